From an optimization exercise on the open Yosys and OpenROAD flow, aimed at small area and a short achievable clock period; shortcuts taken in it are not production practice. RTL that was checked went through simulation tests only; none was proved equivalent to the original. Order is by start time. A run may have started before the one above it ended, and the first run may already hold edits. Not every run is shown, and edits may drop behaviour that the tests do not exercise. For runs 2 to 7, 9, 10, 14 to 17, 20, 21 and 24, only the layout was checked, not whether the RTL still works. No activity file was given, so power comes from the tool's default toggle rates.

$ cat flow/design.v
package ws2812b_pkg;
    localparam int COLOR_W = 8;
    localparam int PIXEL_W = 24;
    localparam int CYCLES_SHORT = 4;
    localparam int CYCLES_LONG  = 7;
    localparam int CYCLES_RET   = 500;
    typedef struct packed {
        logic [COLOR_W-1:0] r;
        logic [COLOR_W-1:0] g;
        logic [COLOR_W-1:0] b;
    } rgb_t;
    typedef enum logic [1:0] {
        ST_IDLE,
        ST_FETCH,
        ST_LOAD,
        ST_PRESENT
    } feeder_state_t;
endpackage
import ws2812b_pkg::*;
module ws2812b_pixel_ram
#(
    parameter int LEDCOUNT = 36,
    parameter int ADDR_W   = 6
) (
    input  logic               clk,
    input  logic               i_wr_en,
    input  logic               i_wr_bank,
    input  logic [ADDR_W-1:0]  i_wr_addr,
    input  logic [PIXEL_W-1:0] i_wr_data,
    input  logic               i_rd_en,
    input  logic               i_rd_bank,
    input  logic [ADDR_W-1:0]  i_rd_addr,
    output logic [PIXEL_W-1:0] o_rd_data
);
    localparam int                MEM_AW     = $clog2(2 * LEDCOUNT);
    localparam logic [MEM_AW-1:0] BANK1_BASE = MEM_AW'(LEDCOUNT);
    logic [PIXEL_W-1:0] r_mem [0:2*LEDCOUNT-1];
    logic [PIXEL_W-1:0] r_rd_data;
    logic [MEM_AW-1:0]  w_wr_idx;
    logic [MEM_AW-1:0]  w_rd_idx;
    assign w_wr_idx  = MEM_AW'(i_wr_addr) + (i_wr_bank ? BANK1_BASE : '0);
    assign w_rd_idx  = MEM_AW'(i_rd_addr) + (i_rd_bank ? BANK1_BASE : '0);
    assign o_rd_data = r_rd_data;
    always_ff @(posedge clk) begin
        if (i_wr_en) begin
            r_mem[w_wr_idx] <= i_wr_data;
        end
        if (i_rd_en) begin
            r_rd_data <= r_mem[w_rd_idx];
        end
    end
endmodule
import ws2812b_pkg::*;
module ws2812b_frame_feeder
#(
    parameter int LEDCOUNT = 36,
    parameter int ADDR_W   = 6,
    parameter int FPS_DIV  = 90000
) (
    input  logic               clk,
    input  logic               resetn,
    input  logic               wr_en,
    input  logic [ADDR_W-1:0]  wr_addr,
    input  logic [PIXEL_W-1:0] wr_data,
    input  logic               commit,
    output logic               bitstream_available,
    output logic [PIXEL_W-1:0] bitstream,
    input  logic               bitstream_read,
    output logic               frame_busy,
    output logic               frame_done,
    output logic               commit_pending,
    output logic               frame_overrun
);
    localparam int                 TICK_W      = $clog2(FPS_DIV);
    localparam logic [TICK_W-1:0]  TICK_RELOAD = TICK_W'(FPS_DIV - 1);
    localparam int                 LIMIT_W     = ADDR_W + 1;
    localparam logic [LIMIT_W-1:0] LED_LIMIT   = LIMIT_W'(LEDCOUNT);
    localparam logic [ADDR_W-1:0]  LAST_IDX    = ADDR_W'(LEDCOUNT - 1);
    ws2812b_pkg::feeder_state_t r_state;
    ws2812b_pkg::feeder_state_t w_next_state;
    logic [TICK_W-1:0]  r_tick_cnt;
    logic               r_front;
    logic               r_pending;
    logic [ADDR_W-1:0]  r_index;
    logic               r_avail;
    logic [PIXEL_W-1:0] r_bitstream;
    logic               r_busy;
    logic               r_done;
    logic               r_overrun;
    logic               w_tick;
    logic               w_start;
    logic               w_swap;
    logic               w_rd_en;
    logic               w_load;
    logic               w_take;
    logic               w_last;
    logic               w_drop;
    logic               w_wr_en;
    logic [PIXEL_W-1:0] w_rd_data;
    logic [PIXEL_W-1:0] w_grb;
    assign w_grb = {w_rd_data[15:8], w_rd_data[23:16], w_rd_data[7:0]};
    assign w_tick  = (r_tick_cnt == '0);
    assign w_wr_en = wr_en && ({1'b0, wr_addr} < LED_LIMIT);
    always_ff @(posedge clk) begin
        if (!resetn) begin
            r_tick_cnt <= TICK_RELOAD;
        end else if (w_tick) begin
            r_tick_cnt <= TICK_RELOAD;
        end else begin
            r_tick_cnt <= r_tick_cnt - 1'b1;
        end
    end
    always_ff @(posedge clk) begin
        if (!resetn) begin
            r_state <= ST_IDLE;
        end else begin
            r_state <= w_next_state;
        end
    end
    always_comb begin
        w_next_state = r_state;
        case (r_state)
            ST_IDLE:    if (w_tick) w_next_state = ST_FETCH;
            ST_FETCH:   w_next_state = ST_LOAD;
            ST_LOAD:    w_next_state = ST_PRESENT;
            ST_PRESENT: begin
                if (bitstream_read) begin
                    w_next_state = (r_index == LAST_IDX) ? ST_IDLE : ST_FETCH;
                end
            end
            default:    w_next_state = ST_IDLE;
        endcase
    end
    always_comb begin
        w_start = (r_state == ST_IDLE) && w_tick;
        w_swap  = w_start && (r_pending || commit);
        w_rd_en = (r_state == ST_FETCH);
        w_load  = (r_state == ST_LOAD);
        w_take  = (r_state == ST_PRESENT) && bitstream_read;
        w_last  = w_take && (r_index == LAST_IDX);
        w_drop  = w_tick && (r_state != ST_IDLE);
    end
    always_ff @(posedge clk) begin
        if (!resetn) begin
            r_front     <= 1'b0;
            r_pending   <= 1'b0;
            r_index     <= '0;
            r_avail     <= 1'b0;
            r_bitstream <= '0;
            r_busy      <= 1'b0;
            r_done      <= 1'b0;
            r_overrun   <= 1'b0;
        end else begin
            r_done    <= w_last;
            r_overrun <= w_drop;
            r_pending <= w_swap ? 1'b0 : (r_pending | commit);
            if (w_swap) begin
                r_front <= ~r_front;
            end
            if (w_start) begin
                r_index <= '0;
                r_busy  <= 1'b1;
            end else if (w_last) begin
                r_busy  <= 1'b0;
            end else if (w_take) begin
                r_index <= r_index + 1'b1;
            end
            if (w_load) begin
                r_bitstream <= w_grb;
                r_avail     <= 1'b1;
            end else if (w_take) begin
                r_avail     <= 1'b0;
            end
        end
    end
    ws2812b_pixel_ram #(
        .LEDCOUNT (LEDCOUNT),
        .ADDR_W   (ADDR_W)
    ) u_pixel_ram (
        .clk       (clk),
        .i_wr_en   (w_wr_en),
        .i_wr_bank (~r_front),
        .i_wr_addr (wr_addr),
        .i_wr_data (wr_data),
        .i_rd_en   (w_rd_en),
        .i_rd_bank (r_front),
        .i_rd_addr (r_index),
        .o_rd_data (w_rd_data)
    );
    assign bitstream_available = r_avail;
    assign bitstream           = r_bitstream;
    assign frame_busy          = r_busy;
    assign frame_done          = r_done;
    assign commit_pending      = r_pending;
    assign frame_overrun       = r_overrun;
endmodule
$ cat flow/run.sh
#!/bin/bash
# synth_recipe.tcl (not shown) runs the flow's synth.tcl, then flattens the netlist and writes it again
# the make line also repeats each setting of config.mk as NAME=value (left out here)
make -C /OpenROAD-flow-scripts/flow DESIGN_CONFIG=/design/flow/config.mk WORK_HOME=/design/flow/orfs CLKGATE_MAP_FILE= SYNTH_SCRIPT=/design/flow/synth_recipe.tcl finish
$ cat flow/config.mk
export PLATFORM = sky130hd
export DESIGN_NAME = ws2812b_frame_feeder
export DESIGN_NICKNAME = ws2812b_frame_feeder
export VERILOG_FILES = /design/flow/design.v
export SDC_FILE = /design/flow/constraint.sdc
export NUM_CORES = 4
export LEC_CHECK = 0
export CAP_MARGIN = 20
export CORE_MARGIN = 2
export CORE_UTILIZATION = 40
export SLEW_MARGIN = 20
$ cat flow/constraint.sdc
create_clock -name core_clock -period 5.0 [get_ports {clk}]
set_input_delay 1.0000 -clock core_clock [delete_from_list [all_inputs] [get_ports {clk}]]
set_output_delay 1.0000 -clock core_clock [all_outputs]
set_load 0.01 [all_outputs]
==> results of run 1 <==
==> synth_stat cells, types with 11 or more instances <==
| cell type | count | area (µm²) |
|---|---|---|
| a211oi_1 | 25 | 188 |
| a311oi_1 | 24 | 210 |
| dfxtp_1 | 55 | 1100 |
| xnor2_1 | 11 | 96.3 |
| xor2_1 | 11 | 96.3 |
| mux2i_1 | 146 | 1460 |
| nor2_1 | 123 | 462 |
| a22oi_1 | 49 | 368 |
| buf_4 | 25 | 188 |
| ha_1 | 15 | 188 |
| clkbuf_1 | 75 | 282 |
| edfxtp_1 | 1752 | 52600 |
| nand2_1 | 26 | 97.6 |
| a21oi_1 | 30 | 150 |
| buf_2 | 52 | 260 |
| nor2b_1 | 26 | 163 |
| mux4_2 | 480 | 10800 |
==> logic make-up after synthesis <==
family          synth area share
flops                      0.775
xor+xnor                 0.00302
buf+inv                   0.0121
simple gates              0.0150
mux                        0.177
compound gates            0.0147
fa+ha+maj                0.00271
==> flip-flops by register name (all words and copies together) (netlist names) <==
name and flops:
u_pixel_ram.r_mem 1728, r_bitstream 24, u_pixel_ram.r_rd_data 24, r_tick_cnt 17
r_index 6, r_state 2, r_avail 1, r_busy 1
r_done 1, r_front 1, r_overrun 1, r_pending 1
==> power by group through the flow <==
stage	clock network (mW)	registers (mW)	logic (mW)
floorplan	0	16.9	0.0408
global placement	0	16.9	0.370
detailed placement	0	16.9	0.382
CTS	13.4	16.6	0.382
global route	13.9	16.6	0.402
finish	13.1	16.6	0.372
==> layer usage <==
layer / track usage / vias to the layer above / share of wire
met5: 0 / - / 0
met4: 0.0609 / 0 / 0.032
met3: 0.0324 / 242 / 0.056
met2: 0.309 / 924 / 0.50
met1: 0.248 / 16796 / 0.41
li1: - / 13317 / -
==> path summary, 6_finish.rpt <==
path | from | to | depth (start not counted)
worst min-delay path | r_tick_cnt[0] | r_tick_cnt[0] | 1
worst max register to register | r_front | u_pixel_ram.r_rd_data[8] | 7
worst max-delay path | r_front | u_pixel_ram.r_rd_data[8] | 7
worst min register to register | r_tick_cnt[0] | r_tick_cnt[0] | 1
==> layout make-up <==
cell class	instances	area [µm²]	share of cell area
sequential	1807	53700	0.675
multi-input combinational	1028	15100	0.190
clock buffer	239	4790	0.0601
tap	2310	2890	0.0363
timing repair buffer	240	2180	0.0274
clock inverter	91	896	0.0113
inverter	10	37.5	0.000471
antenna	4	10.0	0.000126
==> worst max-delay path: cells and delay by family (launching register included) <==
kind                     cells  cell delay (ns)
AO/OA/AOI/OAI                3             1.50
adder cells (fa/ha/maj)      1             0.67
multiplexers                 2             0.39
flip-flops                   1             0.67
buffers and inverters        1             0.29
==> through the flow <==
stage | util | hold WS [ns] | power [mW]
final | 0.464 | 0.422 | 30.1
after global routing | 0.464 | 0.436 | 30.9
after CTS | 0.464 | 0.424 | 30.4
after detailed placement | 0.431 | 0.411 | 17.3
after global placement | 0.430 | 0.394 | 17.3
after floorplan | - | 0.379 | 17.0
==> impl_metrics.yaml, run 1 <==
placed_design:
  dp_hpwl_um: 99900
  dpl.cell_count: 5395
  pre_cts_ws_ns: 0.745
  routabilityCongestion: 0.927
  placed_cell_area_um2: 73900
  port_buffers: 63
power:
  irDropWorstVdd_mv: 0.296
  p_sw_mw: 5.89
  p_per_area_nw_per_um2: 378
  p_sw_frac: 0.196
  p_leak_nw: 23.7
  intPower_mw: 24.2
  seqPwrFrac: 0.552
  pwr-share-clk: 0.435
  combPwrFrac: 0.012
cells_and_area:
  fin_area_um2: 79600
  final_cells: 5729
  layout_common_cells: "edfxtp_1, mux4_2, clkbuf_16, buf_4, mux2i_1"
  final_common_cell: "edfxtp_1"
  fin_nets: 3316
  fillers: 14005
  drive_gt1_frac: 0.294
  synthToLayoutAreaGrowth_pct: 15.0
cts:
  clkLatencyLatePin_ns: 0.80
  holdBufCountCts: 0
  post_cts_resized: 0
  clkSinkCount: 1807
  cts_max_level: 4
  root_buffer: "clkbuf_16"
  cts_tree: "done"
  post_cts.repair.setup_buffers: 0
  cts_inserted_buffers: 179
  worst_setup_hold_path_clk_slew_ns: 0.06
  clock_path_buffers: 3
timing:
  setup_tns_ns: 0
  finalHoldViolCount: 0
  finalCritPeriodShare: 0.776
  fmax_ghz: 0.258
  rsz0062_at_grt: "no"
  max_slew_margin: 0.260
  worstMarginPinSlew_ns: 1.11
  layout_min_cycle_time_ns: 3.88
  finClkSkew_ns: 0.0286
  setup_viol: 0
  maxSlewViolCount: 0
  finalWorstSetupSlack_ns: 1.12
drt:
  via_per_inst: 5.46
  ant_nets: 0
  routed_wirelength_um: 163000
  drcViolationCount: 0
  drt_pre_antenna_iters: 5
  num_vias: 31279
  first_iter_violations: 3180
  wl_per_cell_um: 28.5
global_route:
  gr-total-overflow: 0
  grt_pass1_wl_um: 233000
  grt_pass1_vias: 31878
  grt_max_degree: 73
  grt_antenna_before_repair: 15
  grt_usage: 0.186
worst_hold_path:
  hold_class: "reg2reg"
worst_setup_path:
  path_cells: "ha_4 -> buf_12 -> mux4_2 -> mux2i_1 -> a22oi_1 -> a21oi_1 -> a311oi_1"
  critical_path_arrival_ns: 4.39
  reg2reg_slack_ns: 1.12
  required_ns: 5.50
  slowest_delay_ns: 0.73
  worstSetupEndpointType: "flop"
  cp_slowest_cell: "a22oi_1"
  startpoint_type: "flop"
  worstPathMaxFanout: 27
  criticalPathCategory: "reg2reg"
floorplanning:
  rows: 152
  die_h_um: 420
  core_um2: 172000
  ios: 64
  start_util: 0.403
  die_x_um: 420
  die_area_um2: 177000
yosys:
  synthCells: 3007
  synth-seq-cells: 1807
  synth-async-reset-ratio: 0
  synthesis.nets: 3057
  avgSynthCellArea_um2: 23.0
  synth_warnings: 2
  yosysSeqAreaShare: 0.775
  synth_cell_type_count: 48
  synth_area_um2: 69300
  ys.flop_type: "edfxtp_1"
  synth_edf_count: 1752
run_status:
  outcome: "no timing/DRC/antenna violations"
job:
  drv_cap: 0
==> inputs of run 2 (changes only) <==
==> flow/design.v (replaced) <==
package ws2812b_pkg;
    localparam int COLOR_W = 8;
    localparam int PIXEL_W = 24;
    localparam int CYCLES_SHORT = 4;
    localparam int CYCLES_LONG  = 7;
    localparam int CYCLES_RET   = 500;
    typedef struct packed {
        logic [COLOR_W-1:0] r;
        logic [COLOR_W-1:0] g;
        logic [COLOR_W-1:0] b;
    } rgb_t;
endpackage
import ws2812b_pkg::*;
module ws2812b_pixel_ram
#(
    parameter int LEDCOUNT = 36,
    parameter int ADDR_W   = 6
) (
    input  logic               clk,
    input  logic               i_wr_en,
    input  logic               i_wr_bank,
    input  logic [ADDR_W-1:0]  i_wr_addr,
    input  logic [PIXEL_W-1:0] i_wr_data,
    input  logic               i_rd_bank,
    input  logic [5:0]         i_rd_hi,
    input  logic [5:0]         i_rd_lo,
    output logic [PIXEL_W-1:0] o_rd_data
);
    logic [LEDCOUNT-1:0][PIXEL_W-1:0] r_bank0;
    logic [LEDCOUNT-1:0][PIXEL_W-1:0] r_bank1;
    logic [LEDCOUNT-1:0]              w_we0;
    logic [LEDCOUNT-1:0]              w_we1;
    logic [LEDCOUNT-1:0]              w_sel;
    always_comb begin
        for (int i = 0; i < LEDCOUNT; i++) begin
            w_we0[i] = i_wr_en && !i_wr_bank && (i_wr_addr == ADDR_W'(i));
            w_we1[i] = i_wr_en &&  i_wr_bank && (i_wr_addr == ADDR_W'(i));
            w_sel[i] = i_rd_hi[i / 6] && i_rd_lo[i % 6];
        end
    end
    always_ff @(posedge clk) begin
        for (int i = 0; i < LEDCOUNT; i++) begin
            if (w_we0[i]) r_bank0[i] <= i_wr_data;
            if (w_we1[i]) r_bank1[i] <= i_wr_data;
        end
    end
    always_comb begin
        o_rd_data = '0;
        for (int i = 0; i < LEDCOUNT; i++) begin
            o_rd_data = o_rd_data
                      | ({PIXEL_W{w_sel[i] && !i_rd_bank}} & r_bank0[i])
                      | ({PIXEL_W{w_sel[i] &&  i_rd_bank}} & r_bank1[i]);
        end
    end
endmodule
import ws2812b_pkg::*;
module ws2812b_frame_feeder
#(
    parameter int LEDCOUNT = 36,
    parameter int ADDR_W   = 6,
    parameter int FPS_DIV  = 90000
) (
    input  logic               clk,
    input  logic               resetn,
    input  logic               wr_en,
    input  logic [ADDR_W-1:0]  wr_addr,
    input  logic [PIXEL_W-1:0] wr_data,
    input  logic               commit,
    output logic               bitstream_available,
    output logic [PIXEL_W-1:0] bitstream,
    input  logic               bitstream_read,
    output logic               frame_busy,
    output logic               frame_done,
    output logic               commit_pending,
    output logic               frame_overrun
);
    localparam logic [16:0] TICK_SEED = 17'h1ffff;
    localparam logic [16:0] TICK_PRE  = 17'h1b6e1;
    logic [16:0] r_lfsr;
    logic        r_tick;
    logic        r_busy;
    logic        r_load;
    logic        r_avail;
    logic        r_front;
    logic        r_pending;
    logic        r_done;
    logic        r_overrun;
    logic [5:0]  r_hi;        
    logic [5:0]  r_lo;        
    logic [PIXEL_W-1:0] r_bitstream;
    logic        w_start;
    logic        w_swap;
    logic        w_fetch;
    logic        w_take;
    logic        w_last;
    logic        w_wr_en;
    logic [PIXEL_W-1:0] w_rd_data;
    assign w_start = !r_busy && r_tick;
    assign w_swap  = w_start && (r_pending || commit);
    assign w_fetch = r_busy && !r_load && !r_avail;
    assign w_take  = r_avail && bitstream_read;
    assign w_last  = w_take && r_hi[5] && r_lo[5];
    assign w_wr_en = wr_en && (wr_addr < ADDR_W'(LEDCOUNT));
    always_ff @(posedge clk) begin
        if (!resetn || r_tick) begin
            r_lfsr <= TICK_SEED;
        end else begin
            r_lfsr <= {r_lfsr[15:0], r_lfsr[16] ^ r_lfsr[13]};
        end
    end
    always_ff @(posedge clk) begin
        if (!resetn) begin
            r_tick    <= 1'b0;
            r_busy    <= 1'b0;
            r_load    <= 1'b0;
            r_avail   <= 1'b0;
            r_front   <= 1'b0;
            r_pending <= 1'b0;
            r_done    <= 1'b0;
            r_overrun <= 1'b0;
        end else begin
            r_tick    <= (r_lfsr == TICK_PRE);
            r_load    <= w_fetch;
            r_done    <= w_last;
            r_overrun <= r_tick && r_busy;
            r_pending <= !w_swap && (r_pending || commit);
            if (w_swap) r_front <= !r_front;
            if (w_start)     r_busy <= 1'b1;
            else if (w_last) r_busy <= 1'b0;
            if (r_load)      r_avail <= 1'b1;
            else if (w_take) r_avail <= 1'b0;
        end
    end
    always_ff @(posedge clk) begin
        if (w_start) begin
            r_hi <= 6'b000001;
            r_lo <= 6'b000001;
        end else if (w_take) begin
            r_lo <= {r_lo[4:0], r_lo[5]};
            if (r_lo[5]) r_hi <= {r_hi[4:0], r_hi[5]};
        end
    end
    always_ff @(posedge clk) begin
        r_bitstream <= {w_rd_data[15:8], w_rd_data[23:16], w_rd_data[7:0]};
    end
    ws2812b_pixel_ram #(
        .LEDCOUNT (LEDCOUNT),
        .ADDR_W   (ADDR_W)
    ) u_pixel_ram (
        .clk       (clk),
        .i_wr_en   (w_wr_en),
        .i_wr_bank (!r_front),
        .i_wr_addr (wr_addr),
        .i_wr_data (wr_data),
        .i_rd_bank (r_front),
        .i_rd_hi   (r_hi),
        .i_rd_lo   (r_lo),
        .o_rd_data (w_rd_data)
    );
    assign bitstream_available = r_avail;
    assign bitstream           = r_bitstream;
    assign frame_busy          = r_busy;
    assign frame_done          = r_done;
    assign commit_pending      = r_pending;
    assign frame_overrun       = r_overrun;
endmodule
==> run 2 against run 1 <==
Net effect: sequential cell count fell by 18; final cell count rose by 12%; cell area fell by 2.5%; first-iteration DRC count rose to 3.9 times the previous value; power rose by 0.21%; register-to-register slack got worse by 0.55 ns; count of clock-buffer cells in the layout fell by 2; largest power group unchanged.
==> impl_metrics.yaml, run 2 <==
drt:
  num_vias: 47944
  drcViolationCount: 0
  ant_nets: 0
  via_per_inst: 7.46
  first_iter_violations: 12436
  routed_wirelength_um: 339000
  drt_pre_antenna_iters: 14
  wl_per_cell_um: 52.8
floorplanning:
  die_h_um: 412
  core_um2: 165000
  ios: 64
  die_x_um: 412
  rows: 149
  start_util: 0.403
  die_area_um2: 170000
cells_and_area:
  fillers: 13906
  final_common_cell: "edfxtp_1"
  reg.largest.list: "u_pixel_ram.r_bank0: 864 flops, u_pixel_ram.r_bank1: 864 flops, r_bitstream: 24 flops"
  fin_nets: 4086
  synthToLayoutAreaGrowth_pct: 16.7
  layout_common_cells: "edfxtp_1, a22oi_1, buf_4, a22o_1, clkbuf_16"
  seqCellArea_um2: 53200
  drive_gt1_frac: 0.159
  multi_input_area_um2: 12800
yosys:
  yosysSeqAreaShare: 0.798
  ys.flop_type: "edfxtp_1"
  netlist.top_cell.by_area: "edfxtp_1"
  synth_edf_count: 1728
  synth_area_leaders: "edfxtp_1, a22oi_1, a22o_1"
  synth-async-reset-ratio: 0
  synth_area_um2: 66500
  synth_common_cells: "edfxtp_1, a22oi_1, a22o_1, clkbuf_1, a221oi_1"
  synthCells: 3789
  avgSynthCellArea_um2: 17.6
  synth_top_area_frac: 0.780
  synth_cell_type_count: 59
  synth-seq-cells: 1789
  synthesis.nets: 3824
  synth_most_common_cell: "edfxtp_1"
  synth_warnings: 2
power:
  p_leak_nw: 23.6
  p_per_area_nw_per_um2: 388
  irDropWorstVdd_mv: 0.383
  finalPower_mw: 30.1
placed_design:
  dp_hpwl_um: 214000
  pre_cts_ws_ns: 0.866
  routabilityCongestion: 1.05
  port_buffers: 63
timing:
  whs_ns: 0.415
  finClkSkew_ns: 0.0516
  fmax_ghz: 0.226
  setup_tns_ns: 0
  finalCritPeriodShare: 0.887
  finalHoldViolCount: 0
  finalWorstSetupSlack_ns: 0.566
  rsz0062_at_grt: "no"
  max_slew_margin: 0.0522
  worstMarginPinSlew_ns: 1.41
  maxSlewViolCount: 0
  layout_min_cycle_time_ns: 4.43
  setup_viol: 0
global_route:
  grt_antenna_before_repair: 40
  grt_usage: 0.392
  grt_pass1_vias: 41762
  gr-total-overflow: 0
  grt_max_degree: 73
  grt_pass1_wl_um: 430000
worst_setup_path:
  critical_path_arrival_ns: 5.10
  worstPathMaxFanout: 25
  criticalPathCategory: "reg2reg"
  startpoint_type: "flop"
  cp_slowest_cell: "nor4_1"
  critPathMostFrequentCell: "buf_12"
  worstSetupEndpointType: "flop"
  required_ns: 5.66
  slowest_delay_ns: 0.87
  path_cells: "buf_12 -> buf_12 -> nand2b_1 -> buf_4 -> o22ai_1 -> nor4_1 -> nand4_1 -> or4_1"
  cp_num_buf_inv: 3
  path_delay_family: "simple AND/OR/NAND/NOR gates"
cts:
  root_buffer: "clkbuf_16"
  cts_tree: "done"
  clkSinkCount: 1789
  clkLatencyLatePin_ns: 0.86
  cts_inserted_buffers: 182
  post_cts_resized: 0
  clock_path_buffers: 3
  holdBufCountCts: 0
  worst_setup_hold_path_clk_slew_ns: 0.06
  cts_max_level: 4
  post_cts.repair.setup_buffers: 0
worst_hold_path:
  hold_class: "reg2reg"
job:
  drv_cap: 0
run_status:
  outcome: "no timing/DRC/antenna violations"
## run 2: worst paths after layout
path,cells past startpoint,to,start,slack [ns]
min reg2reg,1,r_load,r_load,0.42
min,1,r_load,r_load,0.42
max reg2reg,8,r_bitstream[4],r_front,0.57
max,8,r_bitstream[4],r_front,0.57
## run 2: power by group
part	switching [mW]	internal, mW
Sequential	0.0145	16.5
Clock	6.06	7.11
Combinational	0.453	0.0502
Total	6.52	23.6
## run 2: worst reg2reg max path: cells and delay by family (launching register included)
| family | cells | cell delay [ns] |
|---|---|---|
| compound gates | 1 | 0.19 |
| buf+inv | 3 | 0.87 |
| flops | 1 | 0.76 |
| simple gates | 4 | 2.46 |
## run 2: area by class of cell
cell class / instances / area share
flip-flops and latches: 1789 / 0.685
multi-input cells: 1718 / 0.165
clock buffers: 237 / 0.0624
repair buffers: 356 / 0.0418
well taps: 2189 / 0.0353
clock inverters: 96 / 0.00935
diodes: 35 / 0.00113
inverters: 4 / 0.000193
## run 2: kinds of logic (layout without fill, tap and decap cells)
logic type,count (synthesis),count (layout),share of synthesized area
and+or+nand+nor,529,529,0.0426
AOI/OAI and AO/OA,1123,1123,0.131
muxes,64,64,0.00982
buffers and inverters,282,693,0.0178
xor gates and xnor gates,2,2,0.000263
DFF,1789,1789,0.798
other,0,35,0
## run 2: through the flow
| step | std cells | util | area, µm² |
|---|---|---|---|
| 3_5_place_dp | 6055 | 0.436 | 72000 |
| 4_1_cts | 6388 | 0.470 | 77500 |
| 3_3_place_gp | 6049 | 0.435 | 71800 |
| 6_report | 6424 | 0.471 | 77700 |
| 5_1_grt | 6391 | 0.470 | 77600 |
| 2_1_floorplan | 3789 | - | 66500 |
## run 2: metal layers
metal,global-route usage,wire [µm],up-vias,share of wire
li1,-,-,16481,-
met1,0.493,114000,24453,0.34
met2,0.528,135000,5753,0.40
met3,0.204,62700,1231,0.18
met4,0.245,27000,26,0.080
met5,0,221,-,0.00065
==> inputs of run 3 (changes only) <==
--- a/flow/design.v
+++ b/flow/design.v
@@ -11,47 +11,64 @@
     } rgb_t;
 endpackage
 import ws2812b_pkg::*;
+module ws2812b_aoi222 (
+    input  logic a1, b1, a2, b2, a3, b3,
+    output logic y
+);
+    assign y = !((a1 && b1) || (a2 && b2) || (a3 && b3));
+endmodule
+module ws2812b_or24n (
+    input  logic [23:0] i_n,
+    output logic        y
+);
+    assign y = !(&i_n);
+endmodule
 module ws2812b_pixel_ram
 #(
     parameter int LEDCOUNT = 36,
     parameter int ADDR_W   = 6
 ) (
-    input  logic               clk,
-    input  logic               i_wr_en,
-    input  logic               i_wr_bank,
-    input  logic [ADDR_W-1:0]  i_wr_addr,
-    input  logic [PIXEL_W-1:0] i_wr_data,
-    input  logic               i_rd_bank,
-    input  logic [5:0]         i_rd_hi,
-    input  logic [5:0]         i_rd_lo,
-    output logic [PIXEL_W-1:0] o_rd_data
+    input  logic                  clk,
+    input  logic                  i_wr_en,
+    input  logic                  i_wr_bank,
+    input  logic [ADDR_W-1:0]     i_wr_addr,
+    input  logic [PIXEL_W-1:0]    i_wr_data,
+    input  logic [2*LEDCOUNT-1:0] i_rd_sel,     
+    output logic [PIXEL_W-1:0]    o_rd_data
 );
-    logic [LEDCOUNT-1:0][PIXEL_W-1:0] r_bank0;
-    logic [LEDCOUNT-1:0][PIXEL_W-1:0] r_bank1;
-    logic [LEDCOUNT-1:0]              w_we0;
-    logic [LEDCOUNT-1:0]              w_we1;
-    logic [LEDCOUNT-1:0]              w_sel;
+    localparam int WORDS  = 2 * LEDCOUNT;
+    localparam int GROUPS = WORDS / 3;
+    logic [WORDS-1:0][PIXEL_W-1:0] r_mem;
+    logic [WORDS-1:0]              w_we;
     always_comb begin
         for (int i = 0; i < LEDCOUNT; i++) begin
-            w_we0[i] = i_wr_en && !i_wr_bank && (i_wr_addr == ADDR_W'(i));
-            w_we1[i] = i_wr_en &&  i_wr_bank && (i_wr_addr == ADDR_W'(i));
-            w_sel[i] = i_rd_hi[i / 6] && i_rd_lo[i % 6];
+            w_we[i]            = i_wr_en && !i_wr_bank && (i_wr_addr == ADDR_W'(i));
+            w_we[LEDCOUNT + i] = i_wr_en &&  i_wr_bank && (i_wr_addr == ADDR_W'(i));
         end
     end
     always_ff @(posedge clk) begin
-        for (int i = 0; i < LEDCOUNT; i++) begin
-            if (w_we0[i]) r_bank0[i] <= i_wr_data;
-            if (w_we1[i]) r_bank1[i] <= i_wr_data;
+        for (int i = 0; i < WORDS; i++) begin
+            if (w_we[i]) r_mem[i] <= i_wr_data;
         end
     end
-    always_comb begin
-        o_rd_data = '0;
-        for (int i = 0; i < LEDCOUNT; i++) begin
-            o_rd_data = o_rd_data
-                      | ({PIXEL_W{w_sel[i] && !i_rd_bank}} & r_bank0[i])
-                      | ({PIXEL_W{w_sel[i] &&  i_rd_bank}} & r_bank1[i]);
+    genvar b, g;
+    generate
+        for (b = 0; b < PIXEL_W; b++) begin : g_bit
+            logic [GROUPS-1:0] w_term_n;
+            for (g = 0; g < GROUPS; g++) begin : g_grp
+                ws2812b_aoi222 u_aoi (
+                    .a1 (i_rd_sel[3*g]),     .b1 (r_mem[3*g][b]),
+                    .a2 (i_rd_sel[3*g + 1]), .b2 (r_mem[3*g + 1][b]),
+                    .a3 (i_rd_sel[3*g + 2]), .b3 (r_mem[3*g + 2][b]),
+                    .y  (w_term_n[g])
+                );
+            end
+            ws2812b_or24n u_or (
+                .i_n (w_term_n),
+                .y   (o_rd_data[b])
+            );
         end
-    end
+    endgenerate
 endmodule
 import ws2812b_pkg::*;
 module ws2812b_frame_feeder
@@ -85,8 +102,10 @@
     logic        r_pending;
     logic        r_done;
     logic        r_overrun;
-    logic [5:0]  r_hi;        
+    logic [5:0]  r_hi0;       
+    logic [5:0]  r_hi1;       
     logic [5:0]  r_lo;        
+    logic [2*LEDCOUNT-1:0] w_rd_sel;
     logic [PIXEL_W-1:0] r_bitstream;
     logic        w_start;
     logic        w_swap;
@@ -99,7 +118,7 @@
     assign w_swap  = w_start && (r_pending || commit);
     assign w_fetch = r_busy && !r_load && !r_avail;
     assign w_take  = r_avail && bitstream_read;
-    assign w_last  = w_take && r_hi[5] && r_lo[5];
+    assign w_last  = w_take && (r_hi0[5] || r_hi1[5]) && r_lo[5];
     assign w_wr_en = wr_en && (wr_addr < ADDR_W'(LEDCOUNT));
     always_ff @(posedge clk) begin
         if (!resetn || r_tick) begin
@@ -133,11 +152,21 @@
     end
     always_ff @(posedge clk) begin
         if (w_start) begin
-            r_hi <= 6'b000001;
-            r_lo <= 6'b000001;
+            r_hi0 <= {5'b0, !(r_front ^ w_swap)};
+            r_hi1 <= {5'b0,  (r_front ^ w_swap)};
+            r_lo  <= 6'b000001;
         end else if (w_take) begin
             r_lo <= {r_lo[4:0], r_lo[5]};
-            if (r_lo[5]) r_hi <= {r_hi[4:0], r_hi[5]};
+            if (r_lo[5]) begin
+                r_hi0 <= {r_hi0[4:0], r_hi0[5]};
+                r_hi1 <= {r_hi1[4:0], r_hi1[5]};
+            end
+        end
+    end
+    always_comb begin
+        for (int i = 0; i < LEDCOUNT; i++) begin
+            w_rd_sel[i]            = r_hi0[i / 6] && r_lo[i % 6];
+            w_rd_sel[LEDCOUNT + i] = r_hi1[i / 6] && r_lo[i % 6];
         end
     end
     always_ff @(posedge clk) begin
@@ -152,9 +181,7 @@
         .i_wr_bank (!r_front),
         .i_wr_addr (wr_addr),
         .i_wr_data (wr_data),
-        .i_rd_bank (r_front),
-        .i_rd_hi   (r_hi),
-        .i_rd_lo   (r_lo),
+        .i_rd_sel  (w_rd_sel),
         .o_rd_data (w_rd_data)
     );
     assign bitstream_available = r_avail;
--- a/flow/config.mk
+++ b/flow/config.mk
@@ -7,5 +7,7 @@
 export LEC_CHECK = 0
 export CAP_MARGIN = 20
 export CORE_MARGIN = 2
-export CORE_UTILIZATION = 40
+export CORE_UTILIZATION = 65
+export SETUP_SLACK_MARGIN = 2.5
 export SLEW_MARGIN = 20
+export SYNTH_HIERARCHICAL = 1
==> run 3 against run 2 <==
Net effect: still clean; critical path depth down 1; die area down 42%; synthesized cell count down 24%; clock skew down 0.032 ns; area after synthesis down 7.1%; non-clock buffer count down 68; critical path type unchanged.
==> impl_metrics.yaml, run 3 <==
timing:
  max_slew_margin: 0.201
  finalCritPeriodShare: 0.588
  layout_min_cycle_time_ns: 2.94
  setup_tns_ns: 0
  fmax_ghz: 0.340
  rsz0062_at_grt: "yes"
  finClkSkew_ns: 0.0197
  finalWorstSetupSlack_ns: 2.06
  setup_viol: 0
  finalHoldViolCount: 0
  worstMarginPinSlew_ns: 1.20
  whs_ns: 0.420
  maxSlewViolCount: 0
cts:
  clkLatencyLatePin_ns: 0.78
  clock_path_buffers: 3
  root_buffer: "clkbuf_16"
  worst_setup_hold_path_clk_slew_ns: 0.06
  cts_inserted_buffers: 169
  cts_tree: "done"
  clkSinkCount: 1795
  cts_max_level: 4
cells_and_area:
  fin_util: 0.779
  fin_nets: 3412
  fin_area_um2: 73600
  seqCellArea_um2: 53300
  largest-register: "u_pixel_ram.r_mem"
  final_cells: 4794
  multi_input_area_um2: 10200
  fillers: 5050
  drive_gt1_frac: 0.226
  largest_reg_flops: 1728
  final_common_cell: "edfxtp_1"
  layout_common_cells: "edfxtp_1, a222oi_1, clkbuf_16, buf_4, nand4_1"
  synthToLayoutAreaGrowth_pct: 19.1
  reg.largest.list: "u_pixel_ram.r_mem: 1728 flops, r_bitstream: 24 flops, r_lfsr: 17 flops"
global_route:
  grt_antenna_before_repair: 11
  grt_pass1_wl_um: 267000
  grt_max_degree: 73
  grt_usage: 0.400
  grt_pass1_vias: 34875
  gr-total-overflow: 0
yosys:
  synthesis.nets: 2901
  synth-async-reset-ratio: 0
  synth-seq-cells: 1795
  synth_cell_type_count: 35
  synth_area_leaders: "edfxtp_1, a222oi_1, dfxtp_1"
  synth_warnings: 8
  synth_edf_count: 1730
  synth_common_cells: "edfxtp_1, a222oi_1, nand4_1, nor2_1, and2_1"
  synth_most_common_cell: "edfxtp_1"
  ys.flop_type: "edfxtp_1"
  synthCells: 2866
  synth_area_um2: 61800
  yosysSeqAreaShare: 0.861
  avgSynthCellArea_um2: 21.6
  synth_top_area_frac: 0.840
  netlist.top_cell.by_area: "edfxtp_1"
worst_setup_path:
  required_ns: 5.66
  r2r_cells: 7
  startpoint_type: "flop"
  worstSetupEndpointType: "flop"
  critical_path_arrival_ns: 3.60
  worstPathMaxFanout: 10
  reg2reg_slack_ns: 2.06
  criticalPathCategory: "reg2reg"
power:
  irDropWorstVdd_mv: 0.467
  p_per_area_nw_per_um2: 410
  p_leak_nw: 23.0
  finalPower_mw: 30.2
worst_hold_path:
  min_path_cells: 1
  hold_class: "reg2reg"
drt:
  wl_per_cell_um: 40.8
  via_per_inst: 7.71
  drcViolationCount: 0
  ant_nets: 0
  first_iter_violations: 9236
  num_vias: 36976
  routed_wirelength_um: 196000
  drt_pre_antenna_iters: 12
floorplanning:
  ios: 64
  die_x_um: 312
  die_h_um: 312
  start_util: 0.654
  rows: 113
  core_um2: 94600
  die_area_um2: 97600
placed_design:
  pre_cts_ws_ns: 0.825
  port_buffers: 63
  dpl.cell_count: 4261
  routabilityCongestion: 0.939
  dp_hpwl_um: 113000
  placed_cell_area_um2: 65100
run_status:
  outcome: "no timing/DRC/antenna violations"
job:
  drv_cap: 0
## run 3: cell count changes after synthesis, moves of 39 or more
cell	previous run	this run
a22o_1	226	10
clkbuf_1	184	19
nand4_1	57	145
nand2_1	117	36
a222oi_1	42	576
a221oi_1	159	0
o2bb2ai_1	46	0
and3_1	40	1
mux2i_1	54	0
a21oi_1	99	8
a22oi_1	379	0
o22ai_1	88	0
and2_1	15	73
## run 3: final timing paths
path / start / to
max: r_hi1[1] / r_bitstream[18]
min: r_load / r_load
max reg2reg: r_hi1[1] / r_bitstream[18]
min reg2reg: r_load / r_load
## run 3: per-module statistics from Yosys (local to each module, per instance), excerpt
module                flops+latches  cell area [µm²]
ws2812b_frame_feeder             67             2400
ws2812b_or24n                     0             51.3
ws2812b_aoi222                    0             10.0
## run 3: layout make-up
cell class,instances,share of cell area
Sequential cell,1795,0.724
Clock inverter,86,0.0132
Timing Repair Buffer,288,0.0375
Antenna cell,5,0.000170
Clock buffer,232,0.0649
Inverter,4,0.000204
Tap cell,1265,0.0215
Multi-Input combinational cell,1119,0.138
## run 3: logic make-up (layout without fill, tap and decap cells)
logic type	count (synthesis)	in the layout	share of synthesized area
buf+inv	32	610	0.00239
simple gates	439	519	0.0406
compound gates	599	599	0.0958
xor+xnor	1	1	0.000142
other cells	0	5	0
flops	1795	1795	0.861
## run 3: report_power, final
group / internal [mW] / total, mW / switching (mW)
Combinational: 0.0772 / 0.543 / 0.466
Sequential: 16.5 / 16.5 / 0.0220
Clock: 7.77 / 13.2 / 5.39
Total: 24.3 / 30.2 / 5.88
## run 3: critical path, cell delays in order, from the launching register on
cell      delay (ns)
dfxtp_2         0.41
and2_4          0.24
buf_12          0.15
a222oi_1        0.60
nand4_1         0.60
nor4_4          0.54
buf_4           0.21
nand2_1         0.06
## run 3: metal layers
layer  track usage  routed length (µm)  vias up
met5             0                  84        -
li1              -                   -    14433
met2         0.608               90200     3305
met1         0.535               64700    18701
met3         0.100               27400      525
met4         0.234               13400       12
## run 3: timing repair
| action | CTS | global route |
|---|---|---|
| cloned | 76 | 8 |
| setup endpoints to repair | 1781 | 244 |
| hold buffers | 0 | 0 |
| resized for setup | 353 | 26 |
| pin swaps | 228 | 82 |
| setup buffers | 108 | 17 |
==> inputs of run 4 (changes only) <==
--- a/flow/design.v
+++ b/flow/design.v
@@ -17,11 +17,46 @@
 );
     assign y = !((a1 && b1) || (a2 && b2) || (a3 && b3));
 endmodule
+module ws2812b_nand4 (
+    input  logic a, b, c, d,
+    output logic y
+);
+    assign y = !(a && b && c && d);
+endmodule
+module ws2812b_nor3 (
+    input  logic a, b, c,
+    output logic y
+);
+    assign y = !(a || b || c);
+endmodule
+module ws2812b_nand2 (
+    input  logic a, b,
+    output logic y
+);
+    assign y = !(a && b);
+endmodule
 module ws2812b_or24n (
     input  logic [23:0] i_n,
     output logic        y
 );
-    assign y = !(&i_n);
+    logic [5:0] w_or4;
+    logic [1:0] w_nor;
+    genvar k;
+    generate
+        for (k = 0; k < 6; k++) begin : g_l1
+            ws2812b_nand4 u_nand4 (
+                .a (i_n[4*k]), .b (i_n[4*k + 1]), .c (i_n[4*k + 2]), .d (i_n[4*k + 3]),
+                .y (w_or4[k])
+            );
+        end
+        for (k = 0; k < 2; k++) begin : g_l2
+            ws2812b_nor3 u_nor3 (
+                .a (w_or4[3*k]), .b (w_or4[3*k + 1]), .c (w_or4[3*k + 2]),
+                .y (w_nor[k])
+            );
+        end
+    endgenerate
+    ws2812b_nand2 u_nand2 (.a (w_nor[0]), .b (w_nor[1]), .y (y));
 endmodule
 module ws2812b_pixel_ram
 #(
==> run 4 against run 3 <==
Net effect: still clean on timing, DRC and antenna; clock skew up 0.00091 ns; critical path depth is the same; non-clock buffer count is 38 higher; synthesized cell count stayed put; die area grew 0.38%; clock power is 8% lower; first-iteration DRC count fell by 1.8%; sequential cell count unchanged; critical path type unchanged; largest cell class unchanged; largest power group unchanged.
==> impl_metrics.yaml, run 4 <==
run_status:
  outcome: "no timing/DRC/antenna violations"
yosys:
  synthCells: 2866
  synth_edf_count: 1730
  synth_top_area_frac: 0.837
  synthesis.nets: 2901
  synth_cell_type_count: 35
  ys.flop_type: "edfxtp_1"
  synth_most_common_cell: "edfxtp_1"
  yosysSeqAreaShare: 0.858
  synth_common_cells: "edfxtp_1, a222oi_1, nand4_1, nor2_1, and2_1"
  avgSynthCellArea_um2: 21.7
  synth-async-reset-ratio: 0
  netlist.top_cell.by_area: "edfxtp_1"
  synth_warnings: 8
  synth_area_leaders: "edfxtp_1, a222oi_1, dfxtp_1"
  synth-seq-cells: 1795
  synth_area_um2: 62100
worst_setup_path:
  path_delay_family: "simple AND/OR/NAND/NOR gates"
  reg2reg_slack_ns: 2.13
  criticalPathCategory: "reg2reg"
  critical_path_arrival_ns: 3.52
  path_cells: "buf_6 -> buf_12 -> and2_4 -> a222oi_1 -> nand4_1 -> nor3_4 -> nand2_1"
  required_ns: 5.65
  worstSetupEndpointType: "flop"
  reg2reg_from: "r_lo[0]"
  worstPathMaxFanout: 6
  rr_endpoint: "r_bitstream[0]"
  startpoint_type: "flop"
  slowest_delay_ns: 0.81
  r2r_cells: 7
  cp_slowest_cell: "a222oi_1"
  cp_num_buf_inv: 2
timing:
  finalCritPeriodShare: 0.575
  finalWorstSetupSlack_ns: 2.13
  rsz0062_at_grt: "yes"
  layout_min_cycle_time_ns: 2.87
  finalHoldViolCount: 0
  worstMarginPinSlew_ns: 1.21
  setup_viol: 0
  whs_ns: 0.435
  fmax_ghz: 0.348
  max_slew_margin: 0.191
  setup_tns_ns: 0
  finClkSkew_ns: 0.0206
  maxSlewViolCount: 0
cts:
  cts_tree: "done"
  clock_path_buffers: 3
  worst_setup_hold_path_clk_slew_ns: 0.06
  root_buffer: "clkbuf_16"
  cts_inserted_buffers: 166
  clkSinkCount: 1795
  clkLatencyLatePin_ns: 0.78
  cts_max_level: 4
drt:
  drcViolationCount: 0
  first_iter_violations: 9070
  ant_nets: 0
  num_vias: 37062
  drt_pre_antenna_iters: 12
  via_per_inst: 7.70
  routed_wirelength_um: 189000
  wl_per_cell_um: 39.2
floorplanning:
  core_um2: 94900
  die_x_um: 313
  ios: 64
  rows: 113
  die_area_um2: 98000
  start_util: 0.654
  die_h_um: 313
cells_and_area:
  layout_common_cells: "edfxtp_1, a222oi_1, buf_4, clkbuf_16, nand4_1"
  largest_reg_flops: 1728
  fillers: 4953
  fin_nets: 3441
  synthToLayoutAreaGrowth_pct: 19.1
  largest-register: "u_pixel_ram.r_mem"
  drive_gt1_frac: 0.232
  reg.largest.list: "u_pixel_ram.r_mem: 1728 flops, r_bitstream: 24 flops, r_lfsr: 17 flops"
  final_common_cell: "edfxtp_1"
  fin_area_um2: 73900
power:
  irDropWorstVdd_mv: 0.447
  finalPower_mw: 29.3
  p_per_area_nw_per_um2: 396
  p_leak_nw: 23.1
placed_design:
  dp_hpwl_um: 105000
  pre_cts_ws_ns: 0.582
  placed_cell_area_um2: 65200
  port_buffers: 63
  routabilityCongestion: 0.910
global_route:
  grt_pass1_wl_um: 259000
  gr-total-overflow: 0
  grt_pass1_vias: 34398
  grt_max_degree: 73
  grt_antenna_before_repair: 10
  grt_usage: 0.384
worst_hold_path:
  min_from: "r_lfsr[11]"
  hold_class: "reg2reg"
  min_path_cells: 1
  worstHoldEndpoint: "r_tick"
job:
  drv_cap: 0
[run 4: area by class of cell]
| class | instances | area [µm²] | area share |
|---|---|---|---|
| clock inverters | 90 | 728 | 0.00985 |
| flip-flops and latches | 1795 | 53300 | 0.721 |
| multi-input cells | 1113 | 10400 | 0.140 |
| inverters | 4 | 15.0 | 0.000203 |
| well taps | 1265 | 1580 | 0.0214 |
| repair buffers | 326 | 3410 | 0.0461 |
| clock buffers | 216 | 4550 | 0.0615 |
| diodes | 5 | 12.5 | 0.000169 |
[run 4: per-stage QoR]
stage | std cells | util
2_1_floorplan | 2866 | -
3_3_place_gp | 4244 | 0.687
3_5_place_dp | 4244 | 0.687
4_1_cts | 4761 | 0.774
5_1_grt | 4809 | 0.779
6_report | 4814 | 0.779
[run 4: what timing repair did]
item / 4_1_cts / 5_1_grt
setup endpoints to repair: 1781 / 1262
setup buffers: 135 / 44
hold buffers: 0 / 0
gates resized for setup: 330 / 39
gates cloned: 76 / 4
pin swaps: 214 / 101
[run 4: per-module statistics from Yosys, one instance, submodules excluded, a selection]
module                times used  cells inside  flip-flops and latches
ws2812b_frame_feeder           1           238                      67
ws2812b_aoi222               576             1                       0
ws2812b_nor3                  48             1                       0
ws2812b_nand4                144             1                       0
ws2812b_nand2                 24             1                       0
[run 4: worst max-delay path by stage]
stage	start	slack (ns)	endpoint	depth (start not counted)
3_5_place_dp	wr_addr[2]	0.58	u_pixel_ram.r_mem[213]	6
5_1_grt	r_lo[2]	2.18	r_bitstream[15]	8
3_3_place_gp	wr_addr[2]	0.63	u_pixel_ram.r_mem[52]	6
4_1_cts	r_lo[1]	2.32	r_bitstream[12]	7
2_1_floorplan	wr_addr[4]	2.03	u_pixel_ram.r_mem[144]	6
6_report	r_lo[0]	2.13	r_bitstream[0]	7
[run 4: kinds of logic (layout without fill, tap and decap cells)]
| kind of cell | count (synthesis) | count (layout) | share of synthesized area |
|---|---|---|---|
| flops | 1795 | 1795 | 0.858 |
| buf+inv | 32 | 636 | 0.00238 |
| xor+xnor | 1 | 1 | 0.000141 |
| compound gates | 599 | 599 | 0.0954 |
| simple gates | 439 | 513 | 0.0443 |
| other cells | 0 | 5 | 0 |
[run 4: power breakdown]
group,leakage (nW),switching [mW],internal [mW]
clock network,2.58,5.29,6.93
logic,4.45,0.447,0.0804
registers,16.1,0.0135,16.5
total,23.1,5.75,23.5
[run 4: worst register-to-register path, stage by stage (launching register included)]
cell and delay (ns):
dfxtp_4 0.39, buf_6 0.13, buf_12 0.12, and2_4 0.17, a222oi_1 0.81, nand4_1 0.44
nor3_4 0.57, nand2_1 0.10
[run 4: routing by layer]
layer  up-vias  share of wire  GRT usage  wire length, µm
met5         -        0.00014          0               27
met4         6          0.048      0.156             9040
met3       389           0.15     0.0987            28300
met2      3256           0.46      0.577            86500
met1     18926           0.34      0.551            64900
li1      14485              -          -                -
==> inputs of run 5 (changes only) <==
--- a/flow/config.mk
+++ b/flow/config.mk
@@ -8,6 +8,8 @@
 export CAP_MARGIN = 20
 export CORE_MARGIN = 2
 export CORE_UTILIZATION = 65
+export CTS_CLUSTER_DIAMETER = 100
+export CTS_CLUSTER_SIZE = 28
 export SETUP_SLACK_MARGIN = 2.5
 export SLEW_MARGIN = 20
 export SYNTH_HIERARCHICAL = 1
==> run 5 against run 4 <==
Net effect: cell area is 4.1% lower; power is 17% lower; worst hold slack better by 0.0010 ns; via count is 2.2% lower; sequential cell count stayed put; sequential power hardly changed; critical path depth is 1 lower; die area stayed put; first-iteration DRC count is 0.24% lower; sequential share of layout area is 3.1 points higher; final cell count is 3.7% lower; critical endpoint is now r_bitstream[12].
==> impl_metrics.yaml, run 5 <==
timing:
  max_slew_margin: 0.223
  setup_viol: 0
  maxSlewViolCount: 0
  fmax_ghz: 0.350
  finalHoldViolCount: 0
  finClkSkew_ns: 0.0337
  finalCritPeriodShare: 0.571
  worstMarginPinSlew_ns: 1.17
  layout_min_cycle_time_ns: 2.85
  whs_ns: 0.436
  rsz0062_at_grt: "yes"
  setup_tns_ns: 0
drt:
  routed_wirelength_um: 184000
  ant_nets: 0
  wl_per_cell_um: 39.6
  num_vias: 36233
  first_iter_violations: 9048
  drcViolationCount: 0
  drt_pre_antenna_iters: 10
  via_per_inst: 7.81
global_route:
  grt_antenna_before_repair: 10
  grt_usage: 0.370
  grt_max_degree: 73
  grt_pass1_wl_um: 250000
  gr-total-overflow: 0
  grt_pass1_vias: 33065
cts:
  worst_setup_hold_path_clk_slew_ns: 0.11
  clock_path_buffers: 3
  clkSinkCount: 1795
  cts_tree: "done"
  cts_inserted_buffers: 74
  root_buffer: "clkbuf_16"
  cts_max_level: 3
  clkLatencyLatePin_ns: 0.70
power:
  pwr-share-clk: 0.300
  intPower_mw: 19.6
  irDropWorstVdd_mv: 0.338
  p_per_area_nw_per_um2: 343
  p_sw_frac: 0.195
  combPwrFrac: 0.021
  seqPwrFrac: 0.678
  p_leak_nw: 21.6
  finalPower_mw: 24.3
  p_sw_mw: 4.74
yosys:
  ys.flop_type: "edfxtp_1"
  avgSynthCellArea_um2: 21.7
  synth_top_area_frac: 0.837
  synth-seq-cells: 1795
  synth_area_leaders: "edfxtp_1, a222oi_1, dfxtp_1"
  yosysSeqAreaShare: 0.858
  synth_area_um2: 62100
  synth_common_cells: "edfxtp_1, a222oi_1, nand4_1, nor2_1, and2_1"
  synthesis.nets: 2901
  synth-async-reset-ratio: 0
  synth_warnings: 8
  netlist.top_cell.by_area: "edfxtp_1"
  synthCells: 2866
  synth_edf_count: 1730
  synth_most_common_cell: "edfxtp_1"
  synth_cell_type_count: 35
worst_hold_path:
  hold_class: "reg2reg"
cells_and_area:
  largest_reg_flops: 1728
  reg.largest.list: "u_pixel_ram.r_mem: 1728 flops, r_bitstream: 24 flops, r_lfsr: 17 flops"
  layout_common_cells: "edfxtp_1, a222oi_1, buf_4, nand4_1, nor2_4"
  fin_nets: 3346
  final_common_cell: "edfxtp_1"
  synthToLayoutAreaGrowth_pct: 14.2
  largest-register: "u_pixel_ram.r_mem"
  drive_gt1_frac: 0.199
worst_setup_path:
  path_delay_family: "simple AND/OR/NAND/NOR gates"
  slowest_delay_ns: 0.82
  critical_path_arrival_ns: 3.41
  path_cells: "and2_4 -> buf_12 -> a222oi_1 -> nand4_1 -> nor3_4 -> nand2_2"
  cp_slowest_cell: "a222oi_1"
  worstPathMaxFanout: 24
  worstSetupEndpointType: "flop"
  required_ns: 5.56
  startpoint_type: "flop"
  criticalPathCategory: "reg2reg"
  cp_num_buf_inv: 1
floorplanning:
  core_um2: 94900
  rows: 113
  start_util: 0.654
  die_area_um2: 98000
  die_x_um: 313
  ios: 64
  die_h_um: 313
placed_design:
  port_buffers: 63
  routabilityCongestion: 0.910
  dp_hpwl_um: 105000
run_status:
  outcome: "no timing/DRC/antenna violations"
job:
  drv_cap: 0
## run 5: path summary, 6_finish.rpt
check,startpoint,end,slack [ns],cells after the start
max,r_lo[0],r_bitstream[12],2.15,6
min,r_lfsr[11],r_tick,0.44,1
max reg2reg,r_lo[0],r_bitstream[12],2.15,6
min reg2reg,r_lfsr[11],r_tick,0.44,1
## run 5: power groups by stage
stage                     sequential, mW  combinational [mW]  clock (mW)
after floorplan                     16.8              0.0674           0
after global placement              16.8               0.439           0
after detailed placement            16.8               0.459           0
after CTS                           16.5               0.507        7.34
after global routing                16.5               0.533        7.85
final                               16.5               0.521        7.30
## run 5: per-stage QoR
stage	area (µm²)	setup slack (ns)	cells	utilization
global placement	65200	0.632	4244	0.687
CTS	70400	2.31	4591	0.742
floorplan	62700	2.03	2866	-
finish	70900	2.15	4638	0.748
detailed placement	65200	0.582	4244	0.687
global route	70900	2.23	4635	0.748
## run 5: timing repair
action	4_1_cts	5_1_grt
resized for setup	340	29
setup buffers	138	34
cloned	74	10
hold buffers	0	0
pin swaps	204	99
setup endpoints to repair	1781	752
## run 5: cell families after synthesis
| logic type | Yosys count | synth area share |
|---|---|---|
| AO/OA/AOI/OAI | 599 | 0.0954 |
| AND/OR/NAND/NOR | 439 | 0.0443 |
| XOR/XNOR | 1 | 0.000141 |
| flip-flops | 1795 | 0.858 |
| buffers and inverters | 32 | 0.00238 |
## run 5: layout make-up
type                            count  area [µm²]
Antenna cell                        3        7.51
Clock buffer                      133        2180
Clock inverter                      2        38.8
Fill cell                        5305       23900
Inverter                            4        15.0
Multi-Input combinational cell   1113       10400
Sequential cell                  1795       53300
Tap cell                         1265        1580
Timing Repair Buffer              323        3430
## run 5: worst reg2reg max path: stages (launching register included)
cell and delay (ns):
dfxtp_4 0.41, and2_4 0.17, buf_12 0.15, a222oi_1 0.83, nand4_1 0.58, nor3_4 0.43
nand2_2 0.14
## run 5: routing by layer
metal / vias up / part of all wire / GRT usage
met1: 18472 / 0.35 / 0.543
met2: 3196 / 0.45 / 0.553
li1: 14203 / - / -
met4: 10 / 0.051 / 0.157
met3: 352 / 0.15 / 0.0785
met5: - / 0.00038 / 0
## run 5: modules after synthesis, one instance, submodules excluded, excerpt
module / flops+latches / cell area, µm² / times used / cells
ws2812b_frame_feeder: 67 / 2400 / 1 / 238
ws2812b_nand4: 0 / 6.26 / 144 / 1
ws2812b_nand2: 0 / 3.75 / 24 / 1
ws2812b_nor3: 0 / 10.0 / 48 / 1
ws2812b_aoi222: 0 / 10.0 / 576 / 1
==> inputs of run 6 (changes only) <==
--- a/flow/design.v
+++ b/flow/design.v
@@ -29,79 +29,82 @@
 );
     assign y = !(a || b || c);
 endmodule
-module ws2812b_nand2 (
-    input  logic a, b,
-    output logic y
-);
-    assign y = !(a && b);
-endmodule
-module ws2812b_or24n (
-    input  logic [23:0] i_n,
-    output logic        y
-);
-    logic [5:0] w_or4;
-    logic [1:0] w_nor;
-    genvar k;
+module ws2812b_mux2i (
+    input  logic a0, a1, s,
+    output logic y
+);
+    assign y = !(s ? a1 : a0);
+endmodule
+module ws2812b_rd_bank_bit (
+    input  logic [35:0] i_sel,
+    input  logic [35:0] i_data,
+    output logic        o_n
+);
+    logic [11:0] w_t_n;
+    logic [2:0]  w_or;
+    genvar g;
     generate
-        for (k = 0; k < 6; k++) begin : g_l1
+        for (g = 0; g < 12; g++) begin : g_aoi
+            ws2812b_aoi222 u_aoi (
+                .a1 (i_sel[3*g]),     .b1 (i_data[3*g]),
+                .a2 (i_sel[3*g + 1]), .b2 (i_data[3*g + 1]),
+                .a3 (i_sel[3*g + 2]), .b3 (i_data[3*g + 2]),
+                .y  (w_t_n[g])
+            );
+        end
+        for (g = 0; g < 3; g++) begin : g_nand
             ws2812b_nand4 u_nand4 (
-                .a (i_n[4*k]), .b (i_n[4*k + 1]), .c (i_n[4*k + 2]), .d (i_n[4*k + 3]),
-                .y (w_or4[k])
+                .a (w_t_n[4*g]), .b (w_t_n[4*g + 1]), .c (w_t_n[4*g + 2]), .d (w_t_n[4*g + 3]),
+                .y (w_or[g])
             );
         end
-        for (k = 0; k < 2; k++) begin : g_l2
-            ws2812b_nor3 u_nor3 (
-                .a (w_or4[3*k]), .b (w_or4[3*k + 1]), .c (w_or4[3*k + 2]),
-                .y (w_nor[k])
-            );
-        end
     endgenerate
-    ws2812b_nand2 u_nand2 (.a (w_nor[0]), .b (w_nor[1]), .y (y));
+    ws2812b_nor3 u_nor3 (.a (w_or[0]), .b (w_or[1]), .c (w_or[2]), .y (o_n));
 endmodule
 module ws2812b_pixel_ram
 #(
     parameter int LEDCOUNT = 36,
     parameter int ADDR_W   = 6
 ) (
-    input  logic                  clk,
-    input  logic                  i_wr_en,
-    input  logic                  i_wr_bank,
-    input  logic [ADDR_W-1:0]     i_wr_addr,
-    input  logic [PIXEL_W-1:0]    i_wr_data,
-    input  logic [2*LEDCOUNT-1:0] i_rd_sel,     
-    output logic [PIXEL_W-1:0]    o_rd_data
-);
-    localparam int WORDS  = 2 * LEDCOUNT;
-    localparam int GROUPS = WORDS / 3;
-    logic [WORDS-1:0][PIXEL_W-1:0] r_mem;
-    logic [WORDS-1:0]              w_we;
+    input  logic                clk,
+    input  logic                i_wr_en,
+    input  logic                i_wr_bank,
+    input  logic [ADDR_W-1:0]   i_wr_addr,
+    input  logic [PIXEL_W-1:0]  i_wr_data,
+    input  logic                i_rd_bank,
+    input  logic [LEDCOUNT-1:0] i_rd_sel,     
+    output logic [PIXEL_W-1:0]  o_rd_data
+);
+    logic [LEDCOUNT-1:0][PIXEL_W-1:0] r_bank0;
+    logic [LEDCOUNT-1:0][PIXEL_W-1:0] r_bank1;
+    logic [LEDCOUNT-1:0]              w_we0;
+    logic [LEDCOUNT-1:0]              w_we1;
     always_comb begin
         for (int i = 0; i < LEDCOUNT; i++) begin
-            w_we[i]            = i_wr_en && !i_wr_bank && (i_wr_addr == ADDR_W'(i));
-            w_we[LEDCOUNT + i] = i_wr_en &&  i_wr_bank && (i_wr_addr == ADDR_W'(i));
-        end
-    end
-    always_ff @(posedge clk) begin
-        for (int i = 0; i < WORDS; i++) begin
-            if (w_we[i]) r_mem[i] <= i_wr_data;
-        end
-    end
-    genvar b, g;
+            w_we0[i] = i_wr_en && !i_wr_bank && (i_wr_addr == ADDR_W'(i));
+            w_we1[i] = i_wr_en &&  i_wr_bank && (i_wr_addr == ADDR_W'(i));
+        end
+    end
+    always_ff @(posedge clk) begin
+        for (int i = 0; i < LEDCOUNT; i++) begin
+            if (w_we0[i]) r_bank0[i] <= i_wr_data;
+            if (w_we1[i]) r_bank1[i] <= i_wr_data;
+        end
+    end
+    genvar b, i;
     generate
         for (b = 0; b < PIXEL_W; b++) begin : g_bit
-            logic [GROUPS-1:0] w_term_n;
-            for (g = 0; g < GROUPS; g++) begin : g_grp
-                ws2812b_aoi222 u_aoi (
-                    .a1 (i_rd_sel[3*g]),     .b1 (r_mem[3*g][b]),
-                    .a2 (i_rd_sel[3*g + 1]), .b2 (r_mem[3*g + 1][b]),
-                    .a3 (i_rd_sel[3*g + 2]), .b3 (r_mem[3*g + 2][b]),
-                    .y  (w_term_n[g])
-                );
+            logic [LEDCOUNT-1:0] w_col0;
+            logic [LEDCOUNT-1:0] w_col1;
+            logic                w_rd0_n;
+            logic                w_rd1_n;
+            for (i = 0; i < LEDCOUNT; i++) begin : g_col
+                assign w_col0[i] = r_bank0[i][b];
+                assign w_col1[i] = r_bank1[i][b];
             end
-            ws2812b_or24n u_or (
-                .i_n (w_term_n),
-                .y   (o_rd_data[b])
-            );
+            ws2812b_rd_bank_bit u_rd0 (.i_sel (i_rd_sel), .i_data (w_col0), .o_n (w_rd0_n));
+            ws2812b_rd_bank_bit u_rd1 (.i_sel (i_rd_sel), .i_data (w_col1), .o_n (w_rd1_n));
+            ws2812b_mux2i u_mux (.a0 (w_rd0_n), .a1 (w_rd1_n), .s (i_rd_bank), .y (o_rd_data[b]));
         end
     endgenerate
 endmodule
@@ -137,10 +140,7 @@
     logic        r_pending;
     logic        r_done;
     logic        r_overrun;
-    logic [5:0]  r_hi0;       
-    logic [5:0]  r_hi1;       
-    logic [5:0]  r_lo;        
-    logic [2*LEDCOUNT-1:0] w_rd_sel;
+    logic [LEDCOUNT-1:0] r_sel;    
     logic [PIXEL_W-1:0] r_bitstream;
     logic        w_start;
     logic        w_swap;
@@ -153,7 +153,7 @@
     assign w_swap  = w_start && (r_pending || commit);
     assign w_fetch = r_busy && !r_load && !r_avail;
     assign w_take  = r_avail && bitstream_read;
-    assign w_last  = w_take && (r_hi0[5] || r_hi1[5]) && r_lo[5];
+    assign w_last  = w_take && r_sel[LEDCOUNT-1];
     assign w_wr_en = wr_en && (wr_addr < ADDR_W'(LEDCOUNT));
     always_ff @(posedge clk) begin
         if (!resetn || r_tick) begin
@@ -187,21 +187,9 @@
     end
     always_ff @(posedge clk) begin
         if (w_start) begin
-            r_hi0 <= {5'b0, !(r_front ^ w_swap)};
-            r_hi1 <= {5'b0,  (r_front ^ w_swap)};
-            r_lo  <= 6'b000001;
+            r_sel <= LEDCOUNT'(1);
         end else if (w_take) begin
-            r_lo <= {r_lo[4:0], r_lo[5]};
-            if (r_lo[5]) begin
-                r_hi0 <= {r_hi0[4:0], r_hi0[5]};
-                r_hi1 <= {r_hi1[4:0], r_hi1[5]};
-            end
-        end
-    end
-    always_comb begin
-        for (int i = 0; i < LEDCOUNT; i++) begin
-            w_rd_sel[i]            = r_hi0[i / 6] && r_lo[i % 6];
-            w_rd_sel[LEDCOUNT + i] = r_hi1[i / 6] && r_lo[i % 6];
+            r_sel <= {r_sel[LEDCOUNT-2:0], r_sel[LEDCOUNT-1]};
         end
     end
     always_ff @(posedge clk) begin
@@ -216,7 +204,8 @@
         .i_wr_bank (!r_front),
         .i_wr_addr (wr_addr),
         .i_wr_data (wr_data),
-        .i_rd_sel  (w_rd_sel),
+        .i_rd_bank (r_front),
+        .i_rd_sel  (r_sel),
         .o_rd_data (w_rd_data)
     );
     assign bitstream_available = r_avail;
==> run 6 against run 5 <==
Net effect: power up 0.46%; critical path type unchanged; combinational power up 4.0%; register-to-register slack better by 0.25 ns; clock skew down 0.0090 ns; count of clock-buffer cells in the layout down 13; via count down 2.3%.
==> impl_metrics.yaml, run 6 <==
global_route:
  grt_usage: 0.357
  grt_antenna_before_repair: 3
  grt_pass1_wl_um: 243000
  gr-total-overflow: 0
  grt_pass1_vias: 32231
  grt_max_degree: 73
power:
  p_sw_frac: 0.194
  p_leak_nw: 20.9
  seqPwrFrac: 0.681
  p_sw_mw: 4.74
  combPwrFrac: 0.022
  irDropWorstVdd_mv: 0.297
  p_per_area_nw_per_um2: 350
  pwr-share-clk: 0.297
  intPower_mw: 19.7
worst_setup_path:
  required_ns: 5.52
  critical_path_arrival_ns: 3.12
  startpoint_type: "flop"
  worstSetupEndpointType: "flop"
  criticalPathCategory: "reg2reg"
  worstPathMaxFanout: 10
cts:
  cts_tree: "done"
  cts_max_level: 3
  clkSinkCount: 1813
  worst_setup_hold_path_clk_slew_ns: 0.10
  cts_inserted_buffers: 74
  clkLatencyLatePin_ns: 0.69
  clock_path_buffers: 3
  root_buffer: "clkbuf_16"
drt:
  wl_per_cell_um: 38.8
  via_per_inst: 7.77
  routed_wirelength_um: 177000
  ant_nets: 0
  num_vias: 35403
  first_iter_violations: 8365
  drcViolationCount: 0
  drt_pre_antenna_iters: 12
timing:
  finClkSkew_ns: 0.0247
  finalCritPeriodShare: 0.520
  whs_ns: 0.429
  finalHoldViolCount: 0
  setup_tns_ns: 0
  worstMarginPinSlew_ns: 1.16
  rsz0062_at_grt: "no"
  layout_min_cycle_time_ns: 2.60
  maxSlewViolCount: 0
  setup_viol: 0
  max_slew_margin: 0.225
  fmax_ghz: 0.385
yosys:
  synth-seq-cells: 1813
  ys.flop_type: "edfxtp_1"
  synth_area_um2: 62400
  synth_top_area_frac: 0.832
  synth_edf_count: 1728
  synth_cell_type_count: 32
  netlist.top_cell.by_area: "edfxtp_1"
  synth_common_cells: "edfxtp_1, a222oi_1, nand4_1, dfxtp_1, nor2_1"
  synth_most_common_cell: "edfxtp_1"
  avgSynthCellArea_um2: 21.6
  yosysSeqAreaShare: 0.859
  synth_warnings: 8
  synthCells: 2883
  synth_area_leaders: "edfxtp_1, a222oi_1, dfxtp_1"
  synthesis.nets: 2918
  synth-async-reset-ratio: 0
placed_design:
  dpl.cell_count: 4288
  placed_cell_area_um2: 65700
  port_buffers: 63
  dp_hpwl_um: 103000
  routabilityCongestion: 0.872
floorplanning:
  die_x_um: 314
  die_h_um: 314
  die_area_um2: 98400
  core_um2: 95000
  start_util: 0.656
  rows: 113
  ios: 64
run_status:
  outcome: "no timing/DRC/antenna violations"
cells_and_area:
  drive_gt1_frac: 0.165
  layout_common_cells: "edfxtp_1, a222oi_1, buf_4, nand4_1, nor2_4"
  reg.largest.list: "u_pixel_ram.r_bank0: 864 flops, u_pixel_ram.r_bank1: 864 flops, r_sel: 36 flops"
  fin_area_um2: 69900
  final_cells: 4559
  final_common_cell: "edfxtp_1"
  fin_nets: 3278
  synthToLayoutAreaGrowth_pct: 12.1
job:
  drv_cap: 0
worst_hold_path:
  hold_class: "reg2reg"
==> run 6: changes by cell type in the layout (fill, tap and decap cells not counted), sizes merged, moves of 20 or more <==
cell / change
nand2: +38
and2: -88
buf: -54
a21oi: +31
mux2i: +24
dfxtp: +20
==> run 6: area by class of cell <==
| class | instances | area, µm² |
|---|---|---|
| diodes | 5 | 12.5 |
| clock buffers | 120 | 2130 |
| clock inverters | 2 | 17.5 |
| fillers | 5504 | 25100 |
| inverters | 3 | 11.3 |
| multi-input cells | 1081 | 9800 |
| flip-flops and latches | 1813 | 53700 |
| well taps | 1265 | 1580 |
| repair buffers | 270 | 2610 |
==> run 6: kinds of logic after synthesis <==
kind of cell / count (synthesis) / share of synthesized area
compound gates: 617 / 0.0958
xor+xnor: 1 / 0.000140
buf+inv: 32 / 0.00259
flops: 1813 / 0.859
mux: 24 / 0.00385
simple gates: 396 / 0.0381
==> run 6: final timing paths <==
check	from	slack [ns]	cells past startpoint	endpoint
hold / removal	r_load	0.43	1	r_load
setup reg to reg	r_sel[23]	2.40	5	r_bitstream[4]
hold reg to reg	r_load	0.43	1	r_load
setup / recovery	r_sel[23]	2.40	5	r_bitstream[4]
==> run 6: power groups by stage <==
stage               Combinational [mW]  Sequential, mW  Clock (mW)
floorplan                       0.0896            17.0           0
global placement                 0.485            17.0           0
detailed placement               0.505            17.0           0
CTS                              0.535            16.6        7.29
global route                     0.557            16.6        7.78
finish                           0.542            16.6        7.25
==> run 6: critical path, stage by stage, from the launching register on <==
cell      delay, ns
dfxtp_4        0.42
buf_4          0.21
a222oi_1       0.61
nand4_1        0.45
nor3_4         0.49
mux2i_1        0.25
==> run 6: Yosys stat by module, one instance, submodules excluded, a selection <==
| module | cell area [µm²] | cells inside | copies in the design | flops+latches |
|---|---|---|---|---|
| ws2812b_mux2i | 10.0 | 1 | 24 | 0 |
| ws2812b_nand4 | 6.26 | 1 | 144 | 0 |
| ws2812b_frame_feeder | 2520 | 255 | 1 | 85 |
| ws2812b_nor3 | 10.0 | 1 | 48 | 0 |
| ws2812b_aoi222 | 10.0 | 1 | 576 | 0 |
==> run 6: metrics by stage <==
step,power [mW],setup WS [ns],utilization
2_1_floorplan,17.1,2.03,-
3_3_place_gp,17.5,0.724,0.692
3_5_place_dp,17.5,0.705,0.692
4_1_cts,24.5,2.47,0.733
5_1_grt,25.0,2.50,0.735
6_report,24.4,2.40,0.735
==> run 6: metal layers <==
layer / track usage / part of all wire / vias to the layer above
li1: - / - / 14047
met1: 0.523 / 0.35 / 18246
met2: 0.555 / 0.47 / 2793
met3: 0.0616 / 0.13 / 315
met4: 0.128 / 0.046 / 2
met5: 0 / 0.000045 / -
==> run 6: what timing repair did <==
item                        CTS  global route
setup buffers                81            19
hold buffers                  0             0
cloned                       44             0
setup endpoints to repair  1780          1246
pin swaps                    84            19
resized for setup           184            28
==> inputs of run 7 (changes only) <==
--- a/flow/design.v
+++ b/flow/design.v
@@ -38,10 +38,9 @@
 module ws2812b_rd_bank_bit (
     input  logic [35:0] i_sel,
     input  logic [35:0] i_data,
-    output logic        o_n
+    output logic [2:0]  o_or
 );
     logic [11:0] w_t_n;
-    logic [2:0]  w_or;
     genvar g;
     generate
         for (g = 0; g < 12; g++) begin : g_aoi
@@ -55,11 +54,10 @@
         for (g = 0; g < 3; g++) begin : g_nand
             ws2812b_nand4 u_nand4 (
                 .a (w_t_n[4*g]), .b (w_t_n[4*g + 1]), .c (w_t_n[4*g + 2]), .d (w_t_n[4*g + 3]),
-                .y (w_or[g])
+                .y (o_or[g])
             );
         end
     endgenerate
-    ws2812b_nor3 u_nor3 (.a (w_or[0]), .b (w_or[1]), .c (w_or[2]), .y (o_n));
 endmodule
 module ws2812b_pixel_ram
 #(
@@ -73,7 +71,7 @@
     input  logic [PIXEL_W-1:0]  i_wr_data,
     input  logic                i_rd_bank,
     input  logic [LEDCOUNT-1:0] i_rd_sel,     
-    output logic [PIXEL_W-1:0]  o_rd_data
+    output logic [PIXEL_W-1:0]  o_rd_data     
 );
     logic [LEDCOUNT-1:0][PIXEL_W-1:0] r_bank0;
     logic [LEDCOUNT-1:0][PIXEL_W-1:0] r_bank1;
@@ -90,6 +88,11 @@
             if (w_we0[i]) r_bank0[i] <= i_wr_data;
             if (w_we1[i]) r_bank1[i] <= i_wr_data;
         end
+    end
+    logic [PIXEL_W-1:0][5:0] r_part;
+    logic [PIXEL_W-1:0][5:0] w_part;
+    always_ff @(posedge clk) begin
+        r_part <= w_part;
     end
     genvar b, i;
     generate
@@ -102,8 +105,10 @@
                 assign w_col0[i] = r_bank0[i][b];
                 assign w_col1[i] = r_bank1[i][b];
             end
-            ws2812b_rd_bank_bit u_rd0 (.i_sel (i_rd_sel), .i_data (w_col0), .o_n (w_rd0_n));
-            ws2812b_rd_bank_bit u_rd1 (.i_sel (i_rd_sel), .i_data (w_col1), .o_n (w_rd1_n));
+            ws2812b_rd_bank_bit u_rd0 (.i_sel (i_rd_sel), .i_data (w_col0), .o_or (w_part[b][2:0]));
+            ws2812b_rd_bank_bit u_rd1 (.i_sel (i_rd_sel), .i_data (w_col1), .o_or (w_part[b][5:3]));
+            ws2812b_nor3 u_nor0 (.a (r_part[b][0]), .b (r_part[b][1]), .c (r_part[b][2]), .y (w_rd0_n));
+            ws2812b_nor3 u_nor1 (.a (r_part[b][3]), .b (r_part[b][4]), .c (r_part[b][5]), .y (w_rd1_n));
             ws2812b_mux2i u_mux (.a0 (w_rd0_n), .a1 (w_rd1_n), .s (i_rd_bank), .y (o_rd_data[b]));
         end
     endgenerate
--- a/flow/config.mk
+++ b/flow/config.mk
@@ -10,6 +10,6 @@
 export CORE_UTILIZATION = 65
 export CTS_CLUSTER_DIAMETER = 100
 export CTS_CLUSTER_SIZE = 28
-export SETUP_SLACK_MARGIN = 2.5
+export SETUP_SLACK_MARGIN = 2.8
 export SLEW_MARGIN = 20
 export SYNTH_HIERARCHICAL = 1
==> run 7 against run 6 <==
Net effect: sequential share of layout area is 0.86 points higher; synthesized cell count up 5.0%; first-iteration DRC count grew 3.1%; core utilization down 0.66 points; critical path depth up 4; highest routed layer unchanged; die area increased by 4.6%; routed wire length up 2.1%.
==> impl_metrics.yaml, run 7 <==
power:
  irDropWorstVdd_mv: 0.320
  p_per_area_nw_per_um2: 358
  p_leak_nw: 22.0
cts:
  holdBufCountCts: 0
  cts_tree: "done"
  clkSinkCount: 1957
  worst_setup_hold_path_clk_slew_ns: 0.09
  cts_inserted_buffers: 79
  clkLatencyLatePin_ns: 0.70
  root_buffer: "clkbuf_16"
  cts_max_level: 3
  clock_path_buffers: 3
worst_setup_path:
  startpoint_type: "primary input"
  reg2reg_slack_ns: 2.63
  worstSetupEndpointType: "flop"
  slowest_delay_ns: 0.49
  reg2reg_from: "r_front"
  cp-startpoint: "wr_addr[4]"
  required_ns: 5.39
  critical_path_arrival_ns: 2.80
  cp_slowest_cell: "or4b_4"
  path_cells: "buf_12 -> o31ai_4 -> and2_4 -> or4b_4 -> buf_16 -> buf_12 -> buf_12 -> nor2_4 -> buf_12"
  criticalPathCategory: "in2reg"
  critPathMostFrequentCell: "buf_12"
  worstPathMaxFanout: 24
floorplanning:
  core_um2: 99900
  die_h_um: 321
  start_util: 0.653
  die_x_um: 321
  rows: 116
  ios: 64
  die_area_um2: 103000
cells_and_area:
  fin_nets: 3401
  reg.largest.list: "u_pixel_ram.r_bank0: 864 flops, u_pixel_ram.r_bank1: 864 flops, u_pixel_ram.r_part: 144 flops"
  final_cells: 4721
  drive_gt1_frac: 0.163
  layout_common_cells: "edfxtp_1, a222oi_1, dfxtp_1, nand4_1, buf_4"
  fillers: 5814
  final_common_cell: "edfxtp_1"
  fin_util: 0.729
  fin_area_um2: 72800
  synthToLayoutAreaGrowth_pct: 11.6
timing:
  rsz0062_at_grt: "yes"
  max_slew_margin: 0.206
  layout_min_cycle_time_ns: 2.41
  finClkSkew_ns: 0.0355
  setup_viol: 0
  finalCritPeriodShare: 0.482
  whs_ns: 0.436
  worstMarginPinSlew_ns: 1.19
  finalHoldViolCount: 0
  fmax_ghz: 0.415
  setup_tns_ns: 0
  maxSlewViolCount: 0
drt:
  wl_per_cell_um: 38.3
  drt_pre_antenna_iters: 8
  first_iter_violations: 8628
  drcViolationCount: 0
  ant_nets: 0
  via_per_inst: 7.59
  routed_wirelength_um: 181000
  num_vias: 35844
worst_hold_path:
  min_from: "r_lfsr[1]"
  hold_class: "reg2reg"
run_status:
  outcome: "no timing/DRC/antenna violations"
global_route:
  grt_pass1_wl_um: 247000
  gr-total-overflow: 0
  grt_max_degree: 73
  grt_pass1_vias: 32342
  grt_antenna_before_repair: 10
  grt_usage: 0.349
yosys:
  synth_top_area_frac: 0.795
  synth_edf_count: 1728
  ys.flop_type: "edfxtp_1"
  synthesis.nets: 3062
  synth_common_cells: "edfxtp_1, a222oi_1, dfxtp_1, nand4_1, nor2_1"
  synth_most_common_cell: "edfxtp_1"
  yosysSeqAreaShare: 0.866
  synth_area_um2: 65200
  netlist.top_cell.by_area: "edfxtp_1"
  synth-async-reset-ratio: 0
  synthCells: 3027
  avgSynthCellArea_um2: 21.6
  synth_warnings: 8
  synth_cell_type_count: 32
  synth_area_leaders: "edfxtp_1, a222oi_1, dfxtp_1"
  synth-seq-cells: 1957
placed_design:
  placed_cell_area_um2: 68600
  dp_hpwl_um: 106000
  routabilityCongestion: 0.879
  port_buffers: 63
  dpl.cell_count: 4459
job:
  drv_cap: 0
[run 7: changes by cell type after synthesis, sizes merged]
cell / before / now
nand4bb: 8 / 9
clkbuf: 15 / 16
buf: 14 / 13
dfxtp: 85 / 229
or4bb: 1 / 0
[run 7: Yosys stat by module (local to each module, per instance), excerpt]
module,copies in the design,cells,flops+latches
ws2812b_mux2i,24,1,0
ws2812b_aoi222,576,1,0
ws2812b_frame_feeder,1,255,85
ws2812b_nand4,144,1,0
ws2812b_nor3,48,1,0
[run 7: critical path: cells and delay by family]
kind            cells  cell delay, ns
simple gates        3            0.78
buf+inv             5            0.76
compound gates      1            0.22
[run 7: worst paths after layout]
path                                   end  depth (start not counted)
setup reg to reg  u_pixel_ram.r_bank0[174]                          7
hold reg to reg                  r_lfsr[2]                          1
hold / removal                   r_lfsr[2]                          1
setup / recovery  u_pixel_ram.r_bank0[174]                          9
[run 7: metal layers]
layer  GRT usage  up-vias  part of all wire
li1            -    14409                 -
met1       0.549    18431              0.37
met2       0.508     2759              0.44
met3      0.0727      235              0.15
met4      0.0967       10             0.032
met5           0        -           0.00037
[run 7: area by class of cell]
class / instances / area [µm²] / share of cell area
inverter: 3 / 11.3 / 0.000155
clock inverter: 1 / 5.00 / 0.0000688
clock buffer: 133 / 2220 / 0.0305
antenna: 4 / 10.0 / 0.000138
timing repair buffer: 257 / 2770 / 0.0380
multi-input combinational: 1068 / 9580 / 0.132
sequential: 1957 / 56600 / 0.777
tap: 1298 / 1620 / 0.0223
[run 7: what timing repair did]
action | in CTS | in global routing
setup buffers | 74 | 8
gates cloned | 35 | 7
setup endpoints to repair | 1757 | 764
pin swaps | 51 | 11
gates resized for setup | 277 | 30
[run 7: kinds of logic (layout without fill, tap and decap cells)]
family | Yosys count | after routing | share of synthesized area
DFF | 1957 | 1957 | 0.866
AOI/OAI and AO/OA | 617 | 617 | 0.0916
and+or+nand+nor | 396 | 426 | 0.0364
buffers and inverters | 32 | 394 | 0.00247
muxes | 24 | 24 | 0.00368
xor gates and xnor gates | 1 | 1 | 0.000134
other | 0 | 4 | 0
[run 7: through the flow]
stage               total power, mW  setup WS, ns
floorplan                      18.3          2.04
global placement               18.7         0.812
detailed placement             18.7         0.755
CTS                            26.1          2.64
global route                   26.7          2.61
finish                         26.0          2.59
[run 7: where the power goes]
part / total (mW) / internal, mW / switching [mW]
clock: 7.63 / 3.08 / 4.55
combinational: 0.574 / 0.0985 / 0.476
sequential: 17.8 / 17.8 / 0.0424
total: 26.0 / 21.0 / 5.07
==> inputs of run 8 (changes only) <==
--- a/flow/design.v
+++ b/flow/design.v
@@ -38,9 +38,10 @@
 module ws2812b_rd_bank_bit (
     input  logic [35:0] i_sel,
     input  logic [35:0] i_data,
-    output logic [2:0]  o_or
+    output logic        o_n
 );
     logic [11:0] w_t_n;
+    logic [2:0]  w_or;
     genvar g;
     generate
         for (g = 0; g < 12; g++) begin : g_aoi
@@ -54,10 +55,11 @@
         for (g = 0; g < 3; g++) begin : g_nand
             ws2812b_nand4 u_nand4 (
                 .a (w_t_n[4*g]), .b (w_t_n[4*g + 1]), .c (w_t_n[4*g + 2]), .d (w_t_n[4*g + 3]),
-                .y (o_or[g])
+                .y (w_or[g])
             );
         end
     endgenerate
+    ws2812b_nor3 u_nor3 (.a (w_or[0]), .b (w_or[1]), .c (w_or[2]), .y (o_n));
 endmodule
 module ws2812b_pixel_ram
 #(
@@ -71,28 +73,33 @@
     input  logic [PIXEL_W-1:0]  i_wr_data,
     input  logic                i_rd_bank,
     input  logic [LEDCOUNT-1:0] i_rd_sel,     
-    output logic [PIXEL_W-1:0]  o_rd_data     
+    output logic [PIXEL_W-1:0]  o_rd_data
 );
     logic [LEDCOUNT-1:0][PIXEL_W-1:0] r_bank0;
     logic [LEDCOUNT-1:0][PIXEL_W-1:0] r_bank1;
+    logic                             r_wr_en;
+    logic                             r_wr_bank;
+    logic [ADDR_W-1:0]                r_wr_addr;
+    logic [PIXEL_W-1:0]               r_wr_data;
     logic [LEDCOUNT-1:0]              w_we0;
     logic [LEDCOUNT-1:0]              w_we1;
+    always_ff @(posedge clk) begin
+        r_wr_en   <= i_wr_en;
+        r_wr_bank <= i_wr_bank;
+        r_wr_addr <= i_wr_addr;
+        r_wr_data <= i_wr_data;
+    end
     always_comb begin
         for (int i = 0; i < LEDCOUNT; i++) begin
-            w_we0[i] = i_wr_en && !i_wr_bank && (i_wr_addr == ADDR_W'(i));
-            w_we1[i] = i_wr_en &&  i_wr_bank && (i_wr_addr == ADDR_W'(i));
+            w_we0[i] = r_wr_en && !r_wr_bank && (r_wr_addr == ADDR_W'(i));
+            w_we1[i] = r_wr_en &&  r_wr_bank && (r_wr_addr == ADDR_W'(i));
         end
     end
     always_ff @(posedge clk) begin
         for (int i = 0; i < LEDCOUNT; i++) begin
-            if (w_we0[i]) r_bank0[i] <= i_wr_data;
-            if (w_we1[i]) r_bank1[i] <= i_wr_data;
-        end
-    end
-    logic [PIXEL_W-1:0][5:0] r_part;
-    logic [PIXEL_W-1:0][5:0] w_part;
-    always_ff @(posedge clk) begin
-        r_part <= w_part;
+            if (w_we0[i]) r_bank0[i] <= r_wr_data;
+            if (w_we1[i]) r_bank1[i] <= r_wr_data;
+        end
     end
     genvar b, i;
     generate
@@ -105,10 +112,8 @@
                 assign w_col0[i] = r_bank0[i][b];
                 assign w_col1[i] = r_bank1[i][b];
             end
-            ws2812b_rd_bank_bit u_rd0 (.i_sel (i_rd_sel), .i_data (w_col0), .o_or (w_part[b][2:0]));
-            ws2812b_rd_bank_bit u_rd1 (.i_sel (i_rd_sel), .i_data (w_col1), .o_or (w_part[b][5:3]));
-            ws2812b_nor3 u_nor0 (.a (r_part[b][0]), .b (r_part[b][1]), .c (r_part[b][2]), .y (w_rd0_n));
-            ws2812b_nor3 u_nor1 (.a (r_part[b][3]), .b (r_part[b][4]), .c (r_part[b][5]), .y (w_rd1_n));
+            ws2812b_rd_bank_bit u_rd0 (.i_sel (i_rd_sel), .i_data (w_col0), .o_n (w_rd0_n));
+            ws2812b_rd_bank_bit u_rd1 (.i_sel (i_rd_sel), .i_data (w_col1), .o_n (w_rd1_n));
             ws2812b_mux2i u_mux (.a0 (w_rd0_n), .a1 (w_rd1_n), .s (i_rd_bank), .y (o_rd_data[b]));
         end
     endgenerate
--- a/flow/config.mk
+++ b/flow/config.mk
@@ -10,6 +10,6 @@
 export CORE_UTILIZATION = 65
 export CTS_CLUSTER_DIAMETER = 100
 export CTS_CLUSTER_SIZE = 28
-export SETUP_SLACK_MARGIN = 2.8
+export SETUP_SLACK_MARGIN = 2.5
 export SLEW_MARGIN = 20
 export SYNTH_HIERARCHICAL = 1
==> run 8 against run 7 <==
Net effect: final cell count is 4.4% lower; clock power decreased by 3.3%; area after synthesis fell by 3.4%; via count fell by 3.8%; synthesized cell count shrank 3.7%; routed wire length shrank 4.4%; critical path depth decreased by 4; count of clock-buffer cells in the layout grew 2; register-to-register slack worse by 0.20 ns; maximum frequency down 6.2%; sequential cell count decreased by 112; worst hold slack better by 0.014 ns; critical path type is now reg2reg; critical endpoint is now r_bitstream[17]; largest cell class unchanged; largest power group unchanged.
==> impl_metrics.yaml, run 8 <==
run_status:
  outcome: "no timing/DRC/antenna violations"
placed_design:
  placed_cell_area_um2: 66400
  port_buffers: 63
  dp_hpwl_um: 95200
  pre_cts_ws_ns: 2.29
  routabilityCongestion: 0.879
yosys:
  synth-seq-cells: 1845
  netlist.top_cell.by_area: "edfxtp_1"
  synth_area_um2: 63000
  synth-async-reset-ratio: 0
  synth_warnings: 8
  synthCells: 2915
  synth_edf_count: 1728
  synth_common_cells: "edfxtp_1, a222oi_1, nand4_1, dfxtp_1, nand2_1"
  synth_cell_type_count: 35
  synth_top_area_frac: 0.823
  synth_area_leaders: "edfxtp_1, a222oi_1, dfxtp_1"
  ys.flop_type: "edfxtp_1"
  synth_most_common_cell: "edfxtp_1"
  avgSynthCellArea_um2: 21.6
  yosysSeqAreaShare: 0.861
  synthesis.nets: 2950
worst_setup_path:
  worstSetupEndpointType: "flop"
  cp_num_buf_inv: 1
  rr_endpoint: "r_bitstream[17]"
  startpoint_type: "flop"
  path_cells: "buf_6 -> a222oi_1 -> nand4_1 -> nor3_4 -> mux2i_1"
  critical_path_arrival_ns: 3.14
  criticalPathCategory: "reg2reg"
  worstPathMaxFanout: 35
  reg2reg_slack_ns: 2.43
  required_ns: 5.58
  slowest_delay_ns: 0.63
  cp_slowest_cell: "nand4_1"
  r2r_cells: 5
  reg2reg_from: "r_sel[26]"
  path_delay_family: "simple AND/OR/NAND/NOR gates"
drt:
  via_per_inst: 7.64
  first_iter_violations: 8191
  routed_wirelength_um: 173000
  drt_pre_antenna_iters: 10
  drcViolationCount: 0
  wl_per_cell_um: 38.3
  num_vias: 34468
  ant_nets: 0
timing:
  finalCritPeriodShare: 0.514
  finClkSkew_ns: 0.0304
  rsz0062_at_grt: "yes"
  max_slew_margin: 0.345
  finalHoldViolCount: 0
  fmax_ghz: 0.389
  maxSlewViolCount: 0
  layout_min_cycle_time_ns: 2.57
  worstMarginPinSlew_ns: 0.979
  setup_tns_ns: 0
  finalWorstSetupSlack_ns: 2.43
  setup_viol: 0
cts:
  holdBufCountCts: 0
  clock_path_buffers: 3
  worst_setup_hold_path_clk_slew_ns: 0.11
  cts_tree: "done"
  clkSinkCount: 1845
  root_buffer: "clkbuf_16"
  cts_inserted_buffers: 75
  cts_max_level: 3
  clkLatencyLatePin_ns: 0.70
job:
  drv_cap: 0
cells_and_area:
  reg.largest.list: "u_pixel_ram.r_bank0: 864 flops, u_pixel_ram.r_bank1: 864 flops, r_sel: 36 flops"
  fillers: 5879
  final_common_cell: "edfxtp_1"
  fin_area_um2: 68900
  drive_gt1_frac: 0.131
  synthToLayoutAreaGrowth_pct: 9.32
  fin_nets: 3206
  layout_common_cells: "edfxtp_1, a222oi_1, nand4_1, buf_4, clkbuf_16"
worst_hold_path:
  min_from: "r_lfsr[14]"
  worstHoldEndpoint: "r_lfsr[15]"
  hold_class: "reg2reg"
  min_path_cells: 1
power:
  p_per_area_nw_per_um2: 359
  p_leak_nw: 20.7
  irDropWorstVdd_mv: 0.429
global_route:
  gr-total-overflow: 0
  grt_usage: 0.345
  grt_pass1_wl_um: 238000
  grt_pass1_vias: 32599
  grt_antenna_before_repair: 1
  grt_max_degree: 73
floorplanning:
  die_area_um2: 99500
  core_um2: 96400
  ios: 64
  start_util: 0.654
  die_h_um: 315
  rows: 114
  die_x_um: 315
==> run 8: how the worst max path moves through the flow <==
| stage | slack [ns] | start | to | cells past startpoint |
|---|---|---|---|---|
| after global placement | 1.61 | bitstream_read | r_sel[14] | 5 |
| after floorplan | 2.48 | u_pixel_ram.r_wr_addr[2] | u_pixel_ram.r_bank0[576] | 2 |
| after CTS | 2.32 | r_bitstream[14] | bitstream[14] | 1 |
| after detailed placement | 2.29 | r_sel[18] | r_bitstream[10] | 5 |
| after global routing | 2.44 | u_pixel_ram.r_wr_addr[5] | u_pixel_ram.r_bank0[267] | 3 |
| final | 2.43 | r_sel[26] | r_bitstream[17] | 5 |
==> run 8: final cells by class <==
cell class              count  area [µm²]  area share
diodes                      4        10.0    0.000145
clock inverters             2        13.8    0.000200
inverters                   3        11.3    0.000163
flip-flops and latches   1845       54400       0.789
multi-input cells        1041        8880       0.129
well taps                1276        1600      0.0232
repair buffers            205        1820      0.0264
clock buffers             135        2190      0.0317
==> run 8: where the power goes <==
part / total, mW / switching [mW] / internal [mW] / leakage, nW
Combinational: 0.434 / 0.344 / 0.0906 / 3.09
Clock: 7.38 / 4.36 / 3.02 / 1.05
Sequential: 16.9 / 0.0602 / 16.9 / 16.5
Total: 24.8 / 4.77 / 20.0 / 20.7
==> run 8: per-module statistics from Yosys (local to each module, per instance), excerpt <==
| module | copies in the design | cells | flip-flops and latches |
|---|---|---|---|
| ws2812b_frame_feeder | 1 | 255 | 85 |
| ws2812b_aoi222 | 576 | 1 | 0 |
| ws2812b_nand4 | 144 | 1 | 0 |
| ws2812b_mux2i | 24 | 1 | 0 |
| ws2812b_nor3 | 48 | 1 | 0 |
==> run 8: logic make-up after synthesis <==
family / Yosys count / synth area share
compound gates: 617 / 0.0948
xor+xnor: 1 / 0.000139
buf+inv: 32 / 0.00254
flops: 1845 / 0.861
mux: 24 / 0.00381
simple gates: 396 / 0.0382
==> run 8: metrics by stage <==
stage,std cells,hold WS (ns),power [mW],utilization
finish,4511,0.450,24.8,0.715
global route,4507,0.473,25.3,0.714
CTS,4498,0.454,24.8,0.713
detailed placement,4359,0.425,17.7,0.688
global placement,4358,0.403,17.7,0.688
floorplan,2915,0.396,17.4,-
==> run 8: layer usage <==
layer	up-vias	part of all wire	track usage
li1	13888	-	-
met1	17731	0.36	0.504
met2	2622	0.47	0.528
met3	227	0.14	0.0739
met4	0	0.034	0.118
met5	-	0	0.00142
==> run 8: worst register-to-register path: cells and delay by family, from the launching register on <==
kind            cells  cell delay, ns
buf+inv             1            0.31
flops               1            0.49
compound gates      1            0.41
mux                 1            0.12
simple gates        2            1.12
==> run 8: timing repair <==
item / in CTS / in global routing
gates resized for setup: 70 / 25
gates cloned: 0 / 3
pin swaps: 26 / 19
setup buffers: 2 / 4
endpoints found under the setup margin: 117 / 88
==> inputs of run 9 (changes only) <==
--- a/flow/design.v
+++ b/flow/design.v
@@ -29,6 +29,29 @@
 );
     assign y = !(a || b || c);
 endmodule
+module ws2812b_nor2 (
+    input  logic a, b,
+    output logic y
+);
+    assign y = !(a || b);
+endmodule
+module ws2812b_dec_lo (
+    input  logic [2:0] i_addr,
+    output logic [7:0] o_n
+);
+    always_comb begin
+        for (int k = 0; k < 8; k++) o_n[k] = !(i_addr == 3'(k));
+    end
+endmodule
+module ws2812b_dec_hi (
+    input  logic       i_en,
+    input  logic [2:0] i_addr,
+    output logic [4:0] o_n
+);
+    always_comb begin
+        for (int k = 0; k < 5; k++) o_n[k] = !(i_en && (i_addr == 3'(k)));
+    end
+endmodule
 module ws2812b_mux2i (
     input  logic a0, a1, s,
     output logic y
@@ -38,10 +61,9 @@
 module ws2812b_rd_bank_bit (
     input  logic [35:0] i_sel,
     input  logic [35:0] i_data,
-    output logic        o_n
+    output logic [2:0]  o_or
 );
     logic [11:0] w_t_n;
-    logic [2:0]  w_or;
     genvar g;
     generate
         for (g = 0; g < 12; g++) begin : g_aoi
@@ -55,11 +77,10 @@
         for (g = 0; g < 3; g++) begin : g_nand
             ws2812b_nand4 u_nand4 (
                 .a (w_t_n[4*g]), .b (w_t_n[4*g + 1]), .c (w_t_n[4*g + 2]), .d (w_t_n[4*g + 3]),
-                .y (w_or[g])
+                .y (o_or[g])
             );
         end
     endgenerate
-    ws2812b_nor3 u_nor3 (.a (w_or[0]), .b (w_or[1]), .c (w_or[2]), .y (o_n));
 endmodule
 module ws2812b_pixel_ram
 #(
@@ -73,33 +94,46 @@
     input  logic [PIXEL_W-1:0]  i_wr_data,
     input  logic                i_rd_bank,
     input  logic [LEDCOUNT-1:0] i_rd_sel,     
-    output logic [PIXEL_W-1:0]  o_rd_data
+    output logic [PIXEL_W-1:0]  o_rd_data     
 );
     logic [LEDCOUNT-1:0][PIXEL_W-1:0] r_bank0;
     logic [LEDCOUNT-1:0][PIXEL_W-1:0] r_bank1;
-    logic                             r_wr_en;
-    logic                             r_wr_bank;
-    logic [ADDR_W-1:0]                r_wr_addr;
-    logic [PIXEL_W-1:0]               r_wr_data;
     logic [LEDCOUNT-1:0]              w_we0;
     logic [LEDCOUNT-1:0]              w_we1;
-    always_ff @(posedge clk) begin
-        r_wr_en   <= i_wr_en;
-        r_wr_bank <= i_wr_bank;
-        r_wr_addr <= i_wr_addr;
-        r_wr_data <= i_wr_data;
-    end
-    always_comb begin
+    logic [7:0]                       w_lo_n;
+    logic [4:0]                       w_hi0_n;
+    logic [4:0]                       w_hi1_n;
+    ws2812b_dec_lo u_dec_lo (
+        .i_addr (i_wr_addr[2:0]),
+        .o_n    (w_lo_n)
+    );
+    ws2812b_dec_hi u_dec_hi0 (
+        .i_en   (i_wr_en && !i_wr_bank),
+        .i_addr (i_wr_addr[5:3]),
+        .o_n    (w_hi0_n)
+    );
+    ws2812b_dec_hi u_dec_hi1 (
+        .i_en   (i_wr_en && i_wr_bank),
+        .i_addr (i_wr_addr[5:3]),
+        .o_n    (w_hi1_n)
+    );
+    genvar w;
+    generate
+        for (w = 0; w < LEDCOUNT; w++) begin : g_we
+            ws2812b_nor2 u_we0 (.a (w_hi0_n[w / 8]), .b (w_lo_n[w % 8]), .y (w_we0[w]));
+            ws2812b_nor2 u_we1 (.a (w_hi1_n[w / 8]), .b (w_lo_n[w % 8]), .y (w_we1[w]));
+        end
+    endgenerate
+    always_ff @(posedge clk) begin
         for (int i = 0; i < LEDCOUNT; i++) begin
-            w_we0[i] = r_wr_en && !r_wr_bank && (r_wr_addr == ADDR_W'(i));
-            w_we1[i] = r_wr_en &&  r_wr_bank && (r_wr_addr == ADDR_W'(i));
-        end
-    end
-    always_ff @(posedge clk) begin
-        for (int i = 0; i < LEDCOUNT; i++) begin
-            if (w_we0[i]) r_bank0[i] <= r_wr_data;
-            if (w_we1[i]) r_bank1[i] <= r_wr_data;
-        end
+            if (w_we0[i]) r_bank0[i] <= i_wr_data;
+            if (w_we1[i]) r_bank1[i] <= i_wr_data;
+        end
+    end
+    logic [PIXEL_W-1:0][5:0] r_part;
+    logic [PIXEL_W-1:0][5:0] w_part;
+    always_ff @(posedge clk) begin
+        r_part <= w_part;
     end
     genvar b, i;
     generate
@@ -112,8 +146,10 @@
                 assign w_col0[i] = r_bank0[i][b];
                 assign w_col1[i] = r_bank1[i][b];
             end
-            ws2812b_rd_bank_bit u_rd0 (.i_sel (i_rd_sel), .i_data (w_col0), .o_n (w_rd0_n));
-            ws2812b_rd_bank_bit u_rd1 (.i_sel (i_rd_sel), .i_data (w_col1), .o_n (w_rd1_n));
+            ws2812b_rd_bank_bit u_rd0 (.i_sel (i_rd_sel), .i_data (w_col0), .o_or (w_part[b][2:0]));
+            ws2812b_rd_bank_bit u_rd1 (.i_sel (i_rd_sel), .i_data (w_col1), .o_or (w_part[b][5:3]));
+            ws2812b_nor3 u_nor0 (.a (r_part[b][0]), .b (r_part[b][1]), .c (r_part[b][2]), .y (w_rd0_n));
+            ws2812b_nor3 u_nor1 (.a (r_part[b][3]), .b (r_part[b][4]), .c (r_part[b][5]), .y (w_rd1_n));
             ws2812b_mux2i u_mux (.a0 (w_rd0_n), .a1 (w_rd1_n), .s (i_rd_bank), .y (o_rd_data[b]));
         end
     endgenerate
--- a/flow/config.mk
+++ b/flow/config.mk
@@ -10,6 +10,6 @@
 export CORE_UTILIZATION = 65
 export CTS_CLUSTER_DIAMETER = 100
 export CTS_CLUSTER_SIZE = 28
-export SETUP_SLACK_MARGIN = 2.5
+export SETUP_SLACK_MARGIN = 2.8
 export SLEW_MARGIN = 20
 export SYNTH_HIERARCHICAL = 1
==> run 9 against run 8 <==
Net effect: still clean; worst hold slack got worse by 0.0037 ns; area after synthesis rose by 3.4%; non-clock buffer count rose by 273; worst setup slack got worse by 0.049 ns; sequential cell count rose by 112; power rose by 6.2%; die area rose by 3.3%; maximum frequency fell by 1.9%; clock skew fell by 0.0057 ns; core utilization rose by 6.2 points; largest power group unchanged.
==> impl_metrics.yaml, run 9 <==
global_route:
  gr-total-overflow: 0
  grt_usage: 0.372
  grt_antenna_before_repair: 19
  grt_pass1_wl_um: 263000
  grt_pass1_vias: 33969
  grt_max_degree: 73
job:
  drv_cap: 0
cells_and_area:
  synthToLayoutAreaGrowth_pct: 18.8
  fin_util: 0.776
  layout_common_cells: "edfxtp_1, a222oi_1, dfxtp_1, nand4_1, buf_6"
  fin_area_um2: 77400
  final_common_cell: "edfxtp_1"
  final_cells: 4939
  fin_nets: 3609
  drive_gt1_frac: 0.211
  reg.largest.list: "u_pixel_ram.r_bank0: 864 flops, u_pixel_ram.r_bank1: 864 flops, u_pixel_ram.r_part: 144 flops"
  fillers: 5151
floorplanning:
  die_area_um2: 103000
  rows: 116
  die_x_um: 321
  core_um2: 99700
  start_util: 0.653
  die_h_um: 321
  ios: 64
cts:
  worst_setup_hold_path_clk_slew_ns: 0.10
  cts_tree: "done"
  root_buffer: "clkbuf_16"
  cts_inserted_buffers: 79
  cts_max_level: 3
  clkLatencyLatePin_ns: 0.71
  clkSinkCount: 1957
  clock_path_buffers: 3
  holdBufCountCts: 0
yosys:
  synthCells: 3011
  synth_edf_count: 1728
  synth_top_area_frac: 0.797
  synth-async-reset-ratio: 0
  synth_area_um2: 65100
  synth-seq-cells: 1957
  synth_warnings: 10
  avgSynthCellArea_um2: 21.6
  synthesis.nets: 3046
  synth_common_cells: "edfxtp_1, a222oi_1, dfxtp_1, nand4_1, nor2_1"
  yosysSeqAreaShare: 0.867
  synth_cell_type_count: 34
  synth_area_leaders: "edfxtp_1, a222oi_1, dfxtp_1"
  ys.flop_type: "edfxtp_1"
  synth_most_common_cell: "edfxtp_1"
  netlist.top_cell.by_area: "edfxtp_1"
timing:
  finalCritPeriodShare: 0.523
  layout_min_cycle_time_ns: 2.62
  maxSlewViolCount: 0
  worstMarginPinSlew_ns: 1.23
  fmax_ghz: 0.382
  finClkSkew_ns: 0.0247
  setup_viol: 0
  rsz0062_at_grt: "yes"
  finalWorstSetupSlack_ns: 2.38
  setup_tns_ns: 0
  finalHoldViolCount: 0
  max_slew_margin: 0.182
drt:
  via_per_inst: 7.68
  num_vias: 37913
  routed_wirelength_um: 199000
  first_iter_violations: 9376
  drt_pre_antenna_iters: 17
  ant_nets: 0
  drcViolationCount: 0
  wl_per_cell_um: 40.3
worst_hold_path:
  min_path_cells: 1
  hold_class: "reg2reg"
  worstHoldEndpoint: "r_lfsr[5]"
  min_from: "r_lfsr[4]"
worst_setup_path:
  required_ns: 5.42
  criticalPathCategory: "in2reg"
  worstPathMaxFanout: 8
  critical_path_arrival_ns: 3.03
  rr_endpoint: "u_pixel_ram.r_part[47]"
  startpoint_type: "primary input"
  reg2reg_slack_ns: 2.64
  worstSetupEndpointType: "flop"
  r2r_cells: 3
  reg2reg_from: "r_sel[28]"
placed_design:
  placed_cell_area_um2: 68400
  pre_cts_ws_ns: 0.904
  dpl.cell_count: 4464
  dp_hpwl_um: 107000
  port_buffers: 63
  routabilityCongestion: 0.938
run_status:
  outcome: "no timing/DRC/antenna violations"
power:
  p_sw_frac: 0.199
  p_leak_nw: 24.1
  seqPwrFrac: 0.678
  p_per_area_nw_per_um2: 340
  p_sw_mw: 5.23
  intPower_mw: 21.1
  pwr-share-clk: 0.298
  combPwrFrac: 0.024
  irDropWorstVdd_mv: 0.295
[run 9: changes by cell type after synthesis, moves of 2 or more]
| cell | change |
|---|---|
| or3b_1 | +3 |
| nor2_2 | -10 |
| dfxtp_1 | +112 |
| nand4b_1 | -4 |
| nor2_1 | +10 |
| clkbuf_1 | -12 |
| nand4bb_1 | -2 |
| nand3b_1 | +3 |
[run 9: how the worst max path moves through the flow]
stage	startpoint	end	slack (ns)	depth (start not counted)
floorplan	wr_addr[4]	u_pixel_ram.r_bank0[192]	1.95	5
global placement	wr_addr[4]	u_pixel_ram.r_bank0[116]	0.94	7
detailed placement	wr_addr[4]	u_pixel_ram.r_bank1[12]	0.90	7
CTS	wr_addr[3]	u_pixel_ram.r_bank1[7]	2.49	11
global route	wr_addr[3]	u_pixel_ram.r_bank1[18]	2.41	11
finish	wr_addr[3]	u_pixel_ram.r_bank1[12]	2.38	11
[run 9: Yosys stat by module (local to each module, per instance), a selection]
module | cells inside | flip-flops and latches | copies in the design | cell area, µm²
ws2812b_aoi222 | 1 | 0 | 576 | 10.0
ws2812b_dec_hi | 5 | 0 | 2 | 52.6
ws2812b_dec_lo | 8 | 0 | 1 | 60.1
ws2812b_frame_feeder | 255 | 85 | 1 | 2520
ws2812b_mux2i | 1 | 0 | 24 | 10.0
ws2812b_nand4 | 1 | 0 | 144 | 6.26
ws2812b_nor2 | 1 | 0 | 72 | 3.75
ws2812b_nor3 | 1 | 0 | 48 | 10.0
[run 9: worst max-delay path, stage by stage]
cell	delay, ns
buf_6	0.09
buf_6	0.11
o31ai_4	0.24
and2_4	0.21
and2_4	0.16
or4b_4	0.50
buf_8	0.17
buf_16	0.16
nor2_4	0.13
buf_6	0.12
buf_12	0.11
[run 9: routing by layer]
| metal | vias to the layer above | part of all wire | GRT usage |
|---|---|---|---|
| met5 | - | 0.00042 | 0 |
| met4 | 12 | 0.041 | 0.110 |
| met3 | 359 | 0.15 | 0.0833 |
| met2 | 3326 | 0.46 | 0.570 |
| met1 | 19363 | 0.35 | 0.547 |
| li1 | 14853 | - | - |
[run 9: area by class of cell]
type | instances | area [µm²] | area share
timing repair buffer | 478 | 7400 | 0.0956
sequential | 1957 | 56600 | 0.731
tap | 1298 | 1620 | 0.0210
antenna | 7 | 17.5 | 0.000226
clock buffer | 137 | 2280 | 0.0295
clock inverter | 4 | 31.3 | 0.000404
multi-input combinational | 1055 | 9450 | 0.122
inverter | 3 | 11.3 | 0.000146
[run 9: kinds of logic (layout without fill, tap and decap cells)]
kind of cell,Yosys count,after routing,share of synthesized area
buffers and inverters,18,622,0.00152
multiplexers,24,24,0.00369
AND/OR/NAND/NOR,394,413,0.0359
XOR/XNOR,1,1,0.000134
flip-flops,1957,1957,0.867
AO/OA/AOI/OAI,617,617,0.0917
other,0,7,0
[run 9: power groups by stage]
stage | combinational (mW) | clock [mW] | sequential (mW)
2_1_floorplan | 0.0747 | 0 | 18.2
3_3_place_gp | 0.533 | 0 | 18.2
3_5_place_dp | 0.552 | 0 | 18.2
4_1_cts | 0.602 | 7.85 | 17.8
5_1_grt | 0.633 | 8.41 | 17.8
6_report | 0.630 | 7.84 | 17.8
[run 9: repair_timing]
item,in CTS,in global routing
hold endpoints to repair,0,0
pin swaps,52,34
gates cloned,79,60
setup endpoints to repair,1764,1742
setup buffers,159,29
gates resized for setup,511,96
[run 9: stage by stage]
step | power [mW] | hold slack, ns
after detailed placement | 18.8 | 0.421
after global placement | 18.7 | 0.407
after global routing | 26.9 | 0.459
after floorplan | 18.3 | 0.396
final | 26.3 | 0.446
after CTS | 26.3 | 0.449
==> inputs of run 10 (changes only) <==
==> flow/flow/run.sh (new file) <==
#!/bin/bash
# Standard layout, with clock tree synthesis told not to add dummy loads.
set -euo pipefail
export CTS_ARGS="-sink_clustering_enable -repair_clock_nets -dont_use_dummy_load -sink_clustering_size 28 -sink_clustering_max_diameter 100"
bash standard.sh > standard.log 2>&1
==> flow/standard.sh (new file) <==
#!/bin/bash
# synth_recipe.tcl (not shown) runs the flow's synth.tcl, then flattens the netlist and writes it again
# the make line also repeats each setting of config.mk as NAME=value (left out here)
make -C /OpenROAD-flow-scripts/flow DESIGN_CONFIG=/design/flow/config.mk WORK_HOME=/design/flow/orfs CLKGATE_MAP_FILE= SYNTH_SCRIPT=/design/flow/synth_recipe.tcl "${@:-finish}"
removed: flow/run.sh
==> run 10 against run 9 <==
Net effect: largest power group unchanged; non-clock buffer count down 22; worst setup slack worse by 0.0064 ns; sequential share of layout area increased by 0.76 points; cell area shrank 1.1%.
==> impl_metrics.yaml, run 10 <==
floorplanning:
  die_area_um2: 103000
  start_util: 0.653
  core_um2: 99700
  die_h_um: 321
  ios: 64
  die_x_um: 321
  rows: 116
timing:
  fmax_ghz: 0.381
  finClkSkew_ns: 0.0353
  maxSlewViolCount: 0
  worstMarginPinSlew_ns: 1.19
  rsz0062_at_grt: "yes"
  finalHoldViolCount: 0
  max_slew_margin: 0.210
  finalCritPeriodShare: 0.525
  layout_min_cycle_time_ns: 2.62
  finalWorstSetupSlack_ns: 2.38
  setup_viol: 0
  setup_tns_ns: 0
cells_and_area:
  drive_gt1_frac: 0.207
  synthToLayoutAreaGrowth_pct: 17.6
  final_cells: 4855
  final_common_cell: "edfxtp_1"
  layout_common_cells: "edfxtp_1, a222oi_1, dfxtp_1, nand4_1, buf_6"
  fin_util: 0.768
  fin_nets: 3587
  reg.largest.list: "u_pixel_ram.r_bank0: 864 flops, u_pixel_ram.r_bank1: 864 flops, u_pixel_ram.r_part: 144 flops"
  fillers: 5322
cts:
  cts_max_level: 3
  clkSinkCount: 1957
  clock_path_buffers: 3
  cts_inserted_buffers: 79
  clkLatencyLatePin_ns: 0.70
  holdBufCountCts: 0
  root_buffer: "clkbuf_16"
  cts_tree: "done"
  worst_setup_hold_path_clk_slew_ns: 0.10
worst_setup_path:
  reg2reg_from: "r_sel[30]"
  critical_path_arrival_ns: 3.02
  startpoint_type: "primary input"
  criticalPathCategory: "in2reg"
  r2r_cells: 3
  reg2reg_slack_ns: 2.62
  worstSetupEndpointType: "flop"
  worstPathMaxFanout: 8
  required_ns: 5.40
  rr_endpoint: "u_pixel_ram.r_part[56]"
placed_design:
  routabilityCongestion: 0.938
  pre_cts_ws_ns: 0.904
  dpl.cell_count: 4464
  port_buffers: 63
  dp_hpwl_um: 107000
yosys:
  ys.flop_type: "edfxtp_1"
  synthesis.nets: 3046
  synth_common_cells: "edfxtp_1, a222oi_1, dfxtp_1, nand4_1, nor2_1"
  synth_edf_count: 1728
  synth_top_area_frac: 0.797
  netlist.top_cell.by_area: "edfxtp_1"
  synth-seq-cells: 1957
  synth_cell_type_count: 34
  synth_area_leaders: "edfxtp_1, a222oi_1, dfxtp_1"
  synth-async-reset-ratio: 0
  yosysSeqAreaShare: 0.867
  avgSynthCellArea_um2: 21.6
  synth_warnings: 10
  synthCells: 3011
  synth_most_common_cell: "edfxtp_1"
  synth_area_um2: 65100
drt:
  drcViolationCount: 0
  routed_wirelength_um: 195000
  drt_pre_antenna_iters: 10
  first_iter_violations: 8923
  ant_nets: 0
  wl_per_cell_um: 40.1
  via_per_inst: 7.72
  num_vias: 37486
run_status:
  outcome: "no timing/DRC/antenna violations"
power:
  finalPower_mw: 25.8
  p_per_area_nw_per_um2: 337
  p_leak_nw: 23.7
  irDropWorstVdd_mv: 0.293
worst_hold_path:
  worstHoldEndpoint: "r_lfsr[5]"
  hold_class: "reg2reg"
  min_path_cells: 1
  min_from: "r_lfsr[4]"
global_route:
  grt_usage: 0.369
  grt_pass1_wl_um: 260000
  grt_max_degree: 73
  grt_antenna_before_repair: 19
  grt_pass1_vias: 33850
  gr-total-overflow: 0
job:
  drv_cap: 0
## run 10: changes by cell type in the layout (fill, tap and decap cells not counted), sizes merged
cell	delta
buf	-16
clkinv	-1
inv	-3
clkbuf	-64
## run 10: worst max path at each step
stage	startpoint	endpoint	slack (ns)	cells after the start
after floorplan	wr_addr[4]	u_pixel_ram.r_bank0[192]	1.95	5
after global placement	wr_addr[4]	u_pixel_ram.r_bank0[116]	0.94	7
after detailed placement	wr_addr[4]	u_pixel_ram.r_bank1[12]	0.90	7
after global routing	wr_addr[4]	u_pixel_ram.r_bank1[180]	2.37	11
final	wr_addr[4]	u_pixel_ram.r_bank1[184]	2.38	11
after CTS	wr_addr[3]	u_pixel_ram.r_bank1[184]	2.43	11
## run 10: worst max-delay path: stages
cell     delay [ns]
buf_6          0.09
buf_6          0.11
o31ai_4        0.23
and2_4         0.22
and2_4         0.16
or4b_4         0.51
buf_8          0.17
buf_16         0.16
nor2_4         0.13
buf_6          0.12
buf_12         0.11
## run 10: power breakdown
part           internal, mW  switching [mW]  total, mW
Combinational         0.117           0.512      0.629
Sequential             17.8          0.0411       17.8
Clock                  2.86            4.51       7.36
Total                  20.8            5.06       25.8
## run 10: per-stage QoR
step                hold WS (ns)  instance area, µm²
floorplan                  0.396               65400
global placement           0.407               68400
detailed placement         0.421               68400
CTS                        0.449               74700
global route               0.459               76600
finish                     0.445               76600
## run 10: area by class of cell
class | instances | area [µm²] | share of cell area
tap | 1298 | 1620 | 0.0212
antenna | 7 | 17.5 | 0.000229
clock buffer | 79 | 1980 | 0.0258
multi-input combinational | 1055 | 9420 | 0.123
inverter | 3 | 11.3 | 0.000147
sequential | 1957 | 56600 | 0.739
timing repair buffer | 456 | 6970 | 0.0910
## run 10: cell families after synthesis
kind of cell	synth area share
XOR/XNOR	0.000134
AO/OA/AOI/OAI	0.0917
multiplexers	0.00369
buffers and inverters	0.00152
flip-flops	0.867
AND/OR/NAND/NOR	0.0359
## run 10: what timing repair did
item                        CTS  global route
gates cloned                 74            49
pin swaps                    49            39
gates resized for setup     471           119
setup buffers               152            30
setup endpoints to repair  1764          1744
## run 10: routing by layer
| metal | up-vias | part of all wire | GRT usage |
|---|---|---|---|
| li1 | 14748 | - | - |
| met1 | 19266 | 0.35 | 0.533 |
| met2 | 3102 | 0.46 | 0.564 |
| met3 | 360 | 0.15 | 0.0921 |
| met4 | 10 | 0.041 | 0.116 |
| met5 | - | 0.00033 | 0 |
## run 10: modules after synthesis, one instance, submodules excluded, a selection
| module | copies in the design | flops+latches | cells | cell area (µm²) |
|---|---|---|---|---|
| ws2812b_aoi222 | 576 | 0 | 1 | 10.0 |
| ws2812b_dec_hi | 2 | 0 | 5 | 52.6 |
| ws2812b_dec_lo | 1 | 0 | 8 | 60.1 |
| ws2812b_frame_feeder | 1 | 85 | 255 | 2520 |
| ws2812b_mux2i | 24 | 0 | 1 | 10.0 |
| ws2812b_nand4 | 144 | 0 | 1 | 6.26 |
| ws2812b_nor2 | 72 | 0 | 1 | 3.75 |
| ws2812b_nor3 | 48 | 0 | 1 | 10.0 |
==> inputs of run 11 (changes only) <==
--- a/flow/design.v
+++ b/flow/design.v
@@ -45,11 +45,13 @@
 endmodule
 module ws2812b_dec_hi (
     input  logic       i_en,
+    input  logic       i_bank,
+    input  logic       i_sel,
     input  logic [2:0] i_addr,
     output logic [4:0] o_n
 );
     always_comb begin
-        for (int k = 0; k < 5; k++) o_n[k] = !(i_en && (i_addr == 3'(k)));
+        for (int k = 0; k < 5; k++) o_n[k] = !(i_en && (i_sel == i_bank) && (i_addr == 3'(k)));
     end
 endmodule
 module ws2812b_mux2i (
@@ -98,36 +100,54 @@
 );
     logic [LEDCOUNT-1:0][PIXEL_W-1:0] r_bank0;
     logic [LEDCOUNT-1:0][PIXEL_W-1:0] r_bank1;
+    logic                             r_wr_en;
+    logic                             r_wr_bank;
+    logic [ADDR_W-1:0]                r_wr_addr;
+    logic [PIXEL_W-1:0]               r_wr_data;
     logic [LEDCOUNT-1:0]              w_we0;
     logic [LEDCOUNT-1:0]              w_we1;
     logic [7:0]                       w_lo_n;
     logic [4:0]                       w_hi0_n;
     logic [4:0]                       w_hi1_n;
+    always_ff @(posedge clk) begin
+        r_wr_en   <= i_wr_en;
+        r_wr_bank <= i_wr_bank;
+        r_wr_addr <= i_wr_addr;
+        r_wr_data <= i_wr_data;
+    end
     ws2812b_dec_lo u_dec_lo (
-        .i_addr (i_wr_addr[2:0]),
+        .i_addr (r_wr_addr[2:0]),
         .o_n    (w_lo_n)
     );
     ws2812b_dec_hi u_dec_hi0 (
-        .i_en   (i_wr_en && !i_wr_bank),
-        .i_addr (i_wr_addr[5:3]),
+        .i_en   (r_wr_en),
+        .i_bank (1'b0),
+        .i_sel  (r_wr_bank),
+        .i_addr (r_wr_addr[5:3]),
         .o_n    (w_hi0_n)
     );
     ws2812b_dec_hi u_dec_hi1 (
-        .i_en   (i_wr_en && i_wr_bank),
-        .i_addr (i_wr_addr[5:3]),
+        .i_en   (r_wr_en),
+        .i_bank (1'b1),
+        .i_sel  (r_wr_bank),
+        .i_addr (r_wr_addr[5:3]),
         .o_n    (w_hi1_n)
     );
+    assign w_we0[0] = i_wr_en && !i_wr_bank && (i_wr_addr == '0);
+    assign w_we1[0] = i_wr_en &&  i_wr_bank && (i_wr_addr == '0);
     genvar w;
     generate
-        for (w = 0; w < LEDCOUNT; w++) begin : g_we
+        for (w = 1; w < LEDCOUNT; w++) begin : g_we
             ws2812b_nor2 u_we0 (.a (w_hi0_n[w / 8]), .b (w_lo_n[w % 8]), .y (w_we0[w]));
             ws2812b_nor2 u_we1 (.a (w_hi1_n[w / 8]), .b (w_lo_n[w % 8]), .y (w_we1[w]));
         end
     endgenerate
     always_ff @(posedge clk) begin
-        for (int i = 0; i < LEDCOUNT; i++) begin
-            if (w_we0[i]) r_bank0[i] <= i_wr_data;
-            if (w_we1[i]) r_bank1[i] <= i_wr_data;
+        if (w_we0[0]) r_bank0[0] <= i_wr_data;
+        if (w_we1[0]) r_bank1[0] <= i_wr_data;
+        for (int i = 1; i < LEDCOUNT; i++) begin
+            if (w_we0[i]) r_bank0[i] <= r_wr_data;
+            if (w_we1[i]) r_bank1[i] <= r_wr_data;
         end
     end
     logic [PIXEL_W-1:0][5:0] r_part;
@@ -193,14 +213,12 @@
     logic        w_fetch;
     logic        w_take;
     logic        w_last;
-    logic        w_wr_en;
     logic [PIXEL_W-1:0] w_rd_data;
     assign w_start = !r_busy && r_tick;
     assign w_swap  = w_start && (r_pending || commit);
     assign w_fetch = r_busy && !r_load && !r_avail;
     assign w_take  = r_avail && bitstream_read;
     assign w_last  = w_take && r_sel[LEDCOUNT-1];
-    assign w_wr_en = wr_en && (wr_addr < ADDR_W'(LEDCOUNT));
     always_ff @(posedge clk) begin
         if (!resetn || r_tick) begin
             r_lfsr <= TICK_SEED;
@@ -246,7 +264,7 @@
         .ADDR_W   (ADDR_W)
     ) u_pixel_ram (
         .clk       (clk),
-        .i_wr_en   (w_wr_en),
+        .i_wr_en   (wr_en),         
         .i_wr_bank (!r_front),
         .i_wr_addr (wr_addr),
         .i_wr_data (wr_data),
==> flow/run.sh (new file) <==
#!/bin/bash
# synth_recipe.tcl (not shown) runs the flow's synth.tcl, then flattens the netlist and writes it again
# the make line also repeats each setting of config.mk as NAME=value (left out here)
make -C /OpenROAD-flow-scripts/flow DESIGN_CONFIG=/design/flow/config.mk WORK_HOME=/design/flow/orfs CLKGATE_MAP_FILE= SYNTH_SCRIPT=/design/flow/synth_recipe.tcl finish
removed: flow/flow/run.sh
removed: flow/standard.sh
==> run 11 against run 10 <==
Net effect: still clean on timing, DRC and antenna; global-route usage fell by 2.1 points; critical path depth decreased by 9; routed wire length down 7.2%; power increased by 2.3%; non-clock buffer count fell by 213; area after synthesis up 1.1%; register-to-register slack gained 0.06 ns; critical endpoint is now u_pixel_ram.r_part[27]; largest cell class unchanged; largest power group unchanged; highest routed layer unchanged.
==> impl_metrics.yaml, run 11 <==
yosys:
  synth_cell_type_count: 33
  synthAdderAreaFrac: 0
  synth-seq-cells: 1989
  synth_area_um2: 65800
  synthSimpleGateAreaFrac: 0.0355
  synth_comb_area_leader: "compound AO/OA/AOI/OAI gates"
  avgSynthCellArea_um2: 21.6
  yosysSeqAreaShare: 0.868
  synth_most_common_cell: "edfxtp_1"
  synth_warnings: 10
  synth.area.mux_share: 0.00365
  synthesis.nets: 3084
  synthCells: 3049
  ys.flop_type: "edfxtp_1"
  synth_xor_area_frac: 0.000627
  synth_top_area_frac: 0.788
  netlist.top_cell.by_area: "edfxtp_1"
  synth_compound_area_frac: 0.0906
  synth_area_leaders: "edfxtp_1, a222oi_1, dfxtp_1"
  synth_common_cells: "edfxtp_1, a222oi_1, dfxtp_1, nand4_1, nor2_1"
  synth_edf_count: 1728
  synth-async-reset-ratio: 0
worst_hold_path:
  min_path_cells: 1
  hold_class: "reg2reg"
  min_from: "r_load"
  worstHoldEndpoint: "r_load"
drt:
  wl_per_cell_um: 37.7
  ant_nets: 0
  drt_pre_antenna_iters: 10
  routed_wirelength_um: 181000
  drcViolationCount: 0
  via_per_inst: 7.47
  num_vias: 35808
  first_iter_violations: 8173
global_route:
  grt_pass1_wl_um: 250000
  gr-total-overflow: 0
  grt_usage: 0.347
  grt_max_degree: 71
  grt_antenna_before_repair: 12
  grt_pass1_vias: 33487
power:
  finalPower_mw: 26.4
  combPwrFrac: 0.014
  p_per_area_nw_per_um2: 366
  p_sw_mw: 5.06
  intPower_mw: 21.4
  seqPwrFrac: 0.684
  p_sw_frac: 0.192
  pwr-share-clk: 0.302
  p_leak_nw: 22.1
  irDropWorstVdd_mv: 0.305
run_status:
  outcome: "no timing/DRC/antenna violations"
cts:
  root_buffer: "clkbuf_16"
  cts_inserted_buffers: 81
  cts_tree: "done"
  clock_path_buffers: 3
  clkSinkCount: 1989
  worst_setup_hold_path_clk_slew_ns: 0.10
  clkLatencyLatePin_ns: 0.71
  cts_max_level: 3
placed_design:
  port_buffers: 63
  dp_hpwl_um: 99100
  routabilityCongestion: 0.841
worst_setup_path:
  r2r_cells: 2
  cp_slowest_cell: "a222oi_1"
  path_cells: "a222oi_1 -> nand4_1"
  required_ns: 5.34
  critical_path_arrival_ns: 2.66
  rr_endpoint: "u_pixel_ram.r_part[27]"
  startpoint_type: "flop"
  worstSetupEndpointType: "flop"
  reg2reg_slack_ns: 2.68
  slowest_delay_ns: 0.75
  reg2reg_from: "r_sel[5]"
  criticalPathCategory: "reg2reg"
  worstPathMaxFanout: 16
timing:
  worstMarginPinSlew_ns: 1.06
  maxSlewViolCount: 0
  setup_viol: 0
  rsz0062_at_grt: "yes"
  setup_tns_ns: 0
  finClkSkew_ns: 0.0430
  max_slew_margin: 0.293
  layout_min_cycle_time_ns: 2.32
  finalHoldViolCount: 0
  fmax_ghz: 0.431
  finalCritPeriodShare: 0.464
cells_and_area:
  reg.largest.list: "u_pixel_ram.r_bank0: 864 flops, u_pixel_ram.r_bank1: 864 flops, u_pixel_ram.r_part: 144 flops"
  fillers: 6044
  fin_util: 0.720
  drive_gt1_frac: 0.147
  seqCellArea_um2: 57200
  final_common_cell: "edfxtp_1"
  multi_input_area_um2: 8890
  fin_nets: 3398
  synthToLayoutAreaGrowth_pct: 9.71
  layout_common_cells: "edfxtp_1, a222oi_1, dfxtp_1, buf_4, nand4_1"
floorplanning:
  ios: 64
  die_x_um: 322
  die_area_um2: 104000
  die_h_um: 322
  core_um2: 100000
  start_util: 0.656
  rows: 116
job:
  drv_cap: 0
-- run 11: cell count changes in the layout (fill, tap and decap cells not counted), moves of 5 or more --
cell             previous run  this run
dfxtp_1                   177       191
clkdlybuf4s50_1             3        34
buf_6                     138        15
clkbuf_1                    0        61
nor2_2                      7        60
clkbuf_16                 113        85
buf_2                      33        27
nand4bb_4                   6         0
nand4_1                   144       149
nor2_4                     84        12
buf_4                      76       160
buf_12                    108         6
buf_16                     56         1
dfxtp_2                    46        64
-- run 11: power groups by stage --
stage	clock network (mW)	logic [mW]	registers [mW]
after floorplan	0	0.0311	18.5
after global placement	0	0.321	18.5
after detailed placement	0	0.342	18.5
after CTS	8.05	0.354	18.1
after global routing	8.58	0.380	18.1
final	7.98	0.363	18.1
-- run 11: worst max path at each step --
stage / depth (start not counted) / from / end
floorplan: 2 / u_pixel_ram.r_wr_addr[0] / u_pixel_ram.r_bank0[216]
detailed placement: 3 / wr_addr[2] / u_pixel_ram.r_bank0[14]
global placement: 3 / wr_addr[3] / u_pixel_ram.r_bank0[14]
finish: 2 / r_sel[5] / u_pixel_ram.r_part[27]
global route: 6 / u_pixel_ram.r_wr_addr[5] / u_pixel_ram.r_bank0[725]
CTS: 4 / u_pixel_ram.r_wr_addr[4] / u_pixel_ram.r_bank0[842]
-- run 11: final cells by class --
| type | count | share of cell area |
|---|---|---|
| diodes | 5 | 0.000173 |
| clock buffers | 146 | 0.0326 |
| clock inverters | 3 | 0.000658 |
| inverters | 3 | 0.000156 |
| multi-input cells | 1045 | 0.123 |
| flip-flops and latches | 1989 | 0.792 |
| well taps | 1357 | 0.0235 |
| repair buffers | 243 | 0.0276 |
-- run 11: logic make-up after synthesis --
logic type	count (synthesis)
muxes	24
AOI/OAI and AO/OA	616
DFF	1989
buffers and inverters	18
xor gates and xnor gates	3
other	2
and+or+nand+nor	397
-- run 11: per-module statistics from Yosys, one instance, submodules excluded, a selection --
| module | cell area [µm²] | flip-flops and latches |
|---|---|---|
| ws2812b_nor3 | 10.0 | 0 |
| ws2812b_nor2 | 3.75 | 0 |
| ws2812b_dec_lo | 60.1 | 0 |
| ws2812b_mux2i | 10.0 | 0 |
| ws2812b_nand4 | 6.26 | 0 |
| ws2812b_dec_hi | 61.3 | 0 |
| ws2812b_frame_feeder | 2550 | 85 |
| ws2812b_aoi222 | 10.0 | 0 |
-- run 11: layer usage --
| metal | global-route usage | routed length, µm | vias up |
|---|---|---|---|
| met5 | 0 | 26 | - |
| met4 | 0.115 | 6130 | 4 |
| met3 | 0.0780 | 23900 | 265 |
| met2 | 0.533 | 83800 | 2623 |
| met1 | 0.505 | 67000 | 18522 |
| li1 | - | - | 14394 |
-- run 11: repair_timing --
action	4_1_cts	5_1_grt
cloned	2	1
setup buffers	28	19
pin swaps	18	12
hold buffers	0	0
resized for setup	156	15
setup endpoints to repair	1548	427
-- run 11: critical path: cells and delay by family (launching register included) --
kind	cells	cell delay [ns]
flops	1	0.47
simple gates	1	0.73
compound gates	1	0.75
-- run 11: through the flow --
| step | std cells | setup WS [ns] | cell area (µm²) | hold slack, ns |
|---|---|---|---|---|
| 6_report | 4791 | 2.68 | 72200 | 0.445 |
| 5_1_grt | 4787 | 2.79 | 72200 | 0.479 |
| 4_1_cts | 4766 | 2.75 | 72000 | 0.435 |
| 3_5_place_dp | 4587 | 1.53 | 69300 | 0.414 |
| 3_3_place_gp | 4587 | 1.62 | 69300 | 0.414 |
| 2_1_floorplan | 3049 | 2.65 | 65900 | 0.396 |
==> inputs of run 12 (changes only) <==
--- a/flow/config.mk
+++ b/flow/config.mk
@@ -7,7 +7,7 @@
 export LEC_CHECK = 0
 export CAP_MARGIN = 20
 export CORE_MARGIN = 2
-export CORE_UTILIZATION = 65
+export CORE_UTILIZATION = 75
 export CTS_CLUSTER_DIAMETER = 100
 export CTS_CLUSTER_SIZE = 28
 export SETUP_SLACK_MARGIN = 2.8
==> run 12 against run 11 <==
Net effect: critical endpoint is now u_pixel_ram.r_bank1[5]; final cell count fell by 4.9%; largest power group unchanged; cell area fell by 0.95%; register-to-register slack gained 0.12 ns; via count rose by 1.8%; critical path type is now in2reg; sequential cell count unchanged.
==> impl_metrics.yaml, run 12 <==
run_status:
  outcome: "no timing/DRC/antenna violations"
worst_setup_path:
  worstPathMaxFanout: 12
  crit_cells: 3
  path_delay_family: "simple AND/OR/NAND/NOR gates"
  required_ns: 5.36
  critical_path_arrival_ns: 2.56
  cp_slowest_cell: "and4_2"
  cp_num_buf_inv: 1
  criticalPathCategory: "in2reg"
  path_cells: "clkdlybuf4s50_1 -> nor2_1 -> and4_2"
  r2r_cells: 3
  rr_endpoint: "u_pixel_ram.r_part[26]"
  worstSetupEndpointType: "flop"
  startpoint_type: "primary input"
  cp-endpoint: "u_pixel_ram.r_bank1[5]"
  reg2reg_slack_ns: 2.80
  slowest_delay_ns: 0.59
  cp-startpoint: "wr_addr[0]"
  reg2reg_from: "r_sel[24]"
drt:
  first_iter_violations: 8244
  routed_wirelength_um: 177000
  drcViolationCount: 0
  drt_pre_antenna_iters: 10
  ant_nets: 0
  num_vias: 36435
  wl_per_cell_um: 38.8
  via_per_inst: 8.00
power:
  p_sw_mw: 5.02
  seqPwrFrac: 0.686
  p_per_area_nw_per_um2: 369
  p_sw_frac: 0.190
  combPwrFrac: 0.013
  intPower_mw: 21.3
  p_leak_nw: 21.9
  pwr-share-clk: 0.301
  irDropWorstVdd_mv: 0.356
cells_and_area:
  drive_gt1_frac: 0.139
  fin_util: 0.823
  final_common_cell: "edfxtp_1"
  fin_nets: 3363
  layout_common_cells: "edfxtp_1, a222oi_1, dfxtp_1, nand4_1, buf_4"
  reg.largest.list: "u_pixel_ram.r_bank0: 864 flops, u_pixel_ram.r_bank1: 864 flops, u_pixel_ram.r_part: 144 flops"
  synthToLayoutAreaGrowth_pct: 8.67
  fin_area_um2: 71500
placed_design:
  dp_hpwl_um: 96300
  port_buffers: 63
  placed_cell_area_um2: 69000
  routabilityCongestion: 0.869
timing:
  setup_viol: 0
  maxSlewViolCount: 0
  finalHoldViolCount: 0
  whs_ns: 0.435
  fmax_ghz: 0.453
  worstMarginPinSlew_ns: 1.21
  max_slew_margin: 0.192
  finalCritPeriodShare: 0.441
  setup_tns_ns: 0
  finClkSkew_ns: 0.0353
  rsz0062_at_grt: "yes"
  layout_min_cycle_time_ns: 2.21
floorplanning:
  die_area_um2: 90200
  core_um2: 86900
  die_x_um: 300
  start_util: 0.758
  ios: 64
  rows: 108
  die_h_um: 300
yosys:
  synth_area_um2: 65800
  synth_comb_area_leader: "compound AO/OA/AOI/OAI gates"
  synthCells: 3049
  synth_xor_area_frac: 0.000627
  synthSimpleGateAreaFrac: 0.0355
  netlist.top_cell.by_area: "edfxtp_1"
  yosysSeqAreaShare: 0.868
  synth_area_leaders: "edfxtp_1, a222oi_1, dfxtp_1"
  synth_edf_count: 1728
  synthesis.nets: 3084
  synth_top_area_frac: 0.788
  avgSynthCellArea_um2: 21.6
  synthAdderAreaFrac: 0
  synth_most_common_cell: "edfxtp_1"
  synth-seq-cells: 1989
  ys.flop_type: "edfxtp_1"
  synth_common_cells: "edfxtp_1, a222oi_1, dfxtp_1, nand4_1, nor2_1"
  synth_compound_area_frac: 0.0906
  synth-async-reset-ratio: 0
  synth_warnings: 10
  synth.area.mux_share: 0.00365
  synth_cell_type_count: 33
global_route:
  grt_pass1_wl_um: 246000
  grt_usage: 0.394
  grt_pass1_vias: 34398
  grt_antenna_before_repair: 7
  gr-total-overflow: 0
  grt_max_degree: 71
worst_hold_path:
  hold_class: "reg2reg"
  min_from: "r_load"
cts:
  worst_setup_hold_path_clk_slew_ns: 0.10
  root_buffer: "clkbuf_16"
  cts_tree: "done"
  cts_inserted_buffers: 81
  holdBufCountCts: 0
  clock_path_buffers: 3
  clkLatencyLatePin_ns: 0.70
  cts_max_level: 3
  clkSinkCount: 1989
job:
  drv_cap: 0
-- run 12: cell counts after synthesis --
Identical to the previous run, type by type.
-- run 12: area by class of cell --
class,count,area (µm²)
multi-input cells,1044,8820
diodes,6,15.0
inverters,3,11.3
fillers,4031,15300
repair buffers,209,1630
clock inverters,3,47.5
well taps,1155,1450
flip-flops and latches,1989,57200
clock buffers,145,2350
-- run 12: layer usage --
metal / global-route usage / vias up / part of all wire
met5: 0 / - / 0.00039
met4: 0.163 / 10 / 0.048
met3: 0.0850 / 411 / 0.15
met2: 0.616 / 3416 / 0.48
met1: 0.555 / 18279 / 0.33
li1: - / 14319 / -
-- run 12: Yosys stat by module (local to each module, per instance), a selection --
| module | cells | copies in the design | cell area (µm²) | flip-flops and latches |
|---|---|---|---|---|
| ws2812b_aoi222 | 1 | 576 | 10.0 | 0 |
| ws2812b_dec_hi | 8 | 2 | 61.3 | 0 |
| ws2812b_dec_lo | 8 | 1 | 60.1 | 0 |
| ws2812b_frame_feeder | 253 | 1 | 2550 | 85 |
| ws2812b_mux2i | 1 | 24 | 10.0 | 0 |
| ws2812b_nand4 | 1 | 144 | 6.26 | 0 |
| ws2812b_nor2 | 1 | 70 | 3.75 | 0 |
| ws2812b_nor3 | 1 | 48 | 10.0 | 0 |
-- run 12: timing repair --
action / in CTS / in global routing
gates resized for setup: 143 / 7
gates cloned: 1 / 1
pin swaps: 7 / 3
endpoints found under the setup margin: 1287 / 1075
setup buffers: 11 / 4
-- run 12: per-stage QoR --
stage	total power [mW]	setup WS, ns	cells
3_3_place_gp	18.8	1.61	4383
5_1_grt	26.9	2.79	4548
2_1_floorplan	18.6	2.65	3049
4_1_cts	26.3	2.79	4543
6_report	26.4	2.79	4554
3_5_place_dp	18.8	1.48	4383
-- run 12: cell families after synthesis --
kind of cell              count (synthesis)
other                                     2
buffers and inverters                    18
muxes                                    24
AOI/OAI and AO/OA                       616
and+or+nand+nor                         397
DFF                                    1989
xor gates and xnor gates                  3
-- run 12: how the worst min path moves through the flow --
stage | to | slack [ns] | cells past startpoint
6_report | r_load | 0.43 | 1
5_1_grt | r_load | 0.44 | 1
4_1_cts | r_load | 0.42 | 1
3_5_place_dp | r_load | 0.41 | 1
3_3_place_gp | r_load | 0.41 | 1
2_1_floorplan | r_load | 0.40 | 1
-- run 12: power by group through the flow --
stage	clock (mW)	combinational [mW]	sequential, mW
after global placement	0	0.302	18.5
final	7.93	0.346	18.1
after floorplan	0	0.0311	18.5
after detailed placement	0	0.326	18.5
after CTS	7.92	0.332	18.1
after global routing	8.46	0.357	18.1
==> inputs of run 13 (changes only) <==
==> flow/flow/run.sh (new file) <==
#!/bin/bash
# Standard layout, with clock tree synthesis told not to add dummy loads.
set -euo pipefail
export CTS_ARGS="-sink_clustering_enable -repair_clock_nets -dont_use_dummy_load -sink_clustering_size 28 -sink_clustering_max_diameter 100"
bash standard.sh > standard.log 2>&1
==> flow/standard.sh (new file) <==
#!/bin/bash
# synth_recipe.tcl (not shown) runs the flow's synth.tcl, then flattens the netlist and writes it again
# the make line also repeats each setting of config.mk as NAME=value (left out here)
make -C /OpenROAD-flow-scripts/flow DESIGN_CONFIG=/design/flow/config.mk WORK_HOME=/design/flow/orfs CLKGATE_MAP_FILE= SYNTH_SCRIPT=/design/flow/synth_recipe.tcl "${@:-finish}"
--- a/flow/config.mk
+++ b/flow/config.mk
@@ -7,7 +7,7 @@
 export LEC_CHECK = 0
 export CAP_MARGIN = 20
 export CORE_MARGIN = 2
-export CORE_UTILIZATION = 75
+export CORE_UTILIZATION = 65
 export CTS_CLUSTER_DIAMETER = 100
 export CTS_CLUSTER_SIZE = 28
 export SETUP_SLACK_MARGIN = 2.8
removed: flow/run.sh
==> run 13 against run 12 <==
Net effect: still clean; critical path depth fell by 1; clock power fell by 5.7%; cell area increased by 0.54%; worst hold slack better by 0.013 ns; area after synthesis unchanged; clock skew up 0.026 ns; worst setup slack got worse by 0.12 ns; final cell count is 3.8% higher; synthesized cell count unchanged; global-route usage fell by 4.7 points; sequential share of layout area fell by 0.43 points.
==> impl_metrics.yaml, run 13 <==
run_status:
  outcome: "no timing/DRC/antenna violations"
yosys:
  synth-seq-cells: 1989
  synth_warnings: 10
  ys.flop_type: "edfxtp_1"
  synth_most_common_cell: "edfxtp_1"
  avgSynthCellArea_um2: 21.6
  yosysSeqAreaShare: 0.868
  netlist.top_cell.by_area: "edfxtp_1"
  synth_cell_type_count: 33
  synth_top_area_frac: 0.788
  synth_edf_count: 1728
  synth-async-reset-ratio: 0
  synth_area_um2: 65800
  synth_common_cells: "edfxtp_1, a222oi_1, dfxtp_1, nand4_1, nor2_1"
  synthCells: 3049
  synthesis.nets: 3084
  synth_area_leaders: "edfxtp_1, a222oi_1, dfxtp_1"
timing:
  finalCritPeriodShare: 0.465
  setup_tns_ns: 0
  max_slew_margin: 0.290
  finClkSkew_ns: 0.0618
  finalWorstSetupSlack_ns: 2.67
  setup_viol: 0
  layout_min_cycle_time_ns: 2.33
  maxSlewViolCount: 0
  finalHoldViolCount: 0
  whs_ns: 0.448
  fmax_ghz: 0.430
  rsz0062_at_grt: "yes"
  worstMarginPinSlew_ns: 1.06
job:
  drv_cap: 0
cells_and_area:
  fillers: 6060
  seqCellArea_um2: 57200
  fin_nets: 3405
  fin_util: 0.717
  final_cells: 4729
  layout_common_cells: "edfxtp_1, a222oi_1, dfxtp_1, buf_4, nand4_1"
  drive_gt1_frac: 0.150
  reg.largest.list: "u_pixel_ram.r_bank0: 864 flops, u_pixel_ram.r_bank1: 864 flops, u_pixel_ram.r_part: 144 flops"
  final_common_cell: "edfxtp_1"
  multi_input_area_um2: 8900
  synthToLayoutAreaGrowth_pct: 9.26
  fin_area_um2: 71900
drt:
  ant_nets: 0
  via_per_inst: 7.56
  wl_per_cell_um: 38.3
  first_iter_violations: 8359
  drt_pre_antenna_iters: 9
  num_vias: 35759
  routed_wirelength_um: 181000
  drcViolationCount: 0
floorplanning:
  start_util: 0.656
  ios: 64
  rows: 116
  die_h_um: 322
  core_um2: 100000
  die_area_um2: 104000
  die_x_um: 322
placed_design:
  dpl.cell_count: 4587
  port_buffers: 63
  pre_cts_ws_ns: 1.53
  routabilityCongestion: 0.841
  dp_hpwl_um: 99100
  placed_cell_area_um2: 69300
global_route:
  grt_pass1_wl_um: 250000
  grt_antenna_before_repair: 9
  grtUsageMet3: 0.0760
  grt_util_met2: 0.538
  grt.busiest_layer: "met2"
  met1_usage: 0.506
  grt_pass1_vias: 33514
  grt_usage: 0.347
  grt_max_degree: 71
  gr-total-overflow: 0
power:
  combPwrFrac: 0.014
  irDropWorstVdd_mv: 0.302
  pwr-share-clk: 0.289
  finalPower_mw: 25.9
  p_per_area_nw_per_um2: 360
  p_leak_nw: 22.1
  p_sw_frac: 0.189
  seqPwrFrac: 0.697
  intPower_mw: 21.0
  p_sw_mw: 4.91
worst_setup_path:
  criticalPathCategory: "reg2reg"
  cp_slowest_cell: "a222oi_1"
  cp_num_buf_inv: 0
  path_delay_family: "compound AO/OA/AOI/OAI gates"
  required_ns: 5.35
  slowest_delay_ns: 0.78
  critical_path_arrival_ns: 2.67
  worstPathMaxFanout: 30
  path_cells: "a222oi_1 -> nand4_1"
  worstSetupEndpointType: "flop"
  startpoint_type: "flop"
cts:
  clock_path_buffers: 3
  cts_inserted_buffers: 81
  worst_setup_hold_path_clk_slew_ns: 0.10
  cts_max_level: 3
  root_buffer: "clkbuf_16"
  clkLatencyLatePin_ns: 0.70
  clkSinkCount: 1989
  cts_tree: "done"
  holdBufCountCts: 0
worst_hold_path:
  hold_class: "reg2reg"
run 13: cell counts after synthesis:
No cell type changed its count.
run 13: final cells by class:
cell class / instances / share of cell area
inverters: 3 / 0.000157
flip-flops and latches: 1989 / 0.795
well taps: 1357 / 0.0236
repair buffers: 250 / 0.0288
clock buffers: 81 / 0.0282
diodes: 4 / 0.000139
multi-input cells: 1045 / 0.124
run 13: cells by family after synthesis:
logic type / share of synthesized area
muxes: 0.00365
other: 0.000114
and+or+nand+nor: 0.0355
AOI/OAI and AO/OA: 0.0906
xor gates and xnor gates: 0.000627
buffers and inverters: 0.00203
DFF: 0.868
run 13: what timing repair did:
| action | CTS | global route |
|---|---|---|
| gates cloned | 3 | 1 |
| pin swaps | 21 | 10 |
| setup buffers | 30 | 23 |
| resized for setup | 155 | 18 |
| setup endpoints to repair | 1563 | 397 |
run 13: power by group through the flow:
stage	sequential, mW	combinational [mW]	clock [mW]
6_report	18.1	0.364	7.48
5_1_grt	18.1	0.382	8.05
4_1_cts	18.1	0.355	7.53
3_5_place_dp	18.5	0.342	0
3_3_place_gp	18.5	0.321	0
2_1_floorplan	18.5	0.0311	0
run 13: per-module statistics from Yosys (local to each module, per instance), excerpt:
module                cell area (µm²)  flops+latches  cells inside
ws2812b_mux2i                    10.0              0             1
ws2812b_nor3                     10.0              0             1
ws2812b_dec_lo                   60.1              0             8
ws2812b_aoi222                   10.0              0             1
ws2812b_nor2                     3.75              0             1
ws2812b_dec_hi                   61.3              0             8
ws2812b_nand4                    6.26              0             1
ws2812b_frame_feeder             2550             85           253
run 13: worst reg2reg max path, stage by stage, from the launching register on:
cell	delay, ns
dfxtp_4	0.52
a222oi_1	0.80
nand4_1	0.67
run 13: worst paths after layout:
| check | startpoint | to | slack, ns | depth (start not counted) |
|---|---|---|---|---|
| worst min register to register | r_load | r_load | 0.45 | 1 |
| worst min-delay path | r_load | r_load | 0.45 | 1 |
| worst max-delay path | r_sel[5] | u_pixel_ram.r_part[27] | 2.67 | 2 |
| worst max register to register | r_sel[5] | u_pixel_ram.r_part[27] | 2.67 | 2 |
run 13: routing by layer:
layer	vias up	routed length, µm
li1	14332	-
met1	18501	66900
met2	2683	84300
met3	241	24300
met4	2	5700
met5	-	12
==> inputs of run 14 (changes only) <==
--- a/flow/design.v
+++ b/flow/design.v
@@ -29,6 +29,12 @@
 );
     assign y = !(a || b || c);
 endmodule
+module ws2812b_nand2 (
+    input  logic a, b,
+    output logic y
+);
+    assign y = !(a && b);
+endmodule
 module ws2812b_nor2 (
     input  logic a, b,
     output logic y
@@ -54,21 +60,17 @@
         for (int k = 0; k < 5; k++) o_n[k] = !(i_en && (i_sel == i_bank) && (i_addr == 3'(k)));
     end
 endmodule
-module ws2812b_mux2i (
-    input  logic a0, a1, s,
-    output logic y
-);
-    assign y = !(s ? a1 : a0);
-endmodule
-module ws2812b_rd_bank_bit (
-    input  logic [35:0] i_sel,
-    input  logic [35:0] i_data,
-    output logic [2:0]  o_or
-);
-    logic [11:0] w_t_n;
+module ws2812b_rd_bit (
+    input  logic [71:0] i_sel,
+    input  logic [71:0] i_data,
+    output logic        o_rd
+);
+    logic [23:0] w_t_n;
+    logic [5:0]  w_or12;
+    logic [1:0]  w_nor;
     genvar g;
     generate
-        for (g = 0; g < 12; g++) begin : g_aoi
+        for (g = 0; g < 24; g++) begin : g_aoi
             ws2812b_aoi222 u_aoi (
                 .a1 (i_sel[3*g]),     .b1 (i_data[3*g]),
                 .a2 (i_sel[3*g + 1]), .b2 (i_data[3*g + 1]),
@@ -76,39 +78,44 @@
                 .y  (w_t_n[g])
             );
         end
-        for (g = 0; g < 3; g++) begin : g_nand
+        for (g = 0; g < 6; g++) begin : g_nand
             ws2812b_nand4 u_nand4 (
                 .a (w_t_n[4*g]), .b (w_t_n[4*g + 1]), .c (w_t_n[4*g + 2]), .d (w_t_n[4*g + 3]),
-                .y (o_or[g])
+                .y (w_or12[g])
             );
         end
+        for (g = 0; g < 2; g++) begin : g_nor
+            ws2812b_nor3 u_nor3 (
+                .a (w_or12[3*g]), .b (w_or12[3*g + 1]), .c (w_or12[3*g + 2]),
+                .y (w_nor[g])
+            );
+        end
     endgenerate
+    ws2812b_nand2 u_nand2 (.a (w_nor[0]), .b (w_nor[1]), .y (o_rd));
 endmodule
 module ws2812b_pixel_ram
 #(
     parameter int LEDCOUNT = 36,
     parameter int ADDR_W   = 6
 ) (
-    input  logic                clk,
-    input  logic                i_wr_en,
-    input  logic                i_wr_bank,
-    input  logic [ADDR_W-1:0]   i_wr_addr,
-    input  logic [PIXEL_W-1:0]  i_wr_data,
-    input  logic                i_rd_bank,
-    input  logic [LEDCOUNT-1:0] i_rd_sel,     
-    output logic [PIXEL_W-1:0]  o_rd_data     
-);
-    logic [LEDCOUNT-1:0][PIXEL_W-1:0] r_bank0;
-    logic [LEDCOUNT-1:0][PIXEL_W-1:0] r_bank1;
-    logic                             r_wr_en;
-    logic                             r_wr_bank;
-    logic [ADDR_W-1:0]                r_wr_addr;
-    logic [PIXEL_W-1:0]               r_wr_data;
-    logic [LEDCOUNT-1:0]              w_we0;
-    logic [LEDCOUNT-1:0]              w_we1;
-    logic [7:0]                       w_lo_n;
-    logic [4:0]                       w_hi0_n;
-    logic [4:0]                       w_hi1_n;
+    input  logic                  clk,
+    input  logic                  i_wr_en,
+    input  logic                  i_wr_bank,
+    input  logic [ADDR_W-1:0]     i_wr_addr,
+    input  logic [PIXEL_W-1:0]    i_wr_data,
+    input  logic [2*LEDCOUNT-1:0] i_rd_sel,     
+    output logic [PIXEL_W-1:0]    o_rd_data
+);
+    localparam int WORDS = 2 * LEDCOUNT;
+    logic [WORDS-1:0][PIXEL_W-1:0] r_mem;
+    logic                          r_wr_en;
+    logic                          r_wr_bank;
+    logic [ADDR_W-1:0]             r_wr_addr;
+    logic [PIXEL_W-1:0]            r_wr_data;
+    logic [WORDS-1:0]              w_we;
+    logic [7:0]                    w_lo_n;
+    logic [4:0]                    w_hi0_n;
+    logic [4:0]                    w_hi1_n;
     always_ff @(posedge clk) begin
         r_wr_en   <= i_wr_en;
         r_wr_bank <= i_wr_bank;
@@ -133,44 +140,25 @@
         .i_addr (r_wr_addr[5:3]),
         .o_n    (w_hi1_n)
     );
-    assign w_we0[0] = i_wr_en && !i_wr_bank && (i_wr_addr == '0);
-    assign w_we1[0] = i_wr_en &&  i_wr_bank && (i_wr_addr == '0);
-    genvar w;
+    genvar w, b;
     generate
-        for (w = 1; w < LEDCOUNT; w++) begin : g_we
-            ws2812b_nor2 u_we0 (.a (w_hi0_n[w / 8]), .b (w_lo_n[w % 8]), .y (w_we0[w]));
-            ws2812b_nor2 u_we1 (.a (w_hi1_n[w / 8]), .b (w_lo_n[w % 8]), .y (w_we1[w]));
+        for (w = 0; w < LEDCOUNT; w++) begin : g_we
+            ws2812b_nor2 u_we0 (.a (w_hi0_n[w / 8]), .b (w_lo_n[w % 8]), .y (w_we[w]));
+            ws2812b_nor2 u_we1 (.a (w_hi1_n[w / 8]), .b (w_lo_n[w % 8]), .y (w_we[LEDCOUNT + w]));
         end
     endgenerate
     always_ff @(posedge clk) begin
-        if (w_we0[0]) r_bank0[0] <= i_wr_data;
-        if (w_we1[0]) r_bank1[0] <= i_wr_data;
-        for (int i = 1; i < LEDCOUNT; i++) begin
-            if (w_we0[i]) r_bank0[i] <= r_wr_data;
-            if (w_we1[i]) r_bank1[i] <= r_wr_data;
-        end
-    end
-    logic [PIXEL_W-1:0][5:0] r_part;
-    logic [PIXEL_W-1:0][5:0] w_part;
-    always_ff @(posedge clk) begin
-        r_part <= w_part;
-    end
-    genvar b, i;
+        for (int i = 0; i < WORDS; i++) begin
+            if (w_we[i]) r_mem[i] <= r_wr_data;
+        end
+    end
     generate
         for (b = 0; b < PIXEL_W; b++) begin : g_bit
-            logic [LEDCOUNT-1:0] w_col0;
-            logic [LEDCOUNT-1:0] w_col1;
-            logic                w_rd0_n;
-            logic                w_rd1_n;
-            for (i = 0; i < LEDCOUNT; i++) begin : g_col
-                assign w_col0[i] = r_bank0[i][b];
-                assign w_col1[i] = r_bank1[i][b];
+            logic [WORDS-1:0] w_col;
+            for (w = 0; w < WORDS; w++) begin : g_col
+                assign w_col[w] = r_mem[w][b];
             end
-            ws2812b_rd_bank_bit u_rd0 (.i_sel (i_rd_sel), .i_data (w_col0), .o_or (w_part[b][2:0]));
-            ws2812b_rd_bank_bit u_rd1 (.i_sel (i_rd_sel), .i_data (w_col1), .o_or (w_part[b][5:3]));
-            ws2812b_nor3 u_nor0 (.a (r_part[b][0]), .b (r_part[b][1]), .c (r_part[b][2]), .y (w_rd0_n));
-            ws2812b_nor3 u_nor1 (.a (r_part[b][3]), .b (r_part[b][4]), .c (r_part[b][5]), .y (w_rd1_n));
-            ws2812b_mux2i u_mux (.a0 (w_rd0_n), .a1 (w_rd1_n), .s (i_rd_bank), .y (o_rd_data[b]));
+            ws2812b_rd_bit u_rd (.i_sel (i_rd_sel), .i_data (w_col), .o_rd (o_rd_data[b]));
         end
     endgenerate
 endmodule
@@ -206,7 +194,8 @@
     logic        r_pending;
     logic        r_done;
     logic        r_overrun;
-    logic [LEDCOUNT-1:0] r_sel;    
+    logic [LEDCOUNT-1:0] r_sel0;   
+    logic [LEDCOUNT-1:0] r_sel1;   
     logic [PIXEL_W-1:0] r_bitstream;
     logic        w_start;
     logic        w_swap;
@@ -218,7 +207,7 @@
     assign w_swap  = w_start && (r_pending || commit);
     assign w_fetch = r_busy && !r_load && !r_avail;
     assign w_take  = r_avail && bitstream_read;
-    assign w_last  = w_take && r_sel[LEDCOUNT-1];
+    assign w_last  = w_take && (r_sel0[LEDCOUNT-1] || r_sel1[LEDCOUNT-1]);
     always_ff @(posedge clk) begin
         if (!resetn || r_tick) begin
             r_lfsr <= TICK_SEED;
@@ -251,9 +240,11 @@
     end
     always_ff @(posedge clk) begin
         if (w_start) begin
-            r_sel <= LEDCOUNT'(1);
+            r_sel0 <= LEDCOUNT'(!(r_front ^ w_swap));
+            r_sel1 <= LEDCOUNT'(  r_front ^ w_swap);
         end else if (w_take) begin
-            r_sel <= {r_sel[LEDCOUNT-2:0], r_sel[LEDCOUNT-1]};
+            r_sel0 <= {r_sel0[LEDCOUNT-2:0], r_sel0[LEDCOUNT-1]};
+            r_sel1 <= {r_sel1[LEDCOUNT-2:0], r_sel1[LEDCOUNT-1]};
         end
     end
     always_ff @(posedge clk) begin
@@ -268,8 +259,7 @@
         .i_wr_bank (!r_front),
         .i_wr_addr (wr_addr),
         .i_wr_data (wr_data),
-        .i_rd_bank (r_front),
-        .i_rd_sel  (r_sel),
+        .i_rd_sel  ({r_sel1, r_sel0}),
         .o_rd_data (w_rd_data)
     );
     assign bitstream_available = r_avail;
==> flow/run.sh (new file) <==
#!/bin/bash
# synth_recipe.tcl (not shown) runs the flow's synth.tcl, then flattens the netlist and writes it again
# the make line also repeats each setting of config.mk as NAME=value (left out here)
make -C /OpenROAD-flow-scripts/flow DESIGN_CONFIG=/design/flow/config.mk WORK_HOME=/design/flow/orfs CLKGATE_MAP_FILE= SYNTH_SCRIPT=/design/flow/synth_recipe.tcl finish
removed: flow/flow/run.sh
removed: flow/standard.sh
==> run 14 against run 13 <==
Net effect: still clean; sequential share of layout area fell by 1.2 points; sequential cell count fell by 108; final cell count fell by 1.9%; area after synthesis fell by 2.5%; worst setup slack improved by 0.066 ns; core utilization rose by 0.81 points; clock power barely moved; global-route usage fell by 1.4 points; maximum frequency rose by 2.9%; die area fell by 2.5%; combinational power rose by 3%; critical path type unchanged; critical endpoint is now r_bitstream[14]; highest routed layer unchanged.
==> impl_metrics.yaml, run 14 <==
floorplanning:
  rows: 115
  die_x_um: 318
  die_h_um: 318
  ios: 64
  start_util: 0.654
  die_area_um2: 101000
  core_um2: 98100
worst_setup_path:
  critical_path_arrival_ns: 2.85
  rr_endpoint: "r_bitstream[14]"
  slowest_delay_ns: 0.60
  reg2reg_from: "r_sel1[18]"
  cp_slowest_cell: "a222oi_1"
  required_ns: 5.58
  worstSetupEndpointType: "flop"
  criticalPathCategory: "reg2reg"
  startpoint_type: "flop"
  r2r_cells: 5
  path_cells: "buf_4 -> a222oi_1 -> nand4_1 -> nor3_4 -> nand2_1"
  cp-endpoint: "r_bitstream[14]"
  reg2reg_slack_ns: 2.74
  cp-startpoint: "r_sel1[18]"
  worstPathMaxFanout: 7
cts:
  cts_inserted_buffers: 77
  clock_path_buffers: 3
  root_buffer: "clkbuf_16"
  cts_max_level: 3
  cts_tree: "done"
  clkSinkCount: 1881
  clkLatencyLatePin_ns: 0.70
  worst_setup_hold_path_clk_slew_ns: 0.10
  holdBufCountCts: 0
timing:
  finalCritPeriodShare: 0.452
  maxSlewViolCount: 0
  worstMarginPinSlew_ns: 1.09
  max_slew_margin: 0.272
  finalHoldViolCount: 0
  setup_viol: 0
  finalWorstSetupSlack_ns: 2.74
  fmax_ghz: 0.442
  layout_min_cycle_time_ns: 2.26
  finClkSkew_ns: 0.0426
  setup_tns_ns: 0
  whs_ns: 0.441
  rsz0062_at_grt: "yes"
cells_and_area:
  drive_gt1_frac: 0.165
  final_common_cell: "edfxtp_1"
  fin_nets: 3330
  largest-register: "u_pixel_ram.r_mem"
  layout_common_cells: "edfxtp_1, a222oi_1, buf_4, nand4_1, clkbuf_16"
  synthToLayoutAreaGrowth_pct: 10.9
  fin_util: 0.725
  reg.largest.list: "u_pixel_ram.r_mem: 1728 flops, r_sel0: 36 flops, r_sel1: 36 flops"
  fin_area_um2: 71200
  final_cells: 4638
  largest_reg_flops: 1728
yosys:
  ys.flop_type: "edfxtp_1"
  netlist.top_cell.by_area: "edfxtp_1"
  synth_common_cells: "edfxtp_1, a222oi_1, nand4_1, dfxtp_1, nor2_1"
  synth_area_leaders: "edfxtp_1, a222oi_1, dfxtp_1"
  synth_area_um2: 64200
  synth_top_area_frac: 0.842
  yosysSeqAreaShare: 0.867
  synth_edf_count: 1800
  synthCells: 2905
  synth_most_common_cell: "edfxtp_1"
  synth_cell_type_count: 32
  avgSynthCellArea_um2: 22.1
  synthesis.nets: 2940
  synth_warnings: 10
  synth-async-reset-ratio: 0
  synth-seq-cells: 1881
placed_design:
  placed_cell_area_um2: 67800
  dpl.cell_count: 4403
  port_buffers: 63
  routabilityCongestion: 0.815
  pre_cts_ws_ns: 1.88
  dp_hpwl_um: 94500
global_route:
  gr-total-overflow: 0
  grt_max_degree: 73
  grt_usage: 0.333
  grt_pass1_vias: 32934
  grt_pass1_wl_um: 238000
  grt_antenna_before_repair: 6
job:
  drv_cap: 0
drt:
  drcViolationCount: 0
  first_iter_violations: 7671
  drt_pre_antenna_iters: 9
  wl_per_cell_um: 36.8
  num_vias: 34816
  routed_wirelength_um: 171000
  ant_nets: 0
  via_per_inst: 7.51
power:
  finalPower_mw: 25.2
  p_leak_nw: 21.7
  irDropWorstVdd_mv: 0.361
  p_per_area_nw_per_um2: 354
run_status:
  outcome: "no timing/DRC/antenna violations"
worst_hold_path:
  hold_class: "reg2reg"
-- run 14: what timing repair did --
item	4_1_cts	5_1_grt
resized for setup	208	30
pin swaps	32	45
setup buffers	68	27
cloned	2	3
endpoints found under the setup margin	786	542
-- run 14: cells by family after synthesis --
group           Yosys count  synth area share
compound gates          583            0.0904
simple gates            421            0.0402
buf+inv                  15           0.00121
other cells               2          0.000117
xor+xnor                  3          0.000643
flops                  1881             0.867
-- run 14: routing by layer --
metal  vias to the layer above  global-route usage  part of all wire
met1                     17893               0.479              0.36
met5                         -                   0          0.000064
met4                         2               0.111             0.036
li1                      14090                   -                 -
met2                      2569               0.541              0.49
met3                       262              0.0441              0.12
-- run 14: how the worst min path moves through the flow --
stage | start | endpoint | slack [ns] | depth (start not counted)
final | r_load | r_load | 0.44 | 1
after global routing | r_load | r_load | 0.46 | 1
after CTS | r_load | r_load | 0.43 | 1
after detailed placement | r_load | r_load | 0.42 | 1
after global placement | r_load | r_load | 0.41 | 1
after floorplan | r_front | u_pixel_ram.r_wr_bank | 0.38 | 1
-- run 14: critical path, delay by kind of cell, from the launching register on --
| kind | cells | cell delay [ns] |
|---|---|---|
| DFF | 1 | 0.44 |
| AOI/OAI and AO/OA | 1 | 0.60 |
| buffers and inverters | 1 | 0.20 |
| and+or+nand+nor | 3 | 0.89 |
-- run 14: final cells by class --
cell class                 instances  area (µm²)
sequential                      1881       55800
timing repair buffer             320        2710
tap                             1287        1610
multi-input combinational       1012        8810
fill                            5776       27000
clock buffer                     132        2220
antenna                            2        5.00
clock inverter                     1        30.0
inverter                           3        11.3
-- run 14: report_power, final --
| group | internal [mW] | switching (mW) | total, mW | leakage, nW |
|---|---|---|---|---|
| registers | 17.3 | 0.0166 | 17.3 | 16.8 |
| clock network | 3.08 | 4.43 | 7.51 | 1.07 |
| logic | 0.0539 | 0.321 | 0.374 | 3.77 |
-- run 14: Yosys stat by module (local to each module, per instance), a selection --
module / flops+latches / cell area [µm²] / copies in the design / cells
ws2812b_nor2: 0 / 3.75 / 72 / 1
ws2812b_dec_lo: 0 / 60.1 / 1 / 8
ws2812b_nand4: 0 / 6.26 / 144 / 1
ws2812b_nand2: 0 / 3.75 / 24 / 1
ws2812b_frame_feeder: 121 / 3950 / 1 / 255
ws2812b_nor3: 0 / 10.0 / 48 / 1
ws2812b_aoi222: 0 / 10.0 / 576 / 1
ws2812b_dec_hi: 0 / 61.3 / 2 / 8
==> inputs of run 15 (changes only) <==
==> flow/flow/run.sh (new file) <==
#!/bin/bash
# Standard layout, with clock tree synthesis told not to add dummy loads.
set -euo pipefail
export CTS_ARGS="-sink_clustering_enable -repair_clock_nets -dont_use_dummy_load -sink_clustering_size 28 -sink_clustering_max_diameter 100"
bash standard.sh > standard.log 2>&1
==> flow/standard.sh (new file) <==
#!/bin/bash
# synth_recipe.tcl (not shown) runs the flow's synth.tcl, then flattens the netlist and writes it again
# the make line also repeats each setting of config.mk as NAME=value (left out here)
make -C /OpenROAD-flow-scripts/flow DESIGN_CONFIG=/design/flow/config.mk WORK_HOME=/design/flow/orfs CLKGATE_MAP_FILE= SYNTH_SCRIPT=/design/flow/synth_recipe.tcl "${@:-finish}"
--- a/flow/config.mk
+++ b/flow/config.mk
@@ -7,7 +7,7 @@
 export LEC_CHECK = 0
 export CAP_MARGIN = 20
 export CORE_MARGIN = 2
-export CORE_UTILIZATION = 65
+export CORE_UTILIZATION = 75
 export CTS_CLUSTER_DIAMETER = 100
 export CTS_CLUSTER_SIZE = 28
 export SETUP_SLACK_MARGIN = 2.8
removed: flow/run.sh
==> run 15 against run 14 <==
Net effect: still clean; power decreased by 1.7%; sequential power is essentially flat; sequential cell count stayed put; non-clock buffer count up 67; critical path depth unchanged; clock power is 5.6% lower; via count rose by 4.6%; routed wire length increased by 2.6%; count of clock-buffer cells in the layout down 55; die area down 13%; combinational power about the same; clock skew grew 0.026 ns; critical path type unchanged; critical endpoint is now r_bitstream[5]; largest cell class unchanged.
==> impl_metrics.yaml, run 15 <==
run_status:
  outcome: "no timing/DRC/antenna violations"
yosys:
  synth_cell_type_count: 32
  synthCells: 2905
  synth_area_um2: 64200
  avgSynthCellArea_um2: 22.1
  synth_common_cells: "edfxtp_1, a222oi_1, nand4_1, dfxtp_1, nor2_1"
  synth_warnings: 10
  synth_top_area_frac: 0.842
  synth_most_common_cell: "edfxtp_1"
  synth-seq-cells: 1881
  synth_area_leaders: "edfxtp_1, a222oi_1, dfxtp_1"
  ys.flop_type: "edfxtp_1"
  synth_edf_count: 1800
  synth-async-reset-ratio: 0
  synthesis.nets: 2940
  netlist.top_cell.by_area: "edfxtp_1"
  yosysSeqAreaShare: 0.867
job:
  drv_cap: 0
timing:
  setup_viol: 0
  finalHoldViolCount: 0
  layout_min_cycle_time_ns: 2.49
  rsz0062_at_grt: "yes"
  setup_tns_ns: 0
  fmax_ghz: 0.402
  maxSlewViolCount: 0
  worstMarginPinSlew_ns: 1.06
  max_slew_margin: 0.290
  finClkSkew_ns: 0.0681
  finalCritPeriodShare: 0.498
placed_design:
  port_buffers: 63
  routabilityCongestion: 0.875
  dp_hpwl_um: 92000
floorplanning:
  start_util: 0.755
  die_x_um: 297
  rows: 107
  ios: 64
  die_h_um: 297
  die_area_um2: 87900
  core_um2: 85000
worst_setup_path:
  rr_endpoint: "r_bitstream[5]"
  worstSetupEndpointType: "flop"
  worstPathMaxFanout: 8
  r2r_cells: 5
  critical_path_arrival_ns: 3.02
  cp_slowest_cell: "a222oi_1"
  startpoint_type: "flop"
  slowest_delay_ns: 0.77
  path_delay_family: "simple AND/OR/NAND/NOR gates"
  criticalPathCategory: "reg2reg"
  reg2reg_from: "r_sel0[27]"
  required_ns: 5.53
  cp_num_buf_inv: 1
  reg2reg_slack_ns: 2.51
  path_cells: "buf_6 -> a222oi_1 -> nand4_1 -> nor3_4 -> nand2_1"
power:
  p_sw_frac: 0.188
  pwr-share-clk: 0.286
  p_sw_mw: 4.65
  p_per_area_nw_per_um2: 346
  intPower_mw: 20.1
  p_leak_nw: 22.0
  irDropWorstVdd_mv: 0.353
  seqPwrFrac: 0.698
  combPwrFrac: 0.015
global_route:
  grt_max_degree: 73
  gr-total-overflow: 0
  grt_pass1_vias: 33429
  grt_usage: 0.396
  grt_pass1_wl_um: 240000
  grt_antenna_before_repair: 7
cts:
  cts_max_level: 3
  clkLatencyLatePin_ns: 0.67
  clkSinkCount: 1881
  worst_setup_hold_path_clk_slew_ns: 0.10
  cts_inserted_buffers: 77
  root_buffer: "clkbuf_16"
  cts_tree: "done"
  clock_path_buffers: 3
worst_hold_path:
  min_from: "r_load"
  worstHoldEndpoint: "r_load"
  hold_class: "reg2reg"
  min_path_cells: 1
cells_and_area:
  synthToLayoutAreaGrowth_pct: 11.5
  drive_gt1_frac: 0.184
  fin_nets: 3404
  largest_reg_flops: 1728
  layout_common_cells: "edfxtp_1, a222oi_1, buf_4, nand4_1, clkbuf_16"
  reg.largest.list: "u_pixel_ram.r_mem: 1728 flops, r_sel0: 36 flops, r_sel1: 36 flops"
  largest-register: "u_pixel_ram.r_mem"
  fin_util: 0.842
  final_common_cell: "edfxtp_1"
drt:
  first_iter_violations: 8909
  routed_wirelength_um: 175000
  num_vias: 36410
  drcViolationCount: 0
  drt_pre_antenna_iters: 13
  via_per_inst: 8.07
  ant_nets: 0
  wl_per_cell_um: 38.8
-- run 15: cell counts after synthesis --
No cell type changed its count.
-- run 15: power groups by stage --
stage	clock [mW]	sequential, mW	combinational, mW
2_1_floorplan	0	17.7	0.0368
3_3_place_gp	0	17.6	0.325
3_5_place_dp	0	17.6	0.351
4_1_cts	7.04	17.3	0.360
5_1_grt	7.56	17.3	0.390
6_report	7.09	17.3	0.374
-- run 15: worst max-delay path by stage --
| stage | from | endpoint | slack, ns | cells after the start |
|---|---|---|---|---|
| after detailed placement | bitstream_read | r_sel1[32] | 1.98 | 4 |
| final | r_sel0[27] | r_bitstream[5] | 2.51 | 5 |
| after CTS | r_sel0[27] | r_bitstream[5] | 2.70 | 5 |
| after global placement | bitstream_read | r_sel1[31] | 2.01 | 4 |
| after floorplan | u_pixel_ram.r_wr_addr[0] | u_pixel_ram.r_mem[1080] | 2.65 | 2 |
| after global routing | r_sel0[27] | r_bitstream[21] | 2.59 | 7 |
-- run 15: cells by family (layout without fill, tap and decap cells) --
logic type,after synthesis,count (layout),share of synthesized area
AOI/OAI and AO/OA,583,583,0.0904
xor gates and xnor gates,3,3,0.000643
buffers and inverters,15,467,0.00121
DFF,1881,1881,0.867
other,2,4,0.000117
and+or+nand+nor,421,431,0.0402
-- run 15: per-module statistics from Yosys, one instance, submodules excluded, a selection --
| module | times used | cell area, µm² | cells |
|---|---|---|---|
| ws2812b_nand2 | 24 | 3.75 | 1 |
| ws2812b_frame_feeder | 1 | 3950 | 255 |
| ws2812b_nand4 | 144 | 6.26 | 1 |
| ws2812b_nor2 | 72 | 3.75 | 1 |
| ws2812b_nor3 | 48 | 10.0 | 1 |
| ws2812b_dec_hi | 2 | 61.3 | 8 |
| ws2812b_dec_lo | 1 | 60.1 | 8 |
-- run 15: metal layers --
metal	share of wire	up-vias	track usage	routed length, µm
met5	0.00015	-	0.00166	27
met4	0.057	4	0.193	9900
met3	0.15	450	0.0751	26900
met2	0.47	3571	0.621	82800
met1	0.32	18180	0.553	55500
li1	-	14205	-	-
-- run 15: cell type report --
cell class / instances / area, µm²
repair buffers: 387 / 3490
well taps: 1144 / 1430
inverters: 3 / 11.3
clock buffers: 77 / 1930
fillers: 3715 / 13500
diodes: 2 / 5.00
flip-flops and latches: 1881 / 55800
multi-input cells: 1019 / 8910
-- run 15: stage by stage --
stage               hold WS [ns]  total power [mW]  instance area (µm²)  setup slack, ns  std cells
finish                     0.443              24.7                71500             2.51       4513
global route               0.449              25.2                71500             2.59       4511
CTS                        0.439              24.7                71000             2.70       4478
detailed placement         0.425              18.0                67500             1.98       4232
global placement           0.405              18.0                67400             2.01       4229
floorplan                  0.376              17.8                64200             2.65       2905
-- run 15: timing repair --
item,CTS,global route
setup buffers,159,31
pin swaps,53,85
hold buffers,0,0
resized for setup,201,58
setup endpoints to repair,740,651
gates cloned,10,2
==> inputs of run 16 (changes only) <==
--- a/flow/design.v
+++ b/flow/design.v
@@ -238,13 +238,16 @@
             else if (w_take) r_avail <= 1'b0;
         end
     end
-    always_ff @(posedge clk) begin
-        if (w_start) begin
-            r_sel0 <= LEDCOUNT'(!(r_front ^ w_swap));
-            r_sel1 <= LEDCOUNT'(  r_front ^ w_swap);
-        end else if (w_take) begin
-            r_sel0 <= {r_sel0[LEDCOUNT-2:0], r_sel0[LEDCOUNT-1]};
-            r_sel1 <= {r_sel1[LEDCOUNT-2:0], r_sel1[LEDCOUNT-1]};
+    logic w_hold;
+    logic w_nfront;
+    assign w_hold   = !(w_start || w_take);
+    assign w_nfront = r_front ^ w_swap;
+    always_ff @(posedge clk) begin
+        r_sel0[0] <= (w_start && !w_nfront) || (w_take && r_sel0[LEDCOUNT-1]) || (w_hold && r_sel0[0]);
+        r_sel1[0] <= (w_start &&  w_nfront) || (w_take && r_sel1[LEDCOUNT-1]) || (w_hold && r_sel1[0]);
+        for (int i = 1; i < LEDCOUNT; i++) begin
+            r_sel0[i] <= (w_take && r_sel0[i-1]) || (w_hold && r_sel0[i]);
+            r_sel1[i] <= (w_take && r_sel1[i-1]) || (w_hold && r_sel1[i]);
         end
     end
     always_ff @(posedge clk) begin
==> flow/flow/run.sh (replaced) <==
#!/bin/bash
# The standard layout (standard.sh), with two of its steps given other options:
# ports are buffered with buf_4 cells, and clock tree synthesis adds no dummy loads.
set -euo pipefail
export BUFFER_PORTS_ARGS="-inputs -outputs -buffer_cell sky130_fd_sc_hd__buf_4"
export CTS_ARGS="-sink_clustering_enable -repair_clock_nets -dont_use_dummy_load -sink_clustering_size 28 -sink_clustering_max_diameter 100"
bash standard.sh > standard.log 2>&1
==> run 16 against run 15 <==
Net effect: die area decreased by 0.62%; via count decreased by 3.8%; clock skew fell by 0.015 ns; sequential share of layout area increased by 1.6 points; sequential power barely moved; area after synthesis fell by 0.63%; clock power decreased by 1%; critical path depth is the same; critical endpoint is now r_bitstream[16]; largest cell class unchanged.
==> impl_metrics.yaml, run 16 <==
yosys:
  synth_common_cells: "edfxtp_1, a222oi_1, dfxtp_1, nand4_1, nor2_1"
  synthSimpleGateAreaFrac: 0.0339
  synth_comb_area_leader: "compound AO/OA/AOI/OAI gates"
  synth-seq-cells: 1881
  synth_most_common_cell: "edfxtp_1"
  synthesis.nets: 2948
  synth_compound_area_frac: 0.101
  synth_warnings: 10
  netlist.top_cell.by_area: "edfxtp_1"
  synth_area_um2: 63800
  synth_edf_count: 1728
  synth_area_leaders: "edfxtp_1, a222oi_1, dfxtp_1"
  synth_xor_area_frac: 0.000785
  avgSynthCellArea_um2: 21.9
  synth.area.mux_share: 0
  synthCells: 2913
  synth_cell_type_count: 35
  synth_top_area_frac: 0.814
  synthAdderAreaFrac: 0
  ys.flop_type: "edfxtp_1"
  yosysSeqAreaShare: 0.862
  synth-async-reset-ratio: 0
drt:
  ant_nets: 0
  num_vias: 35039
  via_per_inst: 8.08
  first_iter_violations: 8242
  drcViolationCount: 0
  routed_wirelength_um: 164000
  drt_pre_antenna_iters: 9
  wl_per_cell_um: 37.9
cells_and_area:
  largest_reg_flops: 1728
  drive_gt1_frac: 0.161
  fin_nets: 3241
  fin_util: 0.825
  largest-register: "u_pixel_ram.r_mem"
  synthToLayoutAreaGrowth_pct: 8.57
  final_common_cell: "edfxtp_1"
  layout_common_cells: "edfxtp_1, a222oi_1, buf_4, nand4_1, dfxtp_1"
  fillers: 3857
  reg.largest.list: "u_pixel_ram.r_mem: 1728 flops, r_sel0: 36 flops, r_sel1: 36 flops"
timing:
  finClkSkew_ns: 0.0536
  finalCritPeriodShare: 0.462
  setup_viol: 0
  setup_tns_ns: 0
  fmax_ghz: 0.433
  layout_min_cycle_time_ns: 2.31
  max_slew_margin: 0.200
  finalHoldViolCount: 0
  rsz0062_at_grt: "yes"
  maxSlewViolCount: 0
  worstMarginPinSlew_ns: 1.20
worst_setup_path:
  reg2reg_from: "r_sel1[22]"
  crit_cells: 5
  path_cells: "buf_4 -> a222oi_1 -> nand4_1 -> nor3_4 -> nand2_1"
  path_delay_family: "simple AND/OR/NAND/NOR gates"
  r2r_cells: 5
  cp_num_buf_inv: 1
  startpoint_type: "flop"
  required_ns: 5.53
  worstPathMaxFanout: 15
  reg2reg_slack_ns: 2.69
  cp_slowest_cell: "dfxtp_1"
  slowest_delay_ns: 0.52
  critical_path_arrival_ns: 2.84
  criticalPathCategory: "reg2reg"
  worstSetupEndpointType: "flop"
  rr_endpoint: "r_bitstream[16]"
cts:
  cts_max_level: 3
  clock_path_buffers: 3
  cts_inserted_buffers: 77
  cts_tree: "done"
  worst_setup_hold_path_clk_slew_ns: 0.10
  root_buffer: "clkbuf_16"
  clkLatencyLatePin_ns: 0.67
  clkSinkCount: 1881
worst_hold_path:
  hold_class: "in2reg"
  min_path_cells: 1
  worstHoldEndpoint: "u_pixel_ram.r_wr_data[8]"
  min_from: "wr_data[8]"
job:
  drv_cap: 0
placed_design:
  routabilityCongestion: 0.869
  dp_hpwl_um: 89600
  port_buffers: 63
floorplanning:
  start_util: 0.760
  ios: 64
  die_area_um2: 87400
  die_x_um: 296
  core_um2: 84000
  die_h_um: 296
  rows: 106
run_status:
  outcome: "no timing/DRC/antenna violations"
power:
  irDropWorstVdd_mv: 0.329
  p_leak_nw: 21.3
  p_per_area_nw_per_um2: 357
global_route:
  grt_max_degree: 73
  grt_antenna_before_repair: 5
  grt_pass1_vias: 32887
  grt_usage: 0.377
  grt_pass1_wl_um: 229000
  gr-total-overflow: 0
run 16: timing repair:
| item | CTS | global route |
|---|---|---|
| setup endpoints to repair | 954 | 351 |
| pin swaps | 16 | 14 |
| hold buffers | 0 | 0 |
| cloned | 2 | 2 |
| gates resized for setup | 67 | 30 |
| setup buffers | 11 | 6 |
run 16: Yosys stat by module (local to each module, per instance), excerpt:
module,cells inside,copies in the design
ws2812b_nor2,1,72
ws2812b_dec_lo,8,1
ws2812b_nand2,1,24
ws2812b_nand4,1,144
ws2812b_frame_feeder,263,1
ws2812b_nor3,1,48
run 16: report_power, final:
group / leakage, nW / internal, mW / switching (mW)
clock network: 0.949 / 2.78 / 4.22
registers: 16.8 / 17.2 / 0.0531
logic: 3.49 / 0.0837 / 0.355
run 16: per-layer routing:
layer | part of all wire | global-route usage
met5 | 0.00046 | 0.00610
met4 | 0.056 | 0.193
met3 | 0.14 | 0.0752
met2 | 0.48 | 0.586
met1 | 0.33 | 0.522
run 16: worst reg2reg max path, delay by kind of cell (launching register included):
| kind | cells | cell delay (ns) |
|---|---|---|
| flops | 1 | 0.52 |
| simple gates | 3 | 1.00 |
| compound gates | 1 | 0.35 |
| buf+inv | 1 | 0.32 |
run 16: how the worst max path moves through the flow:
stage	slack, ns	from	end
floorplan	2.65	u_pixel_ram.r_wr_addr[0]	u_pixel_ram.r_mem[1080]
global placement	2.25	bitstream_read	r_sel1[0]
detailed placement	2.15	bitstream_read	r_sel1[0]
CTS	2.67	r_bitstream[23]	bitstream[23]
global route	2.65	r_sel0[33]	r_bitstream[18]
finish	2.69	r_sel1[22]	r_bitstream[16]
run 16: final cells by class:
class / count / area (µm²) / area share
sequential: 1881 / 55100 / 0.795
multi-input combinational: 1014 / 9010 / 0.130
clock buffer: 77 / 1930 / 0.0278
timing repair buffer: 229 / 1800 / 0.0259
tap: 1134 / 1420 / 0.0205
inverter: 3 / 11.3 / 0.000163
antenna: 1 / 2.50 / 0.0000361
run 16: cells by family after synthesis:
logic type	after synthesis
flops	1881
xor+xnor	4
simple gates	351
buf+inv	22
compound gates	653
other cells	2
run 16: metrics by stage:
stage               setup slack [ns]  total power, mW  hold WS (ns)  cells  instance area, µm²
CTS                             2.67             24.7         0.395   4330               69100
finish                          2.69             24.7         0.425   4339               69200
floorplan                       2.65             17.8         0.383   2913               63800
detailed placement              2.15             18.0         0.418   4240               66800
global route                    2.65             25.2         0.402   4338               69200
global placement                2.25             18.0         0.406   4240               66800
==> inputs of run 17 (changes only) <==
--- a/flow/config.mk
+++ b/flow/config.mk
@@ -10,6 +10,6 @@
 export CORE_UTILIZATION = 75
 export CTS_CLUSTER_DIAMETER = 100
 export CTS_CLUSTER_SIZE = 28
-export SETUP_SLACK_MARGIN = 2.8
+export SETUP_SLACK_MARGIN = 3.0
 export SLEW_MARGIN = 20
 export SYNTH_HIERARCHICAL = 1
==> run 17 against run 16 <==
Net effect: still clean; first-iteration DRC count down 0.42%; area after synthesis unchanged; combinational power grew 5.9%; sequential power hardly changed; largest power group unchanged.
==> impl_metrics.yaml, run 17 <==
yosys:
  synth_cell_type_count: 35
  synth_top_area_frac: 0.814
  netlist.top_cell.by_area: "edfxtp_1"
  synthesis.nets: 2948
  synth_common_cells: "edfxtp_1, a222oi_1, dfxtp_1, nand4_1, nor2_1"
  synthCells: 2913
  avgSynthCellArea_um2: 21.9
  yosysSeqAreaShare: 0.862
  synth_warnings: 10
  synth-seq-cells: 1881
  synth_edf_count: 1728
  ys.flop_type: "edfxtp_1"
  synth-async-reset-ratio: 0
  synth_most_common_cell: "edfxtp_1"
  synth_area_um2: 63800
  synth_area_leaders: "edfxtp_1, a222oi_1, dfxtp_1"
cts:
  clkLatencyLatePin_ns: 0.67
  cts_max_level: 3
  root_buffer: "clkbuf_16"
  clkSinkCount: 1881
  worst_setup_hold_path_clk_slew_ns: 0.10
  clock_path_buffers: 3
  cts_tree: "done"
  cts_inserted_buffers: 77
  holdBufCountCts: 0
floorplanning:
  core_um2: 84000
  die_h_um: 296
  ios: 64
  die_x_um: 296
  start_util: 0.760
  rows: 106
  die_area_um2: 87400
power:
  p_leak_nw: 21.7
  p_per_area_nw_per_um2: 350
  irDropWorstVdd_mv: 0.449
worst_setup_path:
  startpoint_type: "flop"
  path_cells: "buf_6"
  critical_path_arrival_ns: 1.21
  rr_endpoint: "r_bitstream[3]"
  r2r_cells: 5
  cp_num_buf_inv: 1
  path_delay_family: "flip-flops"
  worstPathMaxFanout: 1
  slowest_delay_ns: 0.43
  cp_slowest_cell: "dfxtp_4"
  reg2reg_slack_ns: 2.82
  reg2reg_from: "r_sel0[8]"
  required_ns: 4.00
  criticalPathCategory: "reg2out"
  worstSetupEndpointType: "primary output"
global_route:
  grt_antenna_before_repair: 5
  grt_max_degree: 73
  grt_pass1_wl_um: 228000
  grt_usage: 0.373
  gr-total-overflow: 0
  grt_pass1_vias: 33513
job:
  drv_cap: 0
timing:
  layout_min_cycle_time_ns: 2.21
  maxSlewViolCount: 0
  setup_tns_ns: 0
  finalWorstSetupSlack_ns: 2.79
  fmax_ghz: 0.452
  max_slew_margin: 0.291
  rsz0062_at_grt: "yes"
  finClkSkew_ns: 0.0526
  setup_viol: 0
  finalCritPeriodShare: 0.442
  worstMarginPinSlew_ns: 1.06
  finalHoldViolCount: 0
cells_and_area:
  final_common_cell: "edfxtp_1"
  fin_nets: 3298
  largest-register: "u_pixel_ram.r_mem"
  fillers: 3717
  reg.largest.list: "u_pixel_ram.r_mem: 1728 flops, r_sel0: 36 flops, r_sel1: 36 flops"
  synthToLayoutAreaGrowth_pct: 10.5
  drive_gt1_frac: 0.185
  layout_common_cells: "edfxtp_1, a222oi_1, buf_4, nand4_1, buf_6"
  largest_reg_flops: 1728
drt:
  ant_nets: 0
  first_iter_violations: 8207
  routed_wirelength_um: 165000
  wl_per_cell_um: 37.6
  via_per_inst: 8.06
  num_vias: 35443
  drt_pre_antenna_iters: 10
  drcViolationCount: 0
worst_hold_path:
  min_path_cells: 1
  worstHoldEndpoint: "u_pixel_ram.r_wr_data[13]"
  hold_class: "in2reg"
  min_from: "wr_data[13]"
run_status:
  outcome: "no timing/DRC/antenna violations"
placed_design:
  port_buffers: 63
  routabilityCongestion: 0.847
  dp_hpwl_um: 87200
  pre_cts_ws_ns: 2.10
## run 17: cell counts after synthesis
No cell type changed its count.
## run 17: worst max-delay path by stage
stage	startpoint	to	cells after the start
after floorplan	u_pixel_ram.r_wr_addr[0]	u_pixel_ram.r_mem[1080]	2
after global placement	bitstream_read	r_sel1[0]	4
after detailed placement	bitstream_read	r_sel1[0]	4
after CTS	r_bitstream[9]	bitstream[9]	1
after global routing	r_bitstream[9]	bitstream[9]	1
final	r_bitstream[9]	bitstream[9]	1
## run 17: through the flow
stage	std cells	hold WS, ns	area (µm²)	utilization	power, mW
floorplan	2913	0.383	63800	-	17.8
global placement	4236	0.404	66800	0.796	18.0
detailed placement	4236	0.431	66800	0.796	18.0
CTS	4350	0.390	69600	0.829	24.7
global route	4395	0.401	70500	0.839	25.2
finish	4396	0.421	70500	0.839	24.7
## run 17: cells by family after synthesis
family,after synthesis,share of synthesized area
compound gates,653,0.101
xor+xnor,4,0.000785
flops,1881,0.862
buf+inv,22,0.00290
other cells,2,0.000118
simple gates,351,0.0339
## run 17: area by class of cell
| class | instances | area, µm² | share of cell area |
|---|---|---|---|
| Timing Repair Buffer | 284 | 2840 | 0.0402 |
| Multi-Input combinational cell | 1016 | 9090 | 0.129 |
| Inverter | 3 | 11.3 | 0.000160 |
| Antenna cell | 1 | 2.50 | 0.0000355 |
| Sequential cell | 1881 | 55200 | 0.783 |
| Tap cell | 1134 | 1420 | 0.0201 |
| Clock buffer | 77 | 1930 | 0.0273 |
## run 17: what timing repair did
action / in CTS / in global routing
setup buffers: 31 / 38
setup endpoints to repair: 1817 / 1244
gates resized for setup: 162 / 136
pin swaps: 82 / 107
gates cloned: 6 / 7
## run 17: where the power goes
part           internal [mW]  switching [mW]  leakage (nW)
Clock                   2.78            4.21         0.949
Combinational         0.0944           0.370          3.96
Sequential              17.2          0.0492          16.8
Total                   20.1            4.63          21.7
## run 17: routing by layer
layer | vias to the layer above | global-route usage | part of all wire
met3 | 411 | 0.0715 | 0.14
met5 | - | 0 | 0.00014
met2 | 3216 | 0.594 | 0.48
met1 | 17748 | 0.509 | 0.32
li1 | 14064 | - | -
met4 | 4 | 0.184 | 0.054
## run 17: Yosys stat by module, one instance, submodules excluded, a selection
module | cell area [µm²] | cells inside | flip-flops and latches
ws2812b_nand2 | 3.75 | 1 | 0
ws2812b_nand4 | 6.26 | 1 | 0
ws2812b_nor2 | 3.75 | 1 | 0
ws2812b_nor3 | 10.0 | 1 | 0
ws2812b_frame_feeder | 3550 | 263 | 121
ws2812b_dec_hi | 61.3 | 8 | 0
ws2812b_aoi222 | 10.0 | 1 | 0
ws2812b_dec_lo | 60.1 | 8 | 0
==> inputs of run 18 (changes only) <==
==> flow/design.v: back to that of run 11 <==
--- a/flow/config.mk
+++ b/flow/config.mk
@@ -10,6 +10,6 @@
 export CORE_UTILIZATION = 75
 export CTS_CLUSTER_DIAMETER = 100
 export CTS_CLUSTER_SIZE = 28
-export SETUP_SLACK_MARGIN = 3.0
+export SETUP_SLACK_MARGIN = 2.8
 export SLEW_MARGIN = 20
 export SYNTH_HIERARCHICAL = 1
==> run 18 against run 17 <==
Net effect: combinational power is 24% lower; final cell count is 2.0% higher; worst setup slack better by 0.030 ns; power is 4.6% higher; via count is 1.1% higher; routed wire length is 2.7% higher; non-clock buffer count is 75 lower; sequential share of layout area is 2.1 points higher; global-route usage is 0.64 points higher; cell area is 0.89% higher.
==> impl_metrics.yaml, run 18 <==
drt:
  first_iter_violations: 8552
  num_vias: 35838
  wl_per_cell_um: 37.9
  via_per_inst: 7.99
  drcViolationCount: 0
  ant_nets: 0
  routed_wirelength_um: 170000
  drt_pre_antenna_iters: 10
placed_design:
  dp_hpwl_um: 92600
  dpl.cell_count: 4383
  placed_cell_area_um2: 68900
  port_buffers: 63
  pre_cts_ws_ns: 1.85
  routabilityCongestion: 0.864
power:
  p_leak_nw: 21.8
  irDropWorstVdd_mv: 0.359
  p_per_area_nw_per_um2: 363
worst_setup_path:
  reg2reg_from: "u_pixel_ram.r_wr_addr[1]"
  worstSetupEndpointType: "flop"
  worstPathMaxFanout: 24
  cp-startpoint: "u_pixel_ram.r_wr_addr[1]"
  criticalPathCategory: "reg2reg"
  startpoint_type: "flop"
  reg2reg_slack_ns: 2.82
  critical_path_arrival_ns: 2.49
  required_ns: 5.31
timing:
  worstMarginPinSlew_ns: 1.12
  finClkSkew_ns: 0.0639
  max_slew_margin: 0.256
  finalCritPeriodShare: 0.436
  finalHoldViolCount: 0
  finalWorstSetupSlack_ns: 2.82
  maxSlewViolCount: 0
  layout_min_cycle_time_ns: 2.18
  fmax_ghz: 0.459
  rsz0062_at_grt: "no"
  setup_viol: 0
  setup_tns_ns: 0
floorplanning:
  core_um2: 86900
  die_h_um: 300
  die_area_um2: 90200
  ios: 64
  die_x_um: 300
  rows: 108
  start_util: 0.758
yosys:
  synth_warnings: 10
  synthCells: 3049
  synth_cell_type_count: 33
  synth_edf_count: 1728
  synth_area_leaders: "edfxtp_1, a222oi_1, dfxtp_1"
  yosysSeqAreaShare: 0.868
  synth_common_cells: "edfxtp_1, a222oi_1, dfxtp_1, nand4_1, nor2_1"
  synth-seq-cells: 1989
  synth_area_um2: 65800
  synth_most_common_cell: "edfxtp_1"
  synthesis.nets: 3084
  ys.flop_type: "edfxtp_1"
  synth_top_area_frac: 0.788
  netlist.top_cell.by_area: "edfxtp_1"
  avgSynthCellArea_um2: 21.6
  synth-async-reset-ratio: 0
cells_and_area:
  layout_common_cells: "edfxtp_1, a222oi_1, buf_4, dfxtp_1, nand4_1"
  reg.largest.list: "u_pixel_ram.r_bank0: 864 flops, u_pixel_ram.r_bank1: 864 flops, u_pixel_ram.r_part: 144 flops"
  multi_input_area_um2: 8800
  fillers: 4046
  seqCellArea_um2: 57200
  final_common_cell: "edfxtp_1"
  synthToLayoutAreaGrowth_pct: 8.00
  fin_area_um2: 71100
  drive_gt1_frac: 0.147
  final_cells: 4483
  fin_nets: 3361
job:
  drv_cap: 0
global_route:
  grt_pass1_vias: 33466
  gr-total-overflow: 0
  grt_max_degree: 71
  grt_pass1_wl_um: 240000
  grt_antenna_before_repair: 4
  grt_usage: 0.379
cts:
  cts_inserted_buffers: 81
  root_buffer: "clkbuf_16"
  worst_setup_hold_path_clk_slew_ns: 0.10
  clkSinkCount: 1989
  clock_path_buffers: 3
  clkLatencyLatePin_ns: 0.68
  cts_tree: "done"
  cts_max_level: 3
worst_hold_path:
  hold_class: "in2reg"
  min_from: "wr_data[8]"
run_status:
  outcome: "no timing/DRC/antenna violations"
[run 18: changes by cell type after synthesis, sizes merged, moves of 3 or more]
cell and delta:
nand2 +46, a22o -70, a21oi +36, dfxtp +108, mux2i +24, buf -3
[run 18: modules after synthesis, one instance, submodules excluded, a selection]
module | cells | flops+latches
ws2812b_aoi222 | 1 | 0
ws2812b_dec_hi | 8 | 0
ws2812b_dec_lo | 8 | 0
ws2812b_frame_feeder | 253 | 85
ws2812b_mux2i | 1 | 0
ws2812b_nand4 | 1 | 0
ws2812b_nor2 | 1 | 0
ws2812b_nor3 | 1 | 0
[run 18: worst paths after layout]
| check | to | depth (start not counted) |
|---|---|---|
| worst max-delay path | u_pixel_ram.r_bank1[786] | 3 |
| worst min-delay path | u_pixel_ram.r_wr_data[8] | 1 |
| worst max register to register | u_pixel_ram.r_bank1[786] | 3 |
| worst min register to register | r_load | 1 |
[run 18: repair_timing]
item	in CTS	in global routing
setup buffers	12	3
pin swaps	8	2
resized for setup	23	6
endpoints found under the setup margin	1316	521
hold buffers	0	0
[run 18: cell type report]
class / count / share of cell area
Multi-Input combinational cell: 1042 / 0.124
Inverter: 3 / 0.000158
Sequential cell: 1989 / 0.805
Timing Repair Buffer: 209 / 0.0224
Clock buffer: 81 / 0.0285
Antenna cell: 4 / 0.000141
Tap cell: 1155 / 0.0203
[run 18: logic make-up after synthesis]
group	share of synthesized area
AO/OA/AOI/OAI	0.0906
XOR/XNOR	0.000627
buffers and inverters	0.00203
flip-flops	0.868
multiplexers	0.00365
other	0.000114
AND/OR/NAND/NOR	0.0355
[run 18: report_power, final]
group	internal [mW]	switching [mW]	leakage, nW
clock	2.92	4.47	0.998
combinational	0.0444	0.308	3.12
sequential	18.0	0.0377	17.7
[run 18: stage by stage]
stage | util | power, mW | hold slack (ns)
final | 0.818 | 25.8 | 0.436
after global routing | 0.818 | 26.4 | 0.423
after CTS | 0.818 | 25.8 | 0.411
after detailed placement | 0.793 | 18.8 | 0.423
after global placement | 0.793 | 18.8 | 0.409
after floorplan | - | 18.6 | 0.396
[run 18: metal layers]
| layer | track usage | vias to the layer above | share of wire |
|---|---|---|---|
| li1 | - | 14235 | - |
| met1 | 0.543 | 18152 | 0.33 |
| met2 | 0.593 | 3108 | 0.48 |
| met3 | 0.0829 | 337 | 0.15 |
| met4 | 0.139 | 6 | 0.043 |
| met5 | 0 | - | 0.00029 |
[run 18: worst max-delay path, stage by stage (launching register included)]
cell and delay [ns]:
dfxtp_1 0.42, or3_1 0.74, nor2_2 0.22, buf_4 0.39
==> inputs of run 19 (changes only) <==
--- a/flow/design.v
+++ b/flow/design.v
@@ -100,46 +100,46 @@
 );
     logic [LEDCOUNT-1:0][PIXEL_W-1:0] r_bank0;
     logic [LEDCOUNT-1:0][PIXEL_W-1:0] r_bank1;
-    logic                             r_wr_en;
-    logic                             r_wr_bank;
-    logic [ADDR_W-1:0]                r_wr_addr;
     logic [PIXEL_W-1:0]               r_wr_data;
     logic [LEDCOUNT-1:0]              w_we0;
     logic [LEDCOUNT-1:0]              w_we1;
     logic [7:0]                       w_lo_n;
     logic [4:0]                       w_hi0_n;
     logic [4:0]                       w_hi1_n;
-    always_ff @(posedge clk) begin
-        r_wr_en   <= i_wr_en;
-        r_wr_bank <= i_wr_bank;
-        r_wr_addr <= i_wr_addr;
+    logic [7:0]                       r_lo_n;
+    logic [4:0]                       r_hi0_n;
+    logic [4:0]                       r_hi1_n;
+    ws2812b_dec_lo u_dec_lo (
+        .i_addr (i_wr_addr[2:0]),
+        .o_n    (w_lo_n)
+    );
+    ws2812b_dec_hi u_dec_hi0 (
+        .i_en   (i_wr_en),
+        .i_bank (1'b0),
+        .i_sel  (i_wr_bank),
+        .i_addr (i_wr_addr[5:3]),
+        .o_n    (w_hi0_n)
+    );
+    ws2812b_dec_hi u_dec_hi1 (
+        .i_en   (i_wr_en),
+        .i_bank (1'b1),
+        .i_sel  (i_wr_bank),
+        .i_addr (i_wr_addr[5:3]),
+        .o_n    (w_hi1_n)
+    );
+    always_ff @(posedge clk) begin
+        r_lo_n    <= w_lo_n;
+        r_hi0_n   <= w_hi0_n;
+        r_hi1_n   <= w_hi1_n;
         r_wr_data <= i_wr_data;
     end
-    ws2812b_dec_lo u_dec_lo (
-        .i_addr (r_wr_addr[2:0]),
-        .o_n    (w_lo_n)
-    );
-    ws2812b_dec_hi u_dec_hi0 (
-        .i_en   (r_wr_en),
-        .i_bank (1'b0),
-        .i_sel  (r_wr_bank),
-        .i_addr (r_wr_addr[5:3]),
-        .o_n    (w_hi0_n)
-    );
-    ws2812b_dec_hi u_dec_hi1 (
-        .i_en   (r_wr_en),
-        .i_bank (1'b1),
-        .i_sel  (r_wr_bank),
-        .i_addr (r_wr_addr[5:3]),
-        .o_n    (w_hi1_n)
-    );
-    assign w_we0[0] = i_wr_en && !i_wr_bank && (i_wr_addr == '0);
-    assign w_we1[0] = i_wr_en &&  i_wr_bank && (i_wr_addr == '0);
+    ws2812b_nor2 u_we0_0 (.a (w_hi0_n[0]), .b (w_lo_n[0]), .y (w_we0[0]));
+    ws2812b_nor2 u_we1_0 (.a (w_hi1_n[0]), .b (w_lo_n[0]), .y (w_we1[0]));
     genvar w;
     generate
         for (w = 1; w < LEDCOUNT; w++) begin : g_we
-            ws2812b_nor2 u_we0 (.a (w_hi0_n[w / 8]), .b (w_lo_n[w % 8]), .y (w_we0[w]));
-            ws2812b_nor2 u_we1 (.a (w_hi1_n[w / 8]), .b (w_lo_n[w % 8]), .y (w_we1[w]));
+            ws2812b_nor2 u_we0 (.a (r_hi0_n[w / 8]), .b (r_lo_n[w % 8]), .y (w_we0[w]));
+            ws2812b_nor2 u_we1 (.a (r_hi1_n[w / 8]), .b (r_lo_n[w % 8]), .y (w_we1[w]));
         end
     endgenerate
     always_ff @(posedge clk) begin
--- a/flow/config.mk
+++ b/flow/config.mk
@@ -10,6 +10,6 @@
 export CORE_UTILIZATION = 75
 export CTS_CLUSTER_DIAMETER = 100
 export CTS_CLUSTER_SIZE = 28
-export SETUP_SLACK_MARGIN = 2.8
+export SETUP_SLACK_MARGIN = 3.0
 export SLEW_MARGIN = 20
 export SYNTH_HIERARCHICAL = 1
==> run 19 against run 18 <==
Net effect: maximum frequency is 0.52% lower; critical path depth shrank 2; non-clock buffer count shrank 5; clock power about the same; area after synthesis up 0.26%; worst setup slack worse by 0.011 ns; routed wire length up 4.0%; combinational power decreased by 8.0%; clock skew down 0.021 ns; critical path type is now reg2out; largest power group unchanged.
==> impl_metrics.yaml, run 19 <==
timing:
  fmax_ghz: 0.456
  setup_tns_ns: 0
  rsz0062_at_grt: "yes"
  maxSlewViolCount: 0
  layout_min_cycle_time_ns: 2.19
  worstMarginPinSlew_ns: 0.983
  max_slew_margin: 0.343
  finalCritPeriodShare: 0.438
  finClkSkew_ns: 0.0430
  finalHoldViolCount: 0
  setup_viol: 0
yosys:
  synth_cell_type_count: 30
  synth-async-reset-ratio: 0
  synth_most_common_cell: "edfxtp_1"
  synth_top_area_frac: 0.786
  synth-seq-cells: 1999
  synth_compound_area_frac: 0.0904
  netlist.top_cell.by_area: "edfxtp_1"
  yosysSeqAreaShare: 0.868
  synth_common_cells: "edfxtp_1, a222oi_1, dfxtp_1, nand4_1, nor2_1"
  synth_area_um2: 66000
  synth_area_leaders: "edfxtp_1, a222oi_1, dfxtp_1"
  synth.area.mux_share: 0.00364
  synthSimpleGateAreaFrac: 0.0350
  synthesis.nets: 3092
  synth_edf_count: 1728
  avgSynthCellArea_um2: 21.6
  synthAdderAreaFrac: 0
  synth_warnings: 10
  synth_comb_area_leader: "compound AO/OA/AOI/OAI gates"
  ys.flop_type: "edfxtp_1"
  synthCells: 3057
  synth_xor_area_frac: 0.000625
cells_and_area:
  reg.largest.list: "u_pixel_ram.r_bank0: 864 flops, u_pixel_ram.r_bank1: 864 flops, u_pixel_ram.r_part: 144 flops"
  drive_gt1_frac: 0.152
  fin_nets: 3366
  fin_util: 0.821
  seqCellArea_um2: 57400
  multi_input_area_um2: 8790
  synthToLayoutAreaGrowth_pct: 8.18
  layout_common_cells: "edfxtp_1, a222oi_1, dfxtp_1, buf_4, nand4_1"
  final_common_cell: "edfxtp_1"
  fillers: 4080
drt:
  drcViolationCount: 0
  wl_per_cell_um: 39.3
  num_vias: 35954
  first_iter_violations: 8797
  via_per_inst: 8.01
  drt_pre_antenna_iters: 10
  routed_wirelength_um: 177000
  ant_nets: 0
floorplanning:
  start_util: 0.759
  ios: 64
  die_area_um2: 90400
  die_h_um: 301
  die_x_um: 301
  core_um2: 87000
  rows: 108
power:
  p_per_area_nw_per_um2: 363
  p_leak_nw: 21.9
  irDropWorstVdd_mv: 0.433
global_route:
  gr-total-overflow: 0
  grt_antenna_before_repair: 6
  grt_pass1_vias: 34280
  grt_usage: 0.394
  grt_pass1_wl_um: 246000
  grt_max_degree: 71
worst_setup_path:
  worstPathMaxFanout: 1
  worstSetupEndpointType: "primary output"
  startpoint_type: "flop"
  path_cells: "buf_6"
  critical_path_arrival_ns: 1.19
  criticalPathCategory: "reg2out"
  cp_num_buf_inv: 1
  path_delay_family: "flip-flops"
  required_ns: 4.00
  slowest_delay_ns: 0.40
  cp_slowest_cell: "dfxtp_4"
placed_design:
  routabilityCongestion: 0.855
  dp_hpwl_um: 96400
  port_buffers: 63
cts:
  worst_setup_hold_path_clk_slew_ns: 0.10
  clkLatencyLatePin_ns: 0.68
  clkSinkCount: 1999
  cts_tree: "done"
  cts_inserted_buffers: 81
  cts_max_level: 3
  clock_path_buffers: 3
  holdBufCountCts: 0
  root_buffer: "clkbuf_16"
job:
  drv_cap: 0
run_status:
  outcome: "no timing/DRC/antenna violations"
worst_hold_path:
  hold_class: "reg2reg"
[run 19: cell count changes after synthesis, sizes merged]
cell,change
and4,-1
nor4,-1
nor2,+1
and4b,-1
dfxtp,+10
[run 19: cell type report]
class                           count  share of cell area
Clock buffer                       81              0.0284
Multi-Input combinational cell   1042               0.123
Timing Repair Buffer              204              0.0235
Inverter                            3            0.000158
Tap cell                         1155              0.0202
Sequential cell                  1999               0.804
Antenna cell                        7            0.000245
[run 19: stage by stage]
step           instances  hold WS, ns  area (µm²)  total power [mW]  setup slack, ns
2_1_floorplan       3057        0.396       66000              18.7             2.81
3_3_place_gp        4392        0.407       69100              18.8             2.19
3_5_place_dp        4392        0.417       69100              18.9             2.13
4_1_cts             4484        0.431       71400              25.9             2.79
5_1_grt             4484        0.427       71400              26.4             2.78
6_report            4491        0.430       71400              25.9             2.81
[run 19: report_power, final]
part	switching, mW	leakage, nW	internal (mW)	total, mW
clock network	4.51	0.998	2.92	7.43
registers	0.0483	17.8	18.1	18.2
logic	0.283	3.12	0.0413	0.324
total	4.84	21.9	21.1	25.9
[run 19: layer usage]
layer,part of all wire,vias up,global-route usage
met4,0.050,4,0.166
li1,-,14255,-
met1,0.32,17960,0.547
met5,0.00018,-,0
met3,0.16,414,0.0933
met2,0.47,3321,0.618
[run 19: cell families (layout without fill, tap and decap cells)]
logic type	count (synthesis)	in the layout
buffers and inverters	18	288
and+or+nand+nor	395	397
xor gates and xnor gates	3	3
muxes	24	24
AOI/OAI and AO/OA	616	616
DFF	1999	1999
other	2	9
[run 19: modules after synthesis (local to each module, per instance), excerpt]
module                copies in the design  cells  flops+latches  cell area, µm²
ws2812b_frame_feeder                     1    253             85            2550
ws2812b_dec_hi                           2      8              0            61.3
ws2812b_dec_lo                           1      8              0            60.1
ws2812b_aoi222                         576      1              0            10.0
ws2812b_mux2i                           24      1              0            10.0
ws2812b_nor3                            48      1              0            10.0
ws2812b_nand4                          144      1              0            6.26
ws2812b_nor2                            72      1              0            3.75
[run 19: path summary, 6_finish.rpt]
| check | from | endpoint | slack [ns] | cells after the start |
|---|---|---|---|---|
| min reg2reg | r_load | r_load | 0.43 | 1 |
| max reg2reg | r_sel[3] | u_pixel_ram.r_part[21] | 2.94 | 3 |
| max | r_bitstream[23] | bitstream[23] | 2.81 | 1 |
| min | r_load | r_load | 0.43 | 1 |
[run 19: timing repair]
item | CTS | global route
setup buffers | 9 | 0
cloned | 2 | 0
endpoints found under the setup margin | 77 | 58
resized for setup | 63 | 4
pin swaps | 4 | 1
==> inputs of run 20 (changes only) <==
==> flow/design.v: back to that of run 16 <==
--- a/flow/config.mk
+++ b/flow/config.mk
@@ -10,6 +10,6 @@
 export CORE_UTILIZATION = 75
 export CTS_CLUSTER_DIAMETER = 100
 export CTS_CLUSTER_SIZE = 28
-export SETUP_SLACK_MARGIN = 3.0
+export SETUP_SLACK_MARGIN = 3.2
 export SLEW_MARGIN = 20
 export SYNTH_HIERARCHICAL = 1
==> run 20 against run 19 <==
Net effect: clock power shrank 2.8%; first-iteration DRC count grew 17%; critical path depth grew 4; worst setup slack lost 0.60 ns; synthesized cell count shrank 4.7%; core utilization grew 5.1 points; maximum frequency shrank 21%; sequential cell count shrank 118; combinational power grew about 60%; routed wire length grew 7.3%; register-to-register slack lost 0.73 ns; worst hold slack lost 0.022 ns; critical endpoint is now r_bitstream[12]; highest routed layer unchanged.
==> impl_metrics.yaml, run 20 <==
global_route:
  grt_pass1_vias: 34928
  grt_max_degree: 75
  met1_usage: 0.560
  grt_usage: 0.408
  grt_pass1_wl_um: 248000
  grt_util_met2: 0.636
  grt.busiest_layer: "met2"
  grtUsageMet3: 0.0791
  gr-total-overflow: 0
  grt_antenna_before_repair: 3
cts:
  cts_max_level: 3
  clock_path_buffers: 3
  clkLatencyLatePin_ns: 0.69
  worst_setup_hold_path_clk_slew_ns: 0.11
  cts_inserted_buffers: 77
  clkSinkCount: 1881
  holdBufCountCts: 0
  root_buffer: "clkbuf_16"
  cts_tree: "done"
cells_and_area:
  largest_reg_flops: 1728
  multi_input_area_um2: 9300
  fin_nets: 3447
  reg.largest.list: "u_pixel_ram.r_mem: 1728 flops, r_sel0: 36 flops, r_sel1: 36 flops"
  largest-register: "u_pixel_ram.r_mem"
  layout_common_cells: "edfxtp_1, a222oi_1, buf_4, nand4_1, buf_6"
  seqCellArea_um2: 55300
  fillers: 3245
  drive_gt1_frac: 0.225
  synthToLayoutAreaGrowth_pct: 14.8
  final_common_cell: "edfxtp_1"
drt:
  wl_per_cell_um: 41.7
  drcViolationCount: 0
  routed_wirelength_um: 190000
  first_iter_violations: 10332
  ant_nets: 0
  via_per_inst: 8.39
  drt_pre_antenna_iters: 12
  num_vias: 38175
timing:
  maxSlewViolCount: 0
  finClkSkew_ns: 0.0709
  setup_viol: 0
  rsz0062_at_grt: "yes"
  setup_tns_ns: 0
  fmax_ghz: 0.358
  worstMarginPinSlew_ns: 1.13
  finalCritPeriodShare: 0.558
  finalHoldViolCount: 0
  max_slew_margin: 0.248
  finalWorstSetupSlack_ns: 2.21
  layout_min_cycle_time_ns: 2.79
yosys:
  synth_common_cells: "edfxtp_1, a222oi_1, dfxtp_1, nand4_1, nor2_1"
  synth_warnings: 10
  synth_cell_type_count: 35
  synth_area_leaders: "edfxtp_1, a222oi_1, dfxtp_1"
  avgSynthCellArea_um2: 21.9
  synth_edf_count: 1728
  synth_area_um2: 63800
  synth-async-reset-ratio: 0
  netlist.top_cell.by_area: "edfxtp_1"
  synth_top_area_frac: 0.814
  synth-seq-cells: 1881
  ys.flop_type: "edfxtp_1"
  synthesis.nets: 2948
  yosysSeqAreaShare: 0.862
  synth_most_common_cell: "edfxtp_1"
  synthCells: 2913
floorplanning:
  ios: 64
  core_um2: 84000
  start_util: 0.760
  rows: 106
  die_area_um2: 87400
  die_h_um: 296
  die_x_um: 296
worst_setup_path:
  worstPathMaxFanout: 8
  critical_path_arrival_ns: 3.33
  startpoint_type: "flop"
  required_ns: 5.54
  worstSetupEndpointType: "flop"
  criticalPathCategory: "reg2reg"
power:
  irDropWorstVdd_mv: 0.390
  p_per_area_nw_per_um2: 341
  p_leak_nw: 22.9
run_status:
  outcome: "no timing/DRC/antenna violations"
job:
  drv_cap: 0
worst_hold_path:
  hold_class: "in2reg"
placed_design:
  dp_hpwl_um: 88900
  pre_cts_ws_ns: 2.10
  routabilityCongestion: 0.872
  port_buffers: 63
run 20: cell types whose count changed in the layout (fill, tap and decap cells not counted), sizes merged, moves of 7 or more:
cell | previous run | this run
dfxtp | 271 | 153
buf | 204 | 405
mux2i | 24 | 0
a21oi | 39 | 3
bufbuf | 0 | 8
nand2 | 74 | 28
clkbuf | 81 | 91
nor2 | 81 | 88
a22o | 0 | 70
run 20: cells by family (layout without fill, tap and decap cells):
logic type      Yosys count  count (layout)  share of synthesized area
flops                  1881            1881                      0.862
compound gates          653             653                      0.101
simple gates            351             363                     0.0339
buf+inv                  22             507                    0.00290
xor+xnor                  4               4                   0.000785
other cells               2               7                   0.000118
run 20: worst max-delay path: stages (launching register included):
cell	delay [ns]
dfxtp_4	0.42
buf_4	0.18
a222oi_1	0.64
nand4_1	0.73
nor3_2	0.48
nand2_1	0.18
run 20: modules after synthesis (local to each module, per instance), excerpt:
module / flops+latches / times used / cells inside / cell area, µm²
ws2812b_nand4: 0 / 144 / 1 / 6.26
ws2812b_nor3: 0 / 48 / 1 / 10.0
ws2812b_dec_lo: 0 / 1 / 8 / 60.1
ws2812b_nand2: 0 / 24 / 1 / 3.75
ws2812b_aoi222: 0 / 576 / 1 / 10.0
ws2812b_dec_hi: 0 / 2 / 8 / 61.3
ws2812b_frame_feeder: 121 / 1 / 263 / 3550
ws2812b_nor2: 0 / 72 / 1 / 3.75
run 20: timing repair:
item,4_1_cts,5_1_grt
cloned,24,18
pin swaps,225,118
setup buffers,143,32
endpoints found under the setup margin,1852,1739
resized for setup,410,114
run 20: metal layers:
metal	part of all wire	up-vias	wire (µm)
met2	0.46	4411	87500
met4	0.077	4	14500
li1	-	14406	-
met3	0.17	788	31500
met5	0.00025	-	47
met1	0.30	18566	56100
run 20: cell type report:
| class | instances | area share |
|---|---|---|
| well taps | 1134 | 0.0194 |
| inverters | 3 | 0.000154 |
| multi-input cells | 1022 | 0.127 |
| clock buffers | 77 | 0.0263 |
| diodes | 5 | 0.000171 |
| flip-flops and latches | 1881 | 0.755 |
| repair buffers | 427 | 0.0721 |
run 20: power by group:
group	leakage [nW]	switching [mW]	internal (mW)
registers	16.8	0.0634	17.2
clock network	0.949	4.43	2.79
logic	5.16	0.406	0.113
total	22.9	4.90	20.1
run 20: worst paths after layout:
| path | depth (start not counted) | slack [ns] | to | from |
|---|---|---|---|---|
| max | 5 | 2.21 | r_bitstream[12] | r_sel0[0] |
| min | 1 | 0.41 | u_pixel_ram.r_wr_data[18] | wr_data[18] |
| max reg2reg | 5 | 2.21 | r_bitstream[12] | r_sel0[0] |
| min reg2reg | 1 | 0.44 | r_load | r_load |
run 20: metrics by stage:
| stage | utilization | area [µm²] | std cells | hold WS (ns) | power [mW] |
|---|---|---|---|---|---|
| after floorplan | - | 63800 | 2913 | 0.383 | 17.8 |
| after CTS | 0.859 | 72100 | 4494 | 0.404 | 24.7 |
| after global placement | 0.797 | 66900 | 4250 | 0.407 | 18.0 |
| after global routing | 0.872 | 73200 | 4544 | 0.401 | 25.4 |
| final | 0.872 | 73200 | 4549 | 0.408 | 25.0 |
| after detailed placement | 0.797 | 66900 | 4250 | 0.419 | 18.0 |
==> inputs of run 21 (changes only) <==
--- a/flow/design.v
+++ b/flow/design.v
@@ -108,36 +108,26 @@
 );
     localparam int WORDS = 2 * LEDCOUNT;
     logic [WORDS-1:0][PIXEL_W-1:0] r_mem;
-    logic                          r_wr_en;
-    logic                          r_wr_bank;
-    logic [ADDR_W-1:0]             r_wr_addr;
-    logic [PIXEL_W-1:0]            r_wr_data;
     logic [WORDS-1:0]              w_we;
     logic [7:0]                    w_lo_n;
     logic [4:0]                    w_hi0_n;
     logic [4:0]                    w_hi1_n;
-    always_ff @(posedge clk) begin
-        r_wr_en   <= i_wr_en;
-        r_wr_bank <= i_wr_bank;
-        r_wr_addr <= i_wr_addr;
-        r_wr_data <= i_wr_data;
-    end
     ws2812b_dec_lo u_dec_lo (
-        .i_addr (r_wr_addr[2:0]),
+        .i_addr (i_wr_addr[2:0]),
         .o_n    (w_lo_n)
     );
     ws2812b_dec_hi u_dec_hi0 (
-        .i_en   (r_wr_en),
+        .i_en   (i_wr_en),
         .i_bank (1'b0),
-        .i_sel  (r_wr_bank),
-        .i_addr (r_wr_addr[5:3]),
+        .i_sel  (i_wr_bank),
+        .i_addr (i_wr_addr[5:3]),
         .o_n    (w_hi0_n)
     );
     ws2812b_dec_hi u_dec_hi1 (
-        .i_en   (r_wr_en),
+        .i_en   (i_wr_en),
         .i_bank (1'b1),
-        .i_sel  (r_wr_bank),
-        .i_addr (r_wr_addr[5:3]),
+        .i_sel  (i_wr_bank),
+        .i_addr (i_wr_addr[5:3]),
         .o_n    (w_hi1_n)
     );
     genvar w, b;
@@ -149,7 +139,7 @@
     endgenerate
     always_ff @(posedge clk) begin
         for (int i = 0; i < WORDS; i++) begin
-            if (w_we[i]) r_mem[i] <= r_wr_data;
+            if (w_we[i]) r_mem[i] <= i_wr_data;
         end
     end
     generate
--- a/flow/config.mk
+++ b/flow/config.mk
@@ -10,6 +10,6 @@
 export CORE_UTILIZATION = 75
 export CTS_CLUSTER_DIAMETER = 100
 export CTS_CLUSTER_SIZE = 28
-export SETUP_SLACK_MARGIN = 3.2
+export SETUP_SLACK_MARGIN = 3.0
 export SLEW_MARGIN = 20
 export SYNTH_HIERARCHICAL = 1
==> run 21 against run 20 <==
Net effect: still clean on timing, DRC and antenna; highest routed layer is now met4; sequential power hardly changed; critical path type unchanged; die area is 0.99% lower; sequential share of layout area up 2.3 points; combinational power grew 6.2%; global-route usage down 1.3 points; clock skew fell by 0.015 ns.
==> impl_metrics.yaml, run 21 <==
worst_setup_path:
  required_ns: 5.51
  cp_slowest_cell: "a222oi_1"
  reg2reg_slack_ns: 2.39
  path_cells: "buf_12 -> buf_4 -> a222oi_1 -> nand4_1 -> nor3_2 -> nand2_1"
  criticalPathCategory: "reg2reg"
  worstPathMaxFanout: 7
  startpoint_type: "flop"
  critical_path_arrival_ns: 3.12
  slowest_delay_ns: 0.74
  worstSetupEndpointType: "flop"
cells_and_area:
  fin_util: 0.838
  reg.largest.list: "u_pixel_ram.r_mem: 1728 flops, r_sel0: 36 flops, r_sel1: 36 flops"
  layout_common_cells: "edfxtp_1, a222oi_1, buf_4, nand4_1, clkbuf_16"
  fin_nets: 3270
  fillers: 3629
  largest_reg_flops: 1728
  final_cells: 4317
  largest-register: "u_pixel_ram.r_mem"
  final_common_cell: "edfxtp_1"
  drive_gt1_frac: 0.185
  synthToLayoutAreaGrowth_pct: 10.9
timing:
  rsz0062_at_grt: "yes"
  finalWorstSetupSlack_ns: 2.39
  max_slew_margin: 0.184
  finalHoldViolCount: 0
  finalCritPeriodShare: 0.522
  finClkSkew_ns: 0.0563
  layout_min_cycle_time_ns: 2.61
  setup_tns_ns: 0
  maxSlewViolCount: 0
  setup_viol: 0
  fmax_ghz: 0.383
  worstMarginPinSlew_ns: 1.22
placed_design:
  port_buffers: 63
  pre_cts_ws_ns: 1.81
  dp_hpwl_um: 92500
  routabilityCongestion: 0.905
  dpl.cell_count: 4092
worst_hold_path:
  hold_class: "reg2reg"
global_route:
  grt_pass1_wl_um: 236000
  grt_max_degree: 73
  gr-total-overflow: 0
  grt_antenna_before_repair: 4
  grt_pass1_vias: 32755
  grt_usage: 0.395
yosys:
  synthCells: 2881
  synth_common_cells: "edfxtp_1, a222oi_1, nand4_1, dfxtp_1, nor2_1"
  ys.flop_type: "edfxtp_1"
  synth_cell_type_count: 35
  netlist.top_cell.by_area: "edfxtp_1"
  synth_warnings: 10
  synthesis.nets: 2916
  synth-async-reset-ratio: 0
  avgSynthCellArea_um2: 21.9
  synth-seq-cells: 1849
  synth_edf_count: 1728
  yosysSeqAreaShare: 0.860
  synth_top_area_frac: 0.822
  synth_area_leaders: "edfxtp_1, a222oi_1, dfxtp_1"
  synth_most_common_cell: "edfxtp_1"
  synth_area_um2: 63100
power:
  p_per_area_nw_per_um2: 349
  irDropWorstVdd_mv: 0.310
  p_leak_nw: 21.5
drt:
  first_iter_violations: 9130
  ant_nets: 0
  drt_pre_antenna_iters: 10
  num_vias: 35848
  routed_wirelength_um: 172000
  top_layer_used: "met4"
  wl_met1_um: 56600
  route.met2.wl_um: 77900
  wl_per_cell_um: 39.9
  routed-wl-met3_um: 28400
  via_per_inst: 8.30
  drcViolationCount: 0
floorplanning:
  die_x_um: 294
  die_area_um2: 86500
  ios: 64
  die_h_um: 294
  start_util: 0.756
  rows: 106
  core_um2: 83600
job:
  drv_cap: 0
cts:
  cts_inserted_buffers: 76
  cts_max_level: 3
  cts_tree: "done"
  worst_setup_hold_path_clk_slew_ns: 0.10
  clock_path_buffers: 3
  clkLatencyLatePin_ns: 0.66
  clkSinkCount: 1849
  root_buffer: "clkbuf_16"
  holdBufCountCts: 0
run_status:
  outcome: "no timing/DRC/antenna violations"
## run 21: cell count changes after synthesis, sizes merged
cell / before / now
dfxtp: 153 / 121
## run 21: path summary, 6_finish.rpt
path                  start        endpoint  cells after the start
setup / recovery  r_sel1[0]  r_bitstream[4]                      6
hold / removal       r_load          r_load                      1
setup reg to reg  r_sel1[0]  r_bitstream[4]                      6
hold reg to reg      r_load          r_load                      1
## run 21: worst max-delay path, delay by kind of cell (launching register included)
kind,cells,cell delay (ns)
flip-flops,1,0.37
AND/OR/NAND/NOR,3,1.05
AO/OA/AOI/OAI,1,0.74
buffers and inverters,2,0.29
## run 21: logic make-up (layout without fill, tap and decap cells)
kind of cell              Yosys count  after routing  share of synthesized area
buffers and inverters              22            351                    0.00293
DFF                              1849           1849                      0.860
xor gates and xnor gates            4              4                   0.000793
other                               2              6                   0.000119
AOI/OAI and AO/OA                 653            653                      0.102
and+or+nand+nor                   351            374                     0.0342
## run 21: where the power goes
group	internal [mW]	leakage (nW)	switching (mW)
Sequential	16.9	16.6	0.0290
Combinational	0.0939	3.97	0.456
Clock	2.75	0.937	4.19
## run 21: repair_timing
item	4_1_cts	5_1_grt
setup buffers	96	18
endpoints found under the hold margin	0	0
cloned	29	2
setup endpoints to repair	1433	593
pin swaps	159	64
resized for setup	215	50
## run 21: area by class of cell
class	instances	area, µm²	area share
diodes	4	10.0	0.000143
well taps	1080	1350	0.0193
inverters	3	11.3	0.000161
clock buffers	76	1900	0.0272
flip-flops and latches	1849	54500	0.778
multi-input cells	1033	9410	0.134
repair buffers	272	2880	0.0412
## run 21: per-module statistics from Yosys (local to each module, per instance), excerpt
module	area, µm²	cells	times used
ws2812b_frame_feeder	3550	263	1
ws2812b_nand2	3.75	1	24
ws2812b_nor3	10.0	1	48
ws2812b_dec_lo	60.1	8	1
ws2812b_dec_hi	61.3	8	2
ws2812b_nand4	6.26	1	144
ws2812b_aoi222	10.0	1	576
## run 21: through the flow
stage                     instance area [µm²]  hold slack [ns]  power (mW)
after CTS                               69700            0.424        24.4
after floorplan                         63300            0.396        17.4
after global placement                  65700            0.410        17.8
final                                   70000            0.425        24.4
after global routing                    70000            0.431        24.9
after detailed placement                65800            0.410        17.8
## run 21: per-layer routing
| layer | up-vias | GRT usage |
|---|---|---|
| met5 | - | 0 |
| met4 | 0 | 0.173 |
| met2 | 3463 | 0.588 |
| met1 | 17945 | 0.586 |
| li1 | 14023 | - |
| met3 | 417 | 0.0782 |
==> inputs of run 22 (changes only) <==
==> flow/design.v: back to that of run 19 <==
==> flow/flow/run.sh (replaced) <==
#!/bin/bash
# The standard layout (standard.sh), with two of its steps given other options:
# ports are buffered with buf_4 cells, and clock tree synthesis adds no dummy loads.
set -euo pipefail
export BUFFER_PORTS_ARGS="-inputs -outputs -buffer_cell sky130_fd_sc_hd__buf_4"
export CTS_ARGS="-sink_clustering_enable -repair_clock_nets -dont_use_dummy_load -sink_clustering_size 24 -sink_clustering_max_diameter 100"
bash standard.sh > standard.log 2>&1
--- a/flow/config.mk
+++ b/flow/config.mk
@@ -7,9 +7,9 @@
 export LEC_CHECK = 0
 export CAP_MARGIN = 20
 export CORE_MARGIN = 2
-export CORE_UTILIZATION = 75
+export CORE_UTILIZATION = 82
 export CTS_CLUSTER_DIAMETER = 100
-export CTS_CLUSTER_SIZE = 28
+export CTS_CLUSTER_SIZE = 24
 export SETUP_SLACK_MARGIN = 3.0
 export SLEW_MARGIN = 20
 export SYNTH_HIERARCHICAL = 1
==> run 22 against run 21 <==
Net effect: still clean; final cell count is 2.1% higher; routed wire length is 9.0% higher; die area is 4.3% lower; critical path type is now reg2out; largest cell class unchanged; largest power group unchanged; highest routed layer is now met5.
==> impl_metrics.yaml, run 22 <==
run_status:
  outcome: "no timing/DRC/antenna violations"
yosys:
  synthCells: 3057
  synth_xor_area_frac: 0.000625
  synth_cell_type_count: 30
  synthesis.nets: 3092
  synth_warnings: 10
  yosysSeqAreaShare: 0.868
  synth-async-reset-ratio: 0
  synth_common_cells: "edfxtp_1, a222oi_1, dfxtp_1, nand4_1, nor2_1"
  synthSimpleGateAreaFrac: 0.0350
  netlist.top_cell.by_area: "edfxtp_1"
  synth_compound_area_frac: 0.0904
  synth_edf_count: 1728
  synth_top_area_frac: 0.786
  synth_area_um2: 66000
  synthAdderAreaFrac: 0
  synth-seq-cells: 1999
  synth_comb_area_leader: "compound AO/OA/AOI/OAI gates"
  synth_most_common_cell: "edfxtp_1"
  synth.area.mux_share: 0.00364
  ys.flop_type: "edfxtp_1"
  synth_area_leaders: "edfxtp_1, a222oi_1, dfxtp_1"
  avgSynthCellArea_um2: 21.6
cts:
  holdBufCountCts: 0
  clkLatencyLatePin_ns: 0.71
  cts_max_level: 3
  clkSinkCount: 1999
  cts_inserted_buffers: 93
  root_buffer: "clkbuf_16"
  worst_setup_hold_path_clk_slew_ns: 0.11
  clock_path_buffers: 3
  cts_tree: "done"
drt:
  drt_pre_antenna_iters: 11
  routed_wirelength_um: 188000
  first_iter_violations: 10539
  via_per_inst: 8.71
  wl_per_cell_um: 42.6
  ant_nets: 0
  drcViolationCount: 0
  num_vias: 38410
timing:
  setup_tns_ns: 0
  setup_viol: 0
  max_slew_margin: 0.297
  fmax_ghz: 0.454
  rsz0062_at_grt: "yes"
  worstMarginPinSlew_ns: 1.05
  maxSlewViolCount: 0
  finClkSkew_ns: 0.0572
  finalCritPeriodShare: 0.441
  layout_min_cycle_time_ns: 2.20
  finalHoldViolCount: 0
worst_setup_path:
  cp-endpoint: "bitstream[21]"
  reg2reg_from: "r_sel[32]"
  crit_cells: 1
  required_ns: 4.00
  path_cells: "buf_6"
  startpoint_type: "flop"
  cp_num_buf_inv: 1
  critical_path_arrival_ns: 1.20
  rr_endpoint: "u_pixel_ram.r_part[137]"
  worstSetupEndpointType: "primary output"
  path_delay_family: "flip-flops"
  reg2reg_slack_ns: 3.00
  r2r_cells: 3
  criticalPathCategory: "reg2out"
  worstPathMaxFanout: 1
  cp-startpoint: "r_bitstream[21]"
  slowest_delay_ns: 0.38
  cp_slowest_cell: "dfxtp_4"
power:
  finalPower_mw: 26.6
  irDropWorstVdd_mv: 0.587
  p_leak_nw: 22.1
  p_per_area_nw_per_um2: 372
cells_and_area:
  layout_common_cells: "edfxtp_1, a222oi_1, dfxtp_1, buf_4, nand4_1"
  fillers: 2787
  synthToLayoutAreaGrowth_pct: 8.60
  reg.largest.list: "u_pixel_ram.r_bank0: 864 flops, u_pixel_ram.r_bank1: 864 flops, u_pixel_ram.r_part: 144 flops"
  drive_gt1_frac: 0.157
  final_common_cell: "edfxtp_1"
  fin_nets: 3384
global_route:
  grt_pass1_vias: 36492
  grt_max_degree: 71
  grt_antenna_before_repair: 8
  grt_pass1_wl_um: 263000
  grt_usage: 0.459
  gr-total-overflow: 0
floorplanning:
  die_area_um2: 82800
  core_um2: 80200
  rows: 104
  die_h_um: 288
  ios: 64
  die_x_um: 288
  start_util: 0.824
worst_hold_path:
  hold_class: "in2reg"
job:
  drv_cap: 0
placed_design:
  routabilityCongestion: 0.836
  dp_hpwl_um: 93200
  port_buffers: 63
[run 22: cell types whose count changed in the layout (fill, tap and decap cells not counted), sizes merged, moves of 2 or more]
cell / before / now
a21oi: 3 / 39
a22o: 70 / 0
buf: 268 / 209
bufbuf: 2 / 0
clkbuf: 78 / 93
dfxtp: 121 / 271
diode: 4 / 1
mux2i: 0 / 24
nand2: 28 / 74
nor2: 101 / 81
[run 22: Yosys stat by module (local to each module, per instance), excerpt]
module / cell area [µm²] / times used / cells inside / flops+latches
ws2812b_aoi222: 10.0 / 576 / 1 / 0
ws2812b_dec_hi: 61.3 / 2 / 8 / 0
ws2812b_dec_lo: 60.1 / 1 / 8 / 0
ws2812b_frame_feeder: 2550 / 1 / 253 / 85
ws2812b_mux2i: 10.0 / 24 / 1 / 0
ws2812b_nand4: 6.26 / 144 / 1 / 0
ws2812b_nor2: 3.75 / 72 / 1 / 0
[run 22: per-layer routing]
metal | routed length [µm] | GRT usage | vias to the layer above
li1 | - | - | 14286
met1 | 54100 | 0.617 | 18551
met2 | 88900 | 0.723 | 4782
met3 | 31800 | 0.112 | 777
met4 | 13100 | 0.233 | 14
met5 | 118 | 0 | -
[run 22: layout make-up]
type | count | area [µm²] | area share
multi-input combinational | 1043 | 8830 | 0.123
antenna | 1 | 2.50 | 0.0000349
clock buffer | 93 | 2330 | 0.0325
tap | 1060 | 1330 | 0.0185
inverter | 3 | 11.3 | 0.000157
sequential | 1999 | 57400 | 0.801
timing repair buffer | 209 | 1750 | 0.0244
[run 22: worst min path at each step]
stage / from / depth (start not counted) / end
after floorplan: r_load / 1 / r_load
after global placement: r_load / 1 / r_load
after detailed placement: r_lfsr[11] / 1 / r_lfsr[12]
after CTS: wr_data[12] / 1 / u_pixel_ram.r_wr_data[12]
after global routing: wr_data[12] / 1 / u_pixel_ram.r_wr_data[12]
final: wr_data[0] / 1 / u_pixel_ram.r_wr_data[0]
[run 22: cells by family (layout without fill, tap and decap cells)]
kind of cell	after synthesis	in the layout
xor+xnor	3	3
mux	24	24
flops	1999	1999
compound gates	616	616
other cells	2	3
simple gates	395	398
buf+inv	18	305
[run 22: stage by stage]
| step | setup WS [ns] | hold slack, ns | cell area, µm² | utilization | instances |
|---|---|---|---|---|---|
| 2_1_floorplan | 2.81 | 0.396 | 66000 | - | 3057 |
| 3_3_place_gp | 2.03 | 0.403 | 68900 | 0.860 | 4296 |
| 3_5_place_dp | 2.00 | 0.423 | 69000 | 0.860 | 4297 |
| 4_1_cts | 2.78 | 0.405 | 71600 | 0.893 | 4402 |
| 5_1_grt | 2.79 | 0.410 | 71700 | 0.894 | 4407 |
| 6_report | 2.80 | 0.421 | 71700 | 0.894 | 4408 |
[run 22: power by group]
group	leakage (nW)	total (mW)	switching, mW	internal [mW]
logic	3.16	0.335	0.291	0.0448
clock network	1.15	8.14	4.80	3.33
registers	17.8	18.2	0.0532	18.1
[run 22: repair_timing]
action / CTS / global route
setup endpoints to repair: 88 / 79
cloned: 3 / 0
pin swaps: 4 / 0
gates resized for setup: 63 / 7
setup buffers: 9 / 5
==> inputs of run 23 (changes only) <==
--- a/flow/config.mk
+++ b/flow/config.mk
@@ -7,7 +7,7 @@
 export LEC_CHECK = 0
 export CAP_MARGIN = 20
 export CORE_MARGIN = 2
-export CORE_UTILIZATION = 82
+export CORE_UTILIZATION = 75
 export CTS_CLUSTER_DIAMETER = 100
 export CTS_CLUSTER_SIZE = 24
 export SETUP_SLACK_MARGIN = 3.0
==> run 23 against run 22 <==
Net effect: still clean on timing, DRC and antenna; via count shrank 5.4%; worst setup slack gained 0.024 ns; cell area is essentially flat; non-clock buffer count down 5; routed wire length decreased by 5.2%; final cell count increased by 2.1%.
==> impl_metrics.yaml, run 23 <==
floorplanning:
  start_util: 0.759
  die_area_um2: 90400
  rows: 108
  core_um2: 87000
  die_h_um: 301
  ios: 64
  die_x_um: 301
cts:
  worst_setup_hold_path_clk_slew_ns: 0.09
  cts_max_level: 3
  root_buffer: "clkbuf_16"
  clkLatencyLatePin_ns: 0.70
  clock_path_buffers: 3
  cts_tree: "done"
  holdBufCountCts: 0
  cts_inserted_buffers: 93
  clkSinkCount: 1999
worst_setup_path:
  worstPathMaxFanout: 1
  path_cells: "buf_6"
  slowest_delay_ns: 0.39
  cp-startpoint: "r_bitstream[23]"
  cp_slowest_cell: "dfxtp_4"
  cp_num_buf_inv: 1
  path_delay_family: "flip-flops"
  required_ns: 4.00
  criticalPathCategory: "reg2out"
  critical_path_arrival_ns: 1.18
  startpoint_type: "flop"
  worstSetupEndpointType: "primary output"
  reg2reg_from: "r_sel[11]"
yosys:
  synthesis.nets: 3092
  ys.flop_type: "edfxtp_1"
  synthCells: 3057
  synth_common_cells: "edfxtp_1, a222oi_1, dfxtp_1, nand4_1, nor2_1"
  netlist.top_cell.by_area: "edfxtp_1"
  synth_area_leaders: "edfxtp_1, a222oi_1, dfxtp_1"
  synth_edf_count: 1728
  yosysSeqAreaShare: 0.868
  synth_area_um2: 66000
  synth_cell_type_count: 30
  synth_most_common_cell: "edfxtp_1"
  synth_warnings: 10
  synth_top_area_frac: 0.786
  avgSynthCellArea_um2: 21.6
  synth-async-reset-ratio: 0
  synth-seq-cells: 1999
drt:
  ant_nets: 0
  via_per_inst: 8.08
  wl_per_cell_um: 39.6
  drcViolationCount: 0
  num_vias: 36354
  first_iter_violations: 8438
  routed_wirelength_um: 178000
  drt_pre_antenna_iters: 10
worst_hold_path:
  min_from: "wr_data[2]"
  hold_class: "in2reg"
cells_and_area:
  fillers: 4027
  layout_common_cells: "edfxtp_1, a222oi_1, dfxtp_1, buf_4, nand4_1"
  synthToLayoutAreaGrowth_pct: 8.62
  drive_gt1_frac: 0.155
  fin_area_um2: 71700
  final_cells: 4499
  final_common_cell: "edfxtp_1"
  fin_nets: 3378
  reg.largest.list: "u_pixel_ram.r_bank0: 864 flops, u_pixel_ram.r_bank1: 864 flops, u_pixel_ram.r_part: 144 flops"
  fin_util: 0.824
timing:
  whs_ns: 0.429
  worstMarginPinSlew_ns: 0.988
  rsz0062_at_grt: "yes"
  finClkSkew_ns: 0.0515
  maxSlewViolCount: 0
  layout_min_cycle_time_ns: 2.18
  setup_tns_ns: 0
  finalHoldViolCount: 0
  setup_viol: 0
  fmax_ghz: 0.459
  max_slew_margin: 0.340
  finalCritPeriodShare: 0.436
  finalWorstSetupSlack_ns: 2.82
placed_design:
  pre_cts_ws_ns: 2.13
  placed_cell_area_um2: 69100
  dp_hpwl_um: 96400
  dpl.cell_count: 4392
  port_buffers: 63
  routabilityCongestion: 0.855
job:
  drv_cap: 0
power:
  p_sw_frac: 0.186
  p_leak_nw: 22.0
  p_per_area_nw_per_um2: 368
  seqPwrFrac: 0.688
  finalPower_mw: 26.4
  intPower_mw: 21.5
  irDropWorstVdd_mv: 0.372
  pwr-share-clk: 0.299
  p_sw_mw: 4.92
  combPwrFrac: 0.012
global_route:
  grt_antenna_before_repair: 2
  grt_max_degree: 71
  grt_pass1_wl_um: 248000
  grt_pass1_vias: 34659
  grt_usage: 0.397
  gr-total-overflow: 0
run_status:
  outcome: "no timing/DRC/antenna violations"
-- run 23: cell counts after synthesis --
Identical to the previous run, type by type.
-- run 23: worst paths after layout --
kind	cells after the start	slack (ns)	end
worst min-delay path	1	0.43	u_pixel_ram.r_wr_data[2]
worst max-delay path	1	2.82	bitstream[23]
worst max register to register	3	2.94	u_pixel_ram.r_part[48]
worst min register to register	1	0.43	r_load
-- run 23: kinds of logic after synthesis --
| logic type | count (synthesis) | synth area share |
|---|---|---|
| multiplexers | 24 | 0.00364 |
| XOR/XNOR | 3 | 0.000626 |
| AO/OA/AOI/OAI | 616 | 0.0904 |
| flip-flops | 1999 | 0.868 |
| buffers and inverters | 18 | 0.00203 |
| other | 2 | 0.000114 |
| AND/OR/NAND/NOR | 395 | 0.0350 |
-- run 23: what timing repair did --
| item | CTS | global route |
|---|---|---|
| setup buffers | 9 | 0 |
| gates cloned | 2 | 0 |
| pin swaps | 4 | 1 |
| setup endpoints to repair | 77 | 62 |
| gates resized for setup | 62 | 5 |
-- run 23: Yosys stat by module (local to each module, per instance), a selection --
| module | flops+latches | cells inside | times used |
|---|---|---|---|
| ws2812b_aoi222 | 0 | 1 | 576 |
| ws2812b_dec_hi | 0 | 8 | 2 |
| ws2812b_dec_lo | 0 | 8 | 1 |
| ws2812b_frame_feeder | 85 | 253 | 1 |
| ws2812b_mux2i | 0 | 1 | 24 |
| ws2812b_nand4 | 0 | 1 | 144 |
| ws2812b_nor2 | 0 | 1 | 72 |
| ws2812b_nor3 | 0 | 1 | 48 |
-- run 23: cell type report --
| class | count | area (µm²) | area share |
|---|---|---|---|
| timing repair buffer | 204 | 1680 | 0.0234 |
| clock buffer | 93 | 2330 | 0.0325 |
| multi-input combinational | 1042 | 8790 | 0.123 |
| antenna | 3 | 7.51 | 0.000105 |
| sequential | 1999 | 57400 | 0.801 |
| tap | 1155 | 1450 | 0.0202 |
| inverter | 3 | 11.3 | 0.000157 |
-- run 23: per-layer routing --
layer / track usage / share of wire / wire (µm) / vias up
met3: 0.0902 / 0.15 / 27000 / 453
met1: 0.544 / 0.32 / 57200 / 18188
met5: 0 / 0.000056 / 10 / -
met2: 0.622 / 0.47 / 84100 / 3439
li1: - / - / - / 14272
met4: 0.188 / 0.056 / 9910 / 2
-- run 23: power by group through the flow --
stage	combinational (mW)	clock, mW	sequential, mW
final	0.327	7.91	18.2
after global routing	0.340	8.41	18.2
after CTS	0.316	7.90	18.2
after detailed placement	0.314	0	18.5
after global placement	0.289	0	18.5
after floorplan	0.0254	0	18.6
==> inputs of run 24 (changes only) <==
--- a/flow/design.v
+++ b/flow/design.v
@@ -100,15 +100,11 @@
 );
     logic [LEDCOUNT-1:0][PIXEL_W-1:0] r_bank0;
     logic [LEDCOUNT-1:0][PIXEL_W-1:0] r_bank1;
-    logic [PIXEL_W-1:0]               r_wr_data;
     logic [LEDCOUNT-1:0]              w_we0;
     logic [LEDCOUNT-1:0]              w_we1;
     logic [7:0]                       w_lo_n;
     logic [4:0]                       w_hi0_n;
     logic [4:0]                       w_hi1_n;
-    logic [7:0]                       r_lo_n;
-    logic [4:0]                       r_hi0_n;
-    logic [4:0]                       r_hi1_n;
     ws2812b_dec_lo u_dec_lo (
         .i_addr (i_wr_addr[2:0]),
         .o_n    (w_lo_n)
@@ -127,27 +123,17 @@
         .i_addr (i_wr_addr[5:3]),
         .o_n    (w_hi1_n)
     );
-    always_ff @(posedge clk) begin
-        r_lo_n    <= w_lo_n;
-        r_hi0_n   <= w_hi0_n;
-        r_hi1_n   <= w_hi1_n;
-        r_wr_data <= i_wr_data;
-    end
-    ws2812b_nor2 u_we0_0 (.a (w_hi0_n[0]), .b (w_lo_n[0]), .y (w_we0[0]));
-    ws2812b_nor2 u_we1_0 (.a (w_hi1_n[0]), .b (w_lo_n[0]), .y (w_we1[0]));
     genvar w;
     generate
-        for (w = 1; w < LEDCOUNT; w++) begin : g_we
-            ws2812b_nor2 u_we0 (.a (r_hi0_n[w / 8]), .b (r_lo_n[w % 8]), .y (w_we0[w]));
-            ws2812b_nor2 u_we1 (.a (r_hi1_n[w / 8]), .b (r_lo_n[w % 8]), .y (w_we1[w]));
+        for (w = 0; w < LEDCOUNT; w++) begin : g_we
+            ws2812b_nor2 u_we0 (.a (w_hi0_n[w / 8]), .b (w_lo_n[w % 8]), .y (w_we0[w]));
+            ws2812b_nor2 u_we1 (.a (w_hi1_n[w / 8]), .b (w_lo_n[w % 8]), .y (w_we1[w]));
         end
     endgenerate
     always_ff @(posedge clk) begin
-        if (w_we0[0]) r_bank0[0] <= i_wr_data;
-        if (w_we1[0]) r_bank1[0] <= i_wr_data;
-        for (int i = 1; i < LEDCOUNT; i++) begin
-            if (w_we0[i]) r_bank0[i] <= r_wr_data;
-            if (w_we1[i]) r_bank1[i] <= r_wr_data;
+        for (int i = 0; i < LEDCOUNT; i++) begin
+            if (w_we0[i]) r_bank0[i] <= i_wr_data;
+            if (w_we1[i]) r_bank1[i] <= i_wr_data;
         end
     end
     logic [PIXEL_W-1:0][5:0] r_part;
==> run 24 against run 23 <==
Net effect: final cell count is essentially flat; worst setup slack lost 0.049 ns; combinational power grew 35%; routed wire length grew 0.71%; core utilization grew 1.2 points; maximum frequency shrank 2.2%; critical path depth is the same; sequential power shrank 2%; first-iteration DRC count grew 11%; cell area grew 0.83%; synthesized cell count shrank 1.4%; worst hold slack lost 0.0042 ns; largest cell class unchanged; highest routed layer unchanged.
==> impl_metrics.yaml, run 24 <==
run_status:
  outcome: "no timing/DRC/antenna violations"
yosys:
  synth_area_um2: 65200
  synth-async-reset-ratio: 0
  yosysSeqAreaShare: 0.867
  synth_warnings: 10
  synth_cell_type_count: 30
  synth_most_common_cell: "edfxtp_1"
  ys.flop_type: "edfxtp_1"
  avgSynthCellArea_um2: 21.6
  synth-seq-cells: 1957
  synth_top_area_frac: 0.796
  synth_area_leaders: "edfxtp_1, a222oi_1, dfxtp_1"
  netlist.top_cell.by_area: "edfxtp_1"
  synth_common_cells: "edfxtp_1, a222oi_1, dfxtp_1, nand4_1, nor2_1"
  synth_edf_count: 1728
  synthCells: 3015
  synthesis.nets: 3050
cts:
  clock_path_buffers: 3
  holdBufCountCts: 0
  cts_tree: "done"
  clkLatencyLatePin_ns: 0.68
  worst_setup_hold_path_clk_slew_ns: 0.09
  root_buffer: "clkbuf_16"
  cts_inserted_buffers: 91
  clkSinkCount: 1957
  cts_max_level: 3
worst_setup_path:
  required_ns: 4.00
  reg2reg_slack_ns: 2.87
  startpoint_type: "flop"
  slowest_delay_ns: 0.42
  worstSetupEndpointType: "primary output"
  cp_num_buf_inv: 1
  critical_path_arrival_ns: 1.23
  path_cells: "buf_6"
  path_delay_family: "flip-flops"
  worstPathMaxFanout: 1
  criticalPathCategory: "reg2out"
  cp_slowest_cell: "dfxtp_4"
timing:
  maxSlewViolCount: 0
  fmax_ghz: 0.449
  max_slew_margin: 0.226
  finalWorstSetupSlack_ns: 2.77
  rsz0062_at_grt: "yes"
  finalHoldViolCount: 0
  finClkSkew_ns: 0.0437
  setup_viol: 0
  whs_ns: 0.425
  worstMarginPinSlew_ns: 1.16
  layout_min_cycle_time_ns: 2.23
  setup_tns_ns: 0
  finalCritPeriodShare: 0.445
drt:
  wl_per_cell_um: 39.9
  num_vias: 36394
  drcViolationCount: 0
  drt_pre_antenna_iters: 11
  routed_wirelength_um: 180000
  first_iter_violations: 9371
  via_per_inst: 8.10
  ant_nets: 0
floorplanning:
  die_x_um: 299
  ios: 64
  core_um2: 86500
  start_util: 0.754
  rows: 108
  die_area_um2: 89300
  die_h_um: 299
cells_and_area:
  drive_gt1_frac: 0.162
  seqCellArea_um2: 56600
  fin_nets: 3373
  layout_common_cells: "edfxtp_1, a222oi_1, dfxtp_1, nand4_1, buf_4"
  final_common_cell: "edfxtp_1"
  reg.largest.list: "u_pixel_ram.r_bank0: 864 flops, u_pixel_ram.r_bank1: 864 flops, u_pixel_ram.r_part: 144 flops"
  multi_input_area_um2: 9310
  final_cells: 4495
  fin_area_um2: 72300
  fillers: 3884
  fin_util: 0.836
  synthToLayoutAreaGrowth_pct: 10.9
job:
  drv_cap: 0
worst_hold_path:
  hold_class: "reg2reg"
power:
  p_per_area_nw_per_um2: 359
  irDropWorstVdd_mv: 0.321
  p_leak_nw: 22.0
  finalPower_mw: 25.9
placed_design:
  routabilityCongestion: 0.979
  dpl.cell_count: 4288
  placed_cell_area_um2: 67900
  pre_cts_ws_ns: 1.56
  dp_hpwl_um: 99900
  port_buffers: 63
global_route:
  grt_antenna_before_repair: 10
  grt_max_degree: 73
  grt_pass1_wl_um: 246000
  grt_usage: 0.398
  gr-total-overflow: 0
  grt_pass1_vias: 33631
-- run 24: changes by cell type after synthesis, sizes merged --
cell / change
dfxtp: -42
-- run 24: kinds of logic after synthesis --
logic type,synth area share
AO/OA/AOI/OAI,0.0915
XOR/XNOR,0.000634
buffers and inverters,0.00205
flip-flops,0.867
multiplexers,0.00369
other,0.000115
AND/OR/NAND/NOR,0.0354
-- run 24: report_power, final --
part	switching [mW]	internal (mW)
clock network	4.49	3.25
logic	0.392	0.0473
registers	0.00942	17.8
-- run 24: area by class of cell --
| type | instances | area share |
|---|---|---|
| multi-input cells | 1067 | 0.129 |
| flip-flops and latches | 1957 | 0.783 |
| diodes | 4 | 0.000138 |
| well taps | 1155 | 0.0200 |
| repair buffers | 218 | 0.0359 |
| inverters | 3 | 0.000208 |
| clock buffers | 91 | 0.0315 |
-- run 24: layer usage --
layer,share of wire,track usage
met1,0.32,0.542
met2,0.48,0.635
met3,0.14,0.0800
met4,0.065,0.193
met5,0.00058,0
-- run 24: repair_timing --
item | in CTS | in global routing
gates cloned | 27 | 8
setup buffers | 46 | 30
endpoints found under the setup margin | 1791 | 1222
resized for setup | 135 | 87
pin swaps | 61 | 32
hold endpoints to repair | 0 | 0
-- run 24: worst paths after layout --
kind,to,cells past startpoint,start
max,bitstream[20],1,r_bitstream[20]
min,r_load,1,r_load
max reg2reg,u_pixel_ram.r_part[125],3,r_sel[33]
min reg2reg,r_load,1,r_load
-- run 24: modules after synthesis, one instance, submodules excluded, excerpt --
module                cells inside  copies in the design
ws2812b_nor3                     1                    48
ws2812b_nor2                     1                    72
ws2812b_aoi222                   1                   576
ws2812b_dec_hi                   8                     2
ws2812b_dec_lo                   8                     1
ws2812b_frame_feeder           253                     1
ws2812b_mux2i                    1                    24
ws2812b_nand4                    1                   144
==> inputs of run 25 (changes only) <==
--- a/flow/design.v
+++ b/flow/design.v
@@ -100,11 +100,15 @@
 );
     logic [LEDCOUNT-1:0][PIXEL_W-1:0] r_bank0;
     logic [LEDCOUNT-1:0][PIXEL_W-1:0] r_bank1;
+    logic [PIXEL_W-1:0]               r_wr_data;
     logic [LEDCOUNT-1:0]              w_we0;
     logic [LEDCOUNT-1:0]              w_we1;
     logic [7:0]                       w_lo_n;
     logic [4:0]                       w_hi0_n;
     logic [4:0]                       w_hi1_n;
+    logic [7:0]                       r_lo_n;
+    logic [4:0]                       r_hi0_n;
+    logic [4:0]                       r_hi1_n;
     ws2812b_dec_lo u_dec_lo (
         .i_addr (i_wr_addr[2:0]),
         .o_n    (w_lo_n)
@@ -123,17 +127,27 @@
         .i_addr (i_wr_addr[5:3]),
         .o_n    (w_hi1_n)
     );
+    always_ff @(posedge clk) begin
+        r_lo_n    <= w_lo_n;
+        r_hi0_n   <= w_hi0_n;
+        r_hi1_n   <= w_hi1_n;
+        r_wr_data <= i_wr_data;
+    end
+    ws2812b_nor2 u_we0_0 (.a (w_hi0_n[0]), .b (w_lo_n[0]), .y (w_we0[0]));
+    ws2812b_nor2 u_we1_0 (.a (w_hi1_n[0]), .b (w_lo_n[0]), .y (w_we1[0]));
     genvar w;
     generate
-        for (w = 0; w < LEDCOUNT; w++) begin : g_we
-            ws2812b_nor2 u_we0 (.a (w_hi0_n[w / 8]), .b (w_lo_n[w % 8]), .y (w_we0[w]));
-            ws2812b_nor2 u_we1 (.a (w_hi1_n[w / 8]), .b (w_lo_n[w % 8]), .y (w_we1[w]));
+        for (w = 1; w < LEDCOUNT; w++) begin : g_we
+            ws2812b_nor2 u_we0 (.a (r_hi0_n[w / 8]), .b (r_lo_n[w % 8]), .y (w_we0[w]));
+            ws2812b_nor2 u_we1 (.a (r_hi1_n[w / 8]), .b (r_lo_n[w % 8]), .y (w_we1[w]));
         end
     endgenerate
     always_ff @(posedge clk) begin
-        for (int i = 0; i < LEDCOUNT; i++) begin
-            if (w_we0[i]) r_bank0[i] <= i_wr_data;
-            if (w_we1[i]) r_bank1[i] <= i_wr_data;
+        if (w_we0[0]) r_bank0[0] <= i_wr_data;
+        if (w_we1[0]) r_bank1[0] <= i_wr_data;
+        for (int i = 1; i < LEDCOUNT; i++) begin
+            if (w_we0[i]) r_bank0[i] <= r_wr_data;
+            if (w_we1[i]) r_bank1[i] <= r_wr_data;
         end
     end
     logic [PIXEL_W-1:0][5:0] r_part;
==> flow/flow/run.sh (replaced) <==
#!/bin/bash
# The standard layout (standard.sh), with two of its steps given other options:
# ports are buffered with buf_4 cells, and clock tree synthesis adds no dummy
# loads and drives the flip-flops from clkbuf_8 leaf buffers.
set -euo pipefail
export BUFFER_PORTS_ARGS="-inputs -outputs -buffer_cell sky130_fd_sc_hd__buf_4"
export CTS_ARGS="-sink_clustering_enable -repair_clock_nets -dont_use_dummy_load -sink_clustering_size 20 -sink_clustering_max_diameter 100 -sink_clustering_buffer sky130_fd_sc_hd__clkbuf_8"
bash standard.sh > standard.log 2>&1
--- a/flow/config.mk
+++ b/flow/config.mk
@@ -9,7 +9,7 @@
 export CORE_MARGIN = 2
 export CORE_UTILIZATION = 75
 export CTS_CLUSTER_DIAMETER = 100
-export CTS_CLUSTER_SIZE = 24
+export CTS_CLUSTER_SIZE = 20
 export SETUP_SLACK_MARGIN = 3.0
 export SLEW_MARGIN = 20
 export SYNTH_HIERARCHICAL = 1
==> run 25 against run 24 <==
Net effect: count of clock-buffer cells in the layout grew 18; worst setup slack gained 0.036 ns; die area grew 1.3%; global-route usage shrank 0.69 points; final cell count grew 0.44%; core utilization shrank 2.0 points; register-to-register slack gained 0.08 ns; via count shrank 0.83%; clock power shrank 15%; critical path depth is the same; cell area shrank 1.8%; critical path type unchanged; critical endpoint is now bitstream[23].
==> impl_metrics.yaml, run 25 <==
run_status:
  outcome: "no timing/DRC/antenna violations"
yosys:
  synth-async-reset-ratio: 0
  synthesis.nets: 3092
  synth_top_area_frac: 0.786
  synth_area_leaders: "edfxtp_1, a222oi_1, dfxtp_1"
  ys.flop_type: "edfxtp_1"
  avgSynthCellArea_um2: 21.6
  netlist.top_cell.by_area: "edfxtp_1"
  synth_edf_count: 1728
  yosysSeqAreaShare: 0.868
  synth-seq-cells: 1999
  synth_most_common_cell: "edfxtp_1"
  synthCells: 3057
  synth_common_cells: "edfxtp_1, a222oi_1, dfxtp_1, nand4_1, nor2_1"
  synth_cell_type_count: 30
  synth_warnings: 10
  synth_area_um2: 66000
cells_and_area:
  synthToLayoutAreaGrowth_pct: 7.52
  multi_input_area_um2: 8790
  drive_gt1_frac: 0.159
  final_common_cell: "edfxtp_1"
  fin_nets: 3395
  reg.largest.list: "u_pixel_ram.r_bank0: 864 flops, u_pixel_ram.r_bank1: 864 flops, u_pixel_ram.r_part: 144 flops"
  final_cells: 4515
  fillers: 4087
  layout_common_cells: "edfxtp_1, a222oi_1, dfxtp_1, buf_4, nand4_1"
  seqCellArea_um2: 57400
power:
  irDropWorstVdd_mv: 0.328
  p_leak_nw: 21.7
  p_per_area_nw_per_um2: 353
floorplanning:
  core_um2: 87000
  die_area_um2: 90400
  ios: 64
  die_h_um: 301
  rows: 108
  start_util: 0.759
  die_x_um: 301
drt:
  ant_nets: 0
  drt_pre_antenna_iters: 10
  first_iter_violations: 8328
  wl_per_cell_um: 38.9
  num_vias: 36092
  routed_wirelength_um: 176000
  via_per_inst: 7.99
  drcViolationCount: 0
worst_setup_path:
  worstSetupEndpointType: "primary output"
  cp_slowest_cell: "dfxtp_4"
  cp_num_buf_inv: 1
  r2r_cells: 3
  path_cells: "buf_6"
  rr_endpoint: "u_pixel_ram.r_hi0_n[3]"
  startpoint_type: "flop"
  critical_path_arrival_ns: 1.19
  reg2reg_from: "r_front"
  criticalPathCategory: "reg2out"
  reg2reg_slack_ns: 2.95
  worstPathMaxFanout: 1
  path_delay_family: "flip-flops"
  required_ns: 4.00
  slowest_delay_ns: 0.41
placed_design:
  dp_hpwl_um: 96400
  dpl.cell_count: 4392
  port_buffers: 63
  routabilityCongestion: 0.855
cts:
  clkLatencyLatePin_ns: 0.68
  root_buffer: "clkbuf_16"
  holdBufCountCts: 0
  clkSinkCount: 1999
  cts_inserted_buffers: 109
  clock_path_buffers: 3
  cts_tree: "done"
  cts_max_level: 3
  worst_setup_hold_path_clk_slew_ns: 0.12
timing:
  rsz0062_at_grt: "yes"
  max_slew_margin: 0.336
  fmax_ghz: 0.456
  finalHoldViolCount: 0
  maxSlewViolCount: 0
  whs_ns: 0.434
  layout_min_cycle_time_ns: 2.19
  setup_viol: 0
  setup_tns_ns: 0
  worstMarginPinSlew_ns: 0.993
  finalCritPeriodShare: 0.438
  finClkSkew_ns: 0.0294
worst_hold_path:
  min_path_cells: 1
  worstHoldEndpoint: "r_load"
  min_from: "r_load"
  hold_class: "reg2reg"
global_route:
  grt_antenna_before_repair: 4
  grt_usage: 0.392
  grt_pass1_wl_um: 244000
  grt_max_degree: 71
  gr-total-overflow: 0
  grt_pass1_vias: 34299
job:
  drv_cap: 0
==> run 25: cell count changes after synthesis, sizes merged <==
cell   change
dfxtp     +42
==> run 25: final cells by class <==
class                           instances  area share
Inverter                                3    0.000159
Multi-Input combinational cell       1042       0.124
Sequential cell                      1999       0.809
Antenna cell                            2   0.0000705
Clock buffer                          109      0.0226
Tap cell                             1155      0.0204
Timing Repair Buffer                  205      0.0236
==> run 25: report_power, final <==
part / internal, mW / switching (mW) / leakage (nW)
logic: 0.0414 / 0.283 / 3.12
registers: 18.1 / 0.0476 / 17.8
clock network: 2.15 / 4.42 / 0.830
==> run 25: repair_timing <==
item	in CTS	in global routing
endpoints found under the setup margin	77	45
pin swaps	4	1
setup buffers	10	0
cloned	2	0
resized for setup	64	4
==> run 25: per-module statistics from Yosys (local to each module, per instance), a selection <==
module | flops+latches | cell area (µm²) | cells inside | copies in the design
ws2812b_aoi222 | 0 | 10.0 | 1 | 576
ws2812b_dec_hi | 0 | 61.3 | 8 | 2
ws2812b_dec_lo | 0 | 60.1 | 8 | 1
ws2812b_mux2i | 0 | 10.0 | 1 | 24
ws2812b_nand4 | 0 | 6.26 | 1 | 144
ws2812b_nor2 | 0 | 3.75 | 1 | 72
==> run 25: how the worst max path moves through the flow <==
stage / start / to / slack [ns] / cells past startpoint
5_1_grt: r_bitstream[23] / bitstream[23] / 2.81 / 1
2_1_floorplan: wr_addr[1] / u_pixel_ram.r_bank0[0] / 2.81 / 2
6_report: r_bitstream[23] / bitstream[23] / 2.81 / 1
3_3_place_gp: wr_addr[1] / u_pixel_ram.r_bank1[15] / 2.19 / 3
4_1_cts: r_bitstream[23] / bitstream[23] / 2.80 / 1
3_5_place_dp: wr_addr[5] / u_pixel_ram.r_bank1[15] / 2.13 / 4
==> run 25: logic make-up after synthesis <==
group,synth area share
flops,0.868
compound gates,0.0904
simple gates,0.0350
mux,0.00364
buf+inv,0.00203
xor+xnor,0.000626
other cells,0.000114
==> run 25: metrics by stage <==
step / util / cell area, µm² / setup slack, ns / power (mW)
2_1_floorplan: - / 66000 / 2.81 / 18.7
3_3_place_gp: 0.794 / 69100 / 2.19 / 18.8
5_1_grt: 0.816 / 71000 / 2.81 / 25.6
6_report: 0.816 / 71000 / 2.81 / 25.1
4_1_cts: 0.815 / 71000 / 2.80 / 25.1
3_5_place_dp: 0.794 / 69100 / 2.13 / 18.9
==> run 25: routing by layer <==
layer / vias to the layer above / share of wire / track usage
li1: 14286 / - / -
met1: 17991 / 0.32 / 0.546
met2: 3409 / 0.47 / 0.612
met3: 406 / 0.16 / 0.0871
met4: 0 / 0.049 / 0.174
met5: - / 0 / 0
==> inputs of run 26 (changes only) <==
==> flow/flow/run.sh (replaced) <==
#!/bin/bash
# The standard layout (standard.sh), with two of its steps given other options:
# ports are buffered with buf_4 cells, and clock tree synthesis adds no dummy loads.
set -euo pipefail
export BUFFER_PORTS_ARGS="-inputs -outputs -buffer_cell sky130_fd_sc_hd__buf_4"
export CTS_ARGS="-sink_clustering_enable -repair_clock_nets -dont_use_dummy_load -sink_clustering_size 26 -sink_clustering_max_diameter 100"
bash standard.sh > standard.log 2>&1
--- a/flow/config.mk
+++ b/flow/config.mk
@@ -9,7 +9,7 @@
 export CORE_MARGIN = 2
 export CORE_UTILIZATION = 75
 export CTS_CLUSTER_DIAMETER = 100
-export CTS_CLUSTER_SIZE = 20
-export SETUP_SLACK_MARGIN = 3.0
+export CTS_CLUSTER_SIZE = 26
+export SETUP_SLACK_MARGIN = 2.9
 export SLEW_MARGIN = 20
 export SYNTH_HIERARCHICAL = 1
==> run 26 against run 25 <==
Net effect: sequential cell count unchanged; via count grew 0.34%; core utilization up 0.64 points; sequential share of layout area is 0.63 points lower; highest routed layer unchanged.
==> impl_metrics.yaml, run 26 <==
timing:
  setup_viol: 0
  finalHoldViolCount: 0
  max_slew_margin: 0.320
  worstMarginPinSlew_ns: 1.02
  fmax_ghz: 0.468
  finClkSkew_ns: 0.0625
  setup_tns_ns: 0
  finalCritPeriodShare: 0.428
  layout_min_cycle_time_ns: 2.14
  maxSlewViolCount: 0
  rsz0062_at_grt: "yes"
global_route:
  grt_max_degree: 71
  grt_antenna_before_repair: 2
  grt_pass1_vias: 34409
  grt_usage: 0.394
  gr-total-overflow: 0
  grt_pass1_wl_um: 246000
drt:
  drt_pre_antenna_iters: 10
  drcViolationCount: 0
  ant_nets: 0
  via_per_inst: 8.05
  routed_wirelength_um: 177000
  num_vias: 36216
  first_iter_violations: 8123
  wl_per_cell_um: 39.2
cts:
  cts_inserted_buffers: 86
  clkLatencyLatePin_ns: 0.69
  cts_tree: "done"
  worst_setup_hold_path_clk_slew_ns: 0.09
  cts_max_level: 3
  clock_path_buffers: 3
  root_buffer: "clkbuf_16"
  clkSinkCount: 1999
yosys:
  synth_xor_area_frac: 0.000625
  synth_compound_area_frac: 0.0904
  synthesis.nets: 3092
  avgSynthCellArea_um2: 21.6
  synth-async-reset-ratio: 0
  synthSimpleGateAreaFrac: 0.0350
  synth_comb_area_leader: "compound AO/OA/AOI/OAI gates"
  netlist.top_cell.by_area: "edfxtp_1"
  ys.flop_type: "edfxtp_1"
  synth_most_common_cell: "edfxtp_1"
  synth_edf_count: 1728
  synthCells: 3057
  synth_warnings: 10
  synth_area_um2: 66000
  synth_top_area_frac: 0.786
  synthAdderAreaFrac: 0
  synth_cell_type_count: 30
  yosysSeqAreaShare: 0.868
  synth.area.mux_share: 0.00364
  synth_common_cells: "edfxtp_1, a222oi_1, dfxtp_1, nand4_1, nor2_1"
  synth-seq-cells: 1999
  synth_area_leaders: "edfxtp_1, a222oi_1, dfxtp_1"
worst_setup_path:
  worstSetupEndpointType: "primary output"
  reg2reg_from: "r_front"
  cp_slowest_cell: "dfxtp_4"
  worstPathMaxFanout: 1
  critical_path_arrival_ns: 1.14
  slowest_delay_ns: 0.40
  required_ns: 4.00
  r2r_cells: 3
  path_cells: "buf_6"
  rr_endpoint: "u_pixel_ram.r_hi0_n[3]"
  reg2reg_slack_ns: 2.95
  startpoint_type: "flop"
  path_delay_family: "flip-flops"
  cp_num_buf_inv: 1
  criticalPathCategory: "reg2out"
run_status:
  outcome: "no timing/DRC/antenna violations"
placed_design:
  dpl.cell_count: 4392
  dp_hpwl_um: 96400
  port_buffers: 63
  routabilityCongestion: 0.855
power:
  irDropWorstVdd_mv: 0.422
  p_leak_nw: 21.9
  p_per_area_nw_per_um2: 365
worst_hold_path:
  worstHoldEndpoint: "r_load"
  hold_class: "reg2reg"
  min_from: "r_load"
  min_path_cells: 1
floorplanning:
  rows: 108
  core_um2: 87000
  start_util: 0.759
  die_x_um: 301
  ios: 64
  die_area_um2: 90400
  die_h_um: 301
cells_and_area:
  fin_nets: 3372
  multi_input_area_um2: 8790
  synthToLayoutAreaGrowth_pct: 8.36
  seqCellArea_um2: 57400
  layout_common_cells: "edfxtp_1, a222oi_1, dfxtp_1, buf_4, nand4_1"
  reg.largest.list: "u_pixel_ram.r_bank0: 864 flops, u_pixel_ram.r_bank1: 864 flops, u_pixel_ram.r_part: 144 flops"
  drive_gt1_frac: 0.153
  final_common_cell: "edfxtp_1"
  fillers: 4031
  final_cells: 4500
job:
  drv_cap: 0
## run 26: cell counts after synthesis
No cell type changed its count.
## run 26: cells by family after synthesis
group,Yosys count
AOI/OAI and AO/OA,616
DFF,1999
buffers and inverters,18
and+or+nand+nor,395
xor gates and xnor gates,3
muxes,24
other,2
## run 26: layer usage
layer  GRT usage  vias to the layer above  part of all wire
met5           0                        -                 0
met4       0.181                        0             0.053
met3      0.0851                      426              0.15
met2       0.617                     3464              0.47
met1       0.546                    18047              0.32
li1            -                    14279                 -
## run 26: worst max path at each step
stage,start,to,slack [ns],cells past startpoint
5_1_grt,r_bitstream[23],bitstream[23],2.83,1
4_1_cts,r_bitstream[23],bitstream[23],2.84,1
3_5_place_dp,wr_addr[5],u_pixel_ram.r_bank1[15],2.13,4
2_1_floorplan,wr_addr[1],u_pixel_ram.r_bank0[0],2.81,2
3_3_place_gp,wr_addr[1],u_pixel_ram.r_bank1[15],2.19,3
6_report,r_bitstream[23],bitstream[23],2.86,1
## run 26: power breakdown
group	internal (mW)	switching (mW)	leakage (nW)
Sequential	18.1	0.0479	17.8
Combinational	0.0413	0.283	3.12
Clock	3.09	4.49	1.06
## run 26: stage by stage
step / hold slack (ns) / power (mW) / setup WS (ns) / cell area, µm² / utilization
after floorplan: 0.396 / 18.7 / 2.81 / 66000 / -
after global placement: 0.407 / 18.8 / 2.19 / 69100 / 0.794
after detailed placement: 0.417 / 18.9 / 2.13 / 69100 / 0.794
after CTS: 0.416 / 26.1 / 2.84 / 71500 / 0.821
after global routing: 0.417 / 26.6 / 2.83 / 71500 / 0.822
final: 0.431 / 26.1 / 2.86 / 71500 / 0.822
## run 26: what timing repair did
action / in CTS / in global routing
pin swaps: 4 / 0
setup buffers: 10 / 0
setup endpoints to repair: 73 / 41
hold buffers: 0 / 0
gates cloned: 2 / 0
gates resized for setup: 57 / 7
## run 26: modules after synthesis (local to each module, per instance), a selection
module | cells | times used
ws2812b_nor3 | 1 | 48
ws2812b_nand4 | 1 | 144
ws2812b_mux2i | 1 | 24
ws2812b_dec_lo | 8 | 1
ws2812b_aoi222 | 1 | 576
ws2812b_dec_hi | 8 | 2
ws2812b_frame_feeder | 253 | 1
ws2812b_nor2 | 1 | 72
## run 26: layout make-up
| cell class | count | share of cell area |
|---|---|---|
| tap | 1155 | 0.0202 |
| sequential | 1999 | 0.803 |
| inverter | 3 | 0.000157 |
| clock buffer | 86 | 0.0301 |
| multi-input combinational | 1042 | 0.123 |
| antenna | 10 | 0.000350 |
| timing repair buffer | 205 | 0.0234 |
==> inputs of run 27 (changes only) <==
==> flow/flow/run.sh (replaced) <==
#!/bin/bash
# The standard layout (standard.sh), with two of its steps given other options:
# ports are buffered with buf_4 cells, and clock tree synthesis adds no dummy
# loads and drives the flip-flops from clkbuf_8 leaf buffers.
set -euo pipefail
export BUFFER_PORTS_ARGS="-inputs -outputs -buffer_cell sky130_fd_sc_hd__buf_4"
export CTS_ARGS="-sink_clustering_enable -repair_clock_nets -dont_use_dummy_load -sink_clustering_size 18 -sink_clustering_max_diameter 100 -sink_clustering_buffer sky130_fd_sc_hd__clkbuf_8"
bash standard.sh > standard.log 2>&1
--- a/flow/config.mk
+++ b/flow/config.mk
@@ -9,7 +9,7 @@
 export CORE_MARGIN = 2
 export CORE_UTILIZATION = 75
 export CTS_CLUSTER_DIAMETER = 100
-export CTS_CLUSTER_SIZE = 26
+export CTS_CLUSTER_SIZE = 18
 export SETUP_SLACK_MARGIN = 2.9
 export SLEW_MARGIN = 20
 export SYNTH_HIERARCHICAL = 1
==> run 27 against run 26 <==
Net effect: still clean; area after synthesis did not move; first-iteration DRC count rose by 1.9%; register-to-register slack barely moved; final cell count rose by 0.53%; clock skew fell by 0.00050 ns; synthesized cell count did not move; die area did not move; sequential share of layout area rose by 0.48 points; count of clock-buffer cells in the layout rose by 35; worst setup slack got worse by 0.056 ns; largest cell class unchanged.
==> impl_metrics.yaml, run 27 <==
run_status:
  outcome: "no timing/DRC/antenna violations"
cts:
  holdBufCountCts: 0
  clkLatencyLatePin_ns: 0.69
  clkSinkCount: 1999
  cts_tree: "done"
  cts_inserted_buffers: 121
  cts_max_level: 3
  root_buffer: "clkbuf_16"
  clock_path_buffers: 3
  worst_setup_hold_path_clk_slew_ns: 0.11
worst_hold_path:
  worstHoldEndpoint: "r_load"
  min_path_cells: 1
  hold_class: "reg2reg"
  min_from: "r_load"
power:
  irDropWorstVdd_mv: 0.296
  seqPwrFrac: 0.718
  pwr-share-clk: 0.270
  p_per_area_nw_per_um2: 356
  p_leak_nw: 21.8
  combPwrFrac: 0.013
  intPower_mw: 20.5
  p_sw_mw: 4.80
  p_sw_frac: 0.190
yosys:
  synth-seq-cells: 1999
  synth_cell_type_count: 30
  synth_most_common_cell: "edfxtp_1"
  synthesis.nets: 3092
  ys.flop_type: "edfxtp_1"
  synthCells: 3057
  synth-async-reset-ratio: 0
  synth_edf_count: 1728
  synth_area_um2: 66000
  synth_top_area_frac: 0.786
  synth_common_cells: "edfxtp_1, a222oi_1, dfxtp_1, nand4_1, nor2_1"
  avgSynthCellArea_um2: 21.6
  netlist.top_cell.by_area: "edfxtp_1"
  yosysSeqAreaShare: 0.868
  synth_area_leaders: "edfxtp_1, a222oi_1, dfxtp_1"
  synth_warnings: 10
drt:
  first_iter_violations: 8280
  routed_wirelength_um: 176000
  ant_nets: 0
  drcViolationCount: 0
  num_vias: 36027
  drt_pre_antenna_iters: 9
  wl_per_cell_um: 38.8
  via_per_inst: 7.96
global_route:
  grt_usage: 0.392
  grt_pass1_wl_um: 244000
  grt_pass1_vias: 34488
  gr-total-overflow: 0
  grt_antenna_before_repair: 6
  grt_max_degree: 71
timing:
  maxSlewViolCount: 0
  whs_ns: 0.435
  finClkSkew_ns: 0.0620
  fmax_ghz: 0.456
  setup_tns_ns: 0
  worstMarginPinSlew_ns: 1.01
  max_slew_margin: 0.323
  rsz0062_at_grt: "yes"
  finalCritPeriodShare: 0.439
  finalHoldViolCount: 0
  layout_min_cycle_time_ns: 2.19
  setup_viol: 0
worst_setup_path:
  reg2reg_from: "r_sel[3]"
  worstPathMaxFanout: 1
  cp_slowest_cell: "dfxtp_4"
  reg2reg_slack_ns: 2.96
  path_delay_family: "flip-flops"
  rr_endpoint: "u_pixel_ram.r_part[21]"
  critical_path_arrival_ns: 1.19
  path_cells: "buf_6"
  criticalPathCategory: "reg2out"
  r2r_cells: 3
  required_ns: 4.00
  cp-startpoint: "r_bitstream[23]"
  worstSetupEndpointType: "primary output"
  cp_num_buf_inv: 1
  slowest_delay_ns: 0.40
  startpoint_type: "flop"
placed_design:
  routabilityCongestion: 0.855
  dp_hpwl_um: 96400
  port_buffers: 63
  placed_cell_area_um2: 69100
cells_and_area:
  layout_common_cells: "edfxtp_1, a222oi_1, dfxtp_1, buf_4, nand4_1"
  fin_area_um2: 71100
  final_common_cell: "edfxtp_1"
  reg.largest.list: "u_pixel_ram.r_bank0: 864 flops, u_pixel_ram.r_bank1: 864 flops, u_pixel_ram.r_part: 144 flops"
  synthToLayoutAreaGrowth_pct: 7.73
  drive_gt1_frac: 0.162
  fin_nets: 3405
job:
  drv_cap: 0
floorplanning:
  die_area_um2: 90400
  rows: 108
  die_x_um: 301
  start_util: 0.759
  ios: 64
  die_h_um: 301
  core_um2: 87000
run 27: kinds of logic after synthesis:
| family | share of synthesized area |
|---|---|
| compound gates | 0.0904 |
| other cells | 0.000114 |
| buf+inv | 0.00203 |
| mux | 0.00364 |
| simple gates | 0.0350 |
| xor+xnor | 0.000626 |
| flops | 0.868 |
run 27: per-module statistics from Yosys, one instance, submodules excluded, excerpt:
module | flip-flops and latches | cell area [µm²]
ws2812b_dec_hi | 0 | 61.3
ws2812b_nand4 | 0 | 6.26
ws2812b_aoi222 | 0 | 10.0
ws2812b_nor3 | 0 | 10.0
ws2812b_nor2 | 0 | 3.75
ws2812b_frame_feeder | 85 | 2550
ws2812b_dec_lo | 0 | 60.1
run 27: metrics by stage:
| stage | setup WS (ns) | power (mW) | utilization | instances |
|---|---|---|---|---|
| 2_1_floorplan | 2.81 | 18.7 | - | 3057 |
| 3_5_place_dp | 2.13 | 18.9 | 0.794 | 4392 |
| 5_1_grt | 2.81 | 25.9 | 0.817 | 4523 |
| 4_1_cts | 2.78 | 25.3 | 0.817 | 4522 |
| 6_report | 2.81 | 25.3 | 0.817 | 4524 |
| 3_3_place_gp | 2.19 | 18.8 | 0.794 | 4392 |
run 27: layout make-up:
cell class                 count  area, µm²
multi-input combinational   1042       8790
timing repair buffer         203       1660
tap                         1155       1450
sequential                  1999      57400
clock buffer                 121       1770
inverter                       3       11.3
fill                        4062      15900
antenna                        1       2.50
run 27: what timing repair did:
item | in CTS | in global routing
gates resized for setup | 62 | 4
setup endpoints to repair | 77 | 66
gates cloned | 2 | 0
pin swaps | 4 | 1
setup buffers | 7 | 1
run 27: how the worst max path moves through the flow:
| stage | endpoint | cells after the start |
|---|---|---|
| floorplan | u_pixel_ram.r_bank0[0] | 2 |
| global placement | u_pixel_ram.r_bank1[15] | 3 |
| detailed placement | u_pixel_ram.r_bank1[15] | 4 |
| CTS | u_pixel_ram.r_bank1[12] | 4 |
| global route | bitstream[23] | 1 |
| finish | bitstream[23] | 1 |
run 27: per-layer routing:
layer	part of all wire	track usage	up-vias
met2	0.47	0.609	3355
li1	-	-	14314
met5	0.00031	0	-
met3	0.16	0.0894	417
met4	0.052	0.187	8
met1	0.32	0.542	17933
run 27: power groups by stage:
stage                     Combinational (mW)  Clock (mW)  Sequential, mW
after floorplan                       0.0254           0            18.6
after global placement                 0.289           0            18.5
after detailed placement               0.314           0            18.5
after CTS                              0.315        6.83            18.2
after global routing                   0.338        7.37            18.2
final                                  0.324        6.82            18.2
==> inputs of run 28 (changes only) <==
==> flow/flow/run.sh (replaced) <==
#!/bin/bash
# The standard layout (standard.sh), with two of its steps given other options:
# ports are buffered with buf_4 cells, and clock tree synthesis adds no dummy loads.
set -euo pipefail
export BUFFER_PORTS_ARGS="-inputs -outputs -buffer_cell sky130_fd_sc_hd__buf_4"
export CTS_ARGS="-sink_clustering_enable -repair_clock_nets -dont_use_dummy_load -sink_clustering_size 26 -sink_clustering_max_diameter 100"
bash standard.sh > standard.log 2>&1
--- a/flow/config.mk
+++ b/flow/config.mk
@@ -9,7 +9,7 @@
 export CORE_MARGIN = 2
 export CORE_UTILIZATION = 75
 export CTS_CLUSTER_DIAMETER = 100
-export CTS_CLUSTER_SIZE = 18
-export SETUP_SLACK_MARGIN = 2.9
+export CTS_CLUSTER_SIZE = 26
+export SETUP_SLACK_MARGIN = 2.8
 export SLEW_MARGIN = 20
 export SYNTH_HIERARCHICAL = 1
==> run 28 against run 27 <==
Net effect: still clean; register-to-register slack worse by 0.11 ns; area after synthesis stayed put; maximum frequency is 1.5% higher; combinational power about the same; routed wire length grew 0.61%; final cell count is 0.64% lower; sequential cell count stayed put; synthesized cell count did not move; cell area up 0.39%; critical path type unchanged; largest cell class unchanged.
==> impl_metrics.yaml, run 28 <==
run_status:
  outcome: "no timing/DRC/antenna violations"
cts:
  clock_path_buffers: 3
  cts_inserted_buffers: 86
  holdBufCountCts: 0
  cts_max_level: 3
  clkSinkCount: 1999
  root_buffer: "clkbuf_16"
  worst_setup_hold_path_clk_slew_ns: 0.10
  clkLatencyLatePin_ns: 0.70
  cts_tree: "done"
drt:
  wl_per_cell_um: 39.3
  drt_pre_antenna_iters: 7
  drcViolationCount: 0
  first_iter_violations: 8567
  routed_wirelength_um: 177000
  num_vias: 36123
  ant_nets: 0
  via_per_inst: 8.04
worst_setup_path:
  worstSetupEndpointType: "primary output"
  criticalPathCategory: "reg2out"
  required_ns: 4.00
  path_delay_family: "flip-flops"
  slowest_delay_ns: 0.38
  startpoint_type: "flop"
  critical_path_arrival_ns: 1.16
  path_cells: "buf_4"
  cp_num_buf_inv: 1
  worstPathMaxFanout: 1
  cp_slowest_cell: "dfxtp_4"
yosys:
  synth-seq-cells: 1999
  synth_most_common_cell: "edfxtp_1"
  synth_top_area_frac: 0.786
  synthCells: 3057
  synth_area_leaders: "edfxtp_1, a222oi_1, dfxtp_1"
  synth_common_cells: "edfxtp_1, a222oi_1, dfxtp_1, nand4_1, nor2_1"
  synth_warnings: 10
  synth_edf_count: 1728
  yosysSeqAreaShare: 0.868
  avgSynthCellArea_um2: 21.6
  ys.flop_type: "edfxtp_1"
  synth-async-reset-ratio: 0
  synth_area_um2: 66000
  synthesis.nets: 3092
  synth_cell_type_count: 30
  netlist.top_cell.by_area: "edfxtp_1"
global_route:
  met1_usage: 0.547
  grt.busiest_layer: "met2"
  grt_antenna_before_repair: 5
  grt_util_met2: 0.614
  grtUsageMet3: 0.0858
  grt_pass1_wl_um: 246000
  grt_usage: 0.393
  grt_max_degree: 71
  grt_pass1_vias: 34378
  gr-total-overflow: 0
timing:
  whs_ns: 0.430
  finalWorstSetupSlack_ns: 2.84
  fmax_ghz: 0.463
  maxSlewViolCount: 0
  finalCritPeriodShare: 0.432
  worstMarginPinSlew_ns: 1.01
  rsz0062_at_grt: "no"
  finClkSkew_ns: 0.0692
  layout_min_cycle_time_ns: 2.16
  max_slew_margin: 0.323
  finalHoldViolCount: 0
  setup_tns_ns: 0
  setup_viol: 0
placed_design:
  pre_cts_ws_ns: 2.13
  dp_hpwl_um: 96400
  routabilityCongestion: 0.855
  placed_cell_area_um2: 69100
  port_buffers: 63
power:
  p_leak_nw: 21.9
  irDropWorstVdd_mv: 0.420
  p_per_area_nw_per_um2: 365
cells_and_area:
  reg.largest.list: "u_pixel_ram.r_bank0: 864 flops, u_pixel_ram.r_bank1: 864 flops, u_pixel_ram.r_part: 144 flops"
  layout_common_cells: "edfxtp_1, a222oi_1, dfxtp_1, buf_4, nand4_1"
  fillers: 4066
  fin_area_um2: 71400
  fin_nets: 3374
  drive_gt1_frac: 0.147
  synthToLayoutAreaGrowth_pct: 8.14
  final_common_cell: "edfxtp_1"
job:
  drv_cap: 0
floorplanning:
  core_um2: 87000
  ios: 64
  die_x_um: 301
  die_area_um2: 90400
  start_util: 0.759
  rows: 108
  die_h_um: 301
worst_hold_path:
  hold_class: "reg2reg"
[run 28: cell counts after synthesis]
No cell type changed its count.
[run 28: path summary, 6_finish.rpt]
kind                                      start                     end  slack (ns)  depth (start not counted)
worst max-delay path            r_bitstream[23]           bitstream[23]        2.84                          1
worst min-delay path                     r_load                  r_load        0.43                          1
worst max register to register          r_front  u_pixel_ram.r_hi0_n[3]        2.85                          3
worst min register to register           r_load                  r_load        0.43                          1
[run 28: final cells by class]
| cell class | instances | area, µm² | share of cell area |
|---|---|---|---|
| antenna | 3 | 7.51 | 0.000105 |
| clock buffer | 86 | 2150 | 0.0301 |
| inverter | 3 | 11.3 | 0.000158 |
| multi-input combinational | 1042 | 8790 | 0.123 |
| sequential | 1999 | 57400 | 0.804 |
| tap | 1155 | 1450 | 0.0202 |
| timing repair buffer | 207 | 1580 | 0.0221 |
[run 28: kinds of logic after synthesis]
| logic type | Yosys count | share of synthesized area |
|---|---|---|
| DFF | 1999 | 0.868 |
| AOI/OAI and AO/OA | 616 | 0.0904 |
| and+or+nand+nor | 395 | 0.0350 |
| muxes | 24 | 0.00364 |
| buffers and inverters | 18 | 0.00203 |
| xor gates and xnor gates | 3 | 0.000626 |
| other | 2 | 0.000114 |
[run 28: per-module statistics from Yosys, one instance, submodules excluded, a selection]
module | cells inside | cell area, µm²
ws2812b_aoi222 | 1 | 10.0
ws2812b_dec_hi | 8 | 61.3
ws2812b_dec_lo | 8 | 60.1
ws2812b_frame_feeder | 253 | 2550
ws2812b_mux2i | 1 | 10.0
ws2812b_nand4 | 1 | 6.26
ws2812b_nor2 | 1 | 3.75
ws2812b_nor3 | 1 | 10.0
[run 28: through the flow]
step                power [mW]  cells   util
detailed placement        18.9   4392  0.794
floorplan                 18.7   3057      -
global route              26.6   4492  0.820
finish                    26.1   4495  0.820
global placement          18.8   4392  0.794
CTS                       26.1   4487  0.820
[run 28: timing repair]
action	CTS	global route
gates resized for setup	8	2
pin swaps	4	1
setup endpoints to repair	52	27
setup buffers	7	5
hold endpoints to repair	0	0
gates cloned	2	0
[run 28: power by group]
group / internal (mW) / leakage, nW / switching (mW)
sequential: 18.1 / 17.8 / 0.0473
combinational: 0.0409 / 3.11 / 0.284
clock: 3.09 / 1.06 / 4.50
total: 21.3 / 21.9 / 4.83
[run 28: layer usage]
metal / vias up / routed length, µm
li1: 14269 / -
met1: 18021 / 57200
met2: 3382 / 83000
met3: 447 / 26800
met4: 4 / 9760
met5: - / 28

## separate check: timing with driven ports
No port has a modelled driver above. Below, the same layouts with a new extraction and two added sets of constraints. Step 1 (the two cells are an assumption about what drives the block):
set clk [get_ports {clk}]
set_driving_cell -lib_cell sky130_fd_sc_hd__clkbuf_16 $clk
set_driving_cell -lib_cell sky130_fd_sc_hd__buf_2 [delete_from_list [all_inputs] $clk]
Step 2 times the ports against the registers' clock, not the clock port: input delays grow and output delays shrink by t, the midpoint of the rising clock arrivals with the driver on. a / b / c = no drivers / after step 1 / after step 2; a / b = the first two.
| run | shift t [ns] | setup WS [ns] | hold WS [ns] |
|---|---|---|---|
| run 1 | 0.862 | 1.118 / 1.118 / 0.818 | 0.422 / 0.422 / 0.422 |
| run 2 | 0.923 | 0.566 / 0.566 / 0.566 | 0.415 / 0.415 / 0.415 |
| run 3 | 0.846 | 2.058 / 2.058 / 1.770 | 0.420 / 0.420 / 0.420 |
| run 4 | 0.847 | 2.126 / 2.126 / 1.617 | 0.435 / 0.435 / 0.435 |
| run 5 | 0.762 | 2.146 / 2.146 / 1.737 | 0.436 / 0.436 / 0.436 |
| run 6 | 0.758 | 2.401 / 2.401 / 1.796 | 0.429 / 0.429 / 0.429 |
| run 7 | 0.766 | 2.592 / 2.623 / 1.857 | 0.436 / 0.436 / 0.436 |
| run 8 | 0.758 | 2.432 / 2.432 / 2.294 | 0.450 / 0.450 / 0.450 |
| run 9 | 0.772 | 2.383 / 2.428 / 1.655 | 0.446 / 0.446 / 0.446 |
| run 10 | 0.758 | 2.376 / 2.414 / 1.655 | 0.445 / 0.445 / 0.445 |
| run 11 | 0.766 | 2.680 / 2.680 / 2.100 | 0.445 / 0.445 / 0.445 |
| run 12 | 0.756 | 2.794 / 2.739 / 2.087 | 0.435 / 0.435 / 0.435 |
| run 13 | 0.746 | 2.673 / 2.673 / 2.092 | 0.448 / 0.448 / 0.448 |
| run 14 | 0.753 | 2.739 / 2.671 / 2.107 | 0.441 / 0.441 / 0.441 |
| run 15 | 0.706 | 2.511 / 2.511 / 2.272 | 0.443 / 0.443 / 0.443 |
| run 16 | 0.710 | 2.690 / 2.690 / 2.241 | 0.425 / 0.386 / 0.434 |
| run 17 | 0.715 | 2.789 / 2.720 / 2.436 | 0.421 / 0.378 / 0.434 |
| run 18 | 0.727 | 2.820 / 2.760 / 2.225 | 0.436 / 0.397 / 0.438 |
| run 19 | 0.734 | 2.808 / 2.741 / 2.437 | 0.430 / 0.401 / 0.430 |
| run 20 | 0.728 | 2.210 / 2.210 / 2.210 | 0.408 / 0.371 / 0.440 |
| run 21 | 0.711 | 2.388 / 2.388 / 2.242 | 0.425 / 0.425 / 0.425 |
| run 22 | 0.756 | 2.797 / 2.726 / 2.433 | 0.421 / 0.378 / 0.456 |
| run 23 | 0.747 | 2.822 / 2.750 / 2.457 | 0.429 / 0.383 / 0.430 |
| run 24 | 0.734 | 2.773 / 2.700 / 2.258 | 0.425 / 0.425 / 0.425 |
| run 25 | 0.740 | 2.809 / 2.737 / 2.400 | 0.434 / 0.400 / 0.434 |
| run 26 | 0.728 | 2.862 / 2.795 / 2.395 | 0.431 / 0.404 / 0.431 |
| run 27 | 0.737 | 2.806 / 2.733 / 2.422 | 0.435 / 0.395 / 0.435 |
| run 28 | 0.728 | 2.839 / 2.773 / 2.386 | 0.430 / 0.401 / 0.430 |
After both steps setup and hold are still met in every run listed. For run 7, which loses most, drivers alone change the setup slack by +0.031 ns; drivers and shift together by -0.735 ns.
